Background: an optimization exercise with open tools, aiming at small area. Do not read the settings as production practice. Where RTL was checked, it was by simulation tests only, not by an equivalence proof against the original. The runs stand in the order in which they began. Some may have run side by side, so a run need not build on the results above it, and the first need not be the original design. Some runs may be left out. An edit can pass the tests and still lose a function that they never use. Only the layout flow was run in runs 1, 3 to 5, 8 and 9; the RTL was not checked for function there. The flow treats the clock pin as an ideal source, which a real chip does not have.

==> design/flow/design.v <==
package adda_pkg;
    localparam int unsigned DATA_W_DEF = 8;     
    localparam int unsigned DEPTH_DEF  = 256;   
    typedef enum logic [1:0] {
        ST_IDLE    = 2'd0,
        ST_ARMED   = 2'd1,
        ST_CAPTURE = 2'd2,
        ST_READOUT = 2'd3
    } state_e;
endpackage
module adda_sdp_ram #(
    parameter int unsigned DATA_W = 8,
    parameter int unsigned ADDR_W = 8
) (
    input  logic              clk_i,
    input  logic              we_i,
    input  logic [ADDR_W-1:0] waddr_i,
    input  logic [DATA_W-1:0] wdata_i,
    input  logic              re_i,
    input  logic [ADDR_W-1:0] raddr_i,
    output logic [DATA_W-1:0] rdata_o
);
    localparam int unsigned WORDS = 1 << ADDR_W;
    logic [DATA_W-1:0] mem_q [WORDS];
    logic [DATA_W-1:0] rdata_q;
    always_ff @(posedge clk_i) begin
        if (we_i) begin
            mem_q[waddr_i] <= wdata_i;
        end
        if (re_i) begin
            rdata_q <= mem_q[raddr_i];
        end
    end
    assign rdata_o = rdata_q;
endmodule
module adc_capture_buffer #(
    parameter int unsigned DATA_W = adda_pkg::DATA_W_DEF,
    parameter int unsigned DEPTH  = adda_pkg::DEPTH_DEF
) (
    input  logic              i_clk,
    input  logic              i_rst_n,
    output logic              o_adc_clk,
    input  logic [DATA_W-1:0] i_adc_data,
    input  logic              i_arm,
    input  logic              i_abort,
    input  logic [DATA_W-1:0] i_trig_level,
    input  logic              i_trig_falling,
    output logic              o_rd_valid,
    input  logic              i_rd_ready,
    output logic [DATA_W-1:0] o_rd_data,
    output logic              o_rd_last,
    output logic              o_busy,
    output logic              o_done
);
    localparam int unsigned AW = $clog2(DEPTH);
    localparam logic [AW-1:0] PTR_LAST = AW'(DEPTH - 1);
    adda_pkg::state_e            state_q,    state_d;
    logic              adc_clk_q;
    logic [DATA_W-1:0] prev_q,     prev_d;
    logic              prev_vld_q, prev_vld_d;
    logic [AW-1:0]     wptr_q,     wptr_d;
    logic [AW-1:0]     rptr_q,     rptr_d;
    logic              rd_end_q,   rd_end_d;    
    logic              rd_valid_q, rd_valid_d;
    logic              rd_last_q,  rd_last_d;
    logic              done_q,     done_d;
    logic              strobe;
    logic              trig_hit;
    logic              fire;
    logic              ram_we;
    logic [AW-1:0]     ram_waddr;
    logic              ram_re;
    logic [DATA_W-1:0] ram_rdata;
    assign strobe = adc_clk_q;
    assign fire   = rd_valid_q & i_rd_ready;
    always_comb begin
        if (i_trig_falling) begin
            trig_hit = (prev_q > i_trig_level) && (i_adc_data <= i_trig_level);
        end else begin
            trig_hit = (prev_q < i_trig_level) && (i_adc_data >= i_trig_level);
        end
    end
    always_ff @(posedge i_clk or negedge i_rst_n) begin
        if (!i_rst_n) begin
            state_q    <= adda_pkg::ST_IDLE;
            adc_clk_q  <= 1'b0;
            prev_q     <= '0;
            prev_vld_q <= 1'b0;
            wptr_q     <= '0;
            rptr_q     <= '0;
            rd_end_q   <= 1'b0;
            rd_valid_q <= 1'b0;
            rd_last_q  <= 1'b0;
            done_q     <= 1'b0;
        end else begin
            state_q    <= state_d;
            adc_clk_q  <= ~adc_clk_q;
            prev_q     <= prev_d;
            prev_vld_q <= prev_vld_d;
            wptr_q     <= wptr_d;
            rptr_q     <= rptr_d;
            rd_end_q   <= rd_end_d;
            rd_valid_q <= rd_valid_d;
            rd_last_q  <= rd_last_d;
            done_q     <= done_d;
        end
    end
    always_comb begin
        state_d    = state_q;
        prev_d     = prev_q;
        prev_vld_d = prev_vld_q;
        wptr_d     = wptr_q;
        rptr_d     = rptr_q;
        rd_end_d   = rd_end_q;
        rd_valid_d = rd_valid_q;
        rd_last_d  = rd_last_q;
        done_d     = 1'b0;
        ram_we     = 1'b0;
        ram_waddr  = wptr_q;
        ram_re     = 1'b0;
        unique case (state_q)
            adda_pkg::ST_IDLE: begin
                prev_vld_d = 1'b0;
                if (i_arm) begin
                    state_d = adda_pkg::ST_ARMED;
                end
            end
            adda_pkg::ST_ARMED: begin
                if (strobe) begin
                    prev_d     = i_adc_data;
                    prev_vld_d = 1'b1;
                    if (prev_vld_q && trig_hit) begin
                        ram_we    = 1'b1;
                        ram_waddr = '0;
                        wptr_d    = AW'(1);
                        state_d   = adda_pkg::ST_CAPTURE;
                    end
                end
            end
            adda_pkg::ST_CAPTURE: begin
                if (strobe) begin
                    ram_we = 1'b1;
                    if (wptr_q == PTR_LAST) begin
                        wptr_d   = '0;
                        rptr_d   = '0;
                        rd_end_d = 1'b0;
                        state_d  = adda_pkg::ST_READOUT;
                    end else begin
                        wptr_d = wptr_q + AW'(1);
                    end
                end
            end
            adda_pkg::ST_READOUT: begin
                if (fire && rd_last_q) begin
                    rd_valid_d = 1'b0;
                    rd_last_d  = 1'b0;
                    rptr_d     = '0;
                    rd_end_d   = 1'b0;
                    done_d     = 1'b1;
                    state_d    = adda_pkg::ST_IDLE;
                end else if ((!rd_valid_q || fire) && !rd_end_q) begin
                    ram_re     = 1'b1;
                    rd_valid_d = 1'b1;
                    rd_last_d  = (rptr_q == PTR_LAST);
                    if (rptr_q == PTR_LAST) begin
                        rd_end_d = 1'b1;
                    end else begin
                        rptr_d = rptr_q + AW'(1);
                    end
                end else if (fire) begin
                    rd_valid_d = 1'b0;
                    rd_last_d  = 1'b0;
                end
            end
            default: state_d = adda_pkg::ST_IDLE;
        endcase
        if (i_abort) begin
            state_d    = adda_pkg::ST_IDLE;
            prev_vld_d = 1'b0;
            wptr_d     = '0;
            rptr_d     = '0;
            rd_end_d   = 1'b0;
            rd_valid_d = 1'b0;
            rd_last_d  = 1'b0;
            done_d     = 1'b0;
            ram_we     = 1'b0;
            ram_re     = 1'b0;
        end
    end
    adda_sdp_ram #(
        .DATA_W (DATA_W),
        .ADDR_W (AW)
    ) u_ram (
        .clk_i   (i_clk),
        .we_i    (ram_we),
        .waddr_i (ram_waddr),
        .wdata_i (i_adc_data),
        .re_i    (ram_re),
        .raddr_i (rptr_q),
        .rdata_o (ram_rdata)
    );
    assign o_adc_clk  = adc_clk_q;
    assign o_rd_valid = rd_valid_q;
    assign o_rd_data  = rd_valid_q ? ram_rdata : '0;
    assign o_rd_last  = rd_last_q;
    assign o_busy     = (state_q != adda_pkg::ST_IDLE);
    assign o_done     = done_q;
endmodule
==> design/flow/run.sh <==
#!/bin/bash
# synth_recipe.tcl (not shown) runs the flow's synth.tcl, then flattens the netlist and writes it again
# the make line also repeats each setting of config.mk as NAME=value (left out here)
make -C /OpenROAD-flow-scripts/flow DESIGN_CONFIG=/design/flow/config.mk WORK_HOME=/design/flow/orfs CLKGATE_MAP_FILE= SYNTH_SCRIPT=/design/flow/synth_recipe.tcl finish
==> design/flow/config.mk <==
export PLATFORM = sky130hd
export DESIGN_NAME = adc_capture_buffer
export DESIGN_NICKNAME = adc_capture_buffer
export VERILOG_FILES = /design/flow/design.v
export SDC_FILE = /design/flow/constraint.sdc
export NUM_CORES = 4
export LEC_CHECK = 0
export CAP_MARGIN = 20
export CORE_MARGIN = 2
export CORE_UTILIZATION = 40
export SLEW_MARGIN = 20
==> design/flow/constraint.sdc <==
create_clock -name core_clock -period 10.0 [get_ports {i_clk}]
set_input_delay 2.0000 -clock core_clock [delete_from_list [all_inputs] [get_ports {i_clk}]]
set_output_delay 2.0000 -clock core_clock [all_outputs]
set_load 0.01 [all_outputs]
==> summary.txt, run 1 <==
outcome no timing/DRC/antenna violations; Primary FF master, synth edfxtp_1; worst hold path type reg2reg; gpl congestion 0.866; hold buffers post-CTS 0; IO Count 35; critical path's slowest cell nor4_2; most frequent cell after synthesis edfxtp_1; crit path capture type flip-flop; DRC viols 0; standard-cell row count 166; clk slew on worst S/H paths 0.06 ns; Slew Viols, Final 0; Final Net Count 4,182; clk_skew 0.0631 ns; hold_sp prev_q[0]; share of cells above drive strength 1 0.208; Die Y 458 um; Clock Path Buffers 3; FF-to-FF Start rptr_q[0]; clock latency (worst-skew pair) 0.86 ns; instance count on the critical path 12; RSZ-0062 raised after global routing false; Top delay family on crit path simple AND/OR/NAND/NOR gates; Layout area overhead 11.9%; #FFs+latches synth 2,088; H-tree level count 4; EDFF count, synth 2,056; Root Driver clkbuf_16; Num Clock Sinks 2,088; Synth area leaders edfxtp_1 (75%), mux4_2 (11%), mux2i_1 (1.9%); WHS Endpoint prev_q[0]; post-cts repair resize count 0; CTS buffer count 203; DIE WIDTH 458 um; post-synth cell types 79; Setup Buffers After CTS 0; CP bufs+invs 3; R2R Setup Slk 4.74 ns; core box area 205,000 um^2; Total Routed Length 233,000 um; final setup vio count 0; kind of critical path in2reg; Post-Syn Area 82,400 um^2; top post-synthesis cells by count edfxtp_1 (2,056), mux4_2 (408), nor2_1 (280); 1st-iter DRT viols 5,653; hpwl dp 139,000 um; port buffer count 34; asr flop ratio synth 0.0153; top cell type's share of synthesized area 0.749; TritonCTS clock tree done; Vias 42,413; reg2reg path depth 7; CP Data Arrival Time 6.98 ns; first-pass GRT wire length 327,000 um; endpoints failing hold 0; DR pass1 iterations 6; Required @ worst endpoint 10.48 ns; Fin Setup TNS 0 ns; Avg Inst Size Synth 20.4 um^2; sequential area share after synthesis 0.759; GRT Resource Usage Total 0.220; crit-path cells clkdlybuf4s50_1 -> inv_1 -> ha_1 -> a21o_1 -> a21oi_1 -> nor3_1 -> a311oi_1 -> a311oi_2 -> buf_4 -> nor2_2 -> nand3_1 -> nor4_2; hold path depth 2; max cap viols 0; startpoint types primary input; initial core utilization 0.402; Syn. warnings 2; number of vias per cell 6.06; R2R Path End u_ram.rdata_q[2]; vias in the first global route 42,024; initial antenna violation count 3; Tightest Pin Transition 1.18 ns; slowest cell delay on critical path 1.03 ns; Final Critical Period 6.50 ns; pin count of the biggest net entering global routing 164; ANT nets after route 0; f_max 154 MHz; final period utilization 0.650; WL per Instance 33.2 um; CP max FO 16; Synth area leader edfxtp_1; total global routing overflow 0; DIE AREA 210,000 um^2; headroom to the max-slew limit 0.215; cell count after synthesis 4,038
how the worst max path moves through the flow:
stage | start | end
after global placement | i_trig_level[6] | u_ram.mem_q[191][4]
after floorplan | i_trig_level[6] | u_ram.mem_q[188][0]
final | i_trig_level[6] | u_ram.mem_q[191][7]
after global routing | i_trig_level[6] | u_ram.mem_q[245][4]
after detailed placement | i_trig_level[6] | u_ram.mem_q[191][4]
after CTS | i_trig_level[6] | u_ram.mem_q[245][3]
logic make-up (layout without fill, tap and decap cells):
logic type	Yosys count	count (layout)	share of synthesized area
XOR/XNOR	5	5	0.000531
AO/OA/AOI/OAI	449	449	0.0382
AND/OR/NAND/NOR	581	581	0.0311
adder cells (fa/ha/maj)	23	23	0.00349
flip-flops	2088	2088	0.759
buffers and inverters	271	541	0.0221
multiplexers	621	621	0.146
other	0	5	0
metal layers:
| metal | track usage | wire length, um | up-vias |
|---|---|---|---|
| met2 | 0.349 | 111000 | 2417 |
| met3 | 0.0450 | 20700 | 413 |
| met4 | 0.0794 | 8720 | 4 |
| met5 | 0 | 27 | - |
| met1 | 0.301 | 92600 | 22538 |
| li1 | - | - | 17041 |
placed cells by master (no fill, tap or decap), types with 23 or more instances in the layout:
cell             Yosys  routed
mux4_1              42      42
nor2_1             280     274
dfrtp_1             32      27
clkinv_1             0      40
nand2_1            117     110
a21oi_1             90      90
clkdlybuf4s50_1      0      25
edfxtp_1          2056    2056
mux2i_1            153     153
o21ai_0             42      41
a22oi_1             94      93
clkbuf_16            0     204
ha_1                23      23
buf_4               28      93
nand3_1             35      35
nor3_1              59      42
a221oi_1            43      43
o22ai_1             48      48
mux4_2             408     408
clkinv_2             0      44
clkbuf_1            63      39
worst min-delay path, cell delays in order (launching register included):
cell and delay, ns:
dfrtp_1 0.35, nand2_1 0.05, o21ai_0 0.06
state kept, by name, summed over array words and instances (netlist names):
register       flops
rd_valid_q         1
wptr_q             8
u_ram.mem_q     2048
rd_last_q          1
prev_q             8
rptr_q             8
rd_end_q           1
done_q             1
u_ram.rdata_q      8
state_q            2
adc_clk_q          1
prev_vld_q         1
per-stage QoR:
stage          hold slack [ns]  cell area [um^2]   util  worst slack [ns]  instances
3_5_place_dp             0.487             85600  0.418              2.78       6620
2_1_floorplan            0.450             82400      -              4.87       4038
4_1_cts                  0.501             92200  0.450              3.65       6996
5_1_grt                  0.530             92300  0.450              3.37       6996
6_report                 0.491             92300  0.451              3.50       7001
3_3_place_gp             0.474             85500  0.418              2.79       6620
cell type report:
cell class | count | area, um^2
Fill cell | 17191 | 113000
Sequential cell | 2088 | 62600
Multi-Input combinational cell | 1679 | 18300
Timing Repair Buffer | 140 | 1320
Clock buffer | 243 | 5250
Antenna cell | 5 | 12.5
Clock inverter | 133 | 1400
Inverter | 25 | 93.8
Tap cell | 2688 | 3360
Power of run 1 is not shown: the default activity estimate is doubtful for this run.
==> run 2: changes to the inputs <==
==> design/flow/design.v (replaced) <==
package adda_pkg;
    localparam int unsigned DATA_W_DEF = 8;     
    localparam int unsigned DEPTH_DEF  = 256;   
    typedef enum logic [1:0] {
        ST_IDLE    = 2'd0,
        ST_ARMED   = 2'd1,
        ST_CAPTURE = 2'd2,
        ST_READOUT = 2'd3
    } state_e;
endpackage
module adda_sdp_ram #(
    parameter int unsigned DATA_W = 8,
    parameter int unsigned DEPTH  = 256
) (
    input  logic              clk_i,
    input  logic              shift_i,
    input  logic [DATA_W-1:0] din_i,
    output logic [DATA_W-1:0] first_o,
    output logic [DATA_W-1:0] dout_o
);
    logic [DATA_W-1:0] sr_q [DEPTH];
    always_ff @(posedge clk_i) begin
        if (shift_i) begin
            sr_q[0] <= din_i;
            for (int unsigned i = 1; i < DEPTH; i++) begin
                sr_q[i] <= sr_q[i-1];
            end
        end
    end
    assign first_o = sr_q[0];
    assign dout_o  = sr_q[DEPTH-1];
endmodule
module adc_capture_buffer #(
    parameter int unsigned DATA_W = adda_pkg::DATA_W_DEF,
    parameter int unsigned DEPTH  = adda_pkg::DEPTH_DEF
) (
    input  logic              i_clk,
    input  logic              i_rst_n,
    output logic              o_adc_clk,
    input  logic [DATA_W-1:0] i_adc_data,
    input  logic              i_arm,
    input  logic              i_abort,
    input  logic [DATA_W-1:0] i_trig_level,
    input  logic              i_trig_falling,
    output logic              o_rd_valid,
    input  logic              i_rd_ready,
    output logic [DATA_W-1:0] o_rd_data,
    output logic              o_rd_last,
    output logic              o_busy,
    output logic              o_done
);
    localparam int unsigned AW = $clog2(DEPTH);
    localparam logic [AW-1:0] CNT_LAST = AW'(DEPTH - 1);
    adda_pkg::state_e  state_q,    state_d;
    logic              adc_clk_q;
    logic              rd_valid_q, rd_valid_d;
    logic              done_q,     done_d;
    logic [AW-1:0]     cnt_q,      cnt_d;
    logic              strobe;
    logic              fire;
    logic              cnt_last;
    logic              trig_hit;
    logic              shift;
    logic [DATA_W-1:0] prev;
    logic [DATA_W-1:0] sr_out;
    assign strobe   = adc_clk_q;
    assign fire     = rd_valid_q & i_rd_ready;
    assign cnt_last = (cnt_q == CNT_LAST);
    always_comb begin
        if (i_trig_falling) begin
            trig_hit = (prev > i_trig_level) && (i_adc_data <= i_trig_level);
        end else begin
            trig_hit = (prev < i_trig_level) && (i_adc_data >= i_trig_level);
        end
    end
    always_ff @(posedge i_clk or negedge i_rst_n) begin
        if (!i_rst_n) begin
            state_q    <= adda_pkg::ST_IDLE;
            adc_clk_q  <= 1'b0;
            rd_valid_q <= 1'b0;
            done_q     <= 1'b0;
        end else begin
            state_q    <= state_d;
            adc_clk_q  <= ~adc_clk_q;
            rd_valid_q <= rd_valid_d;
            done_q     <= done_d;
        end
    end
    always_ff @(posedge i_clk) begin
        cnt_q <= cnt_d;
    end
    always_comb begin
        state_d    = state_q;
        cnt_d      = cnt_q;
        rd_valid_d = 1'b0;
        done_d     = 1'b0;
        shift      = strobe;
        unique case (state_q)
            adda_pkg::ST_IDLE: begin
                cnt_d = '0;
                if (i_arm) begin
                    state_d = adda_pkg::ST_ARMED;
                end
            end
            adda_pkg::ST_ARMED: begin
                if (strobe) begin
                    cnt_d = AW'(1);
                    if (cnt_q[0] && trig_hit) begin
                        state_d = adda_pkg::ST_CAPTURE;
                    end
                end
            end
            adda_pkg::ST_CAPTURE: begin
                if (strobe) begin
                    cnt_d = cnt_q + AW'(1);
                    if (cnt_last) begin
                        state_d = adda_pkg::ST_READOUT;
                    end
                end
            end
            adda_pkg::ST_READOUT: begin
                shift      = fire;
                rd_valid_d = 1'b1;
                if (fire) begin
                    cnt_d = cnt_q + AW'(1);
                    if (cnt_last) begin
                        rd_valid_d = 1'b0;
                        done_d     = 1'b1;
                        state_d    = adda_pkg::ST_IDLE;
                    end
                end
            end
            default: state_d = adda_pkg::ST_IDLE;
        endcase
        if (i_abort) begin
            state_d    = adda_pkg::ST_IDLE;
            rd_valid_d = 1'b0;
            done_d     = 1'b0;
        end
    end
    adda_sdp_ram #(
        .DATA_W (DATA_W),
        .DEPTH  (DEPTH)
    ) u_store (
        .clk_i   (i_clk),
        .shift_i (shift),
        .din_i   (i_adc_data),
        .first_o (prev),
        .dout_o  (sr_out)
    );
    assign o_adc_clk  = adc_clk_q;
    assign o_rd_valid = rd_valid_q;
    assign o_rd_data  = rd_valid_q ? sr_out : '0;
    assign o_rd_last  = rd_valid_q & cnt_last;
    assign o_busy     = (state_q != adda_pkg::ST_IDLE);
    assign o_done     = done_q;
endmodule
==> run 2 against run 1 <==
Effect of this change: core utilization rose by 1.1 points; final area fell by 22%; global-route usage fell by 13 points; maximum frequency rose by 41%; non-clock buffer count fell by 86; area after synthesis fell by 24%; clock skew fell by 0.025 ns; die area fell by 24%; synthesized cell count fell by 46%; still clean on timing, DRC and antenna; first-iteration DRC count fell by 67%.
==> summary.txt, run 2 <==
first-pass GRT wire length 111,000 um (-66%); post-synth cell types 31 (-61%); core box area 156,000 um^2 (-24%); top cell type's share of synthesized area 0.985 (+0.236); Num Clock Sinks 2,061 (-1.3%); gpl congestion 0.764 (-12%); number of vias per cell 4.42 (-27%); sequential area share after synthesis 0.987 (+0.228); worst hold path type reg2reg; asr flop ratio synth 0.00243 (-0.0129); most frequent cell after synthesis edfxtp_1; clock latency (worst-skew pair) 0.78 ns (-0.08 ns); hold buffers post-CTS 0 (unchanged); max cap viols 0 (unchanged); most flop-heavy register u_store.sr_q; Synth area leaders edfxtp_1 (99%), ha_1 (0.42%), dfrtp_1 (0.20%); max reg flops 2,048 (unchanged); most frequent cells in the layout edfxtp_1 (2,056), clkbuf_16 (195), clkbuf_1 (53), clkinv_1 (44), clkdlybuf4s50_1 (34); total global routing overflow 0 (unchanged); # fillers 12,396 (-28%); Final Net Count 2,472 (-41%); vias in the first global route 20,226 (-52%); Required @ worst endpoint 10.42 ns (-0.06 ns); DRC viols 0 (unchanged); crit-path cells clkdlybuf4s50_1 -> nand3_1 -> o21ai_4 -> buf_12 -> buf_4 -> buf_4; port buffer count 34 (unchanged); pin count of the biggest net entering global routing 217 (+32%); GRT Resource Usage Total 0.0859 (-0.134); CP max FO 172 (+156); Top delay family on crit path buffers and inverters; final setup vio count 0 (unchanged); CTS buffer count 193 (-4.9%); outcome no timing/DRC/antenna violations; most frequent CP cell buf_4; top post-synthesis cells by count edfxtp_1 (2,056), ha_1 (21), inv_1 (19); Clock Path Buffers 3 (unchanged); 1st-iter DRT viols 1,848 (-67%); Primary FF master, synth edfxtp_1; Die Y 400 um (-13%); headroom to the max-slew limit 0.254 (+0.0393); IO Count 35 (unchanged); # diodes 0 (-5); CP bufs+invs 4 (+1); TritonCTS clock tree done; most common cell after layout, fill and taps aside edfxtp_1; ANT nets after route 0 (unchanged); Avg Inst Size Synth 28.7 um^2 (+41%); share of cells above drive strength 1 0.109 (-0.0992); Post-Syn Area 62,700 um^2 (-24%); Total Routed Length 70,200 um (-70%); DR pass1 iterations 5 (-1); critical path's slowest cell buf_4; clk slew on worst S/H paths 0.06 ns (about the same); post-cts repair resize count 0 (unchanged); H-tree level count 4 (unchanged); f_max 217 MHz (+41%); cell count after synthesis 2,181 (-46%); Setup Buffers After CTS 0 (unchanged); final period utilization 0.460 (-0.189); initial core utilization 0.402 (about the same); Syn. warnings 3 (+1); Slew Viols, Final 0 (unchanged); hpwl dp 27,400 um (-80%); kind of critical path in2reg; startpoint types primary input; initial antenna violation count 1 (-2); Vias 20,555 (-52%); #FFs+latches synth 2,061 (-1.3%); WL per Instance 15.1 um (-55%); crit path capture type flip-flop; Synth area leader edfxtp_1; slowest cell delay on critical path 0.78 ns (-0.25 ns); DIE WIDTH 400 um (-13%); endpoints failing hold 0 (unchanged); CP Data Arrival Time 5.02 ns (-1.96 ns); EDFF count, synth 2,056 (unchanged); Final Critical Period 4.60 ns (-1.89 ns); Layout area overhead 14.9%; Largest regs u_store.sr_q (2048), cnt_q (8), state_q (2); RSZ-0062 raised after global routing false; clk_skew 0.0379 ns (-0.0252 ns); Root Driver clkbuf_16; Fin Setup TNS 0 ns (unchanged); DIE AREA 160,000 um^2 (-24%); Tightest Pin Transition 1.12 ns (-0.0577 ns); standard-cell row count 145 (-13%)
[run 2: cell types whose count changed after synthesis, moves of 36 or more]
cell,previous run,this run
clkbuf_1,63,1
mux4_1,42,0
mux2i_1,153,1
buf_2,85,0
o22ai_1,48,0
nor3_1,59,1
nand2_1,117,6
a22oi_1,94,0
nor2_1,280,14
o21ai_0,42,6
a21oi_1,90,8
a221oi_1,43,0
mux4_2,408,0
[run 2: kinds of logic (layout without fill, tap and decap cells)]
kind of cell             after synthesis  after routing  share of synthesized area
AO/OA/AOI/OAI                         25             25                    0.00260
XOR/XNOR                               6              6                   0.000839
adder cells (fa/ha/maj)               21             21                    0.00419
buffers and inverters                 20            429                    0.00120
flip-flops                          2061           2061                      0.987
multiplexers                           1              1                   0.000160
AND/OR/NAND/NOR                       47             47                    0.00389
[run 2: final cells by class]
| class | count | area, um^2 | area share |
|---|---|---|---|
| timing repair buffer | 54 | 631 | 0.00876 |
| sequential | 2061 | 61900 | 0.859 |
| clock inverter | 107 | 991 | 0.0138 |
| inverter | 19 | 71.3 | 0.000991 |
| tap | 2058 | 2570 | 0.0358 |
| clock buffer | 249 | 5090 | 0.0707 |
| multi-input combinational | 100 | 756 | 0.0105 |
[run 2: per-layer routing]
| metal | vias to the layer above | GRT usage | routed length (um) |
|---|---|---|---|
| li1 | 9379 | - | - |
| met1 | 10692 | 0.136 | 37100 |
| met2 | 348 | 0.109 | 28300 |
| met3 | 136 | 0.0252 | 3100 |
| met4 | 0 | 0.0369 | 1740 |
| met5 | - | 0 | 0 |
[run 2: path summary, 6_finish.rpt]
| kind | startpoint | endpoint | depth (start not counted) | slack [ns] |
|---|---|---|---|---|
| hold / removal | u_store.sr_q[209][1] | u_store.sr_q[210][1] | 0 | 0.39 |
| min in group asynchronous | i_rst_n | done_q | 1 | 1.46 |
| setup reg to reg | rd_valid_q | u_store.sr_q[73][0] | 5 | 6.10 |
| setup / recovery | i_rd_ready | u_store.sr_q[73][0] | 6 | 5.40 |
| max in group asynchronous | i_rst_n | state_q[0] | 1 | 8.33 |
| hold reg to reg | u_store.sr_q[209][1] | u_store.sr_q[210][1] | 0 | 0.39 |
[run 2: stage by stage]
stage / hold WS, ns / instances / worst slack (ns) / util / instance area, um^2
4_1_cts: 0.385 / 4646 / 5.43 / 0.462 / 71900
2_1_floorplan: 0.400 / 2181 / -24.10 / - / 62700
5_1_grt: 0.389 / 4648 / 5.19 / 0.462 / 72000
3_5_place_dp: 0.405 / 4290 / 4.56 / 0.422 / 65800
6_report: 0.388 / 4648 / 5.40 / 0.462 / 72000
3_3_place_gp: 0.400 / 4290 / 4.70 / 0.422 / 65800
Power of run 2 is not shown: the default activity estimate is doubtful for this run.
==> run 3: changes to the inputs <==
--- a/design/flow/design.v
+++ b/design/flow/design.v
@@ -66,11 +66,17 @@
     assign strobe   = adc_clk_q;
     assign fire     = rd_valid_q & i_rd_ready;
     assign cnt_last = (cnt_q == CNT_LAST);
+    function automatic logic less(input logic [DATA_W-1:0] a, input logic [DATA_W-1:0] b);
+        less = 1'b0;
+        for (int unsigned i = 0; i < DATA_W; i++) begin
+            less = (~a[i] & b[i]) | ((~a[i] | b[i]) & less);
+        end
+    endfunction
     always_comb begin
         if (i_trig_falling) begin
-            trig_hit = (prev > i_trig_level) && (i_adc_data <= i_trig_level);
+            trig_hit = less(i_trig_level, prev) && !less(i_trig_level, i_adc_data);
         end else begin
-            trig_hit = (prev < i_trig_level) && (i_adc_data >= i_trig_level);
+            trig_hit = less(prev, i_trig_level) && !less(i_adc_data, i_trig_level);
         end
     end
     always_ff @(posedge i_clk or negedge i_rst_n) begin
@@ -150,7 +156,7 @@
     );
     assign o_adc_clk  = adc_clk_q;
     assign o_rd_valid = rd_valid_q;
-    assign o_rd_data  = rd_valid_q ? sr_out : '0;
+    assign o_rd_data  = sr_out;
     assign o_rd_last  = rd_valid_q & cnt_last;
     assign o_busy     = (state_q != adda_pkg::ST_IDLE);
     assign o_done     = done_q;
--- a/design/flow/config.mk
+++ b/design/flow/config.mk
@@ -8,4 +8,6 @@
 export CAP_MARGIN = 20
 export CORE_MARGIN = 2
 export CORE_UTILIZATION = 40
+export CTS_BUF_LIST = sky130_fd_sc_hd__clkbuf_8
+export CTS_CLUSTER_SIZE = 30
 export SLEW_MARGIN = 20
==> run 3 against run 2 <==
Effect of this change: synthesized cell count is 0.18% higher; clock-buffer cell count up 96; first-iteration DRC count rose by 14%; global-route usage increased by 0.47 points; non-clock buffer count down 3; core utilization fell by 0.26 points; highest routed layer unchanged; die area hardly changed; maximum frequency shrank 4.5%; via count increased by 4.0%; worst hold slack worse by 0.034 ns; setup slack lost 0.21 ns.
==> summary.txt, run 3 <==
first-pass GRT wire length 117,000 um (+5.4%); port buffer count 34 (unchanged); pin count of the biggest net entering global routing 208 (-4.1%); Root Driver clkbuf_8; RSZ-0062 raised after global routing false; Setup Buffers After CTS 0 (unchanged); CP Data Arrival Time 2.82 ns (-2.20 ns); Syn. warnings 3 (unchanged); max cap viols 0 (unchanged); Slew Viols, Final 0 (unchanged); cell count after synthesis 2,185 (+0.18%); startpoint types flip-flop; clk_skew 0.0691 ns (+0.0312 ns); H-tree level count 5 (+1); IO Count 35 (unchanged); gpl congestion 0.797 (+4.4%); 1st-iter DRT viols 2,112 (+14%); max reg flops 2,048 (unchanged); core box area 156,000 um^2 (unchanged); kind of critical path reg2out; GRT Resource Usage Total 0.0906 (+0.00473); #FFs+latches synth 2,061 (unchanged); EDFF count, synth 2,056 (unchanged); total global routing overflow 0 (unchanged); most flop-heavy register u_store.sr_q; vias in the first global route 21,836 (+8.0%); Synth area leaders edfxtp_1 (99%), dfrtp_1 (0.20%), inv_1 (0.13%); ANT nets after route 0 (unchanged); Post-Syn Area 62,700 um^2 (about the same); DIE WIDTH 400 um (about the same); Die Y 400 um (about the same); f_max 208 MHz (-4.5%); Synth area leader edfxtp_1; DIE AREA 160,000 um^2 (about the same); Avg Inst Size Synth 28.7 um^2 (-0.20%); initial core utilization 0.402 (about the same); most frequent cell after synthesis edfxtp_1; post-synth cell types 34 (+9.7%); Primary FF master, synth edfxtp_1; Clock Path Buffers 4 (+1); final setup vio count 0 (unchanged); DRC viols 0 (unchanged); number of vias per cell 4.40 (-0.51%); Tightest Pin Transition 1.08 ns (-0.0389 ns); top cell type's share of synthesized area 0.985 (about the same); CTS buffer count 337 (+75%); Num Clock Sinks 2,061 (unchanged); top post-synthesis cells by count edfxtp_1 (2,056), inv_1 (21), nor2_1 (13); worst hold path type reg2reg; Required @ worst endpoint 8.00 ns (-2.42 ns); Final Critical Period 4.82 ns (+0.214 ns); standard-cell row count 145 (unchanged); Final Net Count 2,603 (+5.3%); sequential area share after synthesis 0.987 (about the same); most common cell after layout, fill and taps aside edfxtp_1; Total Routed Length 73,100 um (+4.1%); WL per Instance 15.0 um (-0.49%); headroom to the max-slew limit 0.280 (+0.0259); Layout area overhead 14.2%; share of cells above drive strength 1 0.144 (+0.0347); outcome no timing/DRC/antenna violations; hpwl dp 26,900 um (-1.8%); initial antenna violation count 2 (+1); DR pass1 iterations 5 (unchanged); CP max FO 6 (-97%); final period utilization 0.482 (+0.0214); clk slew on worst S/H paths 0.06 ns (about the same); Vias 21,382 (+4.0%); most frequent cells in the layout edfxtp_1 (2,056), clkbuf_8 (345), inv_1 (130), clkinv_1 (75), clkdlybuf4s50_1 (34); crit path capture type output pin; Fin Setup TNS 0 ns (unchanged); endpoints failing hold 0 (unchanged); post-cts repair resize count 0 (unchanged); asr flop ratio synth 0.00243 (unchanged); TritonCTS clock tree done; hold buffers post-CTS 0 (unchanged); Largest regs u_store.sr_q (2048), cnt_q (8), state_q (2); clock latency (worst-skew pair) 0.94 ns (+0.16 ns)
run 3: routing by layer:
| metal | wire length, um | vias to the layer above | part of all wire | track usage |
|---|---|---|---|---|
| met5 | 0 | - | 0 | 0 |
| met2 | 29800 | 468 | 0.41 | 0.113 |
| li1 | - | 9731 | - | - |
| met4 | 2670 | 0 | 0.037 | 0.0537 |
| met1 | 37100 | 10947 | 0.51 | 0.138 |
| met3 | 3480 | 236 | 0.048 | 0.0285 |
run 3: path summary, 6_finish.rpt:
path | endpoint | from | slack, ns | cells past startpoint
max | o_rd_last | cnt_q[0] | 5.18 | 5
min | u_store.sr_q[62][7] | u_store.sr_q[61][7] | 0.35 | 0
max reg2reg | u_store.sr_q[241][0] | state_q[1] | 6.48 | 4
min reg2reg | u_store.sr_q[62][7] | u_store.sr_q[61][7] | 0.35 | 0
max in group asynchronous | adc_clk_q | i_rst_n | 8.50 | 1
min in group asynchronous | done_q | i_rst_n | 1.30 | 1
run 3: logic make-up after synthesis:
logic type | count (synthesis) | synth area share
AOI/OAI and AO/OA | 35 | 0.00391
xor gates and xnor gates | 6 | 0.000839
adders and majority gates | 12 | 0.00218
buffers and inverters | 21 | 0.00126
DFF | 2061 | 0.987
muxes | 3 | 0.000559
and+or+nand+nor | 47 | 0.00395
run 3: cell type report:
class / instances / area [um^2]
Antenna cell: 2 / 5.00
Clock buffer: 345 / 4750
Clock inverter: 219 / 981
Fill cell: 12514 / 84300
Inverter: 21 / 78.8
Multi-Input combinational cell: 103 / 741
Sequential cell: 2061 / 61900
Tap cell: 2058 / 2570
Timing Repair Buffer: 51 / 581
run 3: critical path: stages (launching register included):
cell and delay, ns:
edfxtp_1 0.47, ha_1 0.25, and3_1 0.22, nand3_1 0.19, nor2_1 0.18, clkdlybuf4s50_1 0.57
run 3: stage by stage:
| step | setup slack, ns | std cells | util | hold slack, ns | cell area, um^2 |
|---|---|---|---|---|---|
| final | 5.18 | 4860 | 0.459 | 0.354 | 71600 |
| after floorplan | -24.10 | 2185 | - | 0.400 | 62700 |
| after global routing | 4.94 | 4860 | 0.459 | 0.357 | 71600 |
| after global placement | 5.01 | 4294 | 0.422 | 0.400 | 65800 |
| after detailed placement | 4.85 | 4294 | 0.422 | 0.405 | 65800 |
| after CTS | 5.05 | 4858 | 0.459 | 0.339 | 71600 |
Power of run 3 is not shown: the default activity estimate is doubtful for this run.
==> run 4: changes to the inputs <==
--- a/design/flow/design.v
+++ b/design/flow/design.v
@@ -10,25 +10,98 @@
 endpackage
 module adda_sdp_ram #(
     parameter int unsigned DATA_W = 8,
-    parameter int unsigned DEPTH  = 256
+    parameter int unsigned ADDR_W = 8
 ) (
     input  logic              clk_i,
-    input  logic              shift_i,
-    input  logic [DATA_W-1:0] din_i,
-    output logic [DATA_W-1:0] first_o,
-    output logic [DATA_W-1:0] dout_o
-);
-    logic [DATA_W-1:0] sr_q [DEPTH];
+    input  logic              ins_i,
+    input  logic [DATA_W-1:0] wdata_i,
+    input  logic [ADDR_W:0]   raddr_i,
+    output logic [DATA_W-1:0] rdata_o,
+    output logic [DATA_W-1:0] slot1_o
+);
+    localparam int unsigned SLOTS = (1 << ADDR_W) + 1;
+    localparam int unsigned G1    = (SLOTS + 2) / 3;    
+    localparam int unsigned G2    = (G1 + 3) / 4;       
+    logic [DATA_W-1:0] ring_q [SLOTS];
     always_ff @(posedge clk_i) begin
-        if (shift_i) begin
-            sr_q[0] <= din_i;
-            for (int unsigned i = 1; i < DEPTH; i++) begin
-                sr_q[i] <= sr_q[i-1];
-            end
-        end
-    end
-    assign first_o = sr_q[0];
-    assign dout_o  = sr_q[DEPTH-1];
+        ring_q[0] <= ins_i ? wdata_i : ring_q[SLOTS-1];
+        for (int unsigned i = 1; i < SLOTS; i++) begin
+            ring_q[i] <= ring_q[i-1];
+        end
+    end
+    assign slot1_o = ring_q[1];
+    logic [SLOTS-1:0] sel;
+    always_comb begin
+        for (int unsigned s = 0; s < SLOTS; s++) begin
+            sel[s] = (raddr_i == (ADDR_W+1)'(s));
+        end
+    end
+    for (genvar b = 0; b < DATA_W; b++) begin : g_bit
+        logic [3*G1-1:0] d;
+        logic [3*G1-1:0] s;
+        logic [G1-1:0]   t1_n;    
+        logic [4*G2-1:0] t1_p;
+        logic [G2-1:0]   t2;      
+        always_comb begin
+            d = '0;
+            s = '0;
+            for (int unsigned i = 0; i < SLOTS; i++) begin
+                d[i] = ring_q[i][b];
+                s[i] = sel[i];
+            end
+            t1_p = '1;
+            t1_p[G1-1:0] = t1_n;
+        end
+        for (genvar g = 0; g < G1; g++) begin : g_l1
+            if (3 * g + 2 < SLOTS) begin : g_3
+                adda_aoi222 u_aoi (
+                    .a0_i (s[3*g]),   .b0_i (d[3*g]),
+                    .a1_i (s[3*g+1]), .b1_i (d[3*g+1]),
+                    .a2_i (s[3*g+2]), .b2_i (d[3*g+2]),
+                    .y_no (t1_n[g])
+                );
+            end else begin : g_2
+                adda_aoi22 u_aoi (
+                    .a0_i (s[3*g]),   .b0_i (d[3*g]),
+                    .a1_i (s[3*g+1]), .b1_i (d[3*g+1]),
+                    .y_no (t1_n[g])
+                );
+            end
+        end
+        for (genvar g = 0; g < G2; g++) begin : g_l2
+            adda_nand4 u_nand (
+                .a_i  (t1_p[4*g+:4]),
+                .y_no (t2[g])
+            );
+        end
+        assign rdata_o[b] = |t2;
+    end
+endmodule
+module adda_aoi222 (
+    input  logic a0_i,
+    input  logic b0_i,
+    input  logic a1_i,
+    input  logic b1_i,
+    input  logic a2_i,
+    input  logic b2_i,
+    output logic y_no
+);
+    assign y_no = ~((a0_i & b0_i) | (a1_i & b1_i) | (a2_i & b2_i));
+endmodule
+module adda_aoi22 (
+    input  logic a0_i,
+    input  logic b0_i,
+    input  logic a1_i,
+    input  logic b1_i,
+    output logic y_no
+);
+    assign y_no = ~((a0_i & b0_i) | (a1_i & b1_i));
+endmodule
+module adda_nand4 (
+    input  logic [3:0] a_i,
+    output logic       y_no
+);
+    assign y_no = ~&a_i;
 endmodule
 module adc_capture_buffer #(
     parameter int unsigned DATA_W = adda_pkg::DATA_W_DEF,
@@ -50,22 +123,30 @@
     output logic              o_done
 );
     localparam int unsigned AW = $clog2(DEPTH);
+    localparam int unsigned SLOTS = DEPTH + 1;
     localparam logic [AW-1:0] CNT_LAST = AW'(DEPTH - 1);
+    localparam logic [AW:0] PTR_CAP_LAST = (AW+1)'((2 * DEPTH - 3) % SLOTS);
+    localparam logic [AW:0] PTR_MAX = (AW+1)'(SLOTS - 1);
     adda_pkg::state_e  state_q,    state_d;
     logic              adc_clk_q;
     logic              rd_valid_q, rd_valid_d;
     logic              done_q,     done_d;
     logic [AW-1:0]     cnt_q,      cnt_d;
+    logic [AW:0]       rptr_q,     rptr_d;
     logic              strobe;
     logic              fire;
     logic              cnt_last;
     logic              trig_hit;
-    logic              shift;
+    logic              ins;
+    logic [AW:0]       rptr_inc;
+    logic [AW:0]       rptr_dec;
     logic [DATA_W-1:0] prev;
-    logic [DATA_W-1:0] sr_out;
+    logic [DATA_W-1:0] ring_rdata;
     assign strobe   = adc_clk_q;
     assign fire     = rd_valid_q & i_rd_ready;
     assign cnt_last = (cnt_q == CNT_LAST);
+    assign rptr_inc = (rptr_q == PTR_MAX) ? '0 : rptr_q + (AW+1)'(1);
+    assign rptr_dec = (rptr_q == '0) ? PTR_MAX : rptr_q - (AW+1)'(1);
     function automatic logic less(input logic [DATA_W-1:0] a, input logic [DATA_W-1:0] b);
         less = 1'b0;
         for (int unsigned i = 0; i < DATA_W; i++) begin
@@ -93,14 +174,16 @@
         end
     end
     always_ff @(posedge i_clk) begin
-        cnt_q <= cnt_d;
+        cnt_q  <= cnt_d;
+        rptr_q <= rptr_d;
     end
     always_comb begin
         state_d    = state_q;
         cnt_d      = cnt_q;
+        rptr_d     = rptr_inc;
         rd_valid_d = 1'b0;
         done_d     = 1'b0;
-        shift      = strobe;
+        ins        = strobe;
         unique case (state_q)
             adda_pkg::ST_IDLE: begin
                 cnt_d = '0;
@@ -109,6 +192,7 @@
                 end
             end
             adda_pkg::ST_ARMED: begin
+                rptr_d = '0;
                 if (strobe) begin
                     cnt_d = AW'(1);
                     if (cnt_q[0] && trig_hit) begin
@@ -117,18 +201,17 @@
                 end
             end
             adda_pkg::ST_CAPTURE: begin
-                if (strobe) begin
-                    cnt_d = cnt_q + AW'(1);
-                    if (cnt_last) begin
-                        state_d = adda_pkg::ST_READOUT;
-                    end
+                cnt_d = '0;
+                if (strobe && rptr_q == PTR_CAP_LAST) begin
+                    state_d = adda_pkg::ST_READOUT;
                 end
             end
             adda_pkg::ST_READOUT: begin
-                shift      = fire;
+                ins        = 1'b0;
                 rd_valid_d = 1'b1;
                 if (fire) begin
-                    cnt_d = cnt_q + AW'(1);
+                    rptr_d = rptr_dec;
+                    cnt_d  = cnt_q + AW'(1);
                     if (cnt_last) begin
                         rd_valid_d = 1'b0;
                         done_d     = 1'b1;
@@ -146,17 +229,18 @@
     end
     adda_sdp_ram #(
         .DATA_W (DATA_W),
-        .DEPTH  (DEPTH)
-    ) u_store (
+        .ADDR_W (AW)
+    ) u_ring (
         .clk_i   (i_clk),
-        .shift_i (shift),
-        .din_i   (i_adc_data),
-        .first_o (prev),
-        .dout_o  (sr_out)
+        .ins_i   (ins),
+        .wdata_i (i_adc_data),
+        .raddr_i (rptr_q),
+        .rdata_o (ring_rdata),
+        .slot1_o (prev)
     );
     assign o_adc_clk  = adc_clk_q;
     assign o_rd_valid = rd_valid_q;
-    assign o_rd_data  = sr_out;
+    assign o_rd_data  = ring_rdata;
     assign o_rd_last  = rd_valid_q & cnt_last;
     assign o_busy     = (state_q != adda_pkg::ST_IDLE);
     assign o_done     = done_q;
--- a/design/flow/config.mk
+++ b/design/flow/config.mk
@@ -7,7 +7,8 @@
 export LEC_CHECK = 0
 export CAP_MARGIN = 20
 export CORE_MARGIN = 2
-export CORE_UTILIZATION = 40
-export CTS_BUF_LIST = sky130_fd_sc_hd__clkbuf_8
+export CORE_UTILIZATION = 60
+export CTS_CLUSTER_DIAMETER = 100
 export CTS_CLUSTER_SIZE = 30
 export SLEW_MARGIN = 20
+export SYNTH_HIERARCHICAL = 1
==> run 4 against run 3 <==
Effect of this change: still clean on timing, DRC and antenna; register-to-register slack better by 1.0 ns; non-clock buffer count increased by 15; area after synthesis fell by 16%; sequential cell count grew 17; critical path depth up 5; critical path type unchanged; critical endpoint is now o_rd_data[3].
==> summary.txt, run 4 <==
Root Driver clkbuf_16; WL per Instance 28.9 um (+92%); Post-Place Setup Slack 2.55 ns (-2.30 ns); Setup Buffers After CTS 0 (unchanged); #FFs+latches synth 2,078 (+0.82%); setup ws final 1.64 ns (-3.54 ns); worst hold path type reg2reg; clock latency (worst-skew pair) 0.69 ns (-0.25 ns); hold path depth 0 (unchanged); startpoint types flip-flop; share of cells above drive strength 1 0.0460 (-0.0980); most common cell after layout, fill and taps aside dfxtp_1; hpwl dp 97,800 um (+260%); final non-filler cell area 57,000 um^2 (-20%); max reg flops 2,056 (+0.39%); initial antenna violation count 2 (unchanged); most flop-heavy register u_ring.ring_q; CTS buffer count 79 (-77%); most frequent cell after synthesis dfxtp_1; max cap viols 0 (unchanged); hold_sp u_ring.ring_q[238][6]; DRC viols 0 (unchanged); DR pass1 iterations 10 (+5); Required @ worst endpoint 8.00 ns (about the same); TritonCTS clock tree done; final period utilization 0.836 (+0.354); Hold Worst Slack 0.334 ns (-0.0201 ns); sequential area share after synthesis 0.788 (-0.199); kind of critical path reg2out; post-synth cell types 61 (+79%); final setup vio count 0 (unchanged); first-pass GRT wire length 207,000 um (+77%); GRT Resource Usage Total 0.304 (+0.213); 1st-iter DRT viols 6,463 (+210%); Final Net Count 3,701 (+42%); Avg Inst Size Synth 14.9 um^2 (-48%); Final Critical Period 8.36 ns (+3.54 ns); reg2reg path depth 9 (+5); ANT nets after route 0 (unchanged); vias in the first global route 32,023 (+47%); endpoints failing hold 0 (unchanged); DIE AREA 90,600 um^2 (-43%); CP startpoint rptr_q[0]; clk_skew 0.0281 ns (-0.0410 ns); port buffer count 34 (unchanged); headroom to the max-slew limit 0.0964 (-0.183); Post-Syn Area 52,900 um^2 (-16%); Slew Viols, Final 0 (unchanged); Clock Path Buffers 3 (-1); core box area 87,000 um^2 (-44%); Layout area overhead 7.68%; f_max 120 MHz (-42%); Die Y 301 um (-25%); top post-synthesis cells by count dfxtp_1 (2,065), a222oi_1 (680), nor2_1 (284); IO Count 35 (unchanged); total global routing overflow 0 (unchanged); number of vias per cell 6.76 (+54%); crit path capture type output pin; Primary FF master, synth dfxtp_1; dpl cell area 54,900 um^2 (-17%); Vias 32,668 (+53%); clk slew on worst S/H paths 0.12 ns (+0.06 ns); standard-cell row count 108 (-26%); Synth area leaders dfxtp_1 (78%), a222oi_1 (13%), nand4_1 (2.2%); Synth area leader dfxtp_1; Syn. warnings 9 (+6); RSZ-0062 raised after global routing false; Total Routed Length 140,000 um (+91%); cell count after synthesis 3,555 (+63%); CP max FO 17 (+11); EDFF count, synth 8 (-99.6%); pin count of the biggest net entering global routing 32 (-85%); Tightest Pin Transition 1.34 ns (+0.263 ns); FF-to-FF Start rptr_q[0]; Num Clock Sinks 2,078 (+0.82%); Fin Setup TNS 0 ns (unchanged); DIE WIDTH 301 um (-25%); # fillers 6,276 (-50%); outcome no timing/DRC/antenna violations; gpl congestion 0.979 (+23%); most frequent cells in the layout dfxtp_1 (2,065), a222oi_1 (680), nor2_1 (284), nand4_1 (190), clkbuf_16 (82); asr flop ratio synth 0.00241 (-0.0000198); top cell type's share of synthesized area 0.781 (-0.204); Largest regs u_ring.ring_q (2056), rptr_q (9), cnt_q (8); H-tree level count 3 (-2); CP Data Arrival Time 6.36 ns (+3.54 ns); post-cts repair resize count 0 (unchanged); initial core utilization 0.608 (+0.206); hold buffers post-CTS 0 (unchanged)
run 4: final cells by class:
type / count / area (um^2) / area share
Inverter: 17 / 63.8 / 0.00112
Multi-Input combinational cell: 1428 / 11100 / 0.194
Sequential cell: 2078 / 41700 / 0.732
Clock buffer: 84 / 2060 / 0.0361
Antenna cell: 1 / 2.50 / 0.0000439
Clock inverter: 4 / 63.8 / 0.00112
Timing Repair Buffer: 66 / 581 / 0.0102
Tap cell: 1155 / 1450 / 0.0254
run 4: logic make-up after synthesis:
| family | Yosys count | share of synthesized area |
|---|---|---|
| flops | 2078 | 0.788 |
| mux | 10 | 0.00208 |
| xor+xnor | 15 | 0.00248 |
| compound gates | 741 | 0.138 |
| fa+ha+maj | 17 | 0.00374 |
| buf+inv | 64 | 0.00575 |
| other cells | 1 | 0.0000709 |
| simple gates | 629 | 0.0601 |
run 4: per-module statistics from Yosys (local to each module, per instance), a selection:
module	area, um^2	times used	cells	flops+latches
adc_capture_buffer	1850	1	225	22
adda_aoi22	12.5	8	1	0
adda_aoi222	10.0	680	1	0
adda_nand4	6.26	176	1	0
run 4: stage by stage:
stage	util	instances
floorplan	-	3570
global placement	0.629	4740
detailed placement	0.630	4744
CTS	0.655	4832
global route	0.655	4832
finish	0.655	4833
run 4: final timing paths:
check,endpoint,slack (ns)
min reg2reg,u_ring.ring_q[239][6],0.33
max reg2reg,state_q[1],7.48
max in group asynchronous,state_q[0],8.25
min,u_ring.ring_q[239][6],0.33
max,o_rd_data[3],1.64
min in group asynchronous,adc_clk_q,1.54
run 4: layer usage:
metal	vias up	global-route usage	share of wire	wire length, um
met5	-	0	0.000079	11
met4	2	0.136	0.051	7170
met3	339	0.0479	0.071	9860
met2	1582	0.500	0.47	65900
met1	16347	0.397	0.41	56800
li1	14398	-	-	-
run 4: critical path, stage by stage, from the launching register on:
cell and delay (ns):
dfxtp_1 0.70, nor3_1 0.20, nand3b_1 0.73, buf_4 0.45, nor2_1 0.23, a222oi_1 0.46, nand4_1 0.25, nor4_1 1.16
nand4_1 0.41, or4_1 0.56, clkdlybuf4s50_1 0.51
Power of run 4 is not shown: the default activity estimate is doubtful for this run.
==> run 5: changes to the inputs <==
--- a/design/flow/config.mk
+++ b/design/flow/config.mk
@@ -9,6 +9,6 @@
 export CORE_MARGIN = 2
 export CORE_UTILIZATION = 60
 export CTS_CLUSTER_DIAMETER = 100
-export CTS_CLUSTER_SIZE = 30
+export CTS_CLUSTER_SIZE = 25
 export SLEW_MARGIN = 20
 export SYNTH_HIERARCHICAL = 1
==> run 5 against run 4 <==
Effect of this change: still clean on timing, DRC and antenna; wire length is 0.31% higher; final cell count is 0.31% higher; critical path depth stayed put; clock skew is 0.0026 ns higher; non-clock buffer count stayed put; maximum frequency is 0.47% lower; sequential share of layout area is 0.46 points lower; sequential cell count stayed put; via count hardly changed; area after synthesis stayed put; clock-buffer cell count is 14 higher; die area stayed put; critical endpoint is now o_rd_data[4]; largest cell class unchanged; highest routed layer unchanged.
==> summary.txt, run 5 <==
endpoints failing hold 0 (unchanged); most common cell after layout, fill and taps aside dfxtp_1; standard-cell row count 108 (unchanged); top cell type's share of synthesized area 0.781 (unchanged); top post-synthesis cells by count dfxtp_1 (2,065), a222oi_1 (680), nor2_1 (284); dpl cell area 54,900 um^2 (unchanged); clk_skew 0.0306 ns (+0.00256 ns); initial core utilization 0.608 (unchanged); gpl congestion 0.979 (unchanged); Syn. warnings 9 (unchanged); DRC viols 0 (unchanged); Num Clock Sinks 2,078 (unchanged); post-cts repair resize count 0 (unchanged); final setup vio count 0 (unchanged); worst hold path type reg2reg; Tightest Pin Transition 1.15 ns (-0.188 ns); share of cells above drive strength 1 0.0498 (+0.00388); DIE AREA 90,600 um^2 (unchanged); R2R Setup Slk 7.43 ns (-0.05 ns); Slew Viols, Final 0 (unchanged); headroom to the max-slew limit 0.223 (+0.127); Die Y 301 um (unchanged); Final Net Count 3,715 (+0.38%); Primary FF master, synth dfxtp_1; initial antenna violation count 2 (unchanged); hold buffers post-CTS 0 (unchanged); H-tree level count 3 (unchanged); hpwl dp 97,800 um (unchanged); fin cells 4,848 (+0.31%); 1st-iter DRT viols 6,584 (+1.9%); WL per Instance 28.9 um (about the same); Final Critical Period 8.40 ns (+0.0394 ns); outcome no timing/DRC/antenna violations; max cap viols 0 (unchanged); final period utilization 0.840 (+0.00394); crit path capture type output pin; Avg Inst Size Synth 14.9 um^2 (unchanged); max reg flops 2,056 (unchanged); Layout area overhead 8.35%; final non-filler cell area 57,300 um^2 (+0.63%); Clock Path Buffers 3 (unchanged); final core occ 0.659 (+0.00413); Fin Setup TNS 0 ns (unchanged); Setup Buffers After CTS 0 (unchanged); pin count of the biggest net entering global routing 27 (-16%); kind of critical path reg2out; #FFs+latches synth 2,078 (unchanged); Vias 32,642 (-0.080%); GRT Resource Usage Total 0.304 (+0.000845); placed cell count 4,744 (unchanged); Synth area leader dfxtp_1; port buffer count 34 (unchanged); clock latency (worst-skew pair) 0.69 ns (about the same); RSZ-0062 raised after global routing false; most frequent cell after synthesis dfxtp_1; sequential area share after synthesis 0.788 (unchanged); IO Count 35 (unchanged); startpoint types flip-flop; CTS buffer count 93 (+18%); number of vias per cell 6.73 (-0.39%); vias in the first global route 32,222 (+0.62%); most frequent cells in the layout dfxtp_1 (2,065), a222oi_1 (680), nor2_1 (284), nand4_1 (190), clkbuf_16 (96); asr flop ratio synth 0.00241 (unchanged); CP Data Arrival Time 6.40 ns (+0.04 ns); TritonCTS clock tree done; core box area 87,000 um^2 (unchanged); ANT nets after route 0 (unchanged); Synth area leaders dfxtp_1 (78%), a222oi_1 (13%), nand4_1 (2.2%); Post-Syn Area 52,900 um^2 (unchanged); cell count after synthesis 3,555 (unchanged); post-synth cell types 61 (unchanged); Total Routed Length 140,000 um (+0.31%); first-pass GRT wire length 207,000 um (+0.31%); DR pass1 iterations 7 (-3); DIE WIDTH 301 um (unchanged); EDFF count, synth 8 (unchanged); clk slew on worst S/H paths 0.10 ns (-0.02 ns); total global routing overflow 0 (unchanged); Root Driver clkbuf_16; f_max 119 MHz (-0.47%); Largest regs u_ring.ring_q (2056), rptr_q (9), cnt_q (8); CP max FO 17 (unchanged); most flop-heavy register u_ring.ring_q; Required @ worst endpoint 8.00 ns (about the same)
## run 5: cell count changes in the layout (fill, tap and decap cells not counted), sizes merged
cell,delta
inv,+1
clkbuf,+14
## run 5: stage by stage
| stage | hold WS (ns) | worst slack, ns |
|---|---|---|
| floorplan | 0.330 | 5.24 |
| global placement | 0.332 | 1.45 |
| detailed placement | 0.335 | 2.55 |
| CTS | 0.333 | 1.77 |
| global route | 0.339 | 1.71 |
| finish | 0.337 | 1.60 |
## run 5: layout make-up
cell class	instances	area, um^2
Antenna cell	1	2.50
Timing Repair Buffer	66	581
Clock inverter	5	72.6
Fill cell	6229	29700
Inverter	17	63.8
Sequential cell	2078	41700
Clock buffer	98	2410
Multi-Input combinational cell	1428	11100
Tap cell	1155	1450
## run 5: routing by layer
layer,share of wire,track usage
met3,0.072,0.0467
met5,0.000093,0
met2,0.47,0.500
met4,0.049,0.140
met1,0.41,0.399
## run 5: final timing paths
kind                                           start                    to  depth (start not counted)
worst max-delay path                       rptr_q[0]          o_rd_data[4]                         10
worst min-delay path            u_ring.ring_q[67][6]  u_ring.ring_q[68][6]                          0
worst max register to register             rptr_q[0]            state_q[1]                          9
worst min register to register  u_ring.ring_q[67][6]  u_ring.ring_q[68][6]                          0
max in group asynchronous                    i_rst_n            state_q[0]                          1
min in group asynchronous                    i_rst_n             adc_clk_q                          1
## run 5: critical path, cell delays in order, from the launching register on
cell	delay (ns)
dfxtp_1	0.69
nor3_1	0.19
nand3b_1	0.73
nor2_1	0.33
a222oi_1	0.54
nand4_1	0.40
nor4_1	1.06
buf_4	0.29
nand4_1	0.38
or4_1	0.57
clkdlybuf4s50_1	0.51
## run 5: cell families (layout without fill, tap and decap cells)
group,after synthesis,in the layout,synth area share
DFF,2078,2078,0.788
AOI/OAI and AO/OA,741,741,0.138
and+or+nand+nor,629,629,0.0601
buffers and inverters,64,186,0.00575
adders and majority gates,17,17,0.00374
xor gates and xnor gates,15,15,0.00248
muxes,10,10,0.00208
other,1,17,0.0000709
## run 5: Yosys stat by module (local to each module, per instance), a selection
module              cell area [um^2]  times used  cells inside  flip-flops and latches
adda_nand4                      6.26         176             1                       0
adda_aoi22                      12.5           8             1                       0
adc_capture_buffer              1850           1           225                      22
adda_aoi222                     10.0         680             1                       0
Power of run 5 is not shown: the default activity estimate is doubtful for this run.
==> run 6: changes to the inputs <==
--- a/design/flow/design.v
+++ b/design/flow/design.v
@@ -21,7 +21,6 @@
 );
     localparam int unsigned SLOTS = (1 << ADDR_W) + 1;
     localparam int unsigned G1    = (SLOTS + 2) / 3;    
-    localparam int unsigned G2    = (G1 + 3) / 4;       
     logic [DATA_W-1:0] ring_q [SLOTS];
     always_ff @(posedge clk_i) begin
         ring_q[0] <= ins_i ? wdata_i : ring_q[SLOTS-1];
@@ -40,8 +39,6 @@
         logic [3*G1-1:0] d;
         logic [3*G1-1:0] s;
         logic [G1-1:0]   t1_n;    
-        logic [4*G2-1:0] t1_p;
-        logic [G2-1:0]   t2;      
         always_comb begin
             d = '0;
             s = '0;
@@ -49,8 +46,6 @@
                 d[i] = ring_q[i][b];
                 s[i] = sel[i];
             end
-            t1_p = '1;
-            t1_p[G1-1:0] = t1_n;
         end
         for (genvar g = 0; g < G1; g++) begin : g_l1
             if (3 * g + 2 < SLOTS) begin : g_3
@@ -68,13 +63,7 @@
                 );
             end
         end
-        for (genvar g = 0; g < G2; g++) begin : g_l2
-            adda_nand4 u_nand (
-                .a_i  (t1_p[4*g+:4]),
-                .y_no (t2[g])
-            );
-        end
-        assign rdata_o[b] = |t2;
+        assign rdata_o[b] = ~&t1_n;
     end
 endmodule
 module adda_aoi222 (
@@ -96,12 +85,6 @@
     output logic y_no
 );
     assign y_no = ~((a0_i & b0_i) | (a1_i & b1_i));
-endmodule
-module adda_nand4 (
-    input  logic [3:0] a_i,
-    output logic       y_no
-);
-    assign y_no = ~&a_i;
 endmodule
 module adc_capture_buffer #(
     parameter int unsigned DATA_W = adda_pkg::DATA_W_DEF,
@@ -124,29 +107,47 @@
 );
     localparam int unsigned AW = $clog2(DEPTH);
     localparam int unsigned SLOTS = DEPTH + 1;
-    localparam logic [AW-1:0] CNT_LAST = AW'(DEPTH - 1);
     localparam logic [AW:0] PTR_CAP_LAST = (AW+1)'((2 * DEPTH - 3) % SLOTS);
     localparam logic [AW:0] PTR_MAX = (AW+1)'(SLOTS - 1);
+    localparam logic [AW-1:0] CNT_LAST = 8'h80;
     adda_pkg::state_e  state_q,    state_d;
     logic              adc_clk_q;
     logic              rd_valid_q, rd_valid_d;
     logic              done_q,     done_d;
     logic [AW-1:0]     cnt_q,      cnt_d;
+    logic [AW-1:0]     cnt_next;
     logic [AW:0]       rptr_q,     rptr_d;
     logic              strobe;
     logic              fire;
     logic              cnt_last;
     logic              trig_hit;
     logic              ins;
-    logic [AW:0]       rptr_inc;
-    logic [AW:0]       rptr_dec;
+    logic              rptr_down;
+    logic [AW:0]       rptr_step;
     logic [DATA_W-1:0] prev;
     logic [DATA_W-1:0] ring_rdata;
     assign strobe   = adc_clk_q;
     assign fire     = rd_valid_q & i_rd_ready;
     assign cnt_last = (cnt_q == CNT_LAST);
-    assign rptr_inc = (rptr_q == PTR_MAX) ? '0 : rptr_q + (AW+1)'(1);
-    assign rptr_dec = (rptr_q == '0) ? PTR_MAX : rptr_q - (AW+1)'(1);
+    assign cnt_next = {cnt_q[AW-2:0],
+                       cnt_q[7] ^ cnt_q[5] ^ cnt_q[4] ^ cnt_q[3] ^ (cnt_q[AW-2:0] == '0)};
+    assign rptr_down = fire;
+    always_comb begin
+        logic [AW:0] flip;
+        logic        run;
+        run = 1'b1;
+        for (int unsigned i = 0; i <= AW; i++) begin
+            flip[i] = run;
+            run     = run & (rptr_q[i] ^ rptr_down);
+        end
+        if (!rptr_down && rptr_q == PTR_MAX) begin
+            rptr_step = '0;
+        end else if (rptr_down && rptr_q == '0) begin
+            rptr_step = PTR_MAX;
+        end else begin
+            rptr_step = rptr_q ^ flip;
+        end
+    end
     function automatic logic less(input logic [DATA_W-1:0] a, input logic [DATA_W-1:0] b);
         less = 1'b0;
         for (int unsigned i = 0; i < DATA_W; i++) begin
@@ -180,7 +181,7 @@
     always_comb begin
         state_d    = state_q;
         cnt_d      = cnt_q;
-        rptr_d     = rptr_inc;
+        rptr_d     = rptr_step;
         rd_valid_d = 1'b0;
         done_d     = 1'b0;
         ins        = strobe;
@@ -210,8 +211,7 @@
                 ins        = 1'b0;
                 rd_valid_d = 1'b1;
                 if (fire) begin
-                    rptr_d = rptr_dec;
-                    cnt_d  = cnt_q + AW'(1);
+                    cnt_d  = cnt_next;
                     if (cnt_last) begin
                         rd_valid_d = 1'b0;
                         done_d     = 1'b1;
==> run 6 against run 5 <==
Effect of this change: highest routed layer unchanged; core utilization shrank 0.44 points; via count grew 1.3%; non-clock buffer count is 11 lower; final cell count shrank 1.5%; sequential cell count did not move; clock skew down 0.011 ns.
==> summary.txt, run 6 <==
outcome no timing/DRC/antenna violations; DIE AREA 89,900 um^2 (-0.72%); most flop-heavy register u_ring.ring_q; asr flop ratio synth 0.00241 (unchanged); worst hold path type reg2reg; CP max FO 14 (-3); most frequent cells in the layout dfxtp_1 (2,065), a222oi_1 (680), nor2_1 (272), nand4_1 (179), clkbuf_16 (95); RSZ-0062 raised after global routing false; Setup Buffers After CTS 0 (unchanged); GRT Resource Usage Total 0.325 (+0.0208); WL per Instance 31.4 um (+8.6%); top cell type's share of synthesized area 0.787 (+0.00575); Final Critical Period 8.62 ns (+0.222 ns); clk_skew 0.0192 ns (-0.0115 ns); # fillers 6,275 (+0.74%); f_max 116 MHz (-2.6%); Total Routed Length 150,000 um (+7.0%); clock latency (worst-skew pair) 0.69 ns (about the same); sequential area share after synthesis 0.794 (+0.00580); Root Driver clkbuf_16; CP Data Arrival Time 6.62 ns (+0.22 ns); max reg flops 2,056 (unchanged); ANT nets after route 0 (unchanged); FF-to-FF Start rptr_q[4]; Die Y 300 um (-0.36%); DR pass1 iterations 12 (+5); Required @ worst endpoint 8.00 ns (about the same); number of vias per cell 6.93 (+2.9%); gpl congestion 0.983 (+0.50%); Post-Syn Area 52,500 um^2 (-0.73%); post-cts repair resize count 0 (unchanged); DIE WIDTH 300 um (-0.36%); Final Net Count 3,637 (-2.1%); cell count after synthesis 3,505 (-1.4%); clk slew on worst S/H paths 0.10 ns (about the same); most frequent cell after synthesis dfxtp_1; Vias 33,075 (+1.3%); initial antenna violation count 6 (+4); hpwl dp 108,000 um (+11%); hold buffers post-CTS 0 (unchanged); first-pass GRT wire length 216,000 um (+4.4%); Slew Viols, Final 0 (unchanged); Primary FF master, synth dfxtp_1; Clock Path Buffers 3 (unchanged); 1st-iter DRT viols 6,821 (+3.6%); H-tree level count 3 (unchanged); CTS buffer count 93 (unchanged); startpoint types flip-flop; vias in the first global route 31,763 (-1.4%); #FFs+latches synth 2,078 (unchanged); IO Count 35 (unchanged); Largest regs u_ring.ring_q (2056), rptr_q (9), cnt_q (8); Fin Setup TNS 0 ns (unchanged); crit path capture type output pin; Avg Inst Size Synth 15.0 um^2 (+0.69%); final setup vio count 0 (unchanged); Layout area overhead 8.08%; max cap viols 0 (unchanged); headroom to the max-slew limit 0.199 (-0.0245); port buffer count 34 (unchanged); top post-synthesis cells by count dfxtp_1 (2,065), a222oi_1 (680), nor2_1 (272); Synth area leader dfxtp_1; core box area 86,800 um^2 (-0.31%); DRC viols 0 (unchanged); total global routing overflow 0 (unchanged); TritonCTS clock tree done; Syn. warnings 9 (unchanged); standard-cell row count 108 (unchanged); Synth area leaders dfxtp_1 (79%), a222oi_1 (13%), nand4_1 (2.1%); initial core utilization 0.606 (-0.00256); kind of critical path reg2out; Num Clock Sinks 2,078 (unchanged); post-synth cell types 57 (-6.6%); hold_sp u_ring.ring_q[142][3]; Tightest Pin Transition 1.20 ns (+0.0430 ns); final period utilization 0.862 (+0.0222); most common cell after layout, fill and taps aside dfxtp_1; Hold Worst Slack 0.342 ns (+0.00548 ns); CP startpoint rptr_q[0]; EDFF count, synth 8 (unchanged); endpoints failing hold 0 (unchanged); pin count of the biggest net entering global routing 27 (unchanged); share of cells above drive strength 1 0.0442 (-0.00561)
-- run 6: layer usage --
layer  global-route usage  vias to the layer above  routed length (um)
li1                     -                    14189                   -
met1                0.462                    16583               63100
met2                0.504                     1981               67100
met3               0.0580                      318               14000
met4                0.115                        4                5780
met5                    0                        -                  22
-- run 6: layout make-up --
class                           instances  area (um^2)  share of cell area
Clock buffer                           97         2380              0.0420
Clock inverter                          6         73.8             0.00130
Sequential cell                      2078        41700               0.735
Timing Repair Buffer                   55          495             0.00873
Antenna cell                            3         7.51            0.000132
Inverter                               18         67.6             0.00119
Multi-Input combinational cell       1364        10600               0.187
Tap cell                             1155         1450              0.0255
-- run 6: metrics by stage --
step / setup WS (ns) / utilization / cells / area [um^2]
final: 1.38 / 0.654 / 4776 / 56800
after global routing: 1.33 / 0.654 / 4773 / 56800
after CTS: 1.40 / 0.654 / 4772 / 56800
after detailed placement: 2.22 / 0.626 / 4669 / 54300
after global placement: 2.24 / 0.626 / 4668 / 54300
after floorplan: 5.19 / - / 3505 / 52500
-- run 6: modules after synthesis (local to each module, per instance), excerpt --
module,copies in the design,flip-flops and latches,cells
adc_capture_buffer,1,22,176
adda_aoi22,8,0,1
adda_aoi222,680,0,1
-- run 6: cell families (layout without fill, tap and decap cells) --
logic type,Yosys count,in the layout,synth area share
AO/OA/AOI/OAI,729,729,0.137
XOR/XNOR,11,11,0.00183
adder cells (fa/ha/maj),12,12,0.00260
buffers and inverters,63,176,0.00512
flip-flops,2078,2078,0.794
multiplexers,9,9,0.00191
other,0,3,0
AND/OR/NAND/NOR,603,603,0.0577
-- run 6: final timing paths --
path,slack [ns],end,cells past startpoint
setup reg to reg,7.37,state_q[0],6
min in group asynchronous,1.54,state_q[1],1
hold / removal,0.34,u_ring.ring_q[143][3],0
max in group asynchronous,8.25,adc_clk_q,1
setup / recovery,1.38,o_rd_data[5],11
hold reg to reg,0.34,u_ring.ring_q[143][3],0
-- run 6: worst max-delay path: stages, from the launching register on --
cell	delay (ns)
dfxtp_1	0.61
nor2_1	0.13
and2_1	0.23
nand2_1	0.59
buf_4	0.40
nor2_1	0.22
a222oi_1	1.01
nand4_1	0.28
nor4_1	0.90
nand4_1	0.33
or4_1	0.69
clkdlybuf4s50_1	0.53
Power of run 6 is not shown: the default activity estimate is doubtful for this run.
==> run 7: changes to the inputs <==
==> design/flow/flow/run.sh (new file) <==
#!/bin/bash
# Layout flow: the standard ORFS flow (standard.sh), with two changes:
#  - the port buffers that global placement inserts are sky130_fd_sc_hd__buf_1
#    instead of the buffer the resizer picks;
#  - after global routing, the resizer's power recovery downsizes gates on
#    paths with positive slack.
# Each make run's full output goes to a log file in the work folder.
set -euo pipefail
export BUFFER_PORTS_ARGS="-buffer_cell sky130_fd_sc_hd__buf_1"
export RECOVER_POWER=100
bash standard.sh "BUFFER_PORTS_ARGS=$BUFFER_PORTS_ARGS" "RECOVER_POWER=$RECOVER_POWER" finish > orfs_finish.log 2>&1
test -f out/final.def
==> design/flow/standard.sh (new file) <==
#!/bin/bash
# synth_recipe.tcl (not shown) runs the flow's synth.tcl, then flattens the netlist and writes it again
# the make line also repeats each setting of config.mk as NAME=value (left out here)
make -C /OpenROAD-flow-scripts/flow DESIGN_CONFIG=/design/flow/config.mk WORK_HOME=/design/flow/orfs CLKGATE_MAP_FILE= SYNTH_SCRIPT=/design/flow/synth_recipe.tcl "${@:-finish}"
removed: design/flow/run.sh
==> run 7 against run 6 <==
Effect of this change: now fails the layout checks on max-capacitance violations, max-slew violations; clock-buffer cell count unchanged; setup slack got worse by 0.080 ns; first-iteration DRC count grew 3.3%; global-route usage fell by 0.13 points; sequential cell count did not move; final cell count hardly changed; non-clock buffer count grew 1; core utilization shrank 0.20 points; wire length is 0.31% lower; clock skew grew 0.0034 ns; register-to-register slack about the same.
==> summary.txt, run 7 <==
top post-synthesis cells by count dfxtp_1 (2,065), a222oi_1 (680), nor2_1 (272); final period utilization 0.870 (+0.00805); TritonCTS clock tree done; Num Clock Sinks 2,078 (unchanged); #FFs+latches synth 2,078 (unchanged); share of cells above drive strength 1 0.0436 (-0.000577); post-synthesis simple-gate area fraction 0.0577 (unchanged); most frequent cell after synthesis dfxtp_1; IO Count 35 (unchanged); Final Net Count 3,638 (+0.027%); f_max 115 MHz (-0.92%); final non-filler cell area 56,600 um^2 (-0.31%); Syn. warnings 9 (unchanged); hpwl dp 108,000 um (-0.56%); Synth area leader dfxtp_1; Post-Syn Area 52,500 um^2 (unchanged); DRC viols 0 (unchanged); most flop-heavy register u_ring.ring_q; Primary FF master, synth dfxtp_1; gpl congestion 0.994 (+1.1%); total global routing overflow 0 (unchanged); Setup Buffers After CTS 0 (unchanged); post-synthesis compound-gate area fraction 0.137 (unchanged); clk_skew 0.0226 ns (+0.00344 ns); hold_sp u_ring.ring_q[135][0]; RSZ-0062 raised after global routing false; outcome finished with violations; R2R Setup Slk 7.38 ns (about the same); Slew Viols, Final 20 (+20); R2R Path End state_q[0]; Clock Path Buffers 3 (unchanged); final setup vio count 0 (unchanged); Layout area overhead 7.75%; Final Critical Period 8.70 ns (+0.0805 ns); Required @ worst endpoint 8.00 ns (about the same); port buffer count 34 (unchanged); initial core utilization 0.606 (unchanged); Fin Setup TNS 0 ns (unchanged); clock latency (worst-skew pair) 0.70 ns (about the same); Post-Place Setup Slack 2.85 ns (+0.628 ns); FF-to-FF Start rptr_q[4]; CP Data Arrival Time 6.70 ns (+0.08 ns); top cell type's share of synthesized area 0.787 (unchanged); GRT Resource Usage Total 0.324 (-0.00129); reg2reg path depth 6 (unchanged); number of vias per cell 6.86 (-0.95%); kind of critical path reg2out; CP max FO 17 (+3); CTS buffer count 93 (unchanged); Synth area leaders dfxtp_1 (79%), a222oi_1 (13%), nand4_1 (2.1%); 1st-iter DRT viols 7,047 (+3.3%); endpoints failing hold 0 (unchanged); main combinational cell family by area after synthesis compound AO/OA/AOI/OAI gates; xor/xnor share of the synthesized area 0.00183 (unchanged); mux contribution to synthesized area 0.00191 (unchanged); setup ws final 1.30 ns (-0.0805 ns); EDFF count, synth 8 (unchanged); standard-cell row count 108 (unchanged); adder-cell share of the synthesized area 0.00260 (unchanged); DR pass1 iterations 11 (-1); cell count after synthesis 3,505 (unchanged); most common cell after layout, fill and taps aside dfxtp_1; pin count of the biggest net entering global routing 27 (unchanged); WHS Endpoint u_ring.ring_q[136][0]; headroom to the max-slew limit -0.264 (-0.463); Avg Inst Size Synth 15.0 um^2 (unchanged); sequential area share after synthesis 0.794 (unchanged); Storage cell area 41,700 um^2 (unchanged); max reg flops 2,056 (unchanged); dpl cell area 54,100 um^2 (-0.30%); startpoint types flip-flop; max cap viols 2 (+2); worst hold path type reg2reg; post-cts repair resize count 0 (unchanged); Root Driver clkbuf_16; vias in the first global route 31,329 (-1.4%); first-pass GRT wire length 215,000 um (-0.79%); hold buffers post-CTS 0 (unchanged); post-synth cell types 57 (unchanged); WL per Instance 31.3 um (-0.35%); Tightest Pin Transition 1.88 ns (+0.682 ns); area occupied by multi-input gates 10,600 um^2 (unchanged); Largest regs u_ring.ring_q (2056), rptr_q (9), cnt_q (8); crit path capture type output pin; most frequent cells in the layout dfxtp_1 (2,065), a222oi_1 (680), nor2_1 (272), nand4_1 (180), clkbuf_16 (94); clk slew on worst S/H paths 0.10 ns (about the same); asr flop ratio synth 0.00241 (unchanged); ANT nets after route 0 (unchanged); Total Routed Length 150,000 um (-0.31%); DIE AREA 89,900 um^2 (unchanged); core box area 86,800 um^2 (unchanged); # fillers 6,346 (+1.1%); H-tree level count 3 (unchanged); hold path depth 0 (unchanged); initial antenna violation count 9 (+3); Die Y 300 um (unchanged); DIE WIDTH 300 um (unchanged); layout check faults max-capacitance violations, max-slew violations; Vias 32,773 (-0.91%)
run 7: cells by family after synthesis:
kind of cell | Yosys count
XOR/XNOR | 11
buffers and inverters | 63
multiplexers | 9
flip-flops | 2078
AO/OA/AOI/OAI | 729
AND/OR/NAND/NOR | 603
adder cells (fa/ha/maj) | 12
run 7: worst max-delay path, cell delays in order, from the launching register on:
cell and delay [ns]:
dfxtp_1 0.64, nor3_1 0.21, nand2_1 1.17, nor2_1 0.61, a222oi_1 0.57, nand4_1 0.20, nor4_1 1.05, nand4_1 0.60
or4_1 0.76, buf_1 0.17
run 7: through the flow:
step	util	hold WS, ns	cells
final	0.652	0.338	4778
after global routing	0.652	0.350	4775
after CTS	0.653	0.336	4774
after detailed placement	0.624	0.336	4670
after global placement	0.624	0.332	4670
after floorplan	-	0.330	3505
run 7: area by class of cell:
class | count | area share
tap | 1155 | 0.0255
clock inverter | 7 | 0.00219
antenna | 3 | 0.000133
inverter | 18 | 0.00119
multi-input combinational | 1364 | 0.187
clock buffer | 97 | 0.0418
sequential | 2078 | 0.737
timing repair buffer | 56 | 0.00513
run 7: metal layers:
metal | global-route usage | part of all wire | vias up
met5 | 0 | 0.00045 | -
met4 | 0.118 | 0.040 | 10
met3 | 0.0556 | 0.088 | 276
met2 | 0.500 | 0.45 | 1805
met1 | 0.462 | 0.42 | 16485
li1 | - | - | 14197
run 7: modules after synthesis (local to each module, per instance), a selection:
module / flip-flops and latches / cell area, um^2
adda_aoi22: 0 / 12.5
adc_capture_buffer: 22 / 1540
adda_aoi222: 0 / 10.0
run 7: how the worst max path moves through the flow:
stage | end | slack, ns | from
floorplan | o_rd_data[0] | 5.19 | rptr_q[8]
global placement | o_rd_data[5] | 2.63 | rptr_q[0]
detailed placement | o_rd_data[4] | 2.85 | rptr_q[8]
CTS | o_rd_data[4] | 2.10 | rptr_q[8]
global route | o_rd_data[7] | 1.38 | rptr_q[0]
finish | o_rd_data[7] | 1.30 | rptr_q[0]
Power of run 7 is not shown: the default activity estimate is doubtful for this run.
==> run 8: changes to the inputs <==
--- a/design/flow/design.v
+++ b/design/flow/design.v
@@ -13,18 +13,20 @@
     parameter int unsigned ADDR_W = 8
 ) (
     input  logic              clk_i,
-    input  logic              ins_i,
+    input  logic              ins0_i,
+    input  logic              ins1_i,
     input  logic [DATA_W-1:0] wdata_i,
-    input  logic [ADDR_W:0]   raddr_i,
+    input  logic [ADDR_W-1:0] raddr_i,
     output logic [DATA_W-1:0] rdata_o,
     output logic [DATA_W-1:0] slot1_o
 );
-    localparam int unsigned SLOTS = (1 << ADDR_W) + 1;
+    localparam int unsigned SLOTS = 1 << ADDR_W;
     localparam int unsigned G1    = (SLOTS + 2) / 3;    
     logic [DATA_W-1:0] ring_q [SLOTS];
     always_ff @(posedge clk_i) begin
-        ring_q[0] <= ins_i ? wdata_i : ring_q[SLOTS-1];
-        for (int unsigned i = 1; i < SLOTS; i++) begin
+        ring_q[0] <= ins0_i ? wdata_i : ring_q[SLOTS-1];
+        ring_q[1] <= ins1_i ? wdata_i : ring_q[0];
+        for (int unsigned i = 2; i < SLOTS; i++) begin
             ring_q[i] <= ring_q[i-1];
         end
     end
@@ -32,7 +34,7 @@
     logic [SLOTS-1:0] sel;
     always_comb begin
         for (int unsigned s = 0; s < SLOTS; s++) begin
-            sel[s] = (raddr_i == (ADDR_W+1)'(s));
+            sel[s] = (raddr_i == ADDR_W'(s + 1));
         end
     end
     for (genvar b = 0; b < DATA_W; b++) begin : g_bit
@@ -55,10 +57,16 @@
                     .a2_i (s[3*g+2]), .b2_i (d[3*g+2]),
                     .y_no (t1_n[g])
                 );
-            end else begin : g_2
+            end else if (3 * g + 1 < SLOTS) begin : g_2
                 adda_aoi22 u_aoi (
                     .a0_i (s[3*g]),   .b0_i (d[3*g]),
                     .a1_i (s[3*g+1]), .b1_i (d[3*g+1]),
+                    .y_no (t1_n[g])
+                );
+            end else begin : g_1
+                adda_nand2 u_nand (
+                    .a_i  (s[3*g]),
+                    .b_i  (d[3*g]),
                     .y_no (t1_n[g])
                 );
             end
@@ -85,6 +93,13 @@
     output logic y_no
 );
     assign y_no = ~((a0_i & b0_i) | (a1_i & b1_i));
+endmodule
+module adda_nand2 (
+    input  logic a_i,
+    input  logic b_i,
+    output logic y_no
+);
+    assign y_no = ~(a_i & b_i);
 endmodule
 module adc_capture_buffer #(
     parameter int unsigned DATA_W = adda_pkg::DATA_W_DEF,
@@ -106,9 +121,8 @@
     output logic              o_done
 );
     localparam int unsigned AW = $clog2(DEPTH);
-    localparam int unsigned SLOTS = DEPTH + 1;
-    localparam logic [AW:0] PTR_CAP_LAST = (AW+1)'((2 * DEPTH - 3) % SLOTS);
-    localparam logic [AW:0] PTR_MAX = (AW+1)'(SLOTS - 1);
+    localparam logic [AW:0] PTR_CAP_LAST = (AW+1)'(2 * (DEPTH - 1));
+    localparam logic [AW-1:0] CNT_MID  = 8'h62;
     localparam logic [AW-1:0] CNT_LAST = 8'h80;
     adda_pkg::state_e  state_q,    state_d;
     logic              adc_clk_q;
@@ -122,7 +136,9 @@
     logic              cnt_last;
     logic              trig_hit;
     logic              ins;
+    logic              ins_hi;
     logic              rptr_down;
+    logic              rptr_keep;
     logic [AW:0]       rptr_step;
     logic [DATA_W-1:0] prev;
     logic [DATA_W-1:0] ring_rdata;
@@ -132,21 +148,16 @@
     assign cnt_next = {cnt_q[AW-2:0],
                        cnt_q[7] ^ cnt_q[5] ^ cnt_q[4] ^ cnt_q[3] ^ (cnt_q[AW-2:0] == '0)};
     assign rptr_down = fire;
+    assign rptr_keep = fire & (cnt_q == CNT_MID);
     always_comb begin
         logic [AW:0] flip;
         logic        run;
-        run = 1'b1;
+        run = ~rptr_keep;
         for (int unsigned i = 0; i <= AW; i++) begin
             flip[i] = run;
             run     = run & (rptr_q[i] ^ rptr_down);
         end
-        if (!rptr_down && rptr_q == PTR_MAX) begin
-            rptr_step = '0;
-        end else if (rptr_down && rptr_q == '0) begin
-            rptr_step = PTR_MAX;
-        end else begin
-            rptr_step = rptr_q ^ flip;
-        end
+        rptr_step = rptr_q ^ flip;
     end
     function automatic logic less(input logic [DATA_W-1:0] a, input logic [DATA_W-1:0] b);
         less = 1'b0;
@@ -185,6 +196,7 @@
         rd_valid_d = 1'b0;
         done_d     = 1'b0;
         ins        = strobe;
+        ins_hi     = 1'b0;
         unique case (state_q)
             adda_pkg::ST_IDLE: begin
                 cnt_d = '0;
@@ -193,7 +205,7 @@
                 end
             end
             adda_pkg::ST_ARMED: begin
-                rptr_d = '0;
+                rptr_d = (AW+1)'(1);
                 if (strobe) begin
                     cnt_d = AW'(1);
                     if (cnt_q[0] && trig_hit) begin
@@ -202,7 +214,8 @@
                 end
             end
             adda_pkg::ST_CAPTURE: begin
-                cnt_d = '0;
+                cnt_d  = '0;
+                ins_hi = rptr_q[AW];
                 if (strobe && rptr_q == PTR_CAP_LAST) begin
                     state_d = adda_pkg::ST_READOUT;
                 end
@@ -211,7 +224,7 @@
                 ins        = 1'b0;
                 rd_valid_d = 1'b1;
                 if (fire) begin
-                    cnt_d  = cnt_next;
+                    cnt_d = cnt_next;
                     if (cnt_last) begin
                         rd_valid_d = 1'b0;
                         done_d     = 1'b1;
@@ -232,15 +245,16 @@
         .ADDR_W (AW)
     ) u_ring (
         .clk_i   (i_clk),
-        .ins_i   (ins),
+        .ins0_i  (ins & ~ins_hi),
+        .ins1_i  (ins & ins_hi),
         .wdata_i (i_adc_data),
-        .raddr_i (rptr_q),
+        .raddr_i (rptr_q[AW-1:0]),
         .rdata_o (ring_rdata),
         .slot1_o (prev)
     );
     assign o_adc_clk  = adc_clk_q;
     assign o_rd_valid = rd_valid_q;
-    assign o_rd_data  = ring_rdata;
+    assign o_rd_data  = rd_valid_q ? ring_rdata : '0;
     assign o_rd_last  = rd_valid_q & cnt_last;
     assign o_busy     = (state_q != adda_pkg::ST_IDLE);
     assign o_done     = done_q;
==> design/flow/flow/run.sh (replaced) <==
#!/bin/bash
# Layout flow: the standard ORFS flow (standard.sh), except that the port
# buffers that global placement inserts are sky130_fd_sc_hd__buf_1 instead
# of the buffer the resizer picks. The make run's full output goes to
# orfs_finish.log in the work folder.
set -euo pipefail
export BUFFER_PORTS_ARGS="-buffer_cell sky130_fd_sc_hd__buf_1"
bash standard.sh "BUFFER_PORTS_ARGS=$BUFFER_PORTS_ARGS" finish > orfs_finish.log 2>&1
test -f out/final.def
==> run 8 against run 7 <==
Effect of this change: the run now finishes clean; area after synthesis barely moved; core utilization fell by 0.052 points; maximum frequency rose by 6.8%; clock skew rose by 0.00052 ns; die area barely moved; setup slack improved by 0.56 ns; sequential cell count fell by 8; synthesized cell count rose by 0.57%; critical path type unchanged; highest routed layer unchanged.
==> summary.txt, run 8 <==
crit-path cells nor2_1 -> nand2_1 -> buf_4 -> nor2_1 -> a222oi_1 -> nand4_1 -> nor4_1 -> nand4_1 -> or4_1 -> and2_1 -> buf_1; Final Critical Period 8.14 ns (-0.556 ns); top cell type's share of synthesized area 0.784 (-0.00271); Die Y 300 um (about the same); area occupied by multi-input gates 10,700 um^2 (+1.3%); clk_skew 0.0231 ns (+0.000518 ns); Final Net Count 3,664 (+0.71%); max reg flops 2,048 (-0.39%); pin count of the biggest net entering global routing 27 (unchanged); Total Routed Length 153,000 um (+2.2%); dpl cell area 54,100 um^2 (about the same); ANT nets after route 0 (unchanged); max cap viols 0 (-2); cell count after synthesis 3,525 (+0.57%); WL per Instance 31.8 um (+1.8%); startpoint types flip-flop; vias in the first global route 31,309 (-0.064%); first-pass GRT wire length 218,000 um (+1.5%); initial core utilization 0.605 (about the same); CTS buffer count 93 (unchanged); post-synth cell types 52 (-8.8%); EDFF count, synth 8 (unchanged); sequential area share after synthesis 0.791 (-0.00271); Required @ worst endpoint 8.00 ns (about the same); Layout area overhead 7.71% (about the same); share of cells above drive strength 1 0.0448 (+0.00112); GRT Resource Usage Total 0.331 (+0.00717); most common cell after layout, fill and taps aside dfxtp_1; Primary FF master, synth dfxtp_1; standard-cell row count 108 (unchanged); Root Driver clkbuf_16; headroom to the max-slew limit 0.167 (+0.431); Tightest Pin Transition 1.24 ns (-0.641 ns); Vias 32,928 (+0.47%); post-cts repair resize count 0 (unchanged); Avg Inst Size Synth 14.9 um^2 (-0.61%); crit path capture type output pin; outcome no timing/DRC/antenna violations; # fillers 6,267 (-1.2%); endpoints failing hold 0 (unchanged); top post-synthesis cells by count dfxtp_1 (2,057), a222oi_1 (680), nor2_1 (274); Storage cell area 41,500 um^2 (-0.38%); final core occ 0.652 (about the same); RSZ-0062 raised after global routing false; DRC viols 0 (unchanged); clk slew on worst S/H paths 0.10 ns (about the same); core box area 86,800 um^2 (unchanged); CP Data Arrival Time 6.14 ns (-0.56 ns); IO Count 35 (unchanged); most frequent cell after synthesis dfxtp_1; total global routing overflow 0 (unchanged); final setup vio count 0 (unchanged); hpwl dp 112,000 um (+4.1%); Setup Buffers After CTS 0 (unchanged); DIE WIDTH 300 um (about the same); TritonCTS clock tree done; initial antenna violation count 4 (-5); DIE AREA 89,900 um^2 (about the same); kind of critical path reg2out; Clock Path Buffers 3 (unchanged); asr flop ratio synth 0.00242 (+0.00000930); CP bufs+invs 2 (+1); gpl congestion 1.02 (+3.0%); worst hold path type reg2reg; DR pass1 iterations 9 (-2); Syn. warnings 9 (unchanged); CP max FO 13 (-4); #FFs+latches synth 2,070 (-0.38%); Fin Setup TNS 0 ns (unchanged); Largest regs u_ring.ring_q (2048), rptr_q (9), cnt_q (8); Synth area leader dfxtp_1; final non-filler cell area 56,600 um^2 (about the same); R2R Setup Slk 7.27 ns (-0.11 ns); Slew Viols, Final 0 (-100%); Post-Syn Area 52,500 um^2 (about the same); final period utilization 0.814 (-0.0556); Synth area leaders dfxtp_1 (78%), a222oi_1 (13%), nand4_1 (2.1%); f_max 123 MHz (+6.8%); critical path's slowest cell nor4_1; slowest cell delay on critical path 1.06 ns (-0.11 ns); Top delay family on crit path simple AND/OR/NAND/NOR gates; H-tree level count 3 (unchanged); most frequent cells in the layout dfxtp_1 (2,057), a222oi_1 (680), nor2_1 (273), nand4_1 (180), clkbuf_16 (94); clock latency (worst-skew pair) 0.69 ns (about the same); most flop-heavy register u_ring.ring_q; number of vias per cell 6.86 (about the same); Num Clock Sinks 2,070 (-0.38%); hold buffers post-CTS 0 (unchanged); port buffer count 34 (unchanged); 1st-iter DRT viols 6,784 (-3.7%)
## run 8: cell types whose count changed in the layout (fill, tap and decap cells not counted), moves of 6 or more
cell      delta
xnor2_1      -6
a22oi_2      -8
nand3_1      +6
dfxtp_1      -8
mux2_2       +8
nand2b_1     +8
and2_1      +10
## run 8: worst register-to-register path: stages (launching register included)
cell and delay, ns:
dfrtp_1 0.82, nand2_1 0.47, or4_1 0.54, o21ai_0 0.17, nand2b_1 0.15, or3_1 0.38, a21oi_1 0.14
## run 8: per-layer routing
layer | routed length (um) | part of all wire | GRT usage | up-vias
met5 | 23 | 0.00015 | 0 | -
met4 | 5790 | 0.038 | 0.117 | 4
met3 | 15200 | 0.10 | 0.0625 | 286
met2 | 67500 | 0.44 | 0.506 | 1853
met1 | 64200 | 0.42 | 0.475 | 16539
li1 | - | - | - | 14246
## run 8: final cells by class
| cell class | count | area share |
|---|---|---|
| clock inverter | 6 | 0.00150 |
| multi-input combinational | 1391 | 0.190 |
| inverter | 18 | 0.00119 |
| timing repair buffer | 61 | 0.00566 |
| antenna | 1 | 0.0000442 |
| tap | 1155 | 0.0256 |
| clock buffer | 95 | 0.0417 |
| sequential | 2070 | 0.735 |
## run 8: path summary, 6_finish.rpt
path / startpoint / endpoint / cells past startpoint
setup / recovery: rptr_q[2] / o_rd_data[0] / 11
hold / removal: u_ring.ring_q[136][6] / u_ring.ring_q[137][6] / 0
setup reg to reg: rd_valid_q / rptr_q[7] / 6
hold reg to reg: u_ring.ring_q[136][6] / u_ring.ring_q[137][6] / 0
max in group asynchronous: i_rst_n / done_q / 1
min in group asynchronous: i_rst_n / state_q[0] / 1
## run 8: kinds of logic (layout without fill, tap and decap cells)
logic type / after synthesis / in the layout / share of synthesized area
muxes: 16 / 16 / 0.00343
and+or+nand+nor: 623 / 623 / 0.0595
other: 0 / 1 / 0
xor gates and xnor gates: 9 / 9 / 0.00150
adders and majority gates: 14 / 14 / 0.00307
AOI/OAI and AO/OA: 729 / 729 / 0.136
DFF: 2070 / 2070 / 0.791
buffers and inverters: 64 / 180 / 0.00515
## run 8: per-stage QoR
stage	std cells	setup slack [ns]	hold WS [ns]
5_1_grt	4796	1.91	0.336
3_5_place_dp	4695	2.95	0.335
4_1_cts	4796	2.20	0.340
6_report	4797	1.86	0.340
3_3_place_gp	4691	2.76	0.331
2_1_floorplan	3525	5.13	0.330
## run 8: modules after synthesis (local to each module, per instance), excerpt
module              flops+latches  times used  cell area, um^2
adda_nand2                      0           8             3.75
adda_aoi222                     0         680             10.0
adc_capture_buffer             22           1             1690
Power of run 8 is not shown: the default activity estimate is doubtful for this run.
==> run 9: changes to the inputs <==
==> design/flow/run.sh (new file) <==
#!/bin/bash
# synth_recipe.tcl (not shown) runs the flow's synth.tcl, then flattens the netlist and writes it again
# the make line also repeats each setting of config.mk as NAME=value (left out here)
make -C /OpenROAD-flow-scripts/flow DESIGN_CONFIG=/design/flow/config.mk WORK_HOME=/design/flow/orfs CLKGATE_MAP_FILE= SYNTH_SCRIPT=/design/flow/synth_recipe.tcl finish
removed: design/flow/flow/run.sh
removed: design/flow/standard.sh
==> run 9 against run 8 <==
Effect of this change: via count decreased by 0.17%; first-iteration DRC count is 3.1% higher; non-clock buffer count fell by 3; still clean; area after synthesis is the same; die area is the same.
==> summary.txt, run 9 <==
GRT Resource Usage Total 0.325 (-0.00622); sequential area share after synthesis 0.791 (unchanged); first-pass GRT wire length 214,000 um (-1.5%); standard-cell row count 108 (unchanged); clk_skew 0.0264 ns (+0.00321 ns); WL per Instance 31.2 um (-2.0%); post-synth cell types 52 (unchanged); max reg flops 2,048 (unchanged); gpl congestion 1.00 (-2.3%); DIE WIDTH 300 um (unchanged); # fillers 6,359 (+1.5%); EDFF count, synth 8 (unchanged); Primary FF master, synth dfxtp_1; initial antenna violation count 6 (+2); RSZ-0062 raised after global routing false; Slew Viols, Final 0 (unchanged); M1 WL 64,400 um (+0.28%); Syn. warnings 9 (unchanged); pin count of the biggest net entering global routing 27 (unchanged); share of cells above drive strength 1 0.0437 (-0.00106); number of vias per cell 6.85 (-0.17%); hpwl dp 110,000 um (-2.4%); outcome no timing/DRC/antenna violations; Synth area leaders dfxtp_1 (78%), a222oi_1 (13%), nand4_1 (2.1%); ANT nets after route 0 (unchanged); top cell type's share of synthesized area 0.784 (unchanged); Final Net Count 3,660 (-0.11%); Final Critical Period 8.40 ns (+0.259 ns); IO Count 35 (unchanged); clk slew on worst S/H paths 0.10 ns (about the same); top layer in use met5; Largest regs u_ring.ring_q (2048), rptr_q (9), cnt_q (8); total global routing overflow 0 (unchanged); Total Routed Length 150,000 um (-2.0%); Num Clock Sinks 2,070 (unchanged); endpoints failing hold 0 (unchanged); Setup Buffers After CTS 0 (unchanged); post-cts repair resize count 0 (unchanged); most flop-heavy register u_ring.ring_q; Clock Path Buffers 3 (unchanged); H-tree level count 3 (unchanged); worst hold path type reg2reg; headroom to the max-slew limit 0.170 (+0.00325); #FFs+latches synth 2,070 (unchanged); CP max FO 14 (+1); Tightest Pin Transition 1.24 ns (+0.00655 ns); Layout area overhead 8.12%; f_max 119 MHz (-3.1%); startpoint types flip-flop; final period utilization 0.840 (+0.0259); Post-Syn Area 52,500 um^2 (unchanged); Fin Setup TNS 0 ns (unchanged); final setup vio count 0 (unchanged); most frequent cell after synthesis dfxtp_1; Avg Inst Size Synth 14.9 um^2 (unchanged); DRC viols 0 (unchanged); crit path capture type output pin; asr flop ratio synth 0.00242 (unchanged); vias in the first global route 31,384 (+0.24%); Die Y 300 um (unchanged); Met2 Wirelength 65,400 um (-3.1%); top post-synthesis cells by count dfxtp_1 (2,057), a222oi_1 (680), nor2_1 (274); port buffer count 34 (unchanged); clock latency (worst-skew pair) 0.69 ns (about the same); CP Data Arrival Time 6.40 ns (+0.26 ns); Vias 32,873 (-0.17%); core box area 86,800 um^2 (unchanged); Synth area leader dfxtp_1; most frequent cells in the layout dfxtp_1 (2,057), a222oi_1 (680), nor2_1 (274), nand4_1 (180), clkbuf_16 (95); Root Driver clkbuf_16; WL met3 13,900 um (-8.9%); hold buffers post-CTS 0 (unchanged); DR pass1 iterations 11 (+2); 1st-iter DRT viols 6,994 (+3.1%); max cap viols 0 (unchanged); CTS buffer count 92 (-1.1%); kind of critical path reg2out; cell count after synthesis 3,525 (unchanged); Required @ worst endpoint 8.00 ns (about the same); most common cell after layout, fill and taps aside dfxtp_1; TritonCTS clock tree done; initial core utilization 0.605 (unchanged); DIE AREA 89,900 um^2 (unchanged)
## run 9: layer usage
metal | global-route usage | vias up
met4 | 0.126 | 2
met5 | 0 | -
met3 | 0.0527 | 261
li1 | - | 14247
met1 | 0.474 | 16459
met2 | 0.488 | 1904
## run 9: path summary, 6_finish.rpt
path,from,end,slack (ns),cells past startpoint
min,u_ring.ring_q[66][0],u_ring.ring_q[67][0],0.34,0
max reg2reg,rd_valid_q,rptr_q[7],7.22,6
min in group asynchronous,i_rst_n,done_q,1.56,1
max in group asynchronous,i_rst_n,state_q[0],8.22,1
max,rptr_q[0],o_rd_data[2],1.60,11
min reg2reg,u_ring.ring_q[66][0],u_ring.ring_q[67][0],0.34,0
## run 9: cell families (layout without fill, tap and decap cells)
logic type               count (synthesis)  in the layout  share of synthesized area
AND/OR/NAND/NOR                        623            623                     0.0595
adder cells (fa/ha/maj)                 14             14                    0.00307
flip-flops                            2070           2070                      0.791
other                                    0              4                          0
buffers and inverters                   64            177                    0.00515
multiplexers                            16             16                    0.00343
AO/OA/AOI/OAI                          729            729                      0.136
XOR/XNOR                                 9              9                    0.00150
## run 9: per-module statistics from Yosys (local to each module, per instance), excerpt
module              cells inside  flops+latches  times used
adc_capture_buffer           199             22           1
adda_aoi222                    1              0         680
adda_nand2                     1              0           8
## run 9: final cells by class
cell class | count | area [um^2] | area share
Antenna cell | 4 | 10.0 | 0.000176
Clock buffer | 97 | 2380 | 0.0420
Clock inverter | 4 | 62.6 | 0.00110
Inverter | 18 | 67.6 | 0.00119
Multi-Input combinational cell | 1391 | 10700 | 0.189
Sequential cell | 2070 | 41500 | 0.732
Tap cell | 1155 | 1450 | 0.0255
Timing Repair Buffer | 58 | 518 | 0.00912
## run 9: worst max-delay path, stage by stage (launching register included)
cell             delay [ns]
dfxtp_1                0.59
nor2_1                 0.16
nand2_1                0.52
buf_4                  0.42
nor2_1                 0.27
a222oi_1               0.67
nand4_1                0.28
nor4_1                 0.89
nand4_1                0.48
or4_1                  0.74
and2_1                 0.21
clkdlybuf4s50_1        0.47
## run 9: metrics by stage
step | hold WS, ns | instances | util | area [um^2] | setup WS [ns]
5_1_grt | 0.344 | 4793 | 0.654 | 56800 | 1.61
4_1_cts | 0.330 | 4793 | 0.654 | 56800 | 1.63
3_3_place_gp | 0.331 | 4690 | 0.626 | 54300 | 2.38
3_5_place_dp | 0.335 | 4692 | 0.626 | 54300 | 2.38
2_1_floorplan | 0.330 | 3525 | - | 52500 | 5.13
6_report | 0.337 | 4797 | 0.654 | 56800 | 1.60
Power of run 9 is not shown: the default activity estimate is doubtful for this run.
==> run 10: changes to the inputs <==
--- a/design/flow/design.v
+++ b/design/flow/design.v
@@ -159,19 +159,15 @@
         end
         rptr_step = rptr_q ^ flip;
     end
-    function automatic logic less(input logic [DATA_W-1:0] a, input logic [DATA_W-1:0] b);
-        less = 1'b0;
+    function automatic logic less(input logic [DATA_W-1:0] a, input logic [DATA_W-1:0] b,
+                                  input logic ci);
+        less = ci;
         for (int unsigned i = 0; i < DATA_W; i++) begin
             less = (~a[i] & b[i]) | ((~a[i] | b[i]) & less);
         end
     endfunction
-    always_comb begin
-        if (i_trig_falling) begin
-            trig_hit = less(i_trig_level, prev) && !less(i_trig_level, i_adc_data);
-        end else begin
-            trig_hit = less(prev, i_trig_level) && !less(i_adc_data, i_trig_level);
-        end
-    end
+    assign trig_hit = (less(prev, i_trig_level, i_trig_falling) ^ i_trig_falling)
+                   && (less(i_adc_data, i_trig_level, i_trig_falling) ^ ~i_trig_falling);
     always_ff @(posedge i_clk or negedge i_rst_n) begin
         if (!i_rst_n) begin
             state_q    <= adda_pkg::ST_IDLE;
==> design/flow/flow/run.sh (new file) <==
#!/bin/bash
# Layout flow: the standard ORFS flow (standard.sh), except that the port
# buffers that global placement inserts are sky130_fd_sc_hd__buf_1 instead
# of the buffer the resizer picks. The make run's full output goes to
# orfs_finish.log in the work folder.
set -euo pipefail
export BUFFER_PORTS_ARGS="-buffer_cell sky130_fd_sc_hd__buf_1"
bash standard.sh "BUFFER_PORTS_ARGS=$BUFFER_PORTS_ARGS" finish > orfs_finish.log 2>&1
test -f out/final.def
==> design/flow/standard.sh (new file) <==
#!/bin/bash
# synth_recipe.tcl (not shown) runs the flow's synth.tcl, then flattens the netlist and writes it again
# the make line also repeats each setting of config.mk as NAME=value (left out here)
make -C /OpenROAD-flow-scripts/flow DESIGN_CONFIG=/design/flow/config.mk WORK_HOME=/design/flow/orfs CLKGATE_MAP_FILE= SYNTH_SCRIPT=/design/flow/synth_recipe.tcl "${@:-finish}"
removed: design/flow/run.sh
==> run 10 against run 9 <==
Effect of this change: critical path depth is 1 lower; area after synthesis is 0.24% lower; global-route usage is 0.078 points lower; final cell count is 0.56% lower; setup slack better by 0.40 ns; sequential cell count stayed put; final area is 0.63% lower; worst hold slack better by 0.0015 ns; wire length is 0.76% lower; sequential share of layout area is 0.46 points higher; critical path type unchanged.
==> summary.txt, run 10 <==
outcome no timing/DRC/antenna violations; CP Data Arrival Time 6.00 ns (-0.40 ns); top cell type's share of synthesized area 0.786 (+0.00185); gpl congestion 0.963 (-3.8%); Post-Syn Area 52,400 um^2 (-0.24%); clk slew on worst S/H paths 0.10 ns (about the same); R2R Path End state_q[1]; Root Driver clkbuf_16; CP bufs+invs 1 (-1); hold path depth 0 (unchanged); Synth area leader dfxtp_1; Final Net Count 3,635 (-0.68%); Num Clock Sinks 2,070 (unchanged); mux contribution to synthesized area 0.00401 (+0.000581); Total Routed Length 149,000 um (-0.76%); DRC viols 0 (unchanged); initial core utilization 0.605 (about the same); initial antenna violation count 7 (+1); WL per Instance 31.2 um (-0.20%); hpwl dp 109,000 um (-0.90%); Syn. warnings 9 (unchanged); post-synthesis compound-gate area fraction 0.134 (-0.00173); hold buffers post-CTS 0 (unchanged); #FFs+latches synth 2,070 (unchanged); startpoint types flip-flop; crit-path cells nor2b_1 -> nand2_1 -> nor2_1 -> a222oi_1 -> nand4_1 -> nor4_1 -> nand4_1 -> or4_1 -> and2_1 -> buf_1; GRT Resource Usage Total 0.324 (-0.000778); slowest cell delay on critical path 1.00 ns (+0.11 ns); post-synth cell types 53 (+1.9%); Largest regs u_ring.ring_q (2048), rptr_q (9), cnt_q (8); Top delay family on crit path simple AND/OR/NAND/NOR gates; most common cell after layout, fill and taps aside dfxtp_1; Slew Viols, Final 0 (unchanged); most frequent cells in the layout dfxtp_1 (2,057), a222oi_1 (682), nor2_1 (274), nand4_1 (181), clkbuf_16 (94); clock latency (worst-skew pair) 0.68 ns (about the same); adder-cell share of the synthesized area 0.00244 (-0.000638); xor/xnor share of the synthesized area 0.00184 (+0.000338); critical path's slowest cell nor4_1; Fin Setup TNS 0 ns (unchanged); Synth area leaders dfxtp_1 (79%), a222oi_1 (13%), nand4_1 (2.2%); ANT nets after route 0 (unchanged); Hold Worst Slack 0.338 ns (+0.00149 ns); 1st-iter DRT viols 6,609 (-5.5%); max reg flops 2,048 (unchanged); IO Count 35 (unchanged); sequential area share after synthesis 0.793 (+0.00187); final core occ 0.651 (-0.00311); Required @ worst endpoint 8.00 ns (about the same); first-pass GRT wire length 215,000 um (+0.18%); port buffer count 34 (unchanged); Avg Inst Size Synth 15.0 um^2 (+0.45%); Primary FF master, synth dfxtp_1; TritonCTS clock tree done; WHS Endpoint u_ring.ring_q[96][7]; most flop-heavy register u_ring.ring_q; clk_skew 0.0241 ns (-0.00222 ns); top post-synthesis cells by count dfxtp_1 (2,057), a222oi_1 (682), nor2_1 (275); main combinational cell family by area after synthesis compound AO/OA/AOI/OAI gates; EDFF count, synth 8 (unchanged); share of cells above drive strength 1 0.0434 (-0.000263); Die Y 299 um (-0.12%); max cap viols 0 (unchanged); cell count after synthesis 3,501 (-0.68%); CTS buffer count 92 (unchanged); hold_sp u_ring.ring_q[95][7]; most frequent CP cell nand4_1; final setup vio count 0 (unchanged); asr flop ratio synth 0.00242 (unchanged); standard-cell row count 108 (unchanged); total global routing overflow 0 (unchanged); CP max FO 16 (+2); post-synthesis simple-gate area fraction 0.0591 (-0.000480); Vias 32,607 (-0.81%); kind of critical path reg2out; Final Critical Period 8.00 ns (-0.400 ns); crit path capture type output pin; H-tree level count 3 (unchanged); pin count of the biggest net entering global routing 27 (unchanged); vias in the first global route 31,665 (+0.90%); endpoints failing hold 0 (unchanged); RSZ-0062 raised after global routing false; number of vias per cell 6.84 (-0.25%); FF-to-FF Start rd_valid_q; final period utilization 0.800 (-0.0400); post-cts repair resize count 0 (unchanged); DR pass1 iterations 11 (unchanged); reg2reg path depth 7 (+1); f_max 125 MHz (+5.0%); DIE WIDTH 299 um (-0.12%); Setup Buffers After CTS 0 (unchanged); CP startpoint rptr_q[6]; DIE AREA 89,700 um^2 (-0.23%); most frequent cell after synthesis dfxtp_1; core box area 86,600 um^2 (-0.16%); Layout area overhead 7.69%; R2R Setup Slk 7.27 ns (+0.05 ns); headroom to the max-slew limit 0.204 (+0.0336); worst hold path type reg2reg; Clock Path Buffers 3 (unchanged); Tightest Pin Transition 1.19 ns (-0.0548 ns)
## run 10: changes by cell type after synthesis, sizes merged, moves of 4 or more
cell    previous run  this run
o21ai             11         7
nand2b            10         5
nand3             19        14
a21oi             14         8
nor2b             16        11
## run 10: cells by family (layout without fill, tap and decap cells)
logic type,count (synthesis),count (layout)
XOR/XNOR,11,11
flip-flops,2070,2070
multiplexers,19,19
other,0,1
adder cells (fa/ha/maj),11,11
AO/OA/AOI/OAI,714,714
AND/OR/NAND/NOR,613,613
buffers and inverters,63,176
## run 10: layer usage
layer,share of wire,track usage,up-vias
met5,0.000067,0,-
met3,0.092,0.0525,276
li1,-,-,14139
met2,0.45,0.502,1865
met4,0.037,0.117,2
met1,0.42,0.463,16325
## run 10: final cells by class
cell class	count	area [um^2]
multi-input cells	1368	10600
diodes	1	2.50
repair buffers	58	312
flip-flops and latches	2070	41500
clock inverters	5	83.8
clock buffers	97	2360
fillers	6284	30200
inverters	16	60.1
well taps	1155	1450
## run 10: worst max-delay path by stage
stage | end | slack, ns | depth (start not counted)
3_3_place_gp | o_rd_data[5] | 2.96 | 12
6_report | o_rd_data[4] | 2.00 | 10
2_1_floorplan | o_rd_data[0] | 5.13 | 9
4_1_cts | o_rd_data[5] | 2.14 | 12
3_5_place_dp | o_rd_data[5] | 2.90 | 12
5_1_grt | o_rd_data[4] | 1.96 | 10
## run 10: per-module statistics from Yosys, one instance, submodules excluded, excerpt
module	flops+latches	cells	times used	cell area [um^2]
adda_aoi222	0	1	680	10.0
adda_nand2	0	1	8	3.75
adc_capture_buffer	22	175	1	1560
## run 10: through the flow
step                setup WS [ns]  cells  cell area (um^2)
finish                       2.00   4770             56400
global route                 1.96   4769             56400
CTS                          2.14   4769             56400
detailed placement           2.90   4667             54000
global placement             2.96   4666             53900
floorplan                    5.13   3501             52400
Power of run 10 is not shown: the default activity estimate is doubtful for this run.
==> run 11: changes to the inputs <==
--- a/design/flow/config.mk
+++ b/design/flow/config.mk
@@ -9,6 +9,6 @@
 export CORE_MARGIN = 2
 export CORE_UTILIZATION = 60
 export CTS_CLUSTER_DIAMETER = 100
-export CTS_CLUSTER_SIZE = 25
+export CTS_CLUSTER_SIZE = 28
 export SLEW_MARGIN = 20
 export SYNTH_HIERARCHICAL = 1
==> run 11 against run 10 <==
Effect of this change: still clean; clock skew up 0.0068 ns; die area stayed put; via count down 0.59%; worst hold slack improved by 0.00086 ns; critical path type unchanged; critical endpoint is now o_rd_data[0].
==> summary.txt, run 11 <==
Synth area leader dfxtp_1; RSZ-0062 raised after global routing false; DIE AREA 89,700 um^2 (unchanged); kind of critical path reg2out; core box area 86,600 um^2 (unchanged); most common cell after layout, fill and taps aside dfxtp_1; port buffer count 34 (unchanged); H-tree level count 3 (unchanged); crit-path cells nor2_1 -> nand2_1 -> buf_4 -> nor2_1 -> a222oi_1 -> nand4_1 -> nor4_1 -> nand4_1 -> or4_1 -> and2_1 -> buf_1; most flop-heavy register u_ring.ring_q; Num Clock Sinks 2,070 (unchanged); final core occ 0.648 (-0.00305); headroom to the max-slew limit 0.238 (+0.0347); gpl congestion 0.963 (unchanged); Required @ worst endpoint 8.00 ns (about the same); Die Y 299 um (unchanged); WL per Instance 31.1 um (-0.15%); outcome no timing/DRC/antenna violations; Syn. warnings 9 (unchanged); standard-cell row count 108 (unchanged); CTS buffer count 83 (-9.8%); share of cells above drive strength 1 0.0413 (-0.00212); Largest regs u_ring.ring_q (2048), rptr_q (9), cnt_q (8); hold buffers post-CTS 0 (unchanged); pin count of the biggest net entering global routing 30 (+11%); #FFs+latches synth 2,070 (unchanged); initial antenna violation count 6 (-1); Total Routed Length 148,000 um (-0.29%); clock latency (worst-skew pair) 0.68 ns (about the same); initial core utilization 0.605 (unchanged); Vias 32,415 (-0.59%); Setup Buffers After CTS 0 (unchanged); Tightest Pin Transition 1.14 ns (-0.0518 ns); clk_skew 0.0310 ns (+0.00682 ns); post-cts repair resize count 0 (unchanged); clk slew on worst S/H paths 0.11 ns (about the same); vias in the first global route 31,660 (-0.016%); Top delay family on crit path simple AND/OR/NAND/NOR gates; DRC viols 0 (unchanged); IO Count 35 (unchanged); 1st-iter DRT viols 6,722 (+1.7%); final setup vio count 0 (unchanged); slowest cell delay on critical path 1.01 ns (about the same); Clock Path Buffers 3 (unchanged); Fin Setup TNS 0 ns (unchanged); R2R Setup Slk 7.31 ns (+0.04 ns); total global routing overflow 0 (unchanged); Root Driver clkbuf_16; Avg Inst Size Synth 15.0 um^2 (unchanged); GRT Resource Usage Total 0.324 (-0.000441); CP max FO 14 (-2); hpwl dp 109,000 um (unchanged); Final Net Count 3,627 (-0.22%); Synth area leaders dfxtp_1 (79%), a222oi_1 (13%), nand4_1 (2.2%); Final Critical Period 8.10 ns (+0.0964 ns); startpoint types flip-flop; Slew Viols, Final 0 (unchanged); max cap viols 0 (unchanged); max reg flops 2,048 (unchanged); asr flop ratio synth 0.00242 (unchanged); final period utilization 0.810 (+0.00964); EDFF count, synth 8 (unchanged); critical path's slowest cell nor4_1; endpoints failing hold 0 (unchanged); DR pass1 iterations 11 (unchanged); sequential area share after synthesis 0.793 (unchanged); f_max 123 MHz (-1.2%); # fillers 6,309 (+0.40%); CP Data Arrival Time 6.10 ns (+0.10 ns); TritonCTS clock tree done; most frequent cell after synthesis dfxtp_1; Post-Syn Area 52,400 um^2 (unchanged); first-pass GRT wire length 215,000 um (about the same); worst hold path type reg2reg; CP bufs+invs 2 (+1); number of vias per cell 6.81 (-0.44%); DIE WIDTH 299 um (unchanged); most frequent cells in the layout dfxtp_1 (2,057), a222oi_1 (682), nor2_1 (274), nand4_1 (181), clkbuf_16 (83); crit path capture type output pin; ANT nets after route 0 (unchanged); top cell type's share of synthesized area 0.786 (unchanged); Layout area overhead 7.19%; post-synth cell types 53 (unchanged); Primary FF master, synth dfxtp_1; cell count after synthesis 3,501 (unchanged); top post-synthesis cells by count dfxtp_1 (2,057), a222oi_1 (682), nor2_1 (275)
run 11: cell counts after synthesis:
No cell type changed its count.
run 11: kinds of logic (layout without fill, tap and decap cells):
kind of cell / Yosys count / in the layout / share of synthesized area
mux: 19 / 19 / 0.00401
compound gates: 714 / 714 / 0.134
simple gates: 613 / 613 / 0.0591
fa+ha+maj: 11 / 11 / 0.00244
xor+xnor: 11 / 11 / 0.00184
buf+inv: 63 / 168 / 0.00521
other cells: 0 / 2 / 0
flops: 2070 / 2070 / 0.793
run 11: worst paths after layout:
check | start | cells past startpoint | to
min in group asynchronous | i_rst_n | 1 | rd_valid_q
min reg2reg | u_ring.ring_q[61][4] | 0 | u_ring.ring_q[62][4]
min | u_ring.ring_q[61][4] | 0 | u_ring.ring_q[62][4]
max in group asynchronous | i_rst_n | 1 | state_q[1]
max reg2reg | rd_valid_q | 7 | state_q[1]
max | rptr_q[2] | 11 | o_rd_data[0]
run 11: through the flow:
stage                     hold slack, ns  worst slack, ns  std cells  instance area [um^2]
after global routing               0.347             1.99       4761                 56100
after global placement             0.331             2.96       4666                 53900
after detailed placement           0.335             2.90       4667                 54000
after floorplan                    0.330             5.13       3501                 52400
after CTS                          0.344             2.14       4760                 56100
final                              0.339             1.90       4763                 56100
run 11: Yosys stat by module, one instance, submodules excluded, a selection:
| module | area (um^2) | flip-flops and latches | times used |
|---|---|---|---|
| adc_capture_buffer | 1560 | 22 | 1 |
| adda_aoi222 | 10.0 | 0 | 680 |
| adda_nand2 | 3.75 | 0 | 8 |
run 11: final cells by class:
cell class / count / area (um^2) / share of cell area
Multi-Input combinational cell: 1368 / 10600 / 0.189
Sequential cell: 2070 / 41500 / 0.740
Timing Repair Buffer: 59 / 323 / 0.00575
Clock inverter: 6 / 67.6 / 0.00120
Inverter: 16 / 60.1 / 0.00107
Clock buffer: 87 / 2100 / 0.0374
Tap cell: 1155 / 1450 / 0.0257
Antenna cell: 2 / 5.00 / 0.0000891
run 11: metal layers:
metal | routed length (um) | global-route usage | share of wire
met3 | 13400 | 0.0507 | 0.090
met5 | 26 | 0 | 0.00018
met2 | 66300 | 0.503 | 0.45
met4 | 5740 | 0.113 | 0.039
met1 | 62700 | 0.464 | 0.42
Power of run 11 is not shown: the default activity estimate is doubtful for this run.
==> run 12: changes to the inputs <==
==> design/flow/flow/run.sh (replaced) <==
#!/bin/bash
# Layout flow: the standard ORFS flow (standard.sh), except that
#  - the port buffers that global placement inserts are sky130_fd_sc_hd__buf_1
#    instead of the buffer the resizer picks;
set -euo pipefail
export BUFFER_PORTS_ARGS="-buffer_cell sky130_fd_sc_hd__buf_1"
export CTS_ARGS="-sink_clustering_enable -repair_clock_nets -sink_clustering_size 28 -sink_clustering_max_diameter 100 -dont_use_dummy_load"
bash standard.sh "BUFFER_PORTS_ARGS=$BUFFER_PORTS_ARGS" "CTS_ARGS=$CTS_ARGS" finish > orfs_finish.log 2>&1
test -f out/final.def
==> run 12 against run 11 <==
Effect of this change: final area fell by 0.17%; highest routed layer unchanged; non-clock buffer count stayed put; clock-buffer cell count fell by 4; critical endpoint unchanged; first-iteration DRC count is essentially flat; final cell count down 0.23%; global-route usage is essentially flat; core utilization decreased by 0.11 points; via count hardly changed; synthesized cell count stayed put; maximum frequency is 0.72% higher; largest cell class unchanged; setup slack improved by 0.058 ns; critical path type unchanged.
==> summary.txt, run 12 <==
startpoint types flip-flop; post-synthesis simple-gate area fraction 0.0591 (unchanged); most frequent cells in the layout dfxtp_1 (2,057), a222oi_1 (682), nor2_1 (274), nand4_1 (181), clkbuf_16 (83); standard-cell row count 108 (unchanged); post-synth cell types 53 (unchanged); Total Routed Length 148,000 um (about the same); DRC viols 0 (unchanged); f_max 124 MHz (+0.72%); adder-cell share of the synthesized area 0.00244 (unchanged); Syn. warnings 9 (unchanged); Final Critical Period 8.04 ns (-0.0582 ns); post-cts repair resize count 0 (unchanged); final setup vio count 0 (unchanged); DR pass1 iterations 10 (-1); DIE AREA 89,700 um^2 (unchanged); top post-synthesis cells by count dfxtp_1 (2,057), a222oi_1 (682), nor2_1 (275); initial core utilization 0.605 (unchanged); IO Count 35 (unchanged); CTS buffer count 83 (unchanged); Vias 32,424 (+0.028%); ANT nets after route 0 (unchanged); Storage cell area 41,500 um^2 (unchanged); TritonCTS clock tree done; Post-Syn Area 52,400 um^2 (unchanged); WL per Instance 31.2 um (+0.21%); most common cell after layout, fill and taps aside dfxtp_1; kind of critical path reg2out; final period utilization 0.804 (-0.00582); core box area 86,600 um^2 (unchanged); CP Data Arrival Time 6.04 ns (-0.06 ns); outcome no timing/DRC/antenna violations; gpl congestion 0.963 (unchanged); clk slew on worst S/H paths 0.11 ns (about the same); Num Clock Sinks 2,070 (unchanged); 1st-iter DRT viols 6,716 (-0.089%); pin count of the biggest net entering global routing 29 (-3.3%); most frequent cell after synthesis dfxtp_1; total global routing overflow 0 (unchanged); headroom to the max-slew limit 0.230 (-0.00790); Synth area leader dfxtp_1; Root Driver clkbuf_16; Tightest Pin Transition 1.15 ns (+0.0118 ns); vias in the first global route 31,625 (-0.11%); Clock Path Buffers 3 (unchanged); max reg flops 2,048 (unchanged); post-synthesis compound-gate area fraction 0.134 (unchanged); hold buffers post-CTS 0 (unchanged); main combinational cell family by area after synthesis compound AO/OA/AOI/OAI gates; Slew Viols, Final 0 (unchanged); Synth area leaders dfxtp_1 (79%), a222oi_1 (13%), nand4_1 (2.2%); share of cells above drive strength 1 0.0395 (-0.00183); crit path capture type output pin; number of vias per cell 6.82 (+0.26%); sequential area share after synthesis 0.793 (unchanged); Setup Buffers After CTS 0 (unchanged); RSZ-0062 raised after global routing false; H-tree level count 3 (unchanged); Required @ worst endpoint 8.00 ns (about the same); cell count after synthesis 3,501 (unchanged); hpwl dp 109,000 um (unchanged); #FFs+latches synth 2,070 (unchanged); mux contribution to synthesized area 0.00401 (unchanged); port buffer count 34 (unchanged); most flop-heavy register u_ring.ring_q; Final Net Count 3,627 (unchanged); initial antenna violation count 7 (+1); worst hold path type reg2reg; DIE WIDTH 299 um (unchanged); Die Y 299 um (unchanged); Primary FF master, synth dfxtp_1; endpoints failing hold 0 (unchanged); asr flop ratio synth 0.00242 (unchanged); EDFF count, synth 8 (unchanged); GRT Resource Usage Total 0.323 (about the same); clock latency (worst-skew pair) 0.69 ns (about the same); first-pass GRT wire length 215,000 um (about the same); # fillers 6,318 (+0.14%); Fin Setup TNS 0 ns (unchanged); Avg Inst Size Synth 15.0 um^2 (unchanged); Layout area overhead 7.01%; max cap viols 0 (unchanged); top cell type's share of synthesized area 0.786 (unchanged); xor/xnor share of the synthesized area 0.00184 (unchanged); CP max FO 14 (unchanged); Largest regs u_ring.ring_q (2048), rptr_q (9), cnt_q (8); area occupied by multi-input gates 10,600 um^2 (unchanged); clk_skew 0.0453 ns (+0.0143 ns)
[run 12: cell counts after synthesis]
Identical to the previous run, type by type.
[run 12: final timing paths]
path                                           start                    to  slack (ns)  cells after the start
min in group asynchronous                    i_rst_n            state_q[0]        1.19                      1
worst max register to register            rd_valid_q            state_q[1]        7.29                      7
worst min register to register  u_ring.ring_q[50][4]  u_ring.ring_q[51][4]        0.33                      0
max in group asynchronous                    i_rst_n            state_q[1]        8.58                      1
worst min-delay path            u_ring.ring_q[50][4]  u_ring.ring_q[51][4]        0.33                      0
worst max-delay path                       rptr_q[2]          o_rd_data[0]        1.96                     11
[run 12: cells by family after synthesis]
family,after synthesis
fa+ha+maj,11
mux,19
simple gates,613
buf+inv,63
compound gates,714
xor+xnor,11
flops,2070
[run 12: per-module statistics from Yosys (local to each module, per instance), excerpt]
module | cells | flip-flops and latches
adda_aoi222 | 1 | 0
adda_nand2 | 1 | 0
adc_capture_buffer | 175 | 22
[run 12: layout make-up]
| class | count | share of cell area |
|---|---|---|
| diodes | 1 | 0.0000446 |
| clock buffers | 83 | 0.0371 |
| inverters | 16 | 0.00107 |
| multi-input cells | 1368 | 0.189 |
| flip-flops and latches | 2070 | 0.741 |
| well taps | 1155 | 0.0258 |
| repair buffers | 59 | 0.00576 |
[run 12: stage by stage]
step / cells / worst slack, ns / hold WS [ns] / cell area [um^2] / utilization
after floorplan: 3501 / 5.13 / 0.330 / 52400 / -
after CTS: 4750 / 2.17 / 0.329 / 56000 / 0.647
after global placement: 4666 / 2.96 / 0.331 / 53900 / 0.623
final: 4752 / 1.96 / 0.327 / 56100 / 0.647
after global routing: 4751 / 2.00 / 0.342 / 56100 / 0.647
after detailed placement: 4667 / 2.90 / 0.335 / 54000 / 0.623
[run 12: layer usage]
metal  GRT usage  up-vias  part of all wire
met5           0        -           0.00018
met4       0.116        4             0.040
met3      0.0507      308             0.091
met2       0.501     1803              0.45
met1       0.464    16218              0.42
li1            -    14091                 -
[run 12: worst max-delay path, cell delays in order, from the launching register on]
cell      delay (ns)
dfxtp_1         0.63
nor2_1          0.20
nand2_1         0.56
buf_4           0.39
nor2_1          0.19
a222oi_1        0.72
nand4_1         0.30
nor4_1          1.00
nand4_1         0.42
or4_1           0.60
and2_1          0.20
buf_1           0.14
Power of run 12 is not shown: the default activity estimate is doubtful for this run.
==> run 13: changes to the inputs <==
==> design/flow/flow/run.sh (replaced) <==
#!/bin/bash
# Layout flow: the standard ORFS flow (standard.sh), except that
#  - the port buffers that global placement inserts are sky130_fd_sc_hd__buf_1
#    instead of the buffer the resizer picks;
set -euo pipefail
export BUFFER_PORTS_ARGS="-buffer_cell sky130_fd_sc_hd__buf_1"
export CTS_ARGS="-sink_clustering_enable -repair_clock_nets -sink_clustering_size 28 -sink_clustering_max_diameter 60 -dont_use_dummy_load"
bash standard.sh "BUFFER_PORTS_ARGS=$BUFFER_PORTS_ARGS" "CTS_ARGS=$CTS_ARGS" finish > orfs_finish.log 2>&1
test -f out/final.def
--- a/design/flow/config.mk
+++ b/design/flow/config.mk
@@ -8,7 +8,7 @@
 export CAP_MARGIN = 20
 export CORE_MARGIN = 2
 export CORE_UTILIZATION = 60
-export CTS_CLUSTER_DIAMETER = 100
+export CTS_CLUSTER_DIAMETER = 60
 export CTS_CLUSTER_SIZE = 28
 export SLEW_MARGIN = 20
 export SYNTH_HIERARCHICAL = 1
==> run 13 against run 12 <==
Effect of this change: die area is the same; core utilization grew 0.68 points; sequential cell count is the same; non-clock buffer count shrank 1; setup slack is essentially flat; clock skew grew 0.012 ns; global-route usage grew 0.16 points; final area grew 1.1%; critical endpoint unchanged.
==> summary.txt, run 13 <==
outcome no timing/DRC/antenna violations; Slew Viols, Final 0 (unchanged); hold path depth 0 (unchanged); post-cts repair resize count 0 (unchanged); CTS buffer count 107 (+29%); kind of critical path reg2out; most common cell after layout, fill and taps aside dfxtp_1; ANT nets after route 0 (unchanged); f_max 124 MHz (about the same); Layout area overhead 8.13%; clk slew on worst S/H paths 0.10 ns (about the same); initial core utilization 0.605 (unchanged); most flop-heavy register u_ring.ring_q; port buffer count 34 (unchanged); crit path capture type output pin; RSZ-0062 raised after global routing false; Total Routed Length 149,000 um (+0.39%); top cell type's share of synthesized area 0.786 (unchanged); R2R Setup Slk 7.30 ns (about the same); final setup vio count 0 (unchanged); clock latency (worst-skew pair) 0.72 ns (+0.03 ns); DIE AREA 89,700 um^2 (unchanged); number of vias per cell 6.84 (+0.22%); DIE WIDTH 299 um (unchanged); H-tree level count 3 (unchanged); #FFs+latches synth 2,070 (unchanged); cell count after synthesis 3,501 (unchanged); DRC viols 0 (unchanged); Primary FF master, synth dfxtp_1; vias in the first global route 31,869 (+0.77%); max reg flops 2,048 (unchanged); Clock Path Buffers 3 (unchanged); headroom to the max-slew limit 0.203 (-0.0275); total global routing overflow 0 (unchanged); CP Data Arrival Time 6.04 ns (about the same); fin cells 4,775 (+0.48%); top post-synthesis cells by count dfxtp_1 (2,057), a222oi_1 (682), nor2_1 (275); area occupied by multi-input gates 10,600 um^2 (unchanged); Root Driver clkbuf_16; Vias 32,652 (+0.70%); Post-Syn Area 52,400 um^2 (unchanged); Setup Buffers After CTS 0 (unchanged); Hold Worst Slack 0.301 ns (-0.0263 ns); Required @ worst endpoint 8.00 ns (about the same); pin count of the biggest net entering global routing 29 (unchanged); EDFF count, synth 8 (unchanged); standard-cell row count 108 (unchanged); hold buffers post-CTS 0 (unchanged); DR pass1 iterations 12 (+2); placed cell count 4,667 (unchanged); Fin Setup TNS 0 ns (unchanged); initial antenna violation count 6 (-1); worst hold path type reg2reg; Storage cell area 41,500 um^2 (unchanged); Final Net Count 3,650 (+0.63%); startpoint types flip-flop; Avg Inst Size Synth 15.0 um^2 (unchanged); endpoints failing hold 0 (unchanged); Die Y 299 um (unchanged); Syn. warnings 9 (unchanged); most frequent cell after synthesis dfxtp_1; most frequent cells in the layout dfxtp_1 (2,057), a222oi_1 (682), nor2_1 (274), nand4_1 (181), clkbuf_16 (107); Tightest Pin Transition 1.19 ns (+0.0410 ns); Synth area leader dfxtp_1; asr flop ratio synth 0.00242 (unchanged); IO Count 35 (unchanged); first-pass GRT wire length 215,000 um (+0.27%); WHS Endpoint u_ring.ring_q[113][2]; # fillers 6,240 (-1.2%); core box area 86,600 um^2 (unchanged); final period utilization 0.804 (about the same); TritonCTS clock tree done; max cap viols 0 (unchanged); gpl congestion 0.963 (unchanged); GRT Resource Usage Total 0.325 (+0.00162); post-synth cell types 53 (unchanged); WL per Instance 31.1 um (about the same); share of cells above drive strength 1 0.0456 (+0.00610); clk_skew 0.0578 ns (+0.0125 ns); Synth area leaders dfxtp_1 (79%), a222oi_1 (13%), nand4_1 (2.2%); Largest regs u_ring.ring_q (2048), rptr_q (9), cnt_q (8); R2R Path End state_q[1]; sequential area share after synthesis 0.793 (unchanged); CP max FO 14 (unchanged); Num Clock Sinks 2,070 (unchanged); hpwl dp 109,000 um (unchanged); 1st-iter DRT viols 6,765 (+0.73%); hold_sp u_ring.ring_q[112][2]; FF-to-FF Start rd_valid_q; reg2reg path depth 7 (unchanged); Final Critical Period 8.04 ns (+0.000300 ns)
run 13: metrics by stage:
| stage | util | cell area [um^2] | setup slack [ns] |
|---|---|---|---|
| after floorplan | - | 52400 | 5.13 |
| after global placement | 0.623 | 53900 | 2.96 |
| after detailed placement | 0.623 | 54000 | 2.90 |
| after CTS | 0.654 | 56600 | 2.19 |
| after global routing | 0.654 | 56600 | 2.03 |
| final | 0.654 | 56600 | 1.96 |
run 13: worst max path at each step:
stage / slack (ns) / from / to / depth (start not counted)
6_report: 1.96 / rptr_q[2] / o_rd_data[0] / 11
5_1_grt: 2.03 / rptr_q[2] / o_rd_data[0] / 11
4_1_cts: 2.19 / rptr_q[0] / o_rd_data[5] / 12
3_5_place_dp: 2.90 / rptr_q[0] / o_rd_data[5] / 12
3_3_place_gp: 2.96 / rptr_q[0] / o_rd_data[5] / 12
2_1_floorplan: 5.13 / rptr_q[3] / o_rd_data[0] / 9
run 13: final cells by class:
| cell class | instances | area share |
|---|---|---|
| flip-flops and latches | 2070 | 0.733 |
| multi-input cells | 1368 | 0.187 |
| clock buffers | 107 | 0.0473 |
| well taps | 1155 | 0.0255 |
| repair buffers | 58 | 0.00550 |
| inverters | 16 | 0.00106 |
| diodes | 1 | 0.0000442 |
run 13: kinds of logic (layout without fill, tap and decap cells):
| group | Yosys count | count (layout) | synth area share |
|---|---|---|---|
| muxes | 19 | 19 | 0.00401 |
| xor gates and xnor gates | 11 | 11 | 0.00184 |
| AOI/OAI and AO/OA | 714 | 714 | 0.134 |
| adders and majority gates | 11 | 11 | 0.00244 |
| buffers and inverters | 63 | 181 | 0.00521 |
| other | 0 | 1 | 0 |
| DFF | 2070 | 2070 | 0.793 |
| and+or+nand+nor | 613 | 613 | 0.0591 |
run 13: metal layers:
layer	wire, um	global-route usage
met3	13500	0.0518
met5	10	0
met4	5200	0.114
met1	63400	0.465
met2	66600	0.505
run 13: per-module statistics from Yosys (local to each module, per instance), a selection:
| module | cell area (um^2) | flip-flops and latches | cells inside | times used |
|---|---|---|---|---|
| adc_capture_buffer | 1560 | 22 | 175 | 1 |
| adda_aoi222 | 10.0 | 0 | 1 | 680 |
| adda_nand2 | 3.75 | 0 | 1 | 8 |
run 13: worst max-delay path, stage by stage, from the launching register on:
cell	delay (ns)
dfxtp_1	0.59
nor2_1	0.19
nand2_1	0.58
buf_4	0.40
nor2_1	0.19
a222oi_1	0.66
nand4_1	0.31
nor4_1	1.05
nand4_1	0.45
or4_1	0.61
and2_1	0.19
buf_1	0.13
Power of run 13 is not shown: the default activity estimate is doubtful for this run.
==> run 14: changes to the inputs <==
==> design/flow/flow/run.sh (replaced) <==
#!/bin/bash
# Layout flow: the standard ORFS flow (standard.sh), except that
#  - the port buffers that global placement inserts are sky130_fd_sc_hd__buf_1
#    instead of the buffer the resizer picks;
set -euo pipefail
export BUFFER_PORTS_ARGS="-buffer_cell sky130_fd_sc_hd__buf_1"
export CTS_ARGS="-sink_clustering_enable -repair_clock_nets -sink_clustering_size 30 -sink_clustering_max_diameter 100 -dont_use_dummy_load"
bash standard.sh "BUFFER_PORTS_ARGS=$BUFFER_PORTS_ARGS" "CTS_ARGS=$CTS_ARGS" finish > orfs_finish.log 2>&1
test -f out/final.def
--- a/design/flow/config.mk
+++ b/design/flow/config.mk
@@ -8,7 +8,7 @@
 export CAP_MARGIN = 20
 export CORE_MARGIN = 2
 export CORE_UTILIZATION = 60
-export CTS_CLUSTER_DIAMETER = 60
-export CTS_CLUSTER_SIZE = 28
+export CTS_CLUSTER_DIAMETER = 100
+export CTS_CLUSTER_SIZE = 30
 export SLEW_MARGIN = 20
 export SYNTH_HIERARCHICAL = 1
==> run 14 against run 13 <==
Effect of this change: worst hold slack lost 0.017 ns; setup slack lost 0.14 ns; area after synthesis is the same; clock-buffer cell count shrank 28; final area shrank 1.2%; first-iteration DRC count shrank 1.4%; synthesized cell count is the same; die area is the same; sequential share of layout area grew 0.92 points; global-route usage shrank 0.24 points; critical endpoint unchanged.
==> summary.txt, run 14 <==
top post-synthesis cells by count dfxtp_1 (2,057), a222oi_1 (682), nor2_1 (275); Required @ worst endpoint 8.00 ns (about the same); CP bufs+invs 2 (unchanged); clk_skew 0.0599 ns (+0.00212 ns); # diodes 0 (-1); core box area 86,600 um^2 (unchanged); Worst setup endpoint o_rd_data[0]; fin cells 4,746 (-0.61%); port buffer count 34 (unchanged); Total Routed Length 148,000 um (-0.59%); critical path's slowest cell nor4_1; worst hold path type reg2reg; most flop-heavy register u_ring.ring_q; Tightest Pin Transition 1.20 ns (+0.0110 ns); Root Driver clkbuf_16; Primary FF master, synth dfxtp_1; hpwl dp 109,000 um (unchanged); CP startpoint rptr_q[2]; first-pass GRT wire length 214,000 um (-0.64%); most common cell after layout, fill and taps aside dfxtp_1; instance count on the critical path 11 (unchanged); initial core utilization 0.605 (unchanged); ANT nets after route 0 (unchanged); final setup vio count 0 (unchanged); 1st-iter DRT viols 6,667 (-1.4%); Syn. warnings 9 (unchanged); Largest regs u_ring.ring_q (2048), rptr_q (9), cnt_q (8); DRC viols 0 (unchanged); R2R Path End state_q[1]; post-cts repair resize count 0 (unchanged); # fillers 6,305 (+1.0%); placed cell count 4,667 (unchanged); Fin Setup TNS 0 ns (unchanged); clk slew on worst S/H paths 0.11 ns (about the same); CTS buffer count 79 (-26%); WL per Instance 31.2 um (about the same); max reg flops 2,048 (unchanged); setup ws final 1.82 ns (-0.144 ns); Final Net Count 3,622 (-0.77%); f_max 122 MHz (-1.8%); most frequent cells in the layout dfxtp_1 (2,057), a222oi_1 (682), nor2_1 (274), nand4_1 (181), clkbuf_16 (79); slowest cell delay on critical path 1.05 ns (about the same); crit path capture type output pin; Vias 32,504 (-0.45%); endpoints failing hold 0 (unchanged); headroom to the max-slew limit 0.196 (-0.00735); Die Y 299 um (unchanged); reg2reg path depth 7 (unchanged); R2R Setup Slk 7.32 ns (+0.02 ns); vias in the first global route 31,486 (-1.2%); final core occ 0.646 (-0.00812); initial antenna violation count 7 (+1); Setup Buffers After CTS 0 (unchanged); FF-to-FF Start rd_valid_q; #FFs+latches synth 2,070 (unchanged); Clock Path Buffers 3 (unchanged); Top delay family on crit path simple AND/OR/NAND/NOR gates; crit-path cells nor2_1 -> nand2_1 -> buf_4 -> nor2_1 -> a222oi_1 -> nand4_1 -> nor4_1 -> nand4_1 -> or4_1 -> and2_1 -> buf_1; Post-Place Setup Slack 2.90 ns (unchanged); DR pass1 iterations 9 (-3); asr flop ratio synth 0.00242 (unchanged); hold path depth 0 (unchanged); kind of critical path reg2out; Final Critical Period 8.18 ns (+0.144 ns); max cap viols 0 (unchanged); pin count of the biggest net entering global routing 31 (+6.9%); EDFF count, synth 8 (unchanged); IO Count 35 (unchanged); total global routing overflow 0 (unchanged); Synth area leaders dfxtp_1 (79%), a222oi_1 (13%), nand4_1 (2.2%); number of vias per cell 6.85 (+0.16%); TritonCTS clock tree done; DIE WIDTH 299 um (unchanged); share of cells above drive strength 1 0.0382 (-0.00744); Synth area leader dfxtp_1; Layout area overhead 6.79%; most frequent cell after synthesis dfxtp_1; standard-cell row count 108 (unchanged); RSZ-0062 raised after global routing false; outcome no timing/DRC/antenna violations; cell count after synthesis 3,501 (unchanged); gpl congestion 0.963 (unchanged); Slew Viols, Final 0 (unchanged); GRT Resource Usage Total 0.323 (-0.00238); clock latency (worst-skew pair) 0.67 ns (-0.05 ns); hold buffers post-CTS 0 (unchanged); Avg Inst Size Synth 15.0 um^2 (unchanged); Post-Syn Area 52,400 um^2 (unchanged); top cell type's share of synthesized area 0.786 (unchanged); CP Data Arrival Time 6.18 ns (+0.14 ns); post-synth cell types 53 (unchanged); Num Clock Sinks 2,070 (unchanged); sequential area share after synthesis 0.793 (unchanged); final period utilization 0.818 (+0.0144); startpoint types flip-flop; H-tree level count 3 (unchanged); DIE AREA 89,700 um^2 (unchanged); CP max FO 14 (unchanged)
## run 14: cell count changes in the layout (fill, tap and decap cells not counted), sizes merged
cell	delta
clkbuf	-28
diode	-1
## run 14: how the worst min path moves through the flow
stage | start | endpoint | slack (ns)
after global routing | u_ring.ring_q[140][5] | u_ring.ring_q[141][5] | 0.28
final | u_ring.ring_q[140][5] | u_ring.ring_q[141][5] | 0.28
after detailed placement | u_ring.ring_q[127][5] | u_ring.ring_q[128][5] | 0.33
after CTS | u_ring.ring_q[140][5] | u_ring.ring_q[141][5] | 0.28
after floorplan | u_ring.ring_q[99][0] | u_ring.ring_q[100][0] | 0.33
after global placement | u_ring.ring_q[51][2] | u_ring.ring_q[52][2] | 0.33
## run 14: layer usage
metal  track usage  vias up  wire (um)
met5             0        -         13
met2         0.500     1850      66300
met1         0.462    16269      62100
met4         0.113        2       5460
li1              -    14083          -
met3        0.0528      300      14000
## run 14: area by class of cell
| type | count | area (um^2) | area share |
|---|---|---|---|
| Inverter | 16 | 60.1 | 0.00107 |
| Multi-Input combinational cell | 1368 | 10600 | 0.189 |
| Tap cell | 1155 | 1450 | 0.0258 |
| Timing Repair Buffer | 58 | 312 | 0.00557 |
| Clock buffer | 79 | 1980 | 0.0353 |
| Sequential cell | 2070 | 41500 | 0.743 |
## run 14: through the flow
step / instance area, um^2 / hold WS [ns]
floorplan: 52400 / 0.330
global placement: 53900 / 0.331
detailed placement: 54000 / 0.335
CTS: 55900 / 0.279
global route: 55900 / 0.275
finish: 55900 / 0.284
## run 14: per-module statistics from Yosys (local to each module, per instance), a selection
module	flops+latches	cell area, um^2
adda_nand2	0	3.75
adc_capture_buffer	22	1560
adda_aoi222	0	10.0
## run 14: kinds of logic after synthesis
logic type / synth area share
flip-flops: 0.793
AO/OA/AOI/OAI: 0.134
AND/OR/NAND/NOR: 0.0591
buffers and inverters: 0.00521
multiplexers: 0.00401
XOR/XNOR: 0.00184
adder cells (fa/ha/maj): 0.00244
Power of run 14 is not shown: the default activity estimate is doubtful for this run.
==> run 15: changes to the inputs <==
==> design/flow/flow/run.sh (replaced) <==
#!/bin/bash
# Layout flow: the standard ORFS flow (standard.sh), except that
#  - the port buffers that global placement inserts are sky130_fd_sc_hd__buf_1
#    instead of the buffer the resizer picks;
set -euo pipefail
export BUFFER_PORTS_ARGS="-buffer_cell sky130_fd_sc_hd__buf_1"
export CTS_ARGS="-sink_clustering_enable -repair_clock_nets -sink_clustering_size 34 -sink_clustering_max_diameter 100 -dont_use_dummy_load"
bash standard.sh "BUFFER_PORTS_ARGS=$BUFFER_PORTS_ARGS" "CTS_ARGS=$CTS_ARGS" finish > orfs_finish.log 2>&1
test -f out/final.def
--- a/design/flow/config.mk
+++ b/design/flow/config.mk
@@ -9,6 +9,6 @@
 export CORE_MARGIN = 2
 export CORE_UTILIZATION = 60
 export CTS_CLUSTER_DIAMETER = 100
-export CTS_CLUSTER_SIZE = 30
+export CTS_CLUSTER_SIZE = 34
 export SLEW_MARGIN = 20
 export SYNTH_HIERARCHICAL = 1
==> run 15 against run 14 <==
Effect of this change: non-clock buffer count did not move; via count is 0.11% lower; die area unchanged; worst hold slack worse by 0.0063 ns; maximum frequency rose by 1.2%; final cell count shrank 0.15%; sequential cell count unchanged; wire length hardly changed; largest cell class unchanged.
==> summary.txt, run 15 <==
outcome no timing/DRC/antenna violations; adder-cell share of the synthesized area 0.00244 (unchanged); first-pass GRT wire length 214,000 um (-0.10%); Storage cell area 41,500 um^2 (unchanged); vias in the first global route 31,507 (+0.067%); Synth area leader dfxtp_1; crit-path cells nor2_1 -> nand2_1 -> buf_4 -> nor2_1 -> a222oi_1 -> nand4_1 -> nor4_1 -> nand4_1 -> or4_1 -> and2_1 -> buf_1; Tightest Pin Transition 1.20 ns (-0.000364 ns); FF-to-FF Start rd_valid_q; Clock Path Buffers 3 (unchanged); slowest cell delay on critical path 1.00 ns (-0.05 ns); GRT Resource Usage Total 0.322 (-0.000522); asr flop ratio synth 0.00242 (unchanged); core box area 86,600 um^2 (unchanged); port buffer count 34 (unchanged); DIE AREA 89,700 um^2 (unchanged); CP max FO 14 (unchanged); max cap viols 0 (unchanged); DR pass1 iterations 14 (+5); # fillers 6,336 (+0.49%); Worst setup endpoint o_rd_data[0]; pin count of the biggest net entering global routing 35 (+13%); TritonCTS clock tree done; IO Count 35 (unchanged); CTS buffer count 71 (-10%); reg2reg path depth 7 (unchanged); crit path capture type output pin; share of cells above drive strength 1 0.0360 (-0.00215); top post-synthesis cells by count dfxtp_1 (2,057), a222oi_1 (682), nor2_1 (275); Fin Setup TNS 0 ns (unchanged); DIE WIDTH 299 um (unchanged); number of vias per cell 6.85 (about the same); Vias 32,468 (-0.11%); #FFs+latches synth 2,070 (unchanged); final setup vio count 0 (unchanged); WL per Instance 31.2 um (+0.18%); post-synth cell types 53 (unchanged); Slew Viols, Final 0 (unchanged); kind of critical path reg2out; R2R Setup Slk 7.32 ns (about the same); RSZ-0062 raised after global routing false; post-cts repair resize count 0 (unchanged); DRC viols 0 (unchanged); 1st-iter DRT viols 6,701 (+0.51%); hpwl dp 109,000 um (unchanged); Largest regs u_ring.ring_q (2048), rptr_q (9), cnt_q (8); sequential area share after synthesis 0.793 (unchanged); clk_skew 0.0671 ns (+0.00722 ns); Num Clock Sinks 2,070 (unchanged); Final Critical Period 8.09 ns (-0.0972 ns); area occupied by multi-input gates 10,600 um^2 (unchanged); initial antenna violation count 6 (-1); critical path's slowest cell nor4_1; clk slew on worst S/H paths 0.12 ns (about the same); top cell type's share of synthesized area 0.786 (unchanged); startpoint types flip-flop; hold path depth 0 (unchanged); ANT nets after route 0 (unchanged); clock latency (worst-skew pair) 0.67 ns (about the same); hold buffers post-CTS 0 (unchanged); headroom to the max-slew limit 0.196 (+0.000244); f_max 124 MHz (+1.2%); post-synthesis compound-gate area fraction 0.134 (unchanged); main combinational cell family by area after synthesis compound AO/OA/AOI/OAI gates; initial core utilization 0.605 (unchanged); worst hold path type reg2reg; post-synthesis simple-gate area fraction 0.0591 (unchanged); Primary FF master, synth dfxtp_1; most common cell after layout, fill and taps aside dfxtp_1; most frequent cell after synthesis dfxtp_1; placed cell count 4,667 (unchanged); H-tree level count 3 (unchanged); Avg Inst Size Synth 15.0 um^2 (unchanged); xor/xnor share of the synthesized area 0.00184 (unchanged); endpoints failing hold 0 (unchanged); total global routing overflow 0 (unchanged); CP Data Arrival Time 6.09 ns (-0.09 ns); Required @ worst endpoint 8.00 ns (about the same); standard-cell row count 108 (unchanged); Final Net Count 3,614 (-0.22%); most flop-heavy register u_ring.ring_q; max reg flops 2,048 (unchanged); EDFF count, synth 8 (unchanged); Synth area leaders dfxtp_1 (79%), a222oi_1 (13%), nand4_1 (2.2%); Setup Buffers After CTS 0 (unchanged); Total Routed Length 148,000 um (about the same); Root Driver clkbuf_16; fin cells 4,739 (-0.15%); CP startpoint rptr_q[2]; Post-Syn Area 52,400 um^2 (unchanged); Syn. warnings 9 (unchanged); mux contribution to synthesized area 0.00401 (unchanged); final period utilization 0.809 (-0.00972); Layout area overhead 6.41%; Die Y 299 um (unchanged); R2R Path End state_q[1]; most frequent cells in the layout dfxtp_1 (2,057), a222oi_1 (682), nor2_1 (274), nand4_1 (181), clkbuf_16 (71); gpl congestion 0.963 (unchanged); cell count after synthesis 3,501 (unchanged)
## run 15: cell count changes in the layout (fill, tap and decap cells not counted), sizes merged
cell    delta
clkbuf     -8
diode      +1
## run 15: modules after synthesis, one instance, submodules excluded, excerpt
module	flops+latches	cells inside	times used	area (um^2)
adda_nand2	0	1	8	3.75
adda_aoi222	0	1	680	10.0
adc_capture_buffer	22	175	1	1560
## run 15: worst max-delay path, delay by kind of cell (launching register included)
family	cells	cell delay (ns)
compound gates	1	0.69
buf+inv	2	0.54
flops	1	0.62
simple gates	8	3.56
## run 15: worst min path at each step
stage | startpoint | end | slack (ns)
CTS | u_ring.ring_q[145][5] | u_ring.ring_q[146][5] | 0.28
floorplan | u_ring.ring_q[99][0] | u_ring.ring_q[100][0] | 0.33
global route | u_ring.ring_q[145][5] | u_ring.ring_q[146][5] | 0.27
detailed placement | u_ring.ring_q[127][5] | u_ring.ring_q[128][5] | 0.33
finish | u_ring.ring_q[145][5] | u_ring.ring_q[146][5] | 0.28
global placement | u_ring.ring_q[51][2] | u_ring.ring_q[52][2] | 0.33
## run 15: through the flow
step | setup WS (ns) | hold slack, ns | instance area [um^2] | util
2_1_floorplan | 5.13 | 0.330 | 52400 | -
6_report | 1.91 | 0.277 | 55700 | 0.644
5_1_grt | 1.86 | 0.268 | 55700 | 0.643
3_5_place_dp | 2.90 | 0.335 | 54000 | 0.623
4_1_cts | 2.14 | 0.277 | 55700 | 0.643
3_3_place_gp | 2.96 | 0.331 | 53900 | 0.623
## run 15: final cells by class
class                           instances  area share
Multi-Input combinational cell       1368       0.190
Sequential cell                      2070       0.745
Tap cell                             1155      0.0259
Antenna cell                            1   0.0000449
Clock buffer                           71      0.0319
Inverter                               16     0.00108
Timing Repair Buffer                   58     0.00559
## run 15: logic make-up (layout without fill, tap and decap cells)
| kind of cell | after synthesis | count (layout) |
|---|---|---|
| flip-flops | 2070 | 2070 |
| AO/OA/AOI/OAI | 714 | 714 |
| AND/OR/NAND/NOR | 613 | 613 |
| buffers and inverters | 63 | 145 |
| multiplexers | 19 | 19 |
| adder cells (fa/ha/maj) | 11 | 11 |
| XOR/XNOR | 11 | 11 |
| other | 0 | 1 |
## run 15: per-layer routing
layer,GRT usage,share of wire
met1,0.465,0.42
met2,0.499,0.45
met3,0.0491,0.095
met4,0.112,0.037
met5,0,0.00014
Power of run 15 is not shown: the default activity estimate is doubtful for this run.
==> run 16: changes to the inputs <==
==> design/flow/flow/run.sh (replaced) <==
#!/bin/bash
# Layout flow: the standard ORFS flow (standard.sh), except that
#  - the port buffers that global placement inserts are sky130_fd_sc_hd__buf_1
#    instead of the buffer the resizer picks;
set -euo pipefail
export BUFFER_PORTS_ARGS="-buffer_cell sky130_fd_sc_hd__buf_1"
export CTS_ARGS="-sink_clustering_enable -repair_clock_nets -sink_clustering_size 32 -sink_clustering_max_diameter 100 -dont_use_dummy_load"
bash standard.sh "BUFFER_PORTS_ARGS=$BUFFER_PORTS_ARGS" "CTS_ARGS=$CTS_ARGS" finish > orfs_finish.log 2>&1
test -f out/final.def
--- a/design/flow/config.mk
+++ b/design/flow/config.mk
@@ -7,8 +7,8 @@
 export LEC_CHECK = 0
 export CAP_MARGIN = 20
 export CORE_MARGIN = 2
-export CORE_UTILIZATION = 60
+export CORE_UTILIZATION = 52
 export CTS_CLUSTER_DIAMETER = 100
-export CTS_CLUSTER_SIZE = 34
+export CTS_CLUSTER_SIZE = 32
 export SLEW_MARGIN = 20
 export SYNTH_HIERARCHICAL = 1
==> run 16 against run 15 <==
Effect of this change: still clean; clock-buffer cell count up 3; final cell count grew 3.1%; area after synthesis unchanged; critical path type unchanged; largest cell class unchanged.
==> summary.txt, run 16 <==
outcome no timing/DRC/antenna violations; final core occ 0.560 (-0.0835); CP Data Arrival Time 6.16 ns (+0.07 ns); post-cts repair resize count 0 (unchanged); most frequent cells in the layout dfxtp_1 (2,057), a222oi_1 (682), nor2_1 (275), nand4_1 (181), clkbuf_16 (74); hold_sp u_ring.ring_q[226][6]; clk slew on worst S/H paths 0.12 ns (about the same); hpwl dp 111,000 um (+1.8%); Tightest Pin Transition 1.11 ns (-0.0945 ns); Fin Setup TNS 0 ns (unchanged); Avg Inst Size Synth 15.0 um^2 (unchanged); most frequent cell after synthesis dfxtp_1; GRT Resource Usage Total 0.287 (-0.0347); Num Clock Sinks 2,070 (unchanged); Slew Viols, Final 0 (unchanged); f_max 123 MHz (-0.93%); core box area 100,000 um^2 (+15%); total global routing overflow 0 (unchanged); Final Critical Period 8.16 ns (+0.0759 ns); RSZ-0062 raised after global routing false; endpoints failing hold 0 (unchanged); clock latency (worst-skew pair) 0.69 ns (+0.02 ns); headroom to the max-slew limit 0.260 (+0.0642); most flop-heavy register u_ring.ring_q; Synth area leader dfxtp_1; Storage cell area 41,500 um^2 (unchanged); pin count of the biggest net entering global routing 33 (-5.7%); worst hold path type reg2reg; TritonCTS clock tree done; initial core utilization 0.524 (-0.0809); standard-cell row count 116 (+7.4%); Clock Path Buffers 3 (unchanged); crit path capture type output pin; CP max FO 14 (unchanged); DRC viols 0 (unchanged); slowest cell delay on critical path 0.85 ns (-0.15 ns); max cap viols 0 (unchanged); CP startpoint rptr_q[2]; area occupied by multi-input gates 10,600 um^2 (about the same); crit-path cells nor2b_1 -> nand2_1 -> nor2_1 -> a222oi_1 -> nand4_1 -> nor4_1 -> buf_4 -> nand4_1 -> or4_1 -> and2_1 -> buf_1; startpoint types flip-flop; Syn. warnings 9 (unchanged); sequential area share after synthesis 0.793 (unchanged); 1st-iter DRT viols 6,866 (+2.5%); max reg flops 2,048 (unchanged); CTS buffer count 74 (+4.2%); Synth area leaders dfxtp_1 (79%), a222oi_1 (13%), nand4_1 (2.2%); share of cells above drive strength 1 0.0371 (+0.00106); gpl congestion 0.941 (-2.3%); post-synth cell types 53 (unchanged); asr flop ratio synth 0.00242 (unchanged); clk_skew 0.0361 ns (-0.0310 ns); IO Count 35 (unchanged); number of vias per cell 6.63 (-3.3%); Vias 32,392 (-0.23%); Largest regs u_ring.ring_q (2048), rptr_q (9), cnt_q (8); final setup vio count 0 (unchanged); DR pass1 iterations 12 (-2); critical path's slowest cell nand2_1; Top delay family on crit path simple AND/OR/NAND/NOR gates; # fillers 7,933 (+25%); CP bufs+invs 2 (unchanged); most frequent CP cell nand4_1; ANT nets after route 0 (unchanged); FF-to-FF Start rd_valid_q; port buffer count 34 (unchanged); most common cell after layout, fill and taps aside dfxtp_1; WL per Instance 31.1 um (-0.50%); top cell type's share of synthesized area 0.786 (unchanged); EDFF count, synth 8 (unchanged); kind of critical path reg2out; final period utilization 0.816 (+0.00759); DIE AREA 103,000 um^2 (+15%); Required @ worst endpoint 8.00 ns (about the same); hold buffers post-CTS 0 (unchanged); top post-synthesis cells by count dfxtp_1 (2,057), a222oi_1 (682), nor2_1 (275); Final Net Count 3,619 (+0.14%); DIE WIDTH 321 um (+7.3%); Die Y 321 um (+7.3%); cell count after synthesis 3,501 (unchanged); Setup Buffers After CTS 0 (unchanged); Post-Syn Area 52,400 um^2 (unchanged); Layout area overhead 6.92%; H-tree level count 3 (unchanged); first-pass GRT wire length 218,000 um (+1.9%); #FFs+latches synth 2,070 (unchanged); vias in the first global route 31,177 (-1.0%); Root Driver clkbuf_16; initial antenna violation count 5 (-1); Primary FF master, synth dfxtp_1; Total Routed Length 152,000 um (+2.6%)
-- run 16: per-layer routing --
layer  up-vias  share of wire  global-route usage
li1      14084              -                   -
met1     16365           0.43               0.412
met2      1683           0.45               0.450
met3       254          0.082              0.0411
met4         6          0.034              0.0923
met5         -        0.00025                   0
-- run 16: worst reg2reg max path, stage by stage, from the launching register on --
cell and delay [ns]:
dfrtp_1 0.92, and2_0 0.59, nand4_2 0.20, a221o_1 0.35
or3_1 0.30, and4bb_1 0.29, a211oi_2 0.06, mux2i_1 0.13
-- run 16: Yosys stat by module (local to each module, per instance), a selection --
module / flip-flops and latches / times used / cells inside
adda_aoi222: 0 / 680 / 1
adda_nand2: 0 / 8 / 1
adc_capture_buffer: 22 / 1 / 175
-- run 16: final cells by class --
class                      instances  area share
inverter                          16     0.00107
multi-input combinational       1368       0.189
timing repair buffer              60     0.00572
tap                             1298      0.0290
clock buffer                      74      0.0331
antenna                            2   0.0000894
sequential                      2070       0.742
-- run 16: cell families (layout without fill, tap and decap cells) --
group,after synthesis,count (layout),share of synthesized area
adder cells (fa/ha/maj),11,11,0.00244
flip-flops,2070,2070,0.793
other,0,2,0
XOR/XNOR,11,11,0.00184
multiplexers,19,19,0.00401
AND/OR/NAND/NOR,613,613,0.0591
buffers and inverters,63,150,0.00521
AO/OA/AOI/OAI,714,714,0.134
-- run 16: stage by stage --
stage                     area (um^2)  hold slack, ns  std cells  setup WS [ns]
after floorplan                 52400           0.330       3501           5.13
after global placement          54100           0.330       4810           2.61
after detailed placement        54100           0.335       4811           2.76
after CTS                       56000           0.324       4885           2.01
after global routing            56000           0.334       4886           1.83
final                           56000           0.319       4888           1.84
-- run 16: path summary, 6_finish.rpt --
check                                              to  slack, ns  cells after the start
max in group asynchronous                  state_q[1]       8.60                      1
worst min-delay path            u_ring.ring_q[227][6]       0.32                      0
worst max-delay path                     o_rd_data[7]       1.84                     11
worst min register to register  u_ring.ring_q[227][6]       0.32                      0
min in group asynchronous                   adc_clk_q       1.17                      1
worst max register to register             state_q[1]       7.04                      7
Power of run 16 is not shown: the default activity estimate is doubtful for this run.
==> run 17: changes to the inputs <==
--- a/design/flow/config.mk
+++ b/design/flow/config.mk
@@ -7,7 +7,7 @@
 export LEC_CHECK = 0
 export CAP_MARGIN = 20
 export CORE_MARGIN = 2
-export CORE_UTILIZATION = 52
+export CORE_UTILIZATION = 65
 export CTS_CLUSTER_DIAMETER = 100
 export CTS_CLUSTER_SIZE = 32
 export SLEW_MARGIN = 20
==> run 17 against run 16 <==
Effect of this change: highest routed layer is now met4; maximum frequency increased by 3.8%; critical path type unchanged; clock skew increased by 0.018 ns; core utilization increased by 13 points; global-route usage increased by 5.6 points; sequential cell count unchanged; final area decreased by 0.53%; first-iteration DRC count increased by 3.8%; synthesized cell count unchanged; still clean.
==> summary.txt, run 17 <==
slowest cell delay on critical path 1.09 ns (+0.24 ns); max cap viols 0 (unchanged); hold buffers post-CTS 0 (unchanged); final period utilization 0.787 (-0.0296); hpwl dp 106,000 um (-4.1%); Synth area leader dfxtp_1; crit-path cells nor2_1 -> nand3_1 -> nor2_1 -> a222oi_1 -> nand4_1 -> nor4_1 -> nand4_1 -> or4_1 -> and2_1 -> buf_1; core box area 80,200 um^2 (-20%); Setup Buffers After CTS 0 (unchanged); post-synth cell types 53 (unchanged); Root Driver clkbuf_16; # fillers 5,514 (-30%); Tightest Pin Transition 1.26 ns (+0.157 ns); DRC viols 0 (unchanged); cell count after synthesis 3,501 (unchanged); clock latency (worst-skew pair) 0.68 ns (about the same); Required @ worst endpoint 8.00 ns (about the same); #FFs+latches synth 2,070 (unchanged); reg2reg path depth 7 (unchanged); initial core utilization 0.654 (+0.130); most common cell after layout, fill and taps aside dfxtp_1; critical path's slowest cell a222oi_1; endpoints failing hold 0 (unchanged); Total Routed Length 145,000 um (-4.3%); TritonCTS clock tree done; pin count of the biggest net entering global routing 33 (unchanged); 1st-iter DRT viols 7,130 (+3.8%); top post-synthesis cells by count dfxtp_1 (2,057), a222oi_1 (682), nor2_1 (275); Largest regs u_ring.ring_q (2048), rptr_q (9), cnt_q (8); CP bufs+invs 1 (-1); CP Data Arrival Time 5.87 ns (-0.29 ns); most flop-heavy register u_ring.ring_q; ANT nets after route 0 (unchanged); Final Net Count 3,620 (+0.028%); CP max FO 13 (-1); total global routing overflow 0 (unchanged); Avg Inst Size Synth 15.0 um^2 (unchanged); clk slew on worst S/H paths 0.12 ns (about the same); DIE AREA 82,900 um^2 (-20%); Layout area overhead 6.36%; startpoint types flip-flop; port buffer count 34 (unchanged); max reg flops 2,048 (unchanged); IO Count 35 (unchanged); vias in the first global route 31,561 (+1.2%); crit path capture type output pin; headroom to the max-slew limit 0.157 (-0.103); WL per Instance 31.2 um (+0.63%); GRT Resource Usage Total 0.343 (+0.0558); Fin Setup TNS 0 ns (unchanged); Vias 32,781 (+1.2%); DIE WIDTH 288 um (-10%); first-pass GRT wire length 211,000 um (-3.3%); H-tree level count 3 (unchanged); Synth area leaders dfxtp_1 (79%), a222oi_1 (13%), nand4_1 (2.2%); Top delay family on crit path simple AND/OR/NAND/NOR gates; Clock Path Buffers 3 (unchanged); Final Critical Period 7.87 ns (-0.296 ns); RSZ-0062 raised after global routing false; hold path depth 0 (unchanged); asr flop ratio synth 0.00242 (unchanged); outcome no timing/DRC/antenna violations; Die Y 288 um (-10%); kind of critical path reg2out; worst hold path type reg2reg; Num Clock Sinks 2,070 (unchanged); f_max 127 MHz (+3.8%); clk_skew 0.0542 ns (+0.0181 ns); share of cells above drive strength 1 0.0371 (about the same); CTS buffer count 74 (unchanged); Slew Viols, Final 0 (unchanged); number of vias per cell 7.05 (+6.4%); most frequent cells in the layout dfxtp_1 (2,057), a222oi_1 (682), nor2_1 (275), nand4_1 (181), clkbuf_16 (74); instance count on the critical path 10 (-1); most frequent cell after synthesis dfxtp_1; Syn. warnings 9 (unchanged); post-cts repair resize count 0 (unchanged); final setup vio count 0 (unchanged); standard-cell row count 104 (-10%); DR pass1 iterations 14 (+2); EDFF count, synth 8 (unchanged); Primary FF master, synth dfxtp_1; initial antenna violation count 7 (+2); Post-Syn Area 52,400 um^2 (unchanged); sequential area share after synthesis 0.793 (unchanged); gpl congestion 0.971 (+3.1%); top cell type's share of synthesized area 0.786 (unchanged)
==> run 17: cell counts after synthesis <==
Identical to the previous run, type by type.
==> run 17: layer usage <==
| layer | share of wire | wire, um | vias up | GRT usage |
|---|---|---|---|---|
| met5 | 0 | 0 | - | 0 |
| met2 | 0.45 | 65000 | 2059 | 0.532 |
| met3 | 0.098 | 14200 | 317 | 0.0510 |
| met4 | 0.043 | 6230 | 0 | 0.135 |
| li1 | - | - | 14084 | - |
| met1 | 0.41 | 59800 | 16321 | 0.490 |
==> run 17: metrics by stage <==
| step | area, um^2 | hold slack, ns | std cells | worst slack (ns) | utilization |
|---|---|---|---|---|---|
| after floorplan | 52400 | 0.330 | 3501 | 5.13 | - |
| after global placement | 53800 | 0.332 | 4573 | 2.58 | 0.672 |
| after detailed placement | 53900 | 0.335 | 4575 | 3.02 | 0.672 |
| after CTS | 55700 | 0.311 | 4649 | 2.29 | 0.695 |
| after global routing | 55700 | 0.324 | 4649 | 2.01 | 0.695 |
| final | 55700 | 0.313 | 4650 | 2.13 | 0.695 |
==> run 17: kinds of logic (layout without fill, tap and decap cells) <==
kind of cell	count (synthesis)	in the layout	share of synthesized area
other	0	1	0
buffers and inverters	63	151	0.00521
AOI/OAI and AO/OA	714	714	0.134
and+or+nand+nor	613	613	0.0591
DFF	2070	2070	0.793
muxes	19	19	0.00401
adders and majority gates	11	11	0.00244
xor gates and xnor gates	11	11	0.00184
==> run 17: per-module statistics from Yosys (local to each module, per instance), excerpt <==
module / flops+latches / cells inside
adda_nand2: 0 / 1
adc_capture_buffer: 22 / 175
adda_aoi222: 0 / 1
==> run 17: area by class of cell <==
cell class,instances,area [um^2],area share
Sequential cell,2070,41500,0.746
Multi-Input combinational cell,1368,10600,0.190
Clock buffer,74,1850,0.0332
Tap cell,1060,1330,0.0238
Timing Repair Buffer,61,330,0.00593
Inverter,16,60.1,0.00108
Antenna cell,1,2.50,0.0000449
==> run 17: path summary, 6_finish.rpt <==
kind,from,to,slack [ns]
worst min-delay path,u_ring.ring_q[128][1],u_ring.ring_q[129][1],0.31
worst max register to register,rd_valid_q,state_q[0],7.10
max in group asynchronous,i_rst_n,state_q[1],8.54
min in group asynchronous,i_rst_n,adc_clk_q,1.22
worst max-delay path,rptr_q[0],o_rd_data[0],2.13
worst min register to register,u_ring.ring_q[128][1],u_ring.ring_q[129][1],0.31
Power of run 17 is not shown: the default activity estimate is doubtful for this run.
==> run 18: changes to the inputs <==
--- a/design/flow/config.mk
+++ b/design/flow/config.mk
@@ -7,8 +7,9 @@
 export LEC_CHECK = 0
 export CAP_MARGIN = 20
 export CORE_MARGIN = 2
-export CORE_UTILIZATION = 65
+export CORE_UTILIZATION = 60
 export CTS_CLUSTER_DIAMETER = 100
 export CTS_CLUSTER_SIZE = 32
+export GPL_TIMING_DRIVEN = 0
 export SLEW_MARGIN = 20
 export SYNTH_HIERARCHICAL = 1
==> run 18 against run 17 <==
Effect of this change: clock skew fell by 0.014 ns; register-to-register slack better by 0.46 ns; final cell count up 2.6%; critical path depth rose by 1; setup slack got worse by 0.77 ns; area after synthesis unchanged; sequential share of layout area is 0.26 points lower; global-route usage fell by 2.7 points; clock-buffer cell count did not move; critical path type unchanged; critical endpoint is now o_rd_data[1].
==> summary.txt, run 18 <==
outcome no timing/DRC/antenna violations; number of vias per cell 6.76 (-4.1%); most frequent CP cell nand4_1; startpoint types flip-flop; clk slew on worst S/H paths 0.12 ns (about the same); final core occ 0.645 (-0.0496); ANT nets after route 0 (unchanged); Slew Viols, Final 0 (unchanged); Largest regs u_ring.ring_q (2048), rptr_q (9), cnt_q (8); CTS buffer count 74 (unchanged); initial core utilization 0.605 (-0.0487); RSZ-0062 raised after global routing false; max cap viols 0 (unchanged); clock latency (worst-skew pair) 0.67 ns (about the same); slowest cell delay on critical path 0.99 ns (-0.10 ns); Synth area leader dfxtp_1; setup ws final 1.36 ns (-0.769 ns); Post-Place Setup Slack 2.39 ns (-0.627 ns); hold buffers post-CTS 0 (unchanged); critical path's slowest cell nor4_1; Clock Path Buffers 3 (unchanged); total global routing overflow 0 (unchanged); Top delay family on crit path simple AND/OR/NAND/NOR gates; WL per Instance 30.3 um (-2.9%); top cell type's share of synthesized area 0.786 (unchanged); crit-path cells nor2b_1 -> nand2_1 -> clkbuf_2 -> nor2_1 -> a222oi_1 -> nand4_1 -> nor4_1 -> nand4_1 -> or4_1 -> and2_1 -> buf_1; final setup vio count 0 (unchanged); Setup Buffers After CTS 0 (unchanged); final non-filler cell area 55,900 um^2 (+0.35%); clk_skew 0.0403 ns (-0.0139 ns); H-tree level count 3 (unchanged); share of cells above drive strength 1 0.0374 (+0.000328); Layout area overhead 6.73%; pin count of the biggest net entering global routing 33 (unchanged); headroom to the max-slew limit 0.162 (+0.00432); CP startpoint rptr_q[0]; Final Critical Period 8.64 ns (+0.769 ns); #FFs+latches synth 2,070 (unchanged); most common cell after layout, fill and taps aside dfxtp_1; CP max FO 13 (unchanged); post-cts repair resize count 0 (unchanged); Vias 32,237 (-1.7%); post-synth cell types 53 (unchanged); Primary FF master, synth dfxtp_1; Final Net Count 3,642 (+0.61%); Avg Inst Size Synth 15.0 um^2 (unchanged); 1st-iter DRT viols 6,621 (-7.1%); sequential area share after synthesis 0.793 (unchanged); most frequent cells in the layout dfxtp_1 (2,057), a222oi_1 (682), nor2_1 (275), nand4_1 (181), clkbuf_16 (74); TritonCTS clock tree done; vias in the first global route 31,269 (-0.93%); # fillers 6,306 (+14%); first-pass GRT wire length 209,000 um (-0.62%); CP Data Arrival Time 6.64 ns (+0.77 ns); f_max 116 MHz (-8.9%); standard-cell row count 108 (+3.8%); Synth area leaders dfxtp_1 (79%), a222oi_1 (13%), nand4_1 (2.2%); Root Driver clkbuf_16; port buffer count 34 (unchanged); Post-Syn Area 52,400 um^2 (unchanged); gpl congestion 0.926 (-4.6%); Required @ worst endpoint 8.00 ns (about the same); DRC viols 0 (unchanged); Tightest Pin Transition 1.25 ns (-0.0180 ns); hpwl dp 105,000 um (-1.0%); most frequent cell after synthesis dfxtp_1; crit path capture type output pin; GRT Resource Usage Total 0.316 (-0.0270); Total Routed Length 145,000 um (-0.45%); hold_sp u_ring.ring_q[73][1]; core box area 86,600 um^2 (+8.1%); FF-to-FF Start rptr_q[6]; DIE AREA 89,700 um^2 (+8.2%); dpl cell area 54,000 um^2 (+0.35%); kind of critical path reg2out; worst hold path type reg2reg; CP bufs+invs 2 (+1); max reg flops 2,048 (unchanged); asr flop ratio synth 0.00242 (unchanged); Fin Setup TNS 0 ns (unchanged); Num Clock Sinks 2,070 (unchanged); DR pass1 iterations 13 (-1); IO Count 35 (unchanged); endpoints failing hold 0 (unchanged); cell count after synthesis 3,501 (unchanged); most flop-heavy register u_ring.ring_q; final period utilization 0.864 (+0.0769); Die Y 299 um (+4.0%); Syn. warnings 9 (unchanged); EDFF count, synth 8 (unchanged); top post-synthesis cells by count dfxtp_1 (2,057), a222oi_1 (682), nor2_1 (275); initial antenna violation count 3 (-4); DIE WIDTH 299 um (+4.0%)
==> run 18: cell counts after synthesis <==
Identical to the previous run, type by type.
==> run 18: per-stage QoR <==
stage / cells / hold slack [ns]
2_1_floorplan: 3501 / 0.330
3_3_place_gp: 4690 / 0.333
3_5_place_dp: 4692 / 0.335
4_1_cts: 4766 / 0.319
5_1_grt: 4766 / 0.332
6_report: 4769 / 0.322
==> run 18: area by class of cell <==
cell class	instances	area, um^2	share of cell area
repair buffers	36	163	0.00291
plain buffers	47	233	0.00416
clock buffers	74	1850	0.0331
diodes	3	7.51	0.000134
multi-input cells	1368	10600	0.190
inverters	16	60.1	0.00107
flip-flops and latches	2070	41500	0.743
well taps	1155	1450	0.0258
==> run 18: kinds of logic after synthesis <==
family,synth area share
AO/OA/AOI/OAI,0.134
XOR/XNOR,0.00184
adder cells (fa/ha/maj),0.00244
multiplexers,0.00401
flip-flops,0.793
buffers and inverters,0.00521
AND/OR/NAND/NOR,0.0591
==> run 18: Yosys stat by module (local to each module, per instance), excerpt <==
module / area, um^2 / cells inside / flip-flops and latches
adc_capture_buffer: 1560 / 175 / 22
adda_aoi222: 10.0 / 1 / 0
adda_nand2: 3.75 / 1 / 0
==> run 18: worst paths after layout <==
path	depth (start not counted)	to	slack, ns
setup reg to reg	7	state_q[1]	7.56
hold reg to reg	0	u_ring.ring_q[74][1]	0.32
max in group asynchronous	1	state_q[0]	8.59
hold / removal	0	u_ring.ring_q[74][1]	0.32
setup / recovery	11	o_rd_data[1]	1.36
min in group asynchronous	1	rd_valid_q	1.19
==> run 18: routing by layer <==
metal | vias up | global-route usage | routed length (um) | share of wire
met5 | - | 0.00212 | 0 | 0
met1 | 16212 | 0.450 | 61800 | 0.43
met4 | 0 | 0.113 | 6050 | 0.042
met2 | 1610 | 0.498 | 65100 | 0.45
met3 | 281 | 0.0444 | 11700 | 0.081
li1 | 14134 | - | - | -
Power of run 18 is not shown: the default activity estimate is doubtful for this run.
==> run 19: changes to the inputs <==
--- a/design/flow/config.mk
+++ b/design/flow/config.mk
@@ -5,11 +5,11 @@
 export SDC_FILE = /design/flow/constraint.sdc
 export NUM_CORES = 4
 export LEC_CHECK = 0
-export CAP_MARGIN = 20
+export CAP_MARGIN = 10
 export CORE_MARGIN = 2
 export CORE_UTILIZATION = 60
 export CTS_CLUSTER_DIAMETER = 100
 export CTS_CLUSTER_SIZE = 32
 export GPL_TIMING_DRIVEN = 0
-export SLEW_MARGIN = 20
+export SLEW_MARGIN = 10
 export SYNTH_HIERARCHICAL = 1
==> run 19 against run 18 <==
Effect of this change: wire length is 0.16% higher; sequential share of layout area is 0.053 points higher; critical path depth stayed put; maximum frequency is 1.2% lower; clock-buffer cell count stayed put; setup slack worse by 0.10 ns; register-to-register slack worse by 0.02 ns; final cell count hardly changed; core utilization hardly changed; sequential cell count stayed put; non-clock buffer count is 1 lower; critical endpoint is now o_rd_data[3].
==> summary.txt, run 19 <==
outcome no timing/DRC/antenna violations; endpoints failing hold 0 (unchanged); top cell type's share of synthesized area 0.786 (unchanged); Fin Setup TNS 0 ns (unchanged); post-synthesis compound-gate area fraction 0.134 (unchanged); post-cts repair resize count 0 (unchanged); final setup vio count 0 (unchanged); most common cell after layout, fill and taps aside dfxtp_1; hpwl dp 105,000 um (-0.15%); xor/xnor share of the synthesized area 0.00184 (unchanged); GRT Resource Usage Total 0.316 (about the same); Num Clock Sinks 2,070 (unchanged); top post-synthesis cells by count dfxtp_1 (2,057), a222oi_1 (682), nor2_1 (275); #FFs+latches synth 2,070 (unchanged); DIE WIDTH 299 um (unchanged); slowest cell delay on critical path 0.96 ns (-0.03 ns); Setup Buffers After CTS 0 (unchanged); cell count after synthesis 3,501 (unchanged); vias in the first global route 31,193 (-0.24%); worst hold path type reg2reg; Avg Inst Size Synth 15.0 um^2 (unchanged); Root Driver clkbuf_16; sequential area share after synthesis 0.793 (unchanged); DRC viols 0 (unchanged); standard-cell row count 108 (unchanged); post-synthesis simple-gate area fraction 0.0591 (unchanged); core box area 86,600 um^2 (unchanged); gpl congestion 0.926 (unchanged); startpoint types flip-flop; Required @ worst endpoint 8.00 ns (about the same); H-tree level count 3 (unchanged); DR pass1 iterations 11 (-2); critical path's slowest cell nor4_1; WL per Instance 30.4 um (+0.23%); CP max FO 13 (unchanged); CTS buffer count 74 (unchanged); first-pass GRT wire length 209,000 um (about the same); Tightest Pin Transition 1.35 ns (+0.107 ns); most flop-heavy register u_ring.ring_q; most frequent cells in the layout dfxtp_1 (2,057), a222oi_1 (682), nor2_1 (275), nand4_1 (181), clkbuf_16 (74); IO Count 35 (unchanged); CP startpoint rptr_q[0]; Die Y 299 um (unchanged); Primary FF master, synth dfxtp_1; Final Critical Period 8.74 ns (+0.102 ns); Synth area leader dfxtp_1; Largest regs u_ring.ring_q (2048), rptr_q (9), cnt_q (8); ANT nets after route 0 (unchanged); Hold Worst Slack 0.326 ns (+0.00388 ns); Vias 32,275 (+0.12%); clock latency (worst-skew pair) 0.68 ns (about the same); Final Net Count 3,641 (-0.027%); Layout area overhead 6.65% (about the same); mux contribution to synthesized area 0.00401 (unchanged); Total Routed Length 145,000 um (+0.16%); headroom to the max-slew limit 0.0981 (-0.0634); Syn. warnings 9 (unchanged); clk_skew 0.0440 ns (+0.00363 ns); Clock Path Buffers 3 (unchanged); Slew Viols, Final 0 (unchanged); kind of critical path reg2out; 1st-iter DRT viols 6,569 (-0.79%); initial antenna violation count 7 (+4); Post-Syn Area 52,400 um^2 (unchanged); total global routing overflow 0 (unchanged); initial core utilization 0.605 (unchanged); hold_sp u_ring.ring_q[25][2]; final period utilization 0.874 (+0.0102); post-synth cell types 53 (unchanged); main combinational cell family by area after synthesis compound AO/OA/AOI/OAI gates; crit path capture type output pin; FF-to-FF Start rptr_q[6]; max cap viols 0 (unchanged); EDFF count, synth 8 (unchanged); port buffer count 34 (unchanged); f_max 114 MHz (-1.2%); Synth area leaders dfxtp_1 (79%), a222oi_1 (13%), nand4_1 (2.2%); clk slew on worst S/H paths 0.11 ns (about the same); most frequent cell after synthesis dfxtp_1; most frequent CP cell nand4_1; crit-path cells nor2b_1 -> nand2_1 -> clkbuf_2 -> nor2_1 -> a222oi_1 -> nand4_1 -> nor4_1 -> nand4_1 -> or4_1 -> and2_1 -> buf_1; RSZ-0062 raised after global routing false; max reg flops 2,048 (unchanged); TritonCTS clock tree done; number of vias per cell 6.77 (+0.18%); CP Data Arrival Time 6.74 ns (+0.10 ns); DIE AREA 89,700 um^2 (unchanged); asr flop ratio synth 0.00242 (unchanged); share of cells above drive strength 1 0.0366 (-0.000821); adder-cell share of the synthesized area 0.00244 (unchanged); hold buffers post-CTS 0 (unchanged); pin count of the biggest net entering global routing 33 (unchanged)
-- run 19: cell counts after synthesis --
Identical to the previous run, type by type.
-- run 19: cell families (layout without fill, tap and decap cells) --
family	after synthesis	in the layout
AND/OR/NAND/NOR	613	613
adder cells (fa/ha/maj)	11	11
buffers and inverters	63	172
XOR/XNOR	11	11
other	0	1
multiplexers	19	19
AO/OA/AOI/OAI	714	714
flip-flops	2070	2070
-- run 19: worst max-delay path: cells and delay by family (launching register included) --
family                 cells  cell delay (ns)
flip-flops                 1             0.65
AND/OR/NAND/NOR            8             3.82
AO/OA/AOI/OAI              1             0.69
buffers and inverters      2             0.88
-- run 19: per-layer routing --
layer / part of all wire / GRT usage / vias up
met1: 0.42 / 0.446 / 16191
met2: 0.45 / 0.498 / 1668
li1: - / - / 14124
met3: 0.087 / 0.0510 / 284
met5: 0.00035 / 0 / -
met4: 0.038 / 0.110 / 8
-- run 19: modules after synthesis (local to each module, per instance), excerpt --
module	cell area (um^2)	copies in the design	cells
adda_nand2	3.75	8	1
adda_aoi222	10.0	680	1
adc_capture_buffer	1560	1	175
-- run 19: through the flow --
step / cell area (um^2) / setup slack (ns) / instances / utilization
2_1_floorplan: 52400 / 5.13 / 3501 / -
3_3_place_gp: 54000 / 1.81 / 4690 / 0.623
3_5_place_dp: 54000 / 2.32 / 4691 / 0.624
4_1_cts: 55900 / 1.58 / 4765 / 0.645
5_1_grt: 55900 / 1.36 / 4765 / 0.645
6_report: 55900 / 1.26 / 4766 / 0.645
-- run 19: layout make-up --
cell class,count,area (um^2)
plain buffers,47,231
diodes,1,2.50
clock buffers,74,1850
fillers,6304,30800
flip-flops and latches,2070,41500
inverters,16,60.1
repair buffers,35,135
multi-input cells,1368,10600
well taps,1155,1450
-- run 19: path summary, 6_finish.rpt --
path / slack (ns) / to / cells after the start
worst max-delay path: 1.26 / o_rd_data[3] / 11
worst min-delay path: 0.33 / u_ring.ring_q[26][2] / 0
worst max register to register: 7.54 / state_q[1] / 7
worst min register to register: 0.33 / u_ring.ring_q[26][2] / 0
max in group asynchronous: 8.57 / state_q[1] / 1
min in group asynchronous: 1.19 / done_q / 1
Power of run 19 is not shown: the default activity estimate is doubtful for this run.
==> run 20: changes to the inputs <==
==> design/flow/config.mk (replaced) <==
export PLATFORM = sky130hd
export DESIGN_NAME = adc_capture_buffer
export DESIGN_NICKNAME = adc_capture_buffer
export VERILOG_FILES = /design/flow/design.v
export SDC_FILE = /design/flow/constraint.sdc
export NUM_CORES = 4
export LEC_CHECK = 0
export CAP_MARGIN = 20
export CORE_MARGIN = 2
export CORE_UTILIZATION = 60
export CTS_CLUSTER_DIAMETER = 100
export CTS_CLUSTER_SIZE = 32
export SLEW_MARGIN = 20
export SYNTH_HIERARCHICAL = 1
==> run 20 against run 19 <==
Effect of this change: still clean on timing, DRC and antenna; wire length rose by 2.2%; sequential cell count unchanged; critical path depth fell by 1; area after synthesis unchanged; largest cell class unchanged.
==> summary.txt, run 20 <==
CTS buffer count 74 (unchanged); Syn. warnings 9 (unchanged); Num Clock Sinks 2,070 (unchanged); number of vias per cell 6.86 (+1.3%); standard-cell row count 108 (unchanged); Primary FF master, synth dfxtp_1; Slew Viols, Final 0 (unchanged); CP max FO 16 (+3); DRC viols 0 (unchanged); port buffer count 34 (unchanged); Hold Worst Slack 0.329 ns (+0.00287 ns); hold buffers post-CTS 0 (unchanged); kind of critical path reg2out; post-cts repair resize count 0 (unchanged); post-synth cell types 53 (unchanged); crit-path cells nor2b_1 -> nand2_1 -> nor2_1 -> a222oi_1 -> nand4_1 -> nor4_1 -> nand4_1 -> or4_1 -> and2_1 -> buf_1; Synth area leader dfxtp_1; share of cells above drive strength 1 0.0371 (+0.000513); slowest cell delay on critical path 0.98 ns (+0.02 ns); most common cell after layout, fill and taps aside dfxtp_1; clock latency (worst-skew pair) 0.67 ns (about the same); top cell type's share of synthesized area 0.786 (unchanged); GRT Resource Usage Total 0.323 (+0.00706); final period utilization 0.794 (-0.0796); TritonCTS clock tree done; RSZ-0062 raised after global routing false; sequential area share after synthesis 0.793 (unchanged); hpwl dp 109,000 um (+3.7%); Fin Setup TNS 0 ns (unchanged); most frequent cell after synthesis dfxtp_1; Required @ worst endpoint 8.00 ns (about the same); Die Y 299 um (unchanged); Clock Path Buffers 3 (unchanged); gpl congestion 0.963 (+4.0%); initial core utilization 0.605 (unchanged); headroom to the max-slew limit 0.200 (+0.102); initial antenna violation count 7 (unchanged); 1st-iter DRT viols 6,696 (+1.9%); Root Driver clkbuf_16; Synth area leaders dfxtp_1 (79%), a222oi_1 (13%), nand4_1 (2.2%); vias in the first global route 31,501 (+0.99%); startpoint types flip-flop; first-pass GRT wire length 214,000 um (+2.3%); Post-Syn Area 52,400 um^2 (unchanged); total global routing overflow 0 (unchanged); most frequent cells in the layout dfxtp_1 (2,057), a222oi_1 (682), nor2_1 (274), nand4_1 (181), clkbuf_16 (74); IO Count 35 (unchanged); max reg flops 2,048 (unchanged); setup ws final 2.06 ns (+0.796 ns); clk slew on worst S/H paths 0.12 ns (about the same); pin count of the biggest net entering global routing 33 (unchanged); CP Data Arrival Time 5.94 ns (-0.80 ns); EDFF count, synth 8 (unchanged); CP bufs+invs 1 (-1); top post-synthesis cells by count dfxtp_1 (2,057), a222oi_1 (682), nor2_1 (275); DR pass1 iterations 9 (-2); crit path capture type output pin; Final Net Count 3,618 (-0.63%); most frequent CP cell nand4_1; critical path's slowest cell nor4_1; max cap viols 0 (unchanged); Tightest Pin Transition 1.20 ns (-0.158 ns); DIE WIDTH 299 um (unchanged); most flop-heavy register u_ring.ring_q; f_max 126 MHz (+10%); Setup Buffers After CTS 0 (unchanged); Final Critical Period 7.94 ns (-0.796 ns); WL per Instance 31.2 um (+2.6%); Total Routed Length 148,000 um (+2.2%); DIE AREA 89,700 um^2 (unchanged); clk_skew 0.0452 ns (+0.00120 ns); #FFs+latches synth 2,070 (unchanged); outcome no timing/DRC/antenna violations; Top delay family on crit path simple AND/OR/NAND/NOR gates; Post-Place Setup Slack 2.90 ns (+0.582 ns); Vias 32,568 (+0.91%); asr flop ratio synth 0.00242 (unchanged); Largest regs u_ring.ring_q (2048), rptr_q (9), cnt_q (8); ANT nets after route 0 (unchanged); final setup vio count 0 (unchanged); endpoints failing hold 0 (unchanged); Avg Inst Size Synth 15.0 um^2 (unchanged); cell count after synthesis 3,501 (unchanged); H-tree level count 3 (unchanged); worst hold path type reg2reg; core box area 86,600 um^2 (unchanged); Layout area overhead 6.59% (about the same)
==> run 20: cell counts after synthesis <==
No cell type changed its count.
==> run 20: logic make-up after synthesis <==
family | synth area share
simple gates | 0.0591
mux | 0.00401
fa+ha+maj | 0.00244
xor+xnor | 0.00184
buf+inv | 0.00521
flops | 0.793
compound gates | 0.134
==> run 20: Yosys stat by module (local to each module, per instance), excerpt <==
module / cells / times used / flip-flops and latches
adda_aoi222: 1 / 680 / 0
adda_nand2: 1 / 8 / 0
adc_capture_buffer: 175 / 1 / 22
==> run 20: cell type report <==
| cell class | count | area [um^2] |
|---|---|---|
| multi-input combinational | 1368 | 10600 |
| clock buffer | 74 | 1850 |
| inverter | 16 | 60.1 |
| tap | 1155 | 1450 |
| timing repair buffer | 59 | 323 |
| antenna | 4 | 10.0 |
| fill | 6325 | 30800 |
| sequential | 2070 | 41500 |
==> run 20: routing by layer <==
layer  part of all wire  track usage
met4              0.035        0.105
met3              0.085       0.0487
met1               0.43        0.465
met5            0.00018            0
met2               0.45        0.505
==> run 20: path summary, 6_finish.rpt <==
path / from / end / slack, ns / depth (start not counted)
setup / recovery: rptr_q[6] / o_rd_data[4] / 2.06 / 10
hold / removal: u_ring.ring_q[130][2] / u_ring.ring_q[131][2] / 0.33 / 0
setup reg to reg: rd_valid_q / state_q[1] / 7.28 / 7
hold reg to reg: u_ring.ring_q[130][2] / u_ring.ring_q[131][2] / 0.33 / 0
max in group asynchronous: i_rst_n / state_q[0] / 8.59 / 1
min in group asynchronous: i_rst_n / adc_clk_q / 1.18 / 1
==> run 20: metrics by stage <==
stage | util | instances | cell area, um^2
after floorplan | - | 3501 | 52400
after global placement | 0.623 | 4666 | 53900
after detailed placement | 0.623 | 4667 | 54000
after CTS | 0.644 | 4741 | 55800
after global routing | 0.644 | 4742 | 55800
final | 0.645 | 4746 | 55800
Power of run 20 is not shown: the default activity estimate is doubtful for this run.
==> run 21: changes to the inputs <==
==> design/flow/flow/run.sh (replaced) <==
#!/bin/bash
# Layout flow: the standard ORFS flow (standard.sh), except that
#  - the port buffers that global placement inserts are sky130_fd_sc_hd__buf_1
#    instead of the buffer the resizer picks;
set -euo pipefail
export BUFFER_PORTS_ARGS="-buffer_cell sky130_fd_sc_hd__buf_1"
export CTS_ARGS="-sink_clustering_enable -repair_clock_nets -sink_clustering_size 32 -sink_clustering_max_diameter 100 -dont_use_dummy_load -buf_list {sky130_fd_sc_hd__clkbuf_8 sky130_fd_sc_hd__clkbuf_16} -sink_clustering_buffer sky130_fd_sc_hd__clkbuf_16"
bash standard.sh "BUFFER_PORTS_ARGS=$BUFFER_PORTS_ARGS" "CTS_ARGS=$CTS_ARGS" finish > orfs_finish.log 2>&1
test -f out/final.def
==> run 21 against run 20 <==
Effect of this change: still clean; global-route usage unchanged; maximum frequency unchanged; critical path depth unchanged; wire length unchanged; first-iteration DRC count unchanged; via count unchanged; clock-buffer cell count unchanged; worst hold slack unchanged; register-to-register slack about the same; critical endpoint unchanged; largest cell class unchanged; highest routed layer unchanged.
==> summary.txt, run 21 <==
most frequent CP cell nand4_1; crit path capture type output pin; total global routing overflow 0 (unchanged); H-tree level count 3 (unchanged); pin count of the biggest net entering global routing 33 (unchanged); final core occ 0.645 (unchanged); Post-Syn Area 52,400 um^2 (unchanged); Tightest Pin Transition 1.20 ns (unchanged); DR pass1 iterations 9 (unchanged); crit-path cells nor2b_1 -> nand2_1 -> nor2_1 -> a222oi_1 -> nand4_1 -> nor4_1 -> nand4_1 -> or4_1 -> and2_1 -> buf_1; CP Data Arrival Time 5.94 ns (about the same); initial antenna violation count 7 (unchanged); final period utilization 0.794 (unchanged); top post-synthesis cells by count dfxtp_1 (2,057), a222oi_1 (682), nor2_1 (275); Slew Viols, Final 0 (unchanged); post-synthesis simple-gate area fraction 0.0591 (unchanged); Syn. warnings 9 (unchanged); hpwl dp 109,000 um (unchanged); number of vias per cell 6.86 (unchanged); post-synthesis compound-gate area fraction 0.134 (unchanged); xor/xnor share of the synthesized area 0.00184 (unchanged); top cell type's share of synthesized area 0.786 (unchanged); Primary FF master, synth dfxtp_1; Layout area overhead 6.59% (unchanged); GRT Resource Usage Total 0.323 (unchanged); cell count after synthesis 3,501 (unchanged); asr flop ratio synth 0.00242 (unchanged); kind of critical path reg2out; f_max 126 MHz (unchanged); adder-cell share of the synthesized area 0.00244 (unchanged); RSZ-0062 raised after global routing false; WL per Instance 31.2 um (unchanged); Required @ worst endpoint 8.00 ns (about the same); Final Net Count 3,618 (unchanged); most common cell after layout, fill and taps aside dfxtp_1; Avg Inst Size Synth 15.0 um^2 (unchanged); clock latency (worst-skew pair) 0.67 ns (about the same); Largest regs u_ring.ring_q (2048), rptr_q (9), cnt_q (8); core box area 86,600 um^2 (unchanged); Setup Buffers After CTS 0 (unchanged); post-cts repair resize count 0 (unchanged); IO Count 35 (unchanged); Synth area leaders dfxtp_1 (79%), a222oi_1 (13%), nand4_1 (2.2%); clk slew on worst S/H paths 0.12 ns (about the same); most flop-heavy register u_ring.ring_q; Hold Worst Slack 0.329 ns (unchanged); port buffer count 34 (unchanged); share of cells above drive strength 1 0.0371 (unchanged); Vias 32,568 (unchanged); initial core utilization 0.605 (unchanged); slowest cell delay on critical path 0.98 ns (about the same); CP bufs+invs 1 (unchanged); DIE AREA 89,700 um^2 (unchanged); Fin Setup TNS 0 ns (unchanged); endpoints failing hold 0 (unchanged); headroom to the max-slew limit 0.200 (unchanged); standard-cell row count 108 (unchanged); vias in the first global route 31,501 (unchanged); Die Y 299 um (unchanged); hold buffers post-CTS 0 (unchanged); critical path's slowest cell nor4_1; first-pass GRT wire length 214,000 um (unchanged); worst hold path type reg2reg; final setup vio count 0 (unchanged); Final Critical Period 7.94 ns (unchanged); Clock Path Buffers 3 (unchanged); Num Clock Sinks 2,070 (unchanged); startpoint types flip-flop; EDFF count, synth 8 (unchanged); DIE WIDTH 299 um (unchanged); Synth area leader dfxtp_1; max cap viols 0 (unchanged); ANT nets after route 0 (unchanged); mux contribution to synthesized area 0.00401 (unchanged); post-synth cell types 53 (unchanged); main combinational cell family by area after synthesis compound AO/OA/AOI/OAI gates; outcome no timing/DRC/antenna violations; CTS buffer count 74 (unchanged); 1st-iter DRT viols 6,696 (unchanged); CP max FO 16 (unchanged); most frequent cell after synthesis dfxtp_1; Total Routed Length 148,000 um (unchanged); clk_skew 0.0452 ns (unchanged); gpl congestion 0.963 (unchanged); TritonCTS clock tree done; DRC viols 0 (unchanged); Top delay family on crit path simple AND/OR/NAND/NOR gates; max reg flops 2,048 (unchanged); Root Driver clkbuf_16; most frequent cells in the layout dfxtp_1 (2,057), a222oi_1 (682), nor2_1 (274), nand4_1 (181), clkbuf_16 (74); # fillers 6,325 (unchanged); #FFs+latches synth 2,070 (unchanged); sequential area share after synthesis 0.793 (unchanged)
==> run 21: layout make-up <==
cell class	instances	area, um^2	area share
antenna	4	10.0	0.000179
clock buffer	74	1850	0.0332
inverter	16	60.1	0.00108
multi-input combinational	1368	10600	0.190
sequential	2070	41500	0.744
tap	1155	1450	0.0259
timing repair buffer	59	323	0.00578
==> run 21: path summary, 6_finish.rpt <==
check                                           start                     to  slack [ns]  depth (start not counted)
worst max register to register             rd_valid_q             state_q[1]        7.28                          7
max in group asynchronous                     i_rst_n             state_q[0]        8.59                          1
min in group asynchronous                     i_rst_n              adc_clk_q        1.18                          1
worst max-delay path                        rptr_q[6]           o_rd_data[4]        2.06                         10
worst min-delay path            u_ring.ring_q[130][2]  u_ring.ring_q[131][2]        0.33                          0
worst min register to register  u_ring.ring_q[130][2]  u_ring.ring_q[131][2]        0.33                          0
==> run 21: worst register-to-register path: cells and delay by family, from the launching register on <==
family | cells | cell delay [ns]
simple gates | 4 | 1.27
flops | 1 | 0.76
compound gates | 2 | 0.41
mux | 1 | 0.19
==> run 21: kinds of logic after synthesis <==
| kind of cell | count (synthesis) |
|---|---|
| xor+xnor | 11 |
| mux | 19 |
| buf+inv | 63 |
| flops | 2070 |
| compound gates | 714 |
| fa+ha+maj | 11 |
| simple gates | 613 |
==> run 21: metrics by stage <==
stage / worst slack, ns / std cells / instance area, um^2
floorplan: 5.13 / 3501 / 52400
global placement: 2.96 / 4666 / 53900
detailed placement: 2.90 / 4667 / 54000
CTS: 2.15 / 4741 / 55800
global route: 1.97 / 4742 / 55800
finish: 2.06 / 4746 / 55800
==> run 21: per-layer routing <==
layer / GRT usage / wire [um] / up-vias
met4: 0.105 / 5210 / 4
met1: 0.465 / 63500 / 16356
met2: 0.505 / 66800 / 1839
met5: 0 / 27 / -
met3: 0.0487 / 12500 / 273
li1: - / - / 14096
==> run 21: modules after synthesis, one instance, submodules excluded, excerpt <==
module	cells	flops+latches
adc_capture_buffer	175	22
adda_aoi222	1	0
adda_nand2	1	0
Power of run 21 is not shown: the default activity estimate is doubtful for this run.

-- what the ideal ports hide --
Ports are ideal in the flow. The routed layouts listed here were re-timed in OpenROAD. Step 1 sets driving cells, clkbuf_16 on the clock port and buf_2 on the other inputs (assumed; they add their load-dependent delay and slew). Step 2 times the ports against the registers' clock, not the clock port: input delays grow and output delays shrink by t, the midpoint of the rising clock arrivals with the driver on. Three values: ideal ports, drivers, drivers and shift; two values: the first two.
run | t (ns) | setup slack, ns | worst slew at a driven data input, ns
run 1 | 0.914 | 3.504 / 3.565 / 2.651 | 0.11
run 2 | 0.835 | 5.398 / 5.430 / 4.595 | 0.04
run 3 | 0.973 | 5.184 / 5.119 / 4.790 | 0.04
run 4 | 0.748 | 1.643 / 1.572 / 2.320 | 0.04
run 5 | 0.747 | 1.603 / 1.532 / 2.279 | 0.04
run 6 | 0.746 | 1.381 / 1.314 / 2.060 | 0.05
run 7 | 0.752 | 1.301 / 1.235 / 1.987 | 0.04
run 8 | 0.742 | 1.857 / 1.790 / 2.531 | 0.03
run 9 | 0.748 | 1.598 / 1.524 / 2.273 | 0.04
run 10 | 0.734 | 1.998 / 1.933 / 2.668 | 0.04
run 11 | 0.737 | 1.902 / 1.833 / 2.570 | 0.04
run 12 | 0.726 | 1.960 / 1.892 / 2.617 | 0.04
run 13 | 0.748 | 1.960 / 1.894 / 2.642 | 0.04
run 14 | 0.706 | 1.816 / 1.748 / 2.454 | 0.04
run 15 | 0.713 | 1.913 / 1.841 / 2.553 | 0.04
run 16 | 0.744 | 1.837 / 1.762 / 2.506 | 0.05
run 17 | 0.728 | 2.133 / 2.058 / 2.786 | 0.04
run 18 | 0.720 | 1.364 / 1.295 / 2.016 | 0.05
run 19 | 0.715 | 1.261 / 1.199 / 1.914 | 0.05
run 20 | 0.720 | 2.058 / 1.991 / 2.710 | 0.04
run 21 | 0.720 | 2.058 / 1.991 / 2.710 | 0.04
For run 1, which loses most, drivers alone change the setup slack by +0.061 ns; drivers and shift together by -0.853 ns.
